This design comes from an exercise in tuning for small area, a short achievable clock period and few clock cycles per item on the open sky130 flow, not from production work. Where RTL was checked, it was by simulation tests only, not by an equivalence proof against the original. Runs are listed by start time; runs that overlapped did not see each other's results, and the first one shown may already differ from the original design. Not every run is shown, and edits may drop behaviour that the tests do not exercise. No functional check of the RTL was part of runs 6 to 11. Power and IR drop assume default switching activity.

==> design/flow/design.v <==
`timescale 1ns / 1ps
package wwr_pkg;
  localparam int MAX_WIDTH = 62;
  localparam int              LEN_W   = 7;
  localparam logic [LEN_W-1:0] LEN_CAP = 7'd127;
  localparam logic [LEN_W-1:0] MAX_W   = LEN_W'(MAX_WIDTH);
  localparam int CNT_W     = $clog2(MAX_WIDTH + 1);
  localparam int IDX_W     = (MAX_WIDTH > 1) ? $clog2(MAX_WIDTH) : 1;
  localparam int ADDR_W    = IDX_W + 1;
  localparam int RAM_DEPTH = 2 ** ADDR_W;
  localparam logic [7:0] CH_NL  = 8'd10;
  localparam logic [7:0] CH_SP  = 8'd32;
  localparam logic [7:0] CH_TAB = 8'd9;
  localparam logic [7:0] CH_CR  = 8'd13;
  typedef struct packed {
    logic [1:0]       nl_count;
    logic             space;
    logic [CNT_W-1:0] word_len;
    logic             bank;
    logic             tail;
    logic [7:0]       tail_byte;
    logic             done;
    logic             overlong;
  } cmd_t;
  localparam int CMD_W = 2 + 1 + CNT_W + 1 + 1 + 8 + 1 + 1;
  typedef struct packed {
    logic valid;
    logic bank;
  } release_t;
  typedef struct packed {
    logic              en;
    logic [ADDR_W-1:0] addr;
    logic [7:0]        data;
  } ram_wr_t;
endpackage
`timescale 1ns / 1ps
module wwr_ram #(
  parameter int WIDTH = 8,
  parameter int DEPTH = 128
) (
  input  logic                     clk,
  input  logic                     we,
  input  logic [$clog2(DEPTH)-1:0] waddr,
  input  logic [WIDTH-1:0]         wdata,
  input  logic [$clog2(DEPTH)-1:0] raddr,
  output logic [WIDTH-1:0]         rdata
);
  logic [WIDTH-1:0] mem [0:DEPTH-1];
  always_ff @(posedge clk) begin
    if (we) begin
      mem[waddr] <= wdata;
    end
  end
  always_ff @(posedge clk) begin
    rdata <= mem[raddr];
  end
endmodule
`timescale 1ns / 1ps
import wwr_pkg::*;
module wwr_cmdq #(
  parameter int DEPTH = 4
) (
  input  logic          clk,
  input  logic          rst,
  input  logic          push,
  input  wwr_pkg::cmd_t wdata,
  output logic          full,
  input  logic          pop,
  output wwr_pkg::cmd_t rdata,
  output logic          empty
);
  localparam int PW = (DEPTH > 1) ? $clog2(DEPTH) : 1;
  localparam int CW = $clog2(DEPTH + 1);
  logic [CMD_W-1:0] slots [0:DEPTH-1];
  logic [PW-1:0] wr_ptr;
  logic [PW-1:0] rd_ptr;
  logic [CW-1:0] count;
  logic          do_push;
  logic          do_pop;
  assign full    = (count == CW'(DEPTH));
  assign empty   = (count == '0);
  assign do_push = push && !full;
  assign do_pop  = pop && !empty;
  assign rdata   = slots[rd_ptr];
  always_ff @(posedge clk) begin
    if (do_push) begin
      slots[wr_ptr] <= wdata;
    end
  end
  always_ff @(posedge clk) begin
    if (rst) begin
      wr_ptr <= '0;
      rd_ptr <= '0;
      count  <= '0;
    end else begin
      if (do_push) begin
        wr_ptr <= (wr_ptr == PW'(DEPTH - 1)) ? '0 : wr_ptr + 1'b1;
      end
      if (do_pop) begin
        rd_ptr <= (rd_ptr == PW'(DEPTH - 1)) ? '0 : rd_ptr + 1'b1;
      end
      case ({do_push, do_pop})
        2'b10:   count <= count + 1'b1;
        2'b01:   count <= count - 1'b1;
        default: count <= count;
      endcase
    end
  end
endmodule
`timescale 1ns / 1ps
import wwr_pkg::*;
module wwr_front (
  input  logic              clk,
  input  logic              rst,
  input  logic [5:0]        line_width,
  input  logic              push,
  output logic              full,
  input  logic [7:0]        byte_value,
  input  logic              end_of_text,
  input  logic              q_full,
  output logic              q_push,
  output wwr_pkg::cmd_t     q_cmd,
  output wwr_pkg::ram_wr_t  ram_wr,
  input  wwr_pkg::release_t rel
);
  function automatic logic [LEN_W-1:0] sat_inc(input logic [LEN_W-1:0] v);
    sat_inc = (v < LEN_CAP) ? v + 1'b1 : LEN_CAP;
  endfunction
  logic [LEN_W-1:0] word_length, word_length_next;
  logic [LEN_W-1:0] line_length, line_length_next;
  logic             inside_word, inside_word_next;
  logic             word_committed, word_committed_next;
  logic             prev_was_newline, prev_was_newline_next;
  logic             paragraph_pending, paragraph_pending_next;
  logic             overlong_seen, overlong_seen_next;
  logic             cur_bank;
  logic [1:0]       bank_busy;
  logic             accept;
  logic             blank;
  logic [LEN_W-1:0] w_eff;
  logic             cmd_valid;
  logic             wr_en;
  logic             para_start;
  logic [LEN_W-1:0] ll_p;
  logic [LEN_W-1:0] wl_p;
  logic             committed_p;
  logic [LEN_W:0]   pw_sum;
  logic             pw_nl;
  logic [LEN_W-1:0] ll_a;
  logic             pw_sp;
  logic [LEN_W-1:0] ll_b;
  logic [LEN_W:0]   ll_sum;
  logic [LEN_W-1:0] pw_ll;
  assign full   = q_full || bank_busy[cur_bank];
  assign accept = push && !full;
  assign blank  = (byte_value == CH_SP) || ((byte_value >= CH_TAB) && (byte_value <= CH_CR));
  assign w_eff  = ({1'b0, line_width} > MAX_W) ? MAX_W : {1'b0, line_width};
  assign pw_sum = {1'b0, line_length} + {{LEN_W{1'b0}}, 1'b1} + {1'b0, word_length};
  assign pw_nl  = (line_length != '0) && (pw_sum > {1'b0, w_eff});
  assign ll_a   = pw_nl ? '0 : line_length;
  assign pw_sp  = (ll_a != '0);
  assign ll_b   = pw_sp ? sat_inc(ll_a) : ll_a;
  assign ll_sum = {1'b0, ll_b} + {1'b0, word_length};
  assign pw_ll  = (ll_sum > {1'b0, LEN_CAP}) ? LEN_CAP : ll_sum[LEN_W-1:0];
  assign para_start  = !inside_word && paragraph_pending;
  assign ll_p        = para_start ? '0 : line_length;
  assign wl_p        = inside_word ? word_length : '0;
  assign committed_p = inside_word && word_committed;
  always_comb begin
    word_length_next       = word_length;
    line_length_next       = line_length;
    inside_word_next       = inside_word;
    word_committed_next    = word_committed;
    prev_was_newline_next  = prev_was_newline;
    paragraph_pending_next = paragraph_pending;
    overlong_seen_next     = overlong_seen;
    cmd_valid              = 1'b0;
    wr_en                  = 1'b0;
    q_cmd                  = '0;
    q_cmd.bank             = cur_bank;
    if (end_of_text) begin
      if (inside_word && !word_committed) begin
        q_cmd.nl_count = {1'b0, pw_nl};
        q_cmd.space    = pw_sp;
        q_cmd.word_len = word_length[CNT_W-1:0];
      end
      q_cmd.tail             = 1'b1;
      q_cmd.tail_byte        = CH_NL;
      q_cmd.done             = 1'b1;
      cmd_valid              = 1'b1;
      word_length_next       = '0;
      line_length_next       = '0;
      inside_word_next       = 1'b0;
      word_committed_next    = 1'b0;
      prev_was_newline_next  = 1'b0;
      paragraph_pending_next = 1'b0;
    end else if (blank) begin
      if (inside_word) begin
        if (!word_committed) begin
          q_cmd.nl_count   = {1'b0, pw_nl};
          q_cmd.space      = pw_sp;
          q_cmd.word_len   = word_length[CNT_W-1:0];
          cmd_valid        = 1'b1;
          line_length_next = pw_ll;
        end
        inside_word_next    = 1'b0;
        word_committed_next = 1'b0;
        word_length_next    = '0;
      end else if (prev_was_newline && byte_value == CH_NL) begin
        paragraph_pending_next = 1'b1;
        line_length_next       = '0;
      end
      prev_was_newline_next = (byte_value == CH_NL);
    end else begin
      prev_was_newline_next = 1'b0;
      inside_word_next      = 1'b1;
      line_length_next      = ll_p;
      word_length_next      = wl_p;
      word_committed_next   = committed_p;
      if (para_start) begin
        q_cmd.nl_count         = 2'd2;
        cmd_valid              = 1'b1;
        paragraph_pending_next = 1'b0;
      end
      if (committed_p) begin
        q_cmd.tail       = 1'b1;
        q_cmd.tail_byte  = byte_value;
        cmd_valid        = 1'b1;
        word_length_next = sat_inc(wl_p);
        line_length_next = sat_inc(ll_p);
      end else if (wl_p < w_eff && wl_p < MAX_W) begin
        wr_en            = 1'b1;
        word_length_next = wl_p + 1'b1;
      end else begin
        overlong_seen_next  = 1'b1;
        word_committed_next = 1'b1;
        if (ll_p != '0) begin
          q_cmd.nl_count = 2'd1;
        end
        q_cmd.word_len   = wl_p[CNT_W-1:0];
        q_cmd.tail       = 1'b1;
        q_cmd.tail_byte  = byte_value;
        cmd_valid        = 1'b1;
        word_length_next = sat_inc(wl_p);
        line_length_next = sat_inc(wl_p);
      end
    end
    q_cmd.overlong = overlong_seen_next;
  end
  assign q_push      = accept && cmd_valid;
  assign ram_wr.en   = accept && wr_en;
  assign ram_wr.addr = {cur_bank, wl_p[IDX_W-1:0]};
  assign ram_wr.data = byte_value;
  always_ff @(posedge clk) begin
    if (rst) begin
      word_length       <= '0;
      line_length       <= '0;
      inside_word       <= 1'b0;
      word_committed    <= 1'b0;
      prev_was_newline  <= 1'b0;
      paragraph_pending <= 1'b0;
      overlong_seen     <= 1'b0;
    end else if (accept) begin
      word_length       <= word_length_next;
      line_length       <= line_length_next;
      inside_word       <= inside_word_next;
      word_committed    <= word_committed_next;
      prev_was_newline  <= prev_was_newline_next;
      paragraph_pending <= paragraph_pending_next;
      overlong_seen     <= overlong_seen_next;
    end
  end
  always_ff @(posedge clk) begin
    if (rst) begin
      cur_bank  <= 1'b0;
      bank_busy <= 2'b00;
    end else begin
      if (rel.valid) begin
        bank_busy[rel.bank] <= 1'b0;
      end
      if (q_push && q_cmd.word_len != '0) begin
        bank_busy[cur_bank] <= 1'b1;
        cur_bank            <= !cur_bank;
      end
    end
  end
endmodule
`timescale 1ns / 1ps
import wwr_pkg::*;
module wwr_back (
  input  logic                       clk,
  input  logic                       rst,
  input  logic                       q_empty,
  input  wwr_pkg::cmd_t              q_cmd,
  output logic                       q_pop,
  output logic [wwr_pkg::ADDR_W-1:0] rd_addr,
  input  logic [7:0]                 rd_data,
  output wwr_pkg::release_t          rel,
  output logic                       empty,
  input  logic                       pop,
  output logic [7:0]                 out_byte,
  output logic                       last_of_run,
  output logic                       text_done,
  output logic                       overlong_flag
);
  logic             active;
  logic [1:0]       nl_left;
  logic             space_left;
  logic [CNT_W-1:0] idx;
  logic [CNT_W-1:0] word_len;
  logic             bank;
  logic             tail_left;
  logic [7:0]       tail_byte;
  logic             done_flag;
  logic             ovl;
  logic             out_valid;
  logic             can_emit;
  logic             emit;
  logic             run_end;
  logic             fin;
  logic             load;
  logic [1:0]       nl_after;
  logic             sp_after;
  logic [CNT_W-1:0] idx_after;
  logic             tail_after;
  logic [7:0]       emit_byte;
  assign can_emit = !out_valid || pop;
  assign emit     = active && can_emit;
  always_comb begin
    nl_after   = nl_left;
    sp_after   = space_left;
    idx_after  = idx;
    tail_after = tail_left;
    emit_byte  = tail_byte;
    if (nl_left != 2'd0) begin
      emit_byte = CH_NL;
      nl_after  = nl_left - 2'd1;
    end else if (space_left) begin
      emit_byte = CH_SP;
      sp_after  = 1'b0;
    end else if (idx != word_len) begin
      emit_byte = rd_data;
      idx_after = idx + 1'b1;
    end else begin
      tail_after = 1'b0;
    end
  end
  assign run_end = (nl_after == 2'd0) && !sp_after && (idx_after == word_len) && !tail_after;
  assign fin     = emit && run_end;
  assign load    = !q_empty && (!active || fin);
  assign q_pop   = load;
  always_comb begin
    if (load) begin
      rd_addr = {q_cmd.bank, {IDX_W{1'b0}}};
    end else if (emit) begin
      rd_addr = {bank, idx_after[IDX_W-1:0]};
    end else begin
      rd_addr = {bank, idx[IDX_W-1:0]};
    end
  end
  assign rel.valid = fin && (word_len != '0);
  assign rel.bank  = bank;
  always_ff @(posedge clk) begin
    if (rst) begin
      active <= 1'b0;
    end else if (load) begin
      active <= 1'b1;
    end else if (fin) begin
      active <= 1'b0;
    end
  end
  always_ff @(posedge clk) begin
    if (load) begin
      nl_left    <= q_cmd.nl_count;
      space_left <= q_cmd.space;
      idx        <= '0;
      word_len   <= q_cmd.word_len;
      bank       <= q_cmd.bank;
      tail_left  <= q_cmd.tail;
      tail_byte  <= q_cmd.tail_byte;
      done_flag  <= q_cmd.done;
      ovl        <= q_cmd.overlong;
    end else if (emit) begin
      nl_left    <= nl_after;
      space_left <= sp_after;
      idx        <= idx_after;
      tail_left  <= tail_after;
    end
  end
  always_ff @(posedge clk) begin
    if (rst) begin
      out_valid <= 1'b0;
    end else if (emit) begin
      out_valid <= 1'b1;
    end else if (pop) begin
      out_valid <= 1'b0;
    end
  end
  always_ff @(posedge clk) begin
    if (emit) begin
      out_byte      <= emit_byte;
      last_of_run   <= run_end;
      text_done     <= done_flag && run_end;
      overlong_flag <= ovl;
    end
  end
  assign empty = !out_valid;
endmodule
`timescale 1ns / 1ps
import wwr_pkg::*;
module greedy_word_wrap_stream #(
  parameter int CMDQ_DEPTH = 4
) (
  input  logic       clk,
  input  logic       rst,
  input  logic       cfg_write,
  input  logic [5:0] cfg_data,
  input  logic       push,
  output logic       full,
  input  logic [7:0] byte_value,
  input  logic       end_of_text,
  output logic       empty,
  input  logic       pop,
  output logic [7:0] out_byte,
  output logic       last_of_run,
  output logic       text_done,
  output logic       overlong_flag
);
  logic [5:0]        line_width;
  logic              q_push;
  logic              q_full;
  logic              q_pop;
  logic              q_empty;
  wwr_pkg::cmd_t     q_wdata;
  wwr_pkg::cmd_t     q_rdata;
  wwr_pkg::ram_wr_t  ram_wr;
  logic [ADDR_W-1:0] rd_addr;
  logic [7:0]        rd_data;
  wwr_pkg::release_t rel;
  always_ff @(posedge clk) begin
    if (rst) begin
      line_width <= 6'd62;
    end else if (cfg_write) begin
      line_width <= cfg_data;
    end
  end
  wwr_front u_front (
    .clk         (clk),
    .rst         (rst),
    .line_width  (line_width),
    .push        (push),
    .full        (full),
    .byte_value  (byte_value),
    .end_of_text (end_of_text),
    .q_full      (q_full),
    .q_push      (q_push),
    .q_cmd       (q_wdata),
    .ram_wr      (ram_wr),
    .rel         (rel)
  );
  wwr_cmdq #(
    .DEPTH (CMDQ_DEPTH)
  ) u_cmdq (
    .clk   (clk),
    .rst   (rst),
    .push  (q_push),
    .wdata (q_wdata),
    .full  (q_full),
    .pop   (q_pop),
    .rdata (q_rdata),
    .empty (q_empty)
  );
  wwr_ram #(
    .WIDTH (8),
    .DEPTH (RAM_DEPTH)
  ) u_word_store (
    .clk   (clk),
    .we    (ram_wr.en),
    .waddr (ram_wr.addr),
    .wdata (ram_wr.data),
    .raddr (rd_addr),
    .rdata (rd_data)
  );
  wwr_back u_back (
    .clk           (clk),
    .rst           (rst),
    .q_empty       (q_empty),
    .q_cmd         (q_rdata),
    .q_pop         (q_pop),
    .rd_addr       (rd_addr),
    .rd_data       (rd_data),
    .rel           (rel),
    .empty         (empty),
    .pop           (pop),
    .out_byte      (out_byte),
    .last_of_run   (last_of_run),
    .text_done     (text_done),
    .overlong_flag (overlong_flag)
  );
endmodule
==> design/flow/run.sh <==
#!/bin/bash
# synth_recipe.tcl (not shown) runs the flow's synth.tcl, then flattens the netlist and writes it again
# the make line also repeats each setting of config.mk as NAME=value (left out here)
make -C /OpenROAD-flow-scripts/flow DESIGN_CONFIG=/design/flow/config.mk WORK_HOME=/design/flow/orfs CLKGATE_MAP_FILE= SYNTH_SCRIPT=/design/flow/synth_recipe.tcl finish
==> design/flow/config.mk <==
export PLATFORM = sky130hd
export DESIGN_NAME = greedy_word_wrap_stream
export DESIGN_NICKNAME = greedy_word_wrap_stream
export VERILOG_FILES = /design/flow/design.v
export SDC_FILE = /design/flow/constraint.sdc
export NUM_CORES = 4
export LEC_CHECK = 0
export CAP_MARGIN = 20
export CORE_MARGIN = 2
export CORE_UTILIZATION = 40
export SLEW_MARGIN = 20
==> design/flow/constraint.sdc <==
create_clock -name core_clock -period 6.0 [get_ports {clk}]
set_input_delay 1.2000 -clock core_clock [delete_from_list [all_inputs] [get_ports {clk}]]
set_output_delay 1.2000 -clock core_clock [all_outputs]
set_load 0.01 [all_outputs]
==> results of run 1 <==
worst max-delay path: stages, from the launching register on:
cell and delay (ns):
edfxtp_1 0.50, or3_1 0.62, or4_1 0.59, a221oi_2 0.56, o211a_1 0.38, a21o_1 0.28, buf_4 0.36, nand2_1 0.17
buf_4 0.19, buf_4 0.21, a2111oi_0 0.61, o21ai_0 0.37, o31ai_1 0.27, o21ai_0 0.26, nand4_1 0.16
worst paths after layout:
check,startpoint,to,slack [ns]
worst max-delay path,u_back.space_left,u_word_store.rdata[2],0.41
worst min register to register,u_back.ovl,u_back.overlong_flag,0.44
worst min-delay path,u_back.ovl,u_back.overlong_flag,0.44
worst max register to register,u_back.space_left,u_word_store.rdata[2],0.41
layer usage:
| metal | GRT usage [%] | part of all wire (%) | vias to the layer above |
|---|---|---|---|
| li1 | - | - | 14130 |
| met1 | 35.08 | 39 | 16680 |
| met2 | 39.39 | 45 | 2114 |
| met3 | 5.465 | 11 | 418 |
| met4 | 12.01 | 5.2 | 2 |
| met5 | 0 | 0.0079 | - |
power by group through the flow:
stage	registers (mW)	logic (mW)	clock network, mW
floorplan	9.64	2.19	0
global placement	9.73	4.09	0
detailed placement	9.73	4.10	0
CTS	9.55	4.12	7.50
global route	9.57	4.38	7.81
finish	9.56	4.23	7.46
kinds of logic after synthesis:
| logic type | count (synthesis) | share of synthesized area [%] |
|---|---|---|
| flip-flops | 1193 | 71.38 |
| AND/OR/NAND/NOR | 1126 | 10.38 |
| AO/OA/AOI/OAI | 745 | 10.50 |
| buffers and inverters | 262 | 2.250 |
| multiplexers | 158 | 3.826 |
| adder cells (fa/ha/maj) | 40 | 1.058 |
| XOR/XNOR | 34 | 0.6023 |
| other | 1 | 0.007584 |
Yosys cell counts, drive strengths merged (8+ instances only):
| cell | instances |
|---|---|
| edfxtp | 1140 |
| nand2 | 406 |
| nor2 | 288 |
| nand3 | 143 |
| a21oi | 140 |
| o21ai | 131 |
| mux2i | 126 |
| clkbuf | 109 |
| buf | 105 |
| o221ai | 100 |
| nor3 | 75 |
| o211ai | 68 |
| dfxtp | 53 |
| inv | 48 |
| a31oi | 47 |
| o22ai | 43 |
| and3 | 40 |
| or3 | 39 |
| ha | 37 |
| nand4 | 35 |
| mux4 | 24 |
| a211oi | 23 |
| o21a | 21 |
| a21o | 20 |
| nor4 | 20 |
| a221oi | 19 |
| a22oi | 18 |
| and2 | 18 |
| xor2 | 18 |
| or4 | 16 |
| xnor2 | 16 |
| nand2b | 15 |
| a2111oi | 12 |
| nor2b | 11 |
| o31ai | 9 |
| a211o | 8 |
| a221o | 8 |
| a32oi | 8 |
| mux2 | 8 |
| o211a | 8 |
final cells by class:
type                       count  area, um^2  area share, %
inverter                      48       185.2         0.3271
tap                         1625        2033          3.591
multi-input combinational   2135       13300          23.50
clock inverter                81       644.4          1.138
antenna                        4       10.01        0.01768
clock buffer                 145        3243          5.728
sequential                  1193       35300          62.34
timing repair buffer         217        1902          3.359
metrics by stage:
step           hold WS (ns)  worst slack (ns)
5_1_grt              0.4699        0.00008216
2_1_floorplan        0.4003            0.8230
3_5_place_dp         0.4374            0.2381
4_1_cts              0.4482            0.2270
6_report             0.4417            0.4135
3_3_place_gp         0.4312            0.2902
placed cells by master, fill, tap and decap left out, drive strengths merged, types with 75 or more instances in the layout:
cell type  count
mux2i        126
o21ai        131
buf          193
nand2        406
nor2         288
o221ai       100
nand3        143
clkbuf       145
nor3          75
a21oi        140
edfxtp      1140
state kept, by name, summed over array words and instances (netlist names), 2 cells and up, named ones only:
name	flops
u_back.word_len	6
u_word_store.rdata	8
u_back.out_byte	8
u_front.bank_busy	2
u_front.word_length	7
u_back.idx	6
line_width	6
u_word_store.mem	1024
u_cmdq.count	3
u_cmdq.rd_ptr	2
u_front.line_length	7
u_back.tail_byte	8
u_cmdq.slots	84
u_back.nl_left	2
u_cmdq.wr_ptr	2
timing repair:
| item | in CTS | in global routing |
|---|---|---|
| gates resized for setup | 0 | 2 |
| hold buffers | 0 | 0 |
| setup buffers | 0 | 4 |
| setup endpoints to repair | 0 | 7 |
| endpoints found under the hold margin | 0 | 0 |
==> reports/qor.csv, run 1 <==
metric,value,unit
min_period,5.586,ns
grt_pass1_vias,31490,
num_rows,128,
cts.sinks,1193,
die_w,355.6,um
synth-seq-cells,1193,
clk_latency,0.73,ns
p_comb_share,19.9,%
syn_avg_cell_area,13.89,um^2
drive_above_1_share,11.94,%
routed-via-count,33340,
clkSlewWorstSetupHoldPaths,0.06,ns
place_hpwl,105800,um
fin_crit_sh,93.11,%
slew_headroom,24.60,%
crit_type,register to register,
worstHoldPathType,register to register,
ys_top_cells_by_area,"edfxtp_1 (69%), nand2_1 (3.1%), mux2i_1 (2.6%)",
ys_warn_count,5,
crit_fanout,19,
core_area,122200,um^2
status,"complete, no violations",
p_sw,6.398,mW
num-fill-cells,10650,
async_flop_share,0,%
cts_max_level,3,
clk_path_buf_depth,3,
ff2ff_path_depth,14,
slew_viol_final,0,
root_buffer,clkbuf_16,
finalNetCount,3776,
rsz0062_at_grt,no,
synth_ff_type,edfxtp_1,
tritoncts,built,
power_density,375.3,nW/um^2
antenna_found_initial,4,
tns,0,ns
maxCapViolations,0,
synth_area,49440,um^2
cp_data_required_time,6.67,ns
drtAntennaViolNets,0,
track_usage,25.71,%
arrival,6.26,ns
routed_wl,165500,um
yosysSeqAreaShare,71.38,%
p_leak,18.81,nW
p_seq_share,45.0,%
hold_path_depth,0,
synth_edf_count,1140,
cts_inserted_buffers,121,
finClkSkew,0.03933,ns
fin_cells,5448,
ys_types,92,
placed_cell_area,52680,um^2
grt_overflow_total,0,
switching_share,30.11,%
yosysTopAreaCellShare,69.24,%
finalHoldViolations,0,
finalSetupViolCount,0,
startpoint_type,register,
drt_pre_antenna_iters,6,
routedWlPerCell,30.38,um
start_util,40.46,%
tightest_slew,1.127,ns
num_io_pins,33,
routed_via_density,6.120,
place_inst,5214,
syn_inst,3559,
grt_max_degree,130,
drc,0,
endpoint_kind,register,
post-route-util,46.33,%
fin_area,56620,um^2
die_y,355.6,um
die_area,126400,um^2
clock.fmax,0.1790,GHz
yosysTopAreaCell,edfxtp_1,
drt-initial-drc-count,5027,
io_buffers,32,
power.internal,14.85,mW
grt_pass1_wl,233800,um
gp_congestion,0.9804,
finalPower,21.25,mW
syn2layout_area_growth,14.51,%
p_clk_share,35.1,%
ir_drop,0.2520,mV
Testbench counts, summed over its fixed seeds: cycles 32,575, items 23,625.
==> run 2: changes to the inputs <==
==> design/flow/design.v (replaced) <==
`timescale 1ns / 1ps
package wwr_pkg;
  localparam logic [7:0] CH_NL = 8'd10;
  localparam logic [7:0] CH_SP = 8'd32;
endpackage
`timescale 1ns / 1ps
import wwr_pkg::*;
module greedy_word_wrap_stream #(
  parameter int DEPTH = 62,
  parameter int QD    = 2
) (
  input  logic       clk,
  input  logic       rst,
  input  logic       cfg_write,
  input  logic [5:0] cfg_data,
  input  logic       push,
  output logic       full,
  input  logic [7:0] byte_value,
  input  logic       end_of_text,
  output logic       empty,
  input  logic       pop,
  output logic [7:0] out_byte,
  output logic       last_of_run,
  output logic       text_done,
  output logic       overlong_flag
);
  localparam int AW = $clog2(DEPTH);
  localparam int QW = $clog2(QD + 1);
  logic [5:0] wreg;
  always_ff @(posedge clk) begin
    if (rst) begin
      wreg <= 6'd62;
    end else if (cfg_write) begin
      wreg <= (cfg_data == 6'd63) ? 6'd62 : cfg_data;
    end
  end
  logic       v0, v1;
  logic [7:0] b0, b1;
  logic       e0, e1;
  logic       proc;
  logic       accept;
  logic       free0;
  assign full   = v1;
  assign accept = push && !v1;
  assign free0  = !v0 || proc;
  always_ff @(posedge clk) begin
    if (rst) begin
      v0 <= 1'b0;
      v1 <= 1'b0;
    end else begin
      if (free0) v0 <= v1 || accept;
      v1 <= (v1 || accept) && !free0;
    end
  end
  always_ff @(posedge clk) begin
    if (free0) begin
      b0 <= v1 ? b1 : byte_value;
      e0 <= v1 ? e1 : end_of_text;
    end
    if (!v1) begin
      b1 <= byte_value;
      e1 <= end_of_text;
    end
  end
  logic [5:0] line_len;    
  logic [5:0] word_len;    
  logic       in_word;
  logic       streaming;
  logic       prev_nl;
  logic       para;
  logic       blank, is_nl, wbyte;
  logic       lnz;
  logic [6:0] fit_sum;
  logic       p_nl, p_sp;
  logic [5:0] p_len;
  logic       placing, pstart, hold, trig;
  assign blank   = (b0 == 8'd32) || ((b0 >= 8'd9) && (b0 <= 8'd13));
  assign is_nl   = (b0 == 8'd10);
  assign wbyte   = !e0 && !blank;
  assign lnz     = (line_len != 6'd0);
  assign fit_sum = {1'b0, line_len} + {1'b0, word_len} + 7'd1;
  assign p_nl    = lnz && (fit_sum > {1'b0, wreg});
  assign p_sp    = lnz && !p_nl;
  assign p_len   = p_sp ? fit_sum[5:0] : word_len;
  assign placing = in_word && !streaming;
  assign pstart  = !in_word && para;
  assign hold    = !streaming && (word_len < wreg);
  assign trig    = !streaming && !hold;
  logic       c_valid;
  logic [1:0] c_nl;
  logic       c_sp;
  logic [5:0] c_len;
  logic       c_done;
  logic       c_strm;
  always_comb begin
    c_valid = 1'b0;
    c_nl    = 2'd0;
    c_sp    = 1'b0;
    c_len   = 6'd0;
    c_done  = 1'b0;
    if (e0) begin
      c_valid = 1'b1;
      c_done  = 1'b1;
      if (placing) begin
        c_nl  = {1'b0, p_nl};
        c_sp  = p_sp;
        c_len = word_len;
      end
    end else if (blank) begin
      if (placing) begin
        c_valid = 1'b1;
        c_nl    = {1'b0, p_nl};
        c_sp    = p_sp;
        c_len   = word_len;
      end
    end else begin
      if (pstart) begin
        c_valid = 1'b1;
        c_nl    = 2'd2;
      end
      if (trig) begin
        c_valid = 1'b1;
        if (!pstart && lnz) c_nl = 2'd1;
        c_len = word_len + 6'd1;
      end
    end
  end
  assign c_strm = wbyte && trig;
  logic [QW-1:0] qc;
  logic [AW:0]   fc;
  logic          q_room, f_room;
  assign q_room = (qc != QW'(QD));
  assign f_room = (fc != (AW+1)'(DEPTH));
  logic          t_q;
  logic [AW:0]   s_cnt;
  assign proc   = v0 && (!c_valid || q_room) && (!wbyte || f_room)
                && (!c_strm || (!t_q && s_cnt == '0));
  always_ff @(posedge clk) begin
    if (rst) begin
      line_len  <= 6'd0;
      word_len  <= 6'd0;
      in_word   <= 1'b0;
      streaming <= 1'b0;
      prev_nl   <= 1'b0;
      para      <= 1'b0;
    end else if (proc) begin
      if (e0) begin
        line_len  <= 6'd0;
        word_len  <= 6'd0;
        in_word   <= 1'b0;
        streaming <= 1'b0;
        prev_nl   <= 1'b0;
        para      <= 1'b0;
      end else if (blank) begin
        if (in_word) begin
          if (!streaming) line_len <= p_len;
          in_word   <= 1'b0;
          streaming <= 1'b0;
          word_len  <= 6'd0;
        end else if (prev_nl && is_nl) begin
          para     <= 1'b1;
          line_len <= 6'd0;
        end
        prev_nl <= is_nl;
      end else begin
        prev_nl <= 1'b0;
        in_word <= 1'b1;
        if (pstart) begin
          para     <= 1'b0;
          line_len <= 6'd0;
        end
        if (hold) begin
          word_len <= word_len + 6'd1;
        end else begin
          streaming <= 1'b1;
          line_len  <= 6'd63;
        end
      end
    end
  end
  logic [7:0]    mem [0:DEPTH-1];
  logic [AW-1:0] wp, rp;
  logic          we;
  logic          fetch;
  logic          consume;
  logic [1:0]    pc;
  logic [7:0]    pf0, pf1;
  logic [7:0]    rdat;
  assign we    = proc && wbyte;
  assign fetch = (fc != '0) && !pc[1];
  assign rdat  = mem[rp];
  always_ff @(posedge clk) begin
    if (we) mem[wp] <= b0;
  end
  always_ff @(posedge clk) begin
    if (rst) begin
      wp <= '0;
      rp <= '0;
      fc <= '0;
      pc <= 2'd0;
    end else begin
      if (we) wp <= (wp == AW'(DEPTH - 1)) ? '0 : wp + 1'b1;
      if (fetch) rp <= (rp == AW'(DEPTH - 1)) ? '0 : rp + 1'b1;
      fc <= fc + {{AW{1'b0}}, we} - {{AW{1'b0}}, fetch};
      pc <= pc + {1'b0, fetch} - {1'b0, consume};
    end
  end
  always_ff @(posedge clk) begin
    if (consume && pc[1]) begin
      pf0 <= pf1;
    end else if (fetch && (consume || pc == 2'd0)) begin
      pf0 <= rdat;
    end
    if (fetch && !consume && pc == 2'd1) begin
      pf1 <= rdat;
    end
  end
  localparam int CW = 11;
  logic [CW-1:0] cq [0:QD-1];
  logic [CW-1:0] c_word;
  logic          q_push, q_pop;
  assign c_word = {c_nl, c_sp, c_len, c_done, c_strm};
  assign q_push = proc && c_valid;
  always_ff @(posedge clk) begin
    if (rst) begin
      qc <= '0;
    end else begin
      qc <= qc + QW'(q_push) - QW'(q_pop);
    end
  end
  always_ff @(posedge clk) begin
    for (int i = 0; i < QD; i++) begin
      if (q_pop) begin
        if (q_push && QW'(i) == qc - 1'b1) begin
          cq[i] <= c_word;
        end else if (i < QD - 1) begin
          cq[i] <= cq[i+1];
        end
      end else if (q_push && QW'(i) == qc) begin
        cq[i] <= c_word;
      end
    end
  end
  logic [1:0] r_nl;
  logic       r_sp;
  logic [5:0] r_len;
  logic       r_done;
  logic       r_strm;
  logic       r_ovl;
  logic       act, e_nl, e_sp, e_by, e_dn, e_st, emit, last, pend;
  logic       o_ready;
  logic [7:0] e_byte;
  logic       s_inc, s_dec;
  assign act  = (r_nl != 2'd0) || r_sp || (r_len != 6'd0) || r_done;
  assign e_nl = (r_nl != 2'd0);
  assign e_sp = !e_nl && r_sp;
  assign e_by = !e_nl && !r_sp && (r_len != 6'd0);
  assign e_dn = !e_nl && !r_sp && (r_len == 6'd0) && r_done;
  assign e_st = !act && r_strm && !t_q && (s_cnt != '0);
  assign emit = o_ready && ((act && (!e_by || (pc != 2'd0))) || (e_st && (pc != 2'd0)));
  assign consume = emit && (e_by || e_st);
  assign last = e_dn || e_st
             || (e_by && r_len == 6'd1 && !r_done)
             || (e_sp && r_len == 6'd0 && !r_done)
             || (e_nl && r_nl == 2'd1 && !r_sp && r_len == 6'd0 && !r_done);
  assign s_inc = proc && wbyte && streaming;
  assign s_dec = emit && e_st;
  assign pend  = (act && !(emit && last))
              || (r_strm && !t_q && ((s_cnt > (AW+1)'(1)) || (s_cnt == (AW+1)'(1) && !s_dec)));
  assign q_pop = (qc != '0) && !pend;
  assign e_byte = (e_by || e_st) ? pf0 : (e_sp ? CH_SP : CH_NL);
  always_ff @(posedge clk) begin
    if (rst) begin
      r_nl   <= 2'd0;
      r_sp   <= 1'b0;
      r_len  <= 6'd0;
      r_done <= 1'b0;
      r_strm <= 1'b0;
      s_cnt  <= '0;
      t_q    <= 1'b0;
    end else begin
      if (q_pop) begin
        {r_nl, r_sp, r_len, r_done, r_strm} <= cq[0];
      end else if (emit) begin
        if (e_nl) r_nl <= r_nl - 2'd1;
        if (e_sp) r_sp <= 1'b0;
        if (e_by) r_len <= r_len - 6'd1;
        if (e_dn) r_done <= 1'b0;
      end
      s_cnt <= s_cnt + (AW+1)'(s_inc) - (AW+1)'(s_dec);
      if (q_push && c_strm) begin
        t_q <= 1'b1;
      end else if (q_pop && cq[0][0]) begin
        t_q <= 1'b0;
      end
    end
  end
  always_ff @(posedge clk) begin
    if (rst) begin
      r_ovl <= 1'b0;
    end else if (q_pop && cq[0][0]) begin
      r_ovl <= 1'b1;
    end
  end
  logic        ov, bv;
  logic [10:0] ob, bb;
  logic [10:0] e_word;
  logic        a_free;
  assign e_word  = {e_byte, last, e_dn, r_ovl};
  assign o_ready = !bv;
  assign a_free  = !ov || pop;
  always_ff @(posedge clk) begin
    if (rst) begin
      ov <= 1'b0;
      bv <= 1'b0;
    end else begin
      if (a_free) begin
        ov <= bv || emit;
        bv <= 1'b0;
      end else if (emit) begin
        bv <= 1'b1;
      end
    end
  end
  always_ff @(posedge clk) begin
    if (a_free) begin
      ob <= bv ? bb : e_word;
    end
    if (!bv) begin
      bb <= e_word;
    end
  end
  assign empty         = !ov;
  assign out_byte      = ob[10:3];
  assign last_of_run   = ob[2];
  assign text_done     = ob[1];
  assign overlong_flag = ob[0];
endmodule
==> reports/qor.csv, run 2 <==
metric,value,unit,change
status,"complete, no violations",,
drt-initial-drc-count,1148,,-77%
routedWlPerCell,21.61,um,-29%
cp_data_required_time,6.52,ns,-0.15 ns
routed-via-count,13620,,-59%
die_area,68710,um^2,-46%
synthXorXnorAreaFrac,0.9859,%,+0.38 points
post-route-util,45.72,%,-0.61 points
crit_fanout,29,,+10
ys_types,70,,-24%
cts.sinks,649,,-46%
timing.hold.ws,0.4518,ns,+0.01005 ns
synth_most_common_cell,edfxtp_1,,
layout_common_cells,"edfxtp_1 (554), mux4_2 (144), nor2_1 (123), dfxtp_1 (92), nand2_1 (73)",,
synth_comb_area_leader,multiplexers,,
rrSetupSlack,1.51,ns,+1.10 ns
fin_area,30110,um^2,-47%
slew_viol_final,0,,unchanged
synth_edf_count,554,,-51%
placed_cell_area,27900,um^2,-47%
tns,0,ns,unchanged
cts_inserted_buffers,69,,-43%
endpoint_kind,register,,
finalHoldViolations,0,,unchanged
async_flop_share,0,%,unchanged
fin_crit_sh,74.83,%,-18 points
track_usage,16.31,%,-9.4 points
p_clk_share,33.6,%,-1.5 points
finalPower,12.36,mW,-42%
switching_share,27.17,%,-2.9 points
clk_path_buf_depth,3,,unchanged
antenna_found_initial,0,,-4
min_period,4.490,ns,-1.096 ns
drtAntennaViolNets,0,,unchanged
tritoncts,built,,
endpoint,s_cnt[6],,
syn_inst,1561,,-56%
grt_pass1_vias,13750,,-56%
p_seq_share,45.2,%,+0.2 points
synth-seq-cells,649,,-46%
fin_cells,2527,,-54%
place_ws,1.481,ns,+1.243 ns
ir_drop,0.1976,mV,-22%
num_rows,94,,-27%
syn2layout_area_growth,12.99,%,
slew_headroom,32.31,%,+7.7 points
drc,0,,unchanged
syn_avg_cell_area,17.07,um^2,+23%
cts_max_level,3,,unchanged
place_hpwl,34640,um,-67%
gp_congestion,0.8222,,-16%
p_comb_share,21.2,%,+1.3 points
num-fill-cells,5604,,-47%
top_register,mem,,
worstHoldPathType,register to register,,
synth_area,26650,um^2,-46%
start_util,40.46,%,about the same
clock.fmax,0.2227,GHz,+24%
clk_latency,0.60,ns,-0.13 ns
grt_overflow_total,0,,unchanged
postCtsSetupBuffers,0,,unchanged
synth_compound_area_share,4.784,%,-5.7 points
root_buffer,clkbuf_16,,
ys_top_cells_by_area,"edfxtp_1 (62%), mux4_2 (12%), dfxtp_1 (7.1%)",,
yosysTopAreaCellShare,62.42,%,-6.8 points
setup_slack,1.510,ns,+1.096 ns
die_w,262.1,um,-26%
crit_type,register to register,,
power_density,410.5,nW/um^2,+9.4%
antennaDiodeCount,0,,-4
p_leak,9.668,nW,-49%
num_io_pins,33,,unchanged
power.internal,9.003,mW,-39%
drive_above_1_share,19.24,%,+7.3 points
place_inst,2402,,-54%
synthMuxAreaShare,14.65,%,+11 points
grt_max_degree,72,,-45%
ff2ff_path_depth,18,,+4
startpoint_type,register,,
core_area,65860,um^2,-46%
crit-reg2reg-launch,b0[5],,
synthTopCellsByCount,"edfxtp_1 (554), mux4_2 (144), nor2_1 (123)",,
finalSetupViolCount,0,,unchanged
clkSlewWorstSetupHoldPaths,0.06,ns,about the same
die_y,262.1,um,-26%
hold_buffers,0,,unchanged
ys_warn_count,2,,-3
rsz0062_at_grt,no,,
arrival,5.01,ns,-1.25 ns
io_buffers,32,,unchanged
post_cts_resized,0,,unchanged
yosysTopAreaCell,edfxtp_1,,
multi_input_area,7601,um^2,-43%
rr_endpoint,s_cnt[6],,
register_area,18550,um^2,-47%
synth_ff_type,edfxtp_1,,
yosysSeqAreaShare,69.56,%,-1.8 points
grt_pass1_wl,83950,um,-64%
routed_via_density,5.390,,-12%
routed_wl,54610,um,-67%
crit_start,b0[5],,
synth_fa_ha_area_share,2.854,%,+1.8 points
synthSimpleGateAreaFrac,5.249,%,-5.1 points
maxCapViolations,0,,unchanged
drt_pre_antenna_iters,5,,-1
p_sw,3.359,mW,-48%
finalNetCount,1688,,-55%
finClkSkew,0.02441,ns,-0.01492 ns
final_common_cell,edfxtp_1,,
tightest_slew,1.012,ns,-0.1152 ns
largest_reg_flops,496,,-52%
run 2: cell types whose count changed in the layout (fill, tap and decap cells not counted), moves of 53 or more:
cell       previous run  this run
nand3_1             143        16
mux4_2               24       144
o21ai_0             116        44
o211ai_1             66         9
clkbuf_16           125        72
nor3_1               73        12
o221ai_1            100         2
mux2i_1             126        12
a21oi_1             137        53
edfxtp_1           1140       554
nand2_1             404        73
nor2_1              278       123
buf_4               176        13
run 2: cells by family (layout without fill, tap and decap cells):
family | count (synthesis) | after routing
buffers and inverters | 124 | 226
adder cells (fa/ha/maj) | 59 | 59
AO/OA/AOI/OAI | 193 | 193
AND/OR/NAND/NOR | 302 | 302
XOR/XNOR | 30 | 30
flip-flops | 649 | 649
multiplexers | 204 | 204
run 2: worst min path at each step:
| stage | start | to | slack (ns) | cells past startpoint |
|---|---|---|---|---|
| CTS | prev_nl | prev_nl | 0.46 | 2 |
| global placement | prev_nl | prev_nl | 0.44 | 2 |
| detailed placement | prev_nl | prev_nl | 0.45 | 2 |
| global route | r_strm | r_strm | 0.49 | 2 |
| floorplan | bb[1] | bb[1] | 0.42 | 2 |
| finish | prev_nl | prev_nl | 0.45 | 2 |
run 2: worst max-delay path, stage by stage, from the launching register on:
cell	delay, ns
edfxtp_1	0.98
nor2b_1	0.17
a21oi_1	0.30
o221a_2	0.29
o21ai_0	0.19
nor2_1	0.14
buf_4	0.20
nand2_1	0.08
ha_1	0.29
inv_1	0.04
ha_1	0.20
fa_1	0.41
nor2b_1	0.15
o21ai_0	0.13
nor2b_1	0.20
or2_2	0.14
a21oi_1	0.06
or3_1	0.30
a21oi_1	0.15
run 2: per-layer routing:
layer  up-vias  GRT usage, %  routed length (um)
li1       6241             -                   -
met1      7017         22.21               23780
met2       292         26.64               26880
met3        71         3.231                2820
met4         0         4.881                1125
met5         -             0                   0
run 2: layout make-up:
cell class	count	share of cell area (%)
well taps	864	3.590
multi-input cells	788	25.24
flip-flops and latches	649	61.60
repair buffers	48	1.571
clock inverters	35	1.093
clock buffers	90	6.241
inverters	53	0.6607
run 2: power by group through the flow:
stage / clock [mW] / sequential (mW) / combinational (mW)
finish: 4.15 / 5.58 / 2.62
global route: 4.44 / 5.63 / 2.87
CTS: 4.25 / 5.60 / 2.67
detailed placement: 0 / 5.69 / 2.66
global placement: 0 / 5.68 / 2.63
floorplan: 0 / 5.54 / 2.02
Testbench counts for the RTL of run 2, summed over its fixed seeds: cycles 26,545, items 23,625.
==> run 3: changes to the inputs <==
--- a/design/flow/config.mk
+++ b/design/flow/config.mk
@@ -6,6 +6,8 @@
 export NUM_CORES = 4
 export LEC_CHECK = 0
+export ABC_CLOCK_PERIOD_IN_PS = 3000
 export CAP_MARGIN = 20
 export CORE_MARGIN = 2
 export CORE_UTILIZATION = 40
+export SETUP_SLACK_MARGIN = 3.0
 export SLEW_MARGIN = 20
==> reports/qor.csv, run 3 <==
metric,value,unit,change
status,"complete, no violations",,
synthTopCellsByCount,"edfxtp_1 (554), mux4_2 (144), nor2_1 (123)",,
finalNetCount,1766,,+4.6%
yosysSeqAreaShare,69.56,%,unchanged
rsz0062_at_grt,yes,,
synth_area,26650,um^2,unchanged
tritoncts,built,,
syn_inst,1561,,unchanged
grt_pass1_wl,90740,um,+8.1%
clkSlewWorstSetupHoldPaths,0.06,ns,about the same
synth_ff_type,edfxtp_1,,
critical-path-max-stage-delay,0.36,ns,-0.62 ns
finalHoldViolations,0,,unchanged
endpoint_kind,register,,
num_io_pins,33,,unchanged
tightest_slew,0.9036,ns,-0.1080 ns
cp_data_required_time,6.53,ns,about the same
drt_pre_antenna_iters,5,,unchanged
fin_crit_sh,59.18,%,-16 points
ys_types,70,,unchanged
routed-via-count,14420,,+5.9%
min_period,3.551,ns,-0.9391 ns
io_buffers,32,,unchanged
worstHoldPathType,register to register,,
yosysTopAreaCellShare,62.42,%,unchanged
timing.hold.ws,0.4510,ns,-0.0007200 ns
place_hpwl,35520,um,+2.6%
grt_pass1_vias,14240,,+3.5%
register_area,18580,um^2,+0.17%
drtAntennaViolNets,0,,unchanged
die_y,262.1,um,unchanged
clock.fmax,0.2816,GHz,+26%
largest_reg_flops,496,,unchanged
cts_max_level,3,,unchanged
grt_util_met2,29.71,%,+3.1 points
die_w,262.1,um,unchanged
grt_max_degree,64,,-11%
ys_top_cells_by_area,"edfxtp_1 (62%), mux4_2 (12%), dfxtp_1 (7.1%)",,
ys_warn_count,2,,unchanged
slew_viol_final,0,,unchanged
start_util,40.46,%,unchanged
finalSetupViolCount,0,,unchanged
power_density,402.1,nW/um^2,-2.0%
layout_common_cells,"edfxtp_1 (554), mux4_2 (144), dfxtp_1 (79), clkbuf_16 (71), nand2_1 (68)",,
p_leak,10.36,nW,+7.1%
crit_fanout,4,,-86%
num-fill-cells,5426,,-3.2%
cp_common_cell,ha_4,,
cts_inserted_buffers,69,,unchanged
final_common_cell,edfxtp_1,,
gp_congestion,0.8587,,+4.4%
slew_headroom,39.76,%,+7.4 points
finalPower,12.94,mW,+4.7%
grtUsageMet1,24.43,%,+2.2 points
synth-seq-cells,649,,unchanged
tns,0,ns,unchanged
critPathSlowestCell,dfxtp_4,,
cts.sinks,649,,unchanged
top_register,mem,,
finClkSkew,0.03202,ns,+0.007605 ns
drive_above_1_share,32.93,%,+14 points
maxCapViolations,0,,unchanged
crit_type,register to register,,
num_rows,94,,unchanged
syn_avg_cell_area,17.07,um^2,unchanged
crit_path_cell_trace,ha_4 > a21oi_4 > o21ai_4 > a211oi_4 > o21ai_4 > nor2_4 > nand2_4 > ha_4 > inv_2 > ha_4 > fa_2 > nor2b_4 > o21ai_2 > nor2b_4 > or2_4 > a21oi_2 > or3_1 > a21oi_2,,
antenna_found_initial,2,,+2
grt_overflow_total,0,,unchanged
met3_usage,3.077,%,-0.15 points
routed_via_density,5.537,,+2.7%
synth_edf_count,554,,unchanged
root_buffer,clkbuf_16,,
core_area,65860,um^2,unchanged
syn2layout_area_growth,20.76,%,
multi_input_area,8652,um^2,+14%
track_usage,18.05,%,+1.7 points
drt-initial-drc-count,1418,,+24%
clk_path_buf_depth,3,,unchanged
die_area,68710,um^2,unchanged
routedWlPerCell,23.79,um,+10%
grt_most_used_layer,met2,,
startpoint_type,register,,
clk_latency,0.61,ns,about the same
ir_drop,0.2106,mV,+6.6%
routed_wl,61980,um,+13%
yosysTopAreaCell,edfxtp_1,,
arrival,4.08,ns,-0.93 ns
drc,0,,unchanged
synth_most_common_cell,edfxtp_1,,
async_flop_share,0,%,unchanged
[run 3: cell count changes in the layout (fill, tap and decap cells not counted), moves of 9 or more]
cell / delta
ha_1: -13
nor2_4: +61
a21oi_2: +22
dfxtp_1: -13
buf_4: +48
inv_2: +10
buf_12: +12
nor2_1: -66
ha_4: +11
inv_1: -11
a21oi_1: -24
clkinv_2: +9
[run 3: area by class of cell]
| type | count | share of cell area (%) |
|---|---|---|
| sequential | 649 | 57.73 |
| multi-input combinational | 788 | 26.88 |
| clock buffer | 89 | 5.758 |
| timing repair buffer | 126 | 4.654 |
| tap | 864 | 3.359 |
| clock inverter | 35 | 0.9797 |
| inverter | 53 | 0.6259 |
| antenna | 1 | 0.007775 |
[run 3: timing repair]
action,in CTS,in global routing
setup buffers,35,30
pin swaps,26,42
hold buffers,0,0
cloned,7,2
endpoints found under the hold margin,0,0
setup endpoints to repair,590,457
resized for setup,103,83
[run 3: cell families after synthesis]
kind of cell / Yosys count / synth area share (%)
xor+xnor: 30 / 0.9859
buf+inv: 124 / 1.920
compound gates: 193 / 4.784
flops: 649 / 69.56
fa+ha+maj: 59 / 2.854
simple gates: 302 / 5.249
mux: 204 / 14.65
[run 3: final timing paths]
kind / end / cells after the start / slack [ns] / start
worst min-delay path: prev_nl / 2 / 0.45 / prev_nl
worst max-delay path: s_cnt[6] / 18 / 2.45 / word_len[2]
worst max register to register: s_cnt[6] / 18 / 2.45 / word_len[2]
worst min register to register: prev_nl / 2 / 0.45 / prev_nl
[run 3: metrics by stage]
stage / util, % / setup slack [ns] / instance area, um^2 / cells
global placement: 43.01 / 1.808 / 28330 / 2406
floorplan: - / 2.085 / 27060 / 1561
global route: 48.86 / 2.302 / 32180 / 2604
detailed placement: 43.01 / 1.761 / 28330 / 2406
CTS: 47.81 / 2.539 / 31490 / 2572
finish: 48.86 / 2.449 / 32180 / 2605
[run 3: metal layers]
| metal | share of wire, % | up-vias |
|---|---|---|
| met3 | 6.1 | 100 |
| met4 | 2.5 | 0 |
| met2 | 49 | 451 |
| met5 | 0 | - |
| met1 | 42 | 7447 |
| li1 | - | 6425 |
[run 3: worst max-delay path, delay by kind of cell, from the launching register on]
family,cells,cell delay (ns)
and+or+nand+nor,6,1.03
AOI/OAI and AO/OA,7,1.04
buffers and inverters,1,0.04
DFF,1,0.36
adders and majority gates,4,1.01
[run 3: power breakdown]
group / total, mW / internal (mW) / switching [mW]
logic: 3.38 / 1.65 / 1.73
registers: 5.45 / 5.29 / 0.168
clock network: 4.11 / 2.37 / 1.74
total: 12.9 / 9.30 / 3.64
==> run 4: changes to the inputs <==
==> design/flow/design.v (replaced) <==
`timescale 1ns / 1ps
package wwr_pkg;
  localparam logic [7:0] CH_NL = 8'd10;
  localparam logic [7:0] CH_SP = 8'd32;
endpackage
`timescale 1ns / 1ps
import wwr_pkg::*;
module greedy_word_wrap_stream #(
  parameter int DEPTH = 61,
  parameter int QD    = 3
) (
  input  logic       clk,
  input  logic       rst,
  input  logic       cfg_write,
  input  logic [5:0] cfg_data,
  input  logic       push,
  output logic       full,
  input  logic [7:0] byte_value,
  input  logic       end_of_text,
  output logic       empty,
  input  logic       pop,
  output logic [7:0] out_byte,
  output logic       last_of_run,
  output logic       text_done,
  output logic       overlong_flag
);
  localparam int AW = $clog2(DEPTH);
  localparam int QW = $clog2(QD + 1);
  logic [5:0] wreg;
  logic [5:0] cfg_w;
  assign cfg_w = (cfg_data == 6'd63) ? 6'd62 : cfg_data;
  always_ff @(posedge clk) begin
    if (rst) begin
      wreg <= 6'd62;
    end else if (cfg_write) begin
      wreg <= cfg_w;
    end
  end
  logic       v0, v1;
  logic [7:0] b0, b1;
  logic       e0, e1;
  logic       k0, k1;    
  logic       n0, n1;    
  logic       proc;
  logic       accept;
  logic       free0;
  logic       in_blank, in_nl;
  assign full     = v1;
  assign accept   = push && !v1;
  assign free0    = !v0 || proc;
  assign in_blank = (byte_value == 8'd32) || ((byte_value >= 8'd9) && (byte_value <= 8'd13));
  assign in_nl    = (byte_value == 8'd10);
  always_ff @(posedge clk) begin
    if (rst) begin
      v0 <= 1'b0;
      v1 <= 1'b0;
    end else begin
      if (free0) v0 <= v1 || accept;
      v1 <= (v1 || accept) && !free0;
    end
  end
  always_ff @(posedge clk) begin
    if (free0) begin
      b0 <= v1 ? b1 : byte_value;
      e0 <= v1 ? e1 : end_of_text;
      k0 <= v1 ? k1 : in_blank;
      n0 <= v1 ? n1 : in_nl;
    end
    if (!v1) begin
      b1 <= byte_value;
      e1 <= end_of_text;
      k1 <= in_blank;
      n1 <= in_nl;
    end
  end
  logic [5:0] word_len;    
  logic [5:0] wleft;       
  logic [7:0] slack;
  logic       lnz;
  logic       in_word;
  logic       streaming;
  logic       prev_nl;
  logic       para;
  logic       blank, is_nl, wbyte;
  logic       p_nl, p_sp;
  logic       placing, pstart, hold, trig;
  logic [7:0] w_m1;
  assign blank   = !e0 && k0;
  assign is_nl   = n0;
  assign wbyte   = !e0 && !k0;
  assign w_m1    = {2'b00, wreg} - 8'd1;
  assign p_nl    = lnz && slack[7];
  assign p_sp    = lnz && !slack[7];
  assign placing = in_word && !streaming;
  assign pstart  = !in_word && para;
  assign hold    = !streaming && (wleft != 6'd0);
  assign trig    = !streaming && (wleft == 6'd0);
  logic       c_valid;
  logic [1:0] c_nl;
  logic       c_sp;
  logic [5:0] c_len;
  logic       c_done;
  logic       c_strm;
  always_comb begin
    c_valid = 1'b0;
    c_nl    = 2'd0;
    c_sp    = 1'b0;
    c_len   = 6'd0;
    c_done  = 1'b0;
    if (e0) begin
      c_valid = 1'b1;
      c_done  = 1'b1;
      if (placing) begin
        c_nl  = {1'b0, p_nl};
        c_sp  = p_sp;
        c_len = word_len;
      end
    end else if (blank) begin
      if (placing) begin
        c_valid = 1'b1;
        c_nl    = {1'b0, p_nl};
        c_sp    = p_sp;
        c_len   = word_len;
      end
    end else begin
      if (pstart) begin
        c_valid = 1'b1;
        c_nl    = 2'd2;
      end
      if (trig) begin
        c_valid = 1'b1;
        if (!pstart && lnz) c_nl = 2'd1;
        c_len = word_len + 6'd1;
      end
    end
  end
  assign c_strm = wbyte && trig;
  logic [QW-1:0] qc;
  logic          cv_r;
  logic          q_room, f_room;
  assign q_room = cv_r ? (qc < QW'(QD - 1)) : (qc < QW'(QD));
  logic          t_q;
  logic [AW:0]   s_cnt;
  logic          s_inc_r;
  assign proc   = v0 && (!c_valid || q_room) && (!wbyte || f_room)
                && (!c_strm || (!t_q && s_z && !s_inc_r));
  always_ff @(posedge clk) begin
    if (rst) begin
      word_len  <= 6'd0;
      wleft     <= 6'd62;
      slack     <= 8'd61;
      lnz       <= 1'b0;
      in_word   <= 1'b0;
      streaming <= 1'b0;
      prev_nl   <= 1'b0;
      para      <= 1'b0;
    end else if (cfg_write) begin
      wleft     <= cfg_w;
      slack     <= {2'b00, cfg_w} - 8'd1;
    end else if (proc) begin
      if (e0) begin
        word_len  <= 6'd0;
        wleft     <= wreg;
        slack     <= w_m1;
        lnz       <= 1'b0;
        in_word   <= 1'b0;
        streaming <= 1'b0;
        prev_nl   <= 1'b0;
        para      <= 1'b0;
      end else if (blank) begin
        if (in_word) begin
          if (!streaming) begin
            lnz   <= 1'b1;
            slack <= p_sp ? slack - 8'd1 : {2'b00, wleft} - 8'd1;
          end
          in_word   <= 1'b0;
          streaming <= 1'b0;
          word_len  <= 6'd0;
          wleft     <= wreg;
        end else if (prev_nl && is_nl) begin
          para  <= 1'b1;
          lnz   <= 1'b0;
          slack <= w_m1;
        end
        prev_nl <= is_nl;
      end else begin
        prev_nl <= 1'b0;
        in_word <= 1'b1;
        if (pstart) para <= 1'b0;
        if (hold) begin
          word_len <= word_len + 6'd1;
          wleft    <= wleft - 6'd1;
          slack    <= (pstart ? w_m1 : slack) - 8'd1;
          if (pstart) lnz <= 1'b0;
        end else begin
          streaming <= 1'b1;
          lnz       <= 1'b1;
          slack     <= 8'hff;
        end
      end
    end
  end
  logic [7:0]    mem [0:DEPTH-1];
  logic [AW-1:0] wp, rp;
  logic          ww, rw;
  logic          we;
  logic          f_ne;
  logic          fetch;
  logic          consume;
  logic [1:0]    pc;
  logic [7:0]    pf0, pf1;
  logic [7:0]    rdat;
  assign we     = proc && wbyte;
  assign f_room = !((wp == rp) && (ww != rw));
  assign f_ne   = !((wp == rp) && (ww == rw));
  assign fetch  = f_ne && !pc[1];
  assign rdat   = mem[rp];
  always_ff @(posedge clk) begin
    if (f_room) mem[wp] <= b0;
  end
  always_ff @(posedge clk) begin
    if (rst) begin
      wp <= '0;
      rp <= '0;
      ww <= 1'b0;
      rw <= 1'b0;
      pc <= 2'd0;
    end else begin
      if (we) begin
        if (wp == AW'(DEPTH - 1)) begin
          wp <= '0;
          ww <= !ww;
        end else begin
          wp <= wp + 1'b1;
        end
      end
      if (fetch) begin
        if (rp == AW'(DEPTH - 1)) begin
          rp <= '0;
          rw <= !rw;
        end else begin
          rp <= rp + 1'b1;
        end
      end
      if (fetch && !consume) pc <= pc + 2'd1;
      else if (consume && !fetch) pc <= pc - 2'd1;
    end
  end
  always_ff @(posedge clk) begin
    if (consume && pc[1]) begin
      pf0 <= pf1;
    end else if (fetch && (consume || pc == 2'd0)) begin
      pf0 <= rdat;
    end
    if (fetch && !consume && pc == 2'd1) begin
      pf1 <= rdat;
    end
  end
  localparam int CW = 11;
  localparam int PW = (QD > 1) ? $clog2(QD) : 1;
  logic [CW-1:0] cq [0:QD-1];
  logic [CW-1:0] cmd_r;
  logic [CW-1:0] q_head;
  logic [PW-1:0] q_wp, q_rp;
  logic          q_push, q_pop;
  logic [1:0]    c_pre;
  assign q_push = cv_r;
  assign q_head = cq[q_rp];
  assign c_pre  = c_sp ? 2'd1 : c_nl;
  always_ff @(posedge clk) begin
    cmd_r <= {c_pre, c_sp, c_len, c_done, c_strm};
    if (rst) begin
      cv_r <= 1'b0;
      qc   <= '0;
      q_wp <= '0;
      q_rp <= '0;
    end else begin
      cv_r <= proc && c_valid;
      if (q_push && !q_pop) qc <= qc + 1'b1;
      else if (q_pop && !q_push) qc <= qc - 1'b1;
      if (q_push) q_wp <= (q_wp == PW'(QD - 1)) ? '0 : q_wp + 1'b1;
      if (q_pop)  q_rp <= (q_rp == PW'(QD - 1)) ? '0 : q_rp + 1'b1;
    end
  end
  always_ff @(posedge clk) begin
    if (q_push) cq[q_wp] <= cmd_r;
  end
  logic [1:0] r_pre;
  logic       r_psp;
  logic [5:0] r_len;
  logic       r_lz, r_l1;
  logic       r_done;
  logic       r_strm;
  logic       r_ovl;
  logic       s_z, s_1;
  logic       act, e_pr, e_by, e_dn, e_st, emit, last, pend;
  logic       o_ready;
  logic       pf_ok;
  logic [7:0] e_byte;
  logic       s_inc, s_dec;
  assign pf_ok = (pc != 2'd0);
  assign e_pr  = (r_pre != 2'd0);
  assign act   = e_pr || !r_lz || r_done;
  assign e_by  = !e_pr && !r_lz;
  assign e_dn  = !e_pr && r_lz && r_done;
  assign e_st  = !act && r_strm && !t_q && !s_z;
  assign emit  = o_ready && (e_pr || e_dn || ((e_by || e_st) && pf_ok));
  assign consume = emit && (e_by || e_st);
  assign last  = e_dn || e_st
              || (e_by && r_l1 && !r_done)
              || (e_pr && r_pre == 2'd1 && r_lz && !r_done);
  assign s_inc = s_inc_r;
  assign s_dec = emit && e_st;
  assign pend  = (act && !(emit && last))
              || (r_strm && !t_q && !s_z && !(s_1 && s_dec));
  assign q_pop = (qc != '0) && !pend;
  assign e_byte = (e_by || e_st) ? pf0 : ((e_pr && r_psp) ? CH_SP : CH_NL);
  always_ff @(posedge clk) begin
    if (rst) begin
      r_pre  <= 2'd0;
      r_len  <= 6'd0;
      r_lz   <= 1'b1;
      r_l1   <= 1'b0;
      r_done <= 1'b0;
      r_strm <= 1'b0;
    end else if (q_pop) begin
      {r_pre, r_psp, r_len, r_done, r_strm} <= q_head;
      r_lz <= (q_head[7:2] == 6'd0);
      r_l1 <= (q_head[7:2] == 6'd1);
    end else if (emit) begin
      if (e_pr) r_pre <= r_pre - 2'd1;
      if (e_by) begin
        r_len <= r_len - 6'd1;
        r_lz  <= r_l1;
        r_l1  <= (r_len == 6'd2);
      end
      if (e_dn) r_done <= 1'b0;
    end
  end
  logic [AW:0] s_p1, s_m1;
  assign s_p1 = s_cnt + 1'b1;
  assign s_m1 = s_cnt - 1'b1;
  always_ff @(posedge clk) begin
    if (rst) begin
      s_cnt   <= '0;
      s_z     <= 1'b1;
      s_1     <= 1'b0;
      t_q     <= 1'b0;
      s_inc_r <= 1'b0;
    end else begin
      s_inc_r <= proc && wbyte && streaming;
      if (s_inc && !s_dec) begin
        s_cnt <= s_p1;
        s_z   <= 1'b0;
        s_1   <= s_z;
      end else if (s_dec && !s_inc) begin
        s_cnt <= s_m1;
        s_z   <= s_1;
        s_1   <= (s_cnt == (AW+1)'(2));
      end
      if (proc && c_strm) begin
        t_q <= 1'b1;
      end else if (q_pop && q_head[0]) begin
        t_q <= 1'b0;
      end
    end
  end
  always_ff @(posedge clk) begin
    if (rst) begin
      r_ovl <= 1'b0;
    end else if (q_pop && q_head[0]) begin
      r_ovl <= 1'b1;
    end
  end
  logic        ov, bv;
  logic [10:0] ob, bb;
  logic [10:0] e_word;
  logic        a_free;
  assign e_word  = {e_byte, last, e_dn, r_ovl};
  assign o_ready = !bv;
  assign a_free  = !ov || pop;
  always_ff @(posedge clk) begin
    if (rst) begin
      ov <= 1'b0;
      bv <= 1'b0;
    end else begin
      if (a_free) begin
        ov <= bv || emit;
        bv <= 1'b0;
      end else if (emit) begin
        bv <= 1'b1;
      end
    end
  end
  always_ff @(posedge clk) begin
    if (a_free) begin
      ob <= bv ? bb : e_word;
    end
    if (!bv) begin
      bb <= e_word;
    end
  end
  assign empty         = !ov;
  assign out_byte      = ob[10:3];
  assign last_of_run   = ob[2];
  assign text_done     = ob[1];
  assign overlong_flag = ob[0];
endmodule
--- a/design/flow/config.mk
+++ b/design/flow/config.mk
@@ -6,8 +6,7 @@
 export NUM_CORES = 4
 export LEC_CHECK = 0
-export ABC_CLOCK_PERIOD_IN_PS = 3000
 export CAP_MARGIN = 20
 export CORE_MARGIN = 2
 export CORE_UTILIZATION = 40
-export SETUP_SLACK_MARGIN = 3.0
+export SETUP_SLACK_MARGIN = 3.5
 export SLEW_MARGIN = 20
==> reports/qor.csv, run 4 <==
metric,value,unit,change
routed-via-count,15710,,+8.9%
routed_via_density,5.542,,+0.10%
drtAntennaViolNets,0,,unchanged
p_leak,10.62,nW,+2.5%
fin_area,33580,um^2,+4.4%
grt_pass1_wl,98070,um,+8.1%
place_hpwl,39290,um,+11%
synth_edf_count,560,,+1.1%
status,"complete, no violations",,
drt_pre_antenna_iters,5,,unchanged
fin_crit_sh,47.06,%,-12 points
crit_buf_inv,2,,+1
die_w,268.1,um,+2.3%
routedWlPerCell,22.81,um,-4.1%
ys_top_cells_by_area,"edfxtp_1 (60%), mux4_2 (12%), dfxtp_1 (8.8%)",,
tritoncts,built,,
rrSetupSlack,3.18,ns,+0.73 ns
placed_cell_area,29280,um^2,+3.4%
min_period,2.824,ns,-0.7273 ns
critical-path-max-stage-delay,0.35,ns,about the same
final_common_cell,edfxtp_1,,
synth-seq-cells,683,,+5.2%
arrival,3.32,ns,-0.76 ns
rr_endpoint,s_cnt[6],,
root_buffer,clkbuf_16,,
place_inst,2617,,+8.8%
yosysSeqAreaShare,69.11,%,-0.45 points
cp_top_family,adder cells,,
endpoint_kind,register,,
crit_type,register to register,,
critPathSlowestCell,dfxtp_4,,
antennaDiodeCount,0,,-1
grt_pass1_vias,15800,,+11%
top_register,mem,,
crit_path_cell_trace,inv_4 > ha_4 > nor3_4 > nand4_1 > ha_4 > inv_8 > ha_4 > a21o_1 > a21oi_2 > o21bai_1 > a21oi_1 > mux2i_1 > mux2_2,,
core_area,68830,um^2,+4.5%
fin_cells,2834,,+8.8%
cts_inserted_buffers,72,,+4.3%
die_y,268.1,um,+2.3%
grt_overflow_total,0,,unchanged
async_flop_share,0,%,unchanged
yosysTopAreaCellShare,60.28,%,-2.1 points
syn_inst,1717,,+10%
clk_latency,0.62,ns,about the same
ir_drop,0.2183,mV,+3.6%
largest_reg_flops,488,,-1.6%
track_usage,18.19,%,+0.14 points
syn2layout_area_growth,20.39,%,
tns,0,ns,unchanged
synth_ff_type,edfxtp_1,,
finalNetCount,1891,,+7.1%
finalSetupViolCount,0,,unchanged
gp_congestion,0.8777,,+2.2%
drc,0,,unchanged
cp_common_cell,ha_4,,
die_area,71870,um^2,+4.6%
layout_common_cells,"edfxtp_1 (560), mux4_2 (144), dfxtp_1 (97), nor2_1 (76)",,
startpoint_type,register,,
maxCapViolations,0,,unchanged
power_density,376.3,nW/um^2,-6.4%
hold_path_startpoint,cmd_r[2],,
synth_most_common_cell,edfxtp_1,,
start_util,40.53,%,+0.067 points
yosysTopAreaCell,edfxtp_1,,
routed_wl,64650,um,+4.3%
clkSlewWorstSetupHoldPaths,0.06,ns,about the same
slew_headroom,31.07,%,-8.7 points
finClkSkew,0.02994,ns,-0.002073 ns
cp_data_required_time,6.49,ns,-0.04 ns
finalHoldViolations,0,,unchanged
clk_path_buf_depth,3,,unchanged
ys_warn_count,1,,-1
num-fill-cells,5688,,+4.8%
syn_avg_cell_area,16.25,um^2,-4.8%
rsz0062_at_grt,yes,,
clock.fmax,0.3542,GHz,+26%
crit_fanout,4,,unchanged
synthTopCellsByCount,"edfxtp_1 (560), mux4_2 (144), nor2_1 (128)",,
num_rows,96,,+2.1%
slew_viol_final,0,,unchanged
ff2ff_path_depth,13,,-5
synth_area,27900,um^2,+4.7%
grt_max_degree,62,,-3.1%
num_io_pins,33,,unchanged
worstHoldPathType,register to register,,
hold_buffers,0,,unchanged
crit-reg2reg-launch,pc[1],,
tightest_slew,1.030,ns,+0.1266 ns
cts_max_level,3,,unchanged
hold_path_depth,0,,-2
drive_above_1_share,30.85,%,-2.1 points
io_buffers,32,,unchanged
ys_types,81,,+16%
hold_end,cq[2][2],,
antenna_found_initial,1,,-1
cts.sinks,683,,+5.2%
drt-initial-drc-count,1448,,+2.1%
==> run 4: changes by cell type after synthesis, sizes merged, moves of 18 or more <==
cell / previous run / this run
mux2i: 12 / 41
a21oi: 53 / 74
mux2: 48 / 21
ha: 56 / 24
o21ai: 49 / 78
nor3: 12 / 34
dfxtp: 95 / 123
buf: 28 / 46
==> run 4: report_power, final <==
part | switching, mW | internal [mW]
clock network | 1.86 | 2.70
registers | 0.165 | 5.38
logic | 1.26 | 1.27
==> run 4: metal layers <==
metal | share of wire (%) | up-vias | global-route usage (%)
met2 | 49 | 415 | 29.09
li1 | - | 7019 | -
met4 | 2.2 | 2 | 5.889
met3 | 5.7 | 94 | 3.500
met5 | 0.012 | - | 0
met1 | 44 | 8177 | 25.16
==> run 4: worst max-delay path by stage <==
stage,start,endpoint,depth (start not counted)
finish,pc[1],s_cnt[6],13
global route,pc[1],s_cnt[6],13
CTS,r_pre[0],s_cnt[6],14
detailed placement,register,pf0[4],6
global placement,register,pf0[4],6
floorplan,r_pre[1],s_cnt[6],14
==> run 4: through the flow <==
stage	hold WS, ns	util [%]	worst slack, ns	total power, mW
final	0.4524	48.80	3.176	12.64
after global routing	0.4639	48.80	3.069	13.12
after detailed placement	0.4402	42.55	2.296	7.624
after CTS	0.4549	47.92	3.113	12.57
after floorplan	0.3427	-	3.415	7.053
after global placement	0.4280	42.55	2.324	7.586
==> run 4: final cells by class <==
class	count	area (um^2)	area share, %
flip-flops and latches	683	19340	57.58
multi-input cells	901	8886	26.46
clock buffers	92	1939	5.775
repair buffers	146	1590	4.735
well taps	931	1165	3.468
clock inverters	39	488.0	1.453
inverters	42	177.7	0.5290
==> run 4: worst register-to-register path, delay by kind of cell (launching register included) <==
kind | cells | cell delay [ns]
mux | 2 | 0.59
fa+ha+maj | 3 | 0.64
flops | 1 | 0.35
compound gates | 4 | 0.53
buf+inv | 2 | 0.11
simple gates | 2 | 0.46
==> run 4: cell families (layout without fill, tap and decap cells) <==
kind of cell	Yosys count	in the layout	share of synthesized area [%]
flip-flops	683	683	69.11
AND/OR/NAND/NOR	370	371	6.584
AO/OA/AOI/OAI	255	255	5.670
multiplexers	206	206	13.94
buffers and inverters	134	319	2.162
XOR/XNOR	44	44	1.381
adder cells (fa/ha/maj)	25	25	1.148
==> run 4: repair_timing <==
| action | in CTS | in global routing |
|---|---|---|
| gates resized for setup | 178 | 80 |
| endpoints found under the setup margin | 533 | 308 |
| cloned | 2 | 2 |
| setup buffers | 51 | 30 |
| pin swaps | 32 | 29 |
Testbench counts for the RTL of run 4, summed over its fixed seeds: cycles 25,878, items 23,625.
==> run 5: changes to the inputs <==
--- a/design/flow/config.mk
+++ b/design/flow/config.mk
@@ -9,4 +9,4 @@
 export CORE_MARGIN = 2
 export CORE_UTILIZATION = 40
-export SETUP_SLACK_MARGIN = 3.5
+export SETUP_SLACK_MARGIN = 4.5
 export SLEW_MARGIN = 20
==> reports/qor.csv, run 5 <==
metric,value,unit,change
fin_crit_sh,44.95,%,-2.1 points
finalHoldViolations,0,,unchanged
crit_fanout,6,,+2
tns,0,ns,unchanged
yosysTopAreaCellShare,60.28,%,unchanged
slew_viol_final,0,,unchanged
clk_path_buf_depth,3,,unchanged
place_hpwl,39550,um,+0.67%
synth-seq-cells,683,,unchanged
antenna_found_initial,0,,-1
grt_max_degree,62,,unchanged
register_area,19390,um^2,+0.27%
status,"complete, no violations",,
grt_overflow_total,0,,unchanged
fin_area,36670,um^2,+9.2%
crit_path_cell_trace,buf_6 > buf_12 > buf_16 > mux4_2 > mux4_2 > o22ai_2 > a21oi_2 > mux2_2,,
min_period,2.697,ns,-0.1269 ns
clkSlewWorstSetupHoldPaths,0.06,ns,about the same
place_inst,2606,,-0.42%
num-fill-cells,5249,,-7.7%
die_area,71870,um^2,unchanged
multi_input_area,10220,um^2,+15%
maxCapViolations,0,,unchanged
largest_reg_flops,488,,unchanged
drc,0,,unchanged
finalNetCount,2041,,+7.9%
yosysSeqAreaShare,69.11,%,unchanged
routed_wl,72070,um,+11%
critPathSlowestCell,mux4_2,,
endpoint_kind,register,,
num_rows,96,,unchanged
top_register,mem,,
timing.hold.ws,0.4435,ns,-0.008967 ns
routedWlPerCell,24.22,um,+6.2%
drtAntennaViolNets,0,,unchanged
track_usage,19.98,%,+1.8 points
setup_slack,3.303,ns,+0.1269 ns
async_flop_share,0,%,unchanged
p_leak,11.85,nW,+12%
syn_inst,1717,,unchanged
drive_above_1_share,44.81,%,+14 points
clock.fmax,0.3708,GHz,+4.7%
num_io_pins,33,,unchanged
drt-initial-drc-count,1510,,+4.3%
syn2layout_area_growth,31.46,%,
cp_data_required_time,6.37,ns,-0.12 ns
core_area,68830,um^2,unchanged
rsz0062_at_grt,yes,,
cp_top_family,multiplexers,,
gp_congestion,0.8615,,-1.8%
synth_ff_type,edfxtp_1,,
synth_most_common_cell,edfxtp_1,,
clk_latency,0.62,ns,about the same
syn_avg_cell_area,16.25,um^2,unchanged
hold_path_startpoint,bb[3],,
cp_common_cell,mux4_2,,
power_density,351.9,nW/um^2,-6.5%
startpoint_type,register,,
drt_pre_antenna_iters,7,,+2
arrival,3.06,ns,-0.26 ns
yosysTopAreaCell,edfxtp_1,,
tightest_slew,0.9016,ns,-0.1286 ns
tritoncts,built,,
placed_cell_area,30010,um^2,+2.5%
crit_type,register to register,,
ys_warn_count,1,,unchanged
ir_drop,0.2336,mV,+7.0%
synthTopCellsByCount,"edfxtp_1 (560), mux4_2 (144), nor2_1 (128)",,
grt_pass1_wl,106100,um,+8.2%
final_common_cell,edfxtp_1,,
routed_via_density,5.602,,+1.1%
root_buffer,clkbuf_16,,
place_ws,2.585,ns,+0.2882 ns
routed-via-count,16670,,+6.1%
finalSetupViolCount,0,,unchanged
slew_headroom,39.89,%,+8.8 points
finClkSkew,0.01736,ns,-0.01259 ns
io_buffers,32,,unchanged
worstHoldPathType,register to register,,
ys_top_cells_by_area,"edfxtp_1 (60%), mux4_2 (12%), dfxtp_1 (8.8%)",,
grt_pass1_vias,16650,,+5.4%
synth_edf_count,560,,unchanged
cts_inserted_buffers,71,,-1.4%
crit_buf_inv,3,,+1
die_y,268.1,um,unchanged
die_w,268.1,um,unchanged
cts.sinks,683,,unchanged
layout_common_cells,"edfxtp_1 (560), mux4_2 (144), buf_4 (121), dfxtp_1 (84), clkbuf_16 (74)",,
synth_area,27900,um^2,unchanged
critical-path-max-stage-delay,0.51,ns,+0.16 ns
fin_cells,2976,,+5.0%
start_util,40.53,%,unchanged
ys_types,81,,unchanged
cts_max_level,3,,unchanged
## run 5: power by group
group | switching (mW) | internal [mW] | leakage (nW) | total [mW]
logic | 1.49 | 1.64 | 4.65 | 3.13
registers | 0.173 | 5.38 | 6.13 | 5.56
clock network | 1.79 | 2.42 | 1.07 | 4.22
total | 3.46 | 9.45 | 11.9 | 12.9
## run 5: path summary, 6_finish.rpt
check | to | slack, ns | depth (start not counted)
hold reg to reg | bb[3] | 0.44 | 2
setup reg to reg | pf0[7] | 3.30 | 8
hold / removal | bb[3] | 0.44 | 2
setup / recovery | pf0[7] | 3.30 | 8
## run 5: final cells by class
type	instances	share of cell area, %
sequential	683	52.88
timing repair buffer	294	9.632
antenna	1	0.006824
inverter	42	0.4674
tap	931	3.177
clock inverter	32	0.7711
clock buffer	89	5.203
multi-input combinational	904	27.87
## run 5: what timing repair did
item | in CTS | in global routing
cloned | 17 | 2
gates resized for setup | 418 | 113
endpoints found under the setup margin | 721 | 664
setup buffers | 174 | 54
hold buffers | 0 | 0
pin swaps | 157 | 81
## run 5: worst register-to-register path: stages, from the launching register on
cell and delay [ns]:
dfxtp_4 0.42, buf_6 0.13, buf_12 0.14, buf_16 0.15, mux4_2 0.51, mux4_2 0.51, o22ai_2 0.25, a21oi_2 0.08
mux2_2 0.28
## run 5: cell families (layout without fill, tap and decap cells)
logic type      Yosys count  count (layout)  share of synthesized area (%)
flops                   683             683                          69.11
simple gates            370             374                          6.584
compound gates          255             255                          5.670
mux                     206             206                          13.94
buf+inv                 134             457                          2.162
xor+xnor                 44              44                          1.381
fa+ha+maj                25              25                          1.148
other cells               0               1                              0
## run 5: per-stage QoR
step                power [mW]  utilization (%)
global route             13.35            53.28
CTS                      12.83            51.88
global placement         7.623            43.61
floorplan                7.185                -
finish                   12.91            53.28
detailed placement       7.664            43.61
## run 5: routing by layer
| layer | vias to the layer above | track usage (%) | share of wire [%] |
|---|---|---|---|
| met5 | - | 0 | 0 |
| met4 | 0 | 7.580 | 3.3 |
| met3 | 144 | 2.877 | 5.5 |
| met2 | 567 | 32.73 | 50 |
| met1 | 8633 | 27.13 | 42 |
| li1 | 7328 | - | - |
==> run 6: changes to the inputs <==
--- a/design/flow/design.v
+++ b/design/flow/design.v
@@ -141,6 +141,6 @@
   assign q_room = cv_r ? (qc < QW'(QD - 1)) : (qc < QW'(QD));
   logic          t_q;
-  logic [AW:0]   s_cnt;
   logic          s_inc_r;
+  logic          s_z, s_1;
   assign proc   = v0 && (!c_valid || q_room) && (!wbyte || f_room)
                 && (!c_strm || (!t_q && s_z && !s_inc_r));
@@ -155,8 +155,10 @@
       prev_nl   <= 1'b0;
       para      <= 1'b0;
-    end else if (cfg_write) begin
-      wleft     <= cfg_w;
-      slack     <= {2'b00, cfg_w} - 8'd1;
-    end else if (proc) begin
+    end else begin
+      if (cfg_write) begin
+        wleft <= cfg_w;
+        slack <= {2'b00, cfg_w} - 8'd1;
+      end
+      if (proc) begin
       if (e0) begin
         word_len  <= 6'd0;
@@ -199,4 +201,5 @@
         end
       end
+      end
     end
   end
@@ -209,5 +212,4 @@
   logic          consume;
   logic [1:0]    pc;
-  logic [7:0]    pf0, pf1;
   logic [7:0]    rdat;
   assign we     = proc && wbyte;
@@ -247,12 +249,18 @@
     end
   end
+  logic [7:0] pfe [0:1];
+  logic       pf_w, pf_r;
+  logic [7:0] pf_head;
+  assign pf_head = pfe[pf_r];
   always_ff @(posedge clk) begin
-    if (consume && pc[1]) begin
-      pf0 <= pf1;
-    end else if (fetch && (consume || pc == 2'd0)) begin
-      pf0 <= rdat;
-    end
-    if (fetch && !consume && pc == 2'd1) begin
-      pf1 <= rdat;
+    if (fetch) pfe[pf_w] <= rdat;
+  end
+  always_ff @(posedge clk) begin
+    if (rst) begin
+      pf_w <= 1'b0;
+      pf_r <= 1'b0;
+    end else begin
+      if (fetch) pf_w <= !pf_w;
+      if (consume) pf_r <= !pf_r;
     end
   end
@@ -289,73 +297,106 @@
   logic       r_psp;
   logic [5:0] r_len;
-  logic       r_lz, r_l1;
+  logic       r_l1;
   logic       r_done;
   logic       r_strm;
   logic       r_ovl;
-  logic       s_z, s_1;
-  logic       act, e_pr, e_by, e_dn, e_st, emit, last, pend;
-  logic       o_ready;
-  logic       pf_ok;
+  logic       k_pr, k_by, k_dn, k_last;
+  logic       act, e_st, emit, last, pend, pf_ok, o_ready;
   logic [7:0] e_byte;
   logic       s_inc, s_dec;
+  logic [AW:0] s_wr, s_rd, s_rd1;
+  assign s_z   = (s_wr == s_rd);
+  assign s_1   = (s_wr == s_rd1);
   assign pf_ok = (pc != 2'd0);
-  assign e_pr  = (r_pre != 2'd0);
-  assign act   = e_pr || !r_lz || r_done;
-  assign e_by  = !e_pr && !r_lz;
-  assign e_dn  = !e_pr && r_lz && r_done;
+  assign act   = k_pr || k_by || k_dn;
   assign e_st  = !act && r_strm && !t_q && !s_z;
-  assign emit  = o_ready && (e_pr || e_dn || ((e_by || e_st) && pf_ok));
-  assign consume = emit && (e_by || e_st);
-  assign last  = e_dn || e_st
-              || (e_by && r_l1 && !r_done)
-              || (e_pr && r_pre == 2'd1 && r_lz && !r_done);
+  assign emit  = o_ready && (k_pr || k_dn || ((k_by || e_st) && pf_ok));
+  assign consume = emit && (k_by || e_st);
+  assign last  = k_last || e_st;
   assign s_inc = s_inc_r;
   assign s_dec = emit && e_st;
-  assign pend  = (act && !(emit && last))
+  assign pend  = (act && !(emit && k_last))
               || (r_strm && !t_q && !s_z && !(s_1 && s_dec));
   assign q_pop = (qc != '0) && !pend;
-  assign e_byte = (e_by || e_st) ? pf0 : ((e_pr && r_psp) ? CH_SP : CH_NL);
+  assign e_byte = (k_by || e_st) ? pf_head : ((k_pr && r_psp) ? CH_SP : CH_NL);
+  logic [1:0] h_pre;
+  logic [5:0] h_len;
+  logic       h_done, h_lz, h_l1;
+  logic       h_pr, h_by, h_dn, h_last;
+  assign h_pre  = q_head[10:9];
+  assign h_len  = q_head[7:2];
+  assign h_done = q_head[1];
+  assign h_lz   = (h_len == 6'd0);
+  assign h_l1   = (h_len == 6'd1);
+  assign h_pr   = (h_pre != 2'd0);
+  assign h_by   = (h_pre == 2'd0) && !h_lz;
+  assign h_dn   = (h_pre == 2'd0) && h_lz && h_done;
+  assign h_last = ((h_pre == 2'd1) && h_lz && !h_done)
+               || ((h_pre == 2'd0) && h_l1 && !h_done)
+               || h_dn;
+  logic       n_pr, n_by, n_dn, n_last;
+  logic       nb_l1, nb_last;
+  always_comb begin
+    n_pr   = (r_pre == 2'd2);
+    n_by   = (r_pre == 2'd1) && (r_len != 6'd0);
+    n_dn   = (r_pre == 2'd1) && (r_len == 6'd0) && r_done;
+    n_last = ((r_pre == 2'd2) && (r_len == 6'd0) && !r_done)
+          || ((r_pre == 2'd1) && r_l1 && !r_done)
+          || ((r_pre == 2'd1) && (r_len == 6'd0) && r_done);
+  end
+  assign nb_l1   = (r_len == 6'd2);
+  assign nb_last = (nb_l1 && !r_done) || (r_l1 && r_done);
   always_ff @(posedge clk) begin
     if (rst) begin
       r_pre  <= 2'd0;
       r_len  <= 6'd0;
-      r_lz   <= 1'b1;
-      r_l1   <= 1'b0;
       r_done <= 1'b0;
       r_strm <= 1'b0;
+      k_pr   <= 1'b0;
+      k_by   <= 1'b0;
+      k_dn   <= 1'b0;
+      k_last <= 1'b0;
     end else if (q_pop) begin
       {r_pre, r_psp, r_len, r_done, r_strm} <= q_head;
-      r_lz <= (q_head[7:2] == 6'd0);
-      r_l1 <= (q_head[7:2] == 6'd1);
+      r_l1   <= h_l1;
+      k_pr   <= h_pr;
+      k_by   <= h_by;
+      k_dn   <= h_dn;
+      k_last <= h_last;
     end else if (emit) begin
-      if (e_pr) r_pre <= r_pre - 2'd1;
-      if (e_by) begin
-        r_len <= r_len - 6'd1;
-        r_lz  <= r_l1;
-        r_l1  <= (r_len == 6'd2);
+      if (k_pr) begin
+        r_pre  <= r_pre - 2'd1;
+        k_pr   <= n_pr;
+        k_by   <= n_by;
+        k_dn   <= n_dn;
+        k_last <= n_last;
+      end
+      if (k_by) begin
+        r_len  <= r_len - 6'd1;
+        r_l1   <= nb_l1;
+        k_by   <= !r_l1;
+        k_dn   <= r_l1 && r_done;
+        k_last <= nb_last;
+      end
+      if (k_dn) begin
+        r_done <= 1'b0;
+        k_dn   <= 1'b0;
+        k_last <= 1'b0;
       end
-      if (e_dn) r_done <= 1'b0;
     end
   end
-  logic [AW:0] s_p1, s_m1;
-  assign s_p1 = s_cnt + 1'b1;
-  assign s_m1 = s_cnt - 1'b1;
   always_ff @(posedge clk) begin
     if (rst) begin
-      s_cnt   <= '0;
-      s_z     <= 1'b1;
-      s_1     <= 1'b0;
+      s_wr    <= '0;
+      s_rd    <= '0;
+      s_rd1   <= (AW+1)'(1);
       t_q     <= 1'b0;
       s_inc_r <= 1'b0;
     end else begin
       s_inc_r <= proc && wbyte && streaming;
-      if (s_inc && !s_dec) begin
-        s_cnt <= s_p1;
-        s_z   <= 1'b0;
-        s_1   <= s_z;
-      end else if (s_dec && !s_inc) begin
-        s_cnt <= s_m1;
-        s_z   <= s_1;
-        s_1   <= (s_cnt == (AW+1)'(2));
+      if (s_inc) s_wr <= s_wr + 1'b1;
+      if (s_dec) begin
+        s_rd  <= s_rd1;
+        s_rd1 <= s_rd1 + 1'b1;
       end
       if (proc && c_strm) begin
@@ -377,5 +418,5 @@
   logic [10:0] e_word;
   logic        a_free;
-  assign e_word  = {e_byte, last, e_dn, r_ovl};
+  assign e_word  = {e_byte, last, k_dn, r_ovl};
   assign o_ready = !bv;
   assign a_free  = !ov || pop;
--- a/design/flow/config.mk
+++ b/design/flow/config.mk
@@ -9,4 +9,4 @@
 export CORE_MARGIN = 2
 export CORE_UTILIZATION = 40
-export SETUP_SLACK_MARGIN = 4.5
+export SETUP_SLACK_MARGIN = 3.5
 export SLEW_MARGIN = 20
==> reports/qor.csv, run 6 <==
metric,value,unit,change
synth_fa_ha_area_share,0.8353,%,-0.31 points
startpoint_type,register,,
clk_latency,0.63,ns,about the same
tightest_slew,0.9848,ns,+0.08324 ns
slew_headroom,34.15,%,-5.7 points
num-fill-cells,5800,,+10%
track_usage,18.97,%,-1.0 points
slew_viol_final,0,,unchanged
routedWlPerCell,24.48,um,+1.1%
rrSetupSlack,3.34,ns,+0.04 ns
finalHoldViolations,0,,unchanged
drt-initial-drc-count,1444,,-4.4%
fin_crit_sh,44.27,%,-0.68 points
crit_path_cell_trace,buf_12 > buf_12 > buf_16 > mux4_2 > mux4_2 > mux4_2,,
grt_max_degree,77,,+24%
top_layer,met4,,
place_hpwl,40820,um,+3.2%
synth_edf_count,561,,+0.18%
p_leak,10.75,nW,-9.3%
wl_met3,4423,um,+11%
synth_compound_area_share,5.109,%,-0.56 points
timing.hold.ws,0.4547,ns,+0.01121 ns
routed_wl,69760,um,-3.2%
async_flop_share,0,%,unchanged
critPathSlowestCell,mux4_2,,
worstHoldPathType,register to register,,
synthXorXnorAreaFrac,2.216,%,+0.83 points
ys_types,66,,-19%
maxCapViolations,0,,unchanged
arrival,3.00,ns,-0.06 ns
rsz0062_at_grt,yes,,
cp_common_cell,mux4_2,,
synth-seq-cells,701,,+2.6%
drc,0,,unchanged
power_density,362.0,nW/um^2,+2.9%
antennaDiodeCount,0,,-1
finalPower,12.29,mW,-4.8%
multi_input_area,9173,um^2,-10%
tns,0,ns,unchanged
drt_pre_antenna_iters,6,,-1
yosysTopAreaCellShare,59.19,%,-1.1 points
clk_path_buf_depth,3,,unchanged
status,"complete, no violations",,
num_rows,97,,+1.0%
layout_common_cells,"edfxtp_1 (561), mux4_2 (160), dfxtp_1 (121), nor2_1 (102), nand2_1 (96)",,
die_y,270.7,um,+0.99%
cts_inserted_buffers,74,,+4.2%
die_w,270.7,um,+0.99%
post-route-util,48.31,%,-5.0 points
critical-path-max-stage-delay,0.56,ns,+0.05 ns
top_register,mem,,
yosysSeqAreaShare,69.04,%,about the same
grt_pass1_wl,104000,um,-2.0%
start_util,40.50,%,about the same
finalNetCount,1892,,-7.3%
gp_congestion,0.8705,,+1.0%
routed_via_density,5.628,,+0.46%
yosysTopAreaCell,edfxtp_1,,
synthSimpleGateAreaFrac,6.595,%,+0.010 points
synth_comb_area_leader,multiplexers,,
io_buffers,32,,unchanged
grt_overflow_total,0,,unchanged
finalSetupViolCount,0,,unchanged
min_period,2.656,ns,-0.04076 ns
num_io_pins,33,,unchanged
core_area,70270,um^2,+2.1%
register_area,19690,um^2,+1.5%
die_area,73300,um^2,+2.0%
grt_pass1_vias,16190,,-2.7%
synthMuxAreaShare,14.52,%,+0.57 points
endpoint_kind,register,,
ir_drop,0.2596,mV,+11%
clock.fmax,0.3765,GHz,+1.5%
cts.sinks,701,,+2.6%
synth_ff_type,edfxtp_1,,
synth_area,28460,um^2,+2.0%
routed-via-count,16040,,-3.8%
antenna_found_initial,0,,unchanged
ys_warn_count,1,,unchanged
crit_fanout,8,,+2
syn_avg_cell_area,16.21,um^2,-0.24%
crit_type,register to register,,
synth_most_common_cell,edfxtp_1,,
drtAntennaViolNets,0,,unchanged
clkSlewWorstSetupHoldPaths,0.06,ns,about the same
dr_wl_met2,34460,um,-3.5%
syn_inst,1756,,+2.3%
cp_data_required_time,6.35,ns,-0.02 ns
ys_top_cells_by_area,"edfxtp_1 (59%), mux4_2 (13%), dfxtp_1 (9.8%)",,
drt-met1-wl,29080,um,-3.0%
synthTopCellsByCount,"edfxtp_1 (561), nor2_1 (168), mux4_2 (160)",,
finClkSkew,0.03444,ns,+0.01708 ns
tritoncts,built,,
syn2layout_area_growth,19.28,%,
cts_max_level,3,,unchanged
drive_above_1_share,26.81,%,-18 points
final_common_cell,edfxtp_1,,
largest_reg_flops,488,,unchanged
root_buffer,clkbuf_16,,
[run 6: changes by cell type after synthesis, moves of 12 or more]
cell and change:
nor3_1 -12, clkbuf_1 +21, nor2_1 +40, dfxtp_1 +17
inv_1 -12, mux4_2 +16, xnor2_1 +18, nand2_1 +34
[run 6: where the power goes]
| part | internal, mW | switching, mW |
|---|---|---|
| Combinational | 1.07 | 1.13 |
| Sequential | 5.52 | 0.168 |
| Clock | 2.52 | 1.88 |
| Total | 9.11 | 3.18 |
[run 6: final cells by class]
type	count	area share [%]
Clock buffer	92	5.934
Clock inverter	41	0.9398
Inverter	28	0.3096
Multi-Input combinational cell	933	27.02
Sequential cell	701	58.00
Tap cell	940	3.465
Timing Repair Buffer	115	4.331
[run 6: cells by family (layout without fill, tap and decap cells)]
| logic type | count (synthesis) | after routing |
|---|---|---|
| buf+inv | 123 | 276 |
| mux | 211 | 211 |
| fa+ha+maj | 19 | 19 |
| compound gates | 225 | 225 |
| xor+xnor | 72 | 72 |
| simple gates | 405 | 406 |
| flops | 701 | 701 |
[run 6: worst paths after layout]
path | start | to | cells past startpoint
hold reg to reg | cmd_r[7] | cq[1][7] | 0
setup / recovery | register | pfe[1][7] | 6
hold / removal | cmd_r[7] | cq[1][7] | 0
setup reg to reg | register | pfe[1][7] | 6
[run 6: through the flow]
| step | instance area [um^2] | worst slack [ns] | instances |
|---|---|---|---|
| 6_report | 33950 | 3.344 | 2850 |
| 5_1_grt | 33950 | 3.298 | 2850 |
| 4_1_cts | 33510 | 3.310 | 2825 |
| 3_5_place_dp | 29820 | 2.442 | 2655 |
| 3_3_place_gp | 29820 | 2.474 | 2655 |
| 2_1_floorplan | 28530 | 3.299 | 1756 |
[run 6: worst max-delay path, delay by kind of cell, from the launching register on]
kind,cells,cell delay [ns]
mux,3,1.56
buf+inv,3,0.44
flops,1,0.38
[run 6: routing by layer]
metal  vias to the layer above  GRT usage, %
met5                         -             0
met4                         0         5.743
met3                       119         3.266
met2                       535         31.55
met1                      8321         25.56
li1                       7064             -
[run 6: repair_timing]
item                       in CTS  in global routing
resized for setup             228                 50
gates cloned                    9                  7
setup buffers                  28                 18
pin swaps                      12                 14
setup endpoints to repair     571                161
hold buffers                    0                  0
==> run 7: changes to the inputs <==
--- a/design/flow/design.v
+++ b/design/flow/design.v
@@ -28,11 +28,14 @@
   localparam int QW = $clog2(QD + 1);
   logic [5:0] wreg;
+  logic       cfg_d;
   logic [5:0] cfg_w;
   assign cfg_w = (cfg_data == 6'd63) ? 6'd62 : cfg_data;
   always_ff @(posedge clk) begin
     if (rst) begin
-      wreg <= 6'd62;
-    end else if (cfg_write) begin
-      wreg <= cfg_w;
+      wreg  <= 6'd62;
+      cfg_d <= 1'b0;
+    end else begin
+      cfg_d <= cfg_write;
+      if (cfg_write) wreg <= cfg_w;
     end
   end
@@ -156,7 +159,7 @@
       para      <= 1'b0;
     end else begin
-      if (cfg_write) begin
-        wleft <= cfg_w;
-        slack <= {2'b00, cfg_w} - 8'd1;
+      if (cfg_d) begin
+        wleft <= wreg;
+        slack <= w_m1;
       end
       if (proc) begin
@@ -216,5 +219,7 @@
   assign f_room = !((wp == rp) && (ww != rw));
   assign f_ne   = !((wp == rp) && (ww == rw));
-  assign fetch  = f_ne && !pc[1];
+  logic          rd_v;
+  logic [7:0]    rd_r;
+  assign fetch  = f_ne && ((pc == 2'd0) || (pc == 2'd1 && !rd_v) || consume);
   assign rdat   = mem[rp];
   always_ff @(posedge clk) begin
@@ -245,6 +250,6 @@
         end
       end
-      if (fetch && !consume) pc <= pc + 2'd1;
-      else if (consume && !fetch) pc <= pc - 2'd1;
+      if (rd_v && !consume) pc <= pc + 2'd1;
+      else if (consume && !rd_v) pc <= pc - 2'd1;
     end
   end
@@ -254,5 +259,6 @@
   assign pf_head = pfe[pf_r];
   always_ff @(posedge clk) begin
-    if (fetch) pfe[pf_w] <= rdat;
+    rd_r <= rdat;
+    if (rd_v) pfe[pf_w] <= rd_r;
   end
   always_ff @(posedge clk) begin
@@ -260,6 +266,8 @@
       pf_w <= 1'b0;
       pf_r <= 1'b0;
+      rd_v <= 1'b0;
     end else begin
-      if (fetch) pf_w <= !pf_w;
+      rd_v <= fetch;
+      if (rd_v) pf_w <= !pf_w;
       if (consume) pf_r <= !pf_r;
     end
==> reports/qor.csv, run 7 <==
metric,value,unit,change
layout_common_cells,"edfxtp_1 (561), mux4_2 (160), dfxtp_1 (125), nand2_1 (85), nor2_1 (83)",,
arrival,3.02,ns,+0.02 ns
gp_congestion,0.8707,,about the same
yosysSeqAreaShare,67.89,%,-1.2 points
crit_start,rp[0],,
finClkSkew,0.03770,ns,+0.003257 ns
root_buffer,clkbuf_16,,
maxCapViolations,0,,unchanged
rr_endpoint,rd_r[1],,
ff2ff_path_depth,5,,-1
num_rows,98,,+1.0%
grt_pass1_wl,107400,um,+3.3%
synthTopCellsByCount,"edfxtp_1 (561), mux4_2 (160), nor2_1 (149)",,
syn_inst,1811,,+3.1%
finalNetCount,1938,,+2.4%
grt_overflow_total,0,,unchanged
final_common_cell,edfxtp_1,,
drtAntennaViolNets,0,,unchanged
slew_headroom,34.18,%,about the same
p_leak,10.77,nW,+0.20%
synth_edf_count,561,,unchanged
switching_share,27.32,%,+1.4 points
placed_cell_area,30290,um^2,+1.6%
fin_crit_sh,42.21,%,-2.1 points
die_area,74830,um^2,+2.1%
antennaDiodeCount,0,,unchanged
start_util,40.51,%,about the same
grt_pass1_vias,16690,,+3.1%
drive_above_1_share,25.47,%,-1.3 points
synth_ff_type,edfxtp_1,,
fin_area,34290,um^2,+1.0%
clock.fmax,0.3949,GHz,+4.9%
num-fill-cells,5979,,+3.1%
cts_max_level,3,,unchanged
slew_viol_final,0,,unchanged
die_y,273.5,um,+1.0%
min_period,2.533,ns,-0.1234 ns
num_io_pins,33,,unchanged
synth_most_common_cell,edfxtp_1,,
routed_wl,71980,um,+3.2%
grt_max_degree,62,,-19%
post-route-util,47.80,%,-0.51 points
synth-seq-cells,705,,+0.57%
hold_buffers,0,,unchanged
critPathSlowestCell,mux4_2,,
drt-initial-drc-count,1609,,+11%
crit_fanout,7,,-1
power.internal,9.432,mW,+3.5%
cp_common_cell,mux4_2,,
cts_inserted_buffers,73,,-1.4%
p_comb_share,21.2,%,+3.3 points
drc,0,,unchanged
critical-path-max-stage-delay,0.56,ns,about the same
ys_warn_count,1,,unchanged
routedWlPerCell,24.81,um,+1.4%
ys_types,76,,+15%
die_w,273.5,um,+1.0%
path_depth,5,,-1
fin_cells,2901,,+1.8%
clk_path_buf_depth,3,,unchanged
yosysTopAreaCell,edfxtp_1,,
cp_data_required_time,6.49,ns,+0.14 ns
clk_latency,0.62,ns,about the same
endpoint_kind,register,,
track_usage,19.17,%,+0.20 points
clkSlewWorstSetupHoldPaths,0.06,ns,about the same
routed_via_density,5.717,,+1.6%
crit_path_cell_trace,buf_8 > buf_16 > mux4_2 > mux4_2 > mux4_2,,
cp_top_family,multiplexers,,
crit_type,register to register,,
syn2layout_area_growth,17.98,%,
endpoint,rd_r[1],,
tightest_slew,0.9843,ns,-0.0005086 ns
ys_top_cells_by_area,"edfxtp_1 (58%), mux4_2 (12%), dfxtp_1 (9.9%)",,
crit-reg2reg-launch,rp[0],,
antenna_found_initial,0,,unchanged
crit_buf_inv,2,,-1
status,"complete, no violations",,
tns,0,ns,unchanged
power_density,378.5,nW/um^2,+4.6%
rrSetupSlack,3.47,ns,+0.12 ns
tritoncts,built,,
place_inst,2710,,+2.1%
yosysTopAreaCellShare,57.97,%,-1.2 points
p_clk_share,34.1,%,-1.7 points
p_seq_share,44.8,%,-1.5 points
place_hpwl,41120,um,+0.75%
finalSetupViolCount,0,,unchanged
core_area,71730,um^2,+2.1%
hold_path_depth,1,,+1
io_buffers,32,,unchanged
routed-via-count,16590,,+3.4%
rsz0062_at_grt,yes,,
top_register,mem,,
startpoint_type,register,,
cts.sinks,705,,+0.57%
async_flop_share,0,%,unchanged
synth_area,29060,um^2,+2.1%
drt_pre_antenna_iters,5,,-1
syn_avg_cell_area,16.05,um^2,-0.99%
p_sw,3.545,mW,+11%
hold_path_startpoint,bb[8],,
finalHoldViolations,0,,unchanged
largest_reg_flops,488,,unchanged
ir_drop,0.2990,mV,+15%
worstHoldPathType,register to register,,
[run 7: area by class of cell]
| cell class | instances | area (um^2) | area share, % |
|---|---|---|---|
| clock buffers | 95 | 2003 | 5.842 |
| flip-flops and latches | 705 | 19760 | 57.64 |
| inverters | 31 | 116.4 | 0.3394 |
| repair buffers | 113 | 1440 | 4.200 |
| clock inverters | 34 | 325.3 | 0.9488 |
| well taps | 950 | 1189 | 3.467 |
| multi-input cells | 973 | 9450 | 27.56 |
[run 7: worst min-delay path by stage]
stage | end | slack (ns)
floorplan | cmd_r[1] | 0.35
global placement | cq[1][0] | 0.44
detailed placement | cq[1][0] | 0.44
CTS | cq[1][0] | 0.46
global route | cq[1][0] | 0.47
finish | bb[8] | 0.45
[run 7: metal layers]
layer  up-vias  GRT usage, %  share of wire [%]
met5         -             0                  0
met1      8594         25.78                 42
met2       554         31.85                 50
met4         0         6.198                2.9
met3       125         3.105                5.3
li1       7313             -                  -
[run 7: logic make-up after synthesis]
family / share of synthesized area, %
DFF: 67.89
adders and majority gates: 0.9041
buffers and inverters: 1.980
and+or+nand+nor: 7.100
muxes: 14.75
AOI/OAI and AO/OA: 5.567
xor gates and xnor gates: 1.808
[run 7: power groups by stage]
stage | Sequential, mW | Clock [mW] | Combinational, mW
after floorplan | 5.83 | 0 | 1.60
after global placement | 5.97 | 0 | 2.10
after detailed placement | 5.98 | 0 | 2.13
after CTS | 5.80 | 4.51 | 2.61
after global routing | 5.84 | 4.70 | 2.94
final | 5.81 | 4.42 | 2.75
[run 7: through the flow]
step / setup WS (ns) / hold slack (ns) / power (mW)
2_1_floorplan: 3.509 / 0.3462 / 7.436
3_3_place_gp: 2.383 / 0.4369 / 8.071
3_5_place_dp: 2.349 / 0.4388 / 8.105
4_1_cts: 3.306 / 0.4567 / 12.93
5_1_grt: 3.328 / 0.4729 / 13.47
6_report: 3.467 / 0.4545 / 12.98
[run 7: worst reg2reg max path, stage by stage, from the launching register on]
cell and delay, ns:
dfxtp_4 0.43, buf_8 0.17, buf_16 0.16, mux4_2 0.59
mux4_2 0.56, mux4_2 0.51
[run 7: what timing repair did]
| item | CTS | global route |
|---|---|---|
| endpoints found under the hold margin | 0 | 0 |
| resized for setup | 198 | 43 |
| setup buffers | 35 | 11 |
| setup endpoints to repair | 608 | 440 |
| cloned | 10 | 6 |
| pin swaps | 9 | 10 |
==> run 8: changes to the inputs <==
--- a/design/flow/config.mk
+++ b/design/flow/config.mk
@@ -9,4 +9,7 @@
 export CORE_MARGIN = 2
 export CORE_UTILIZATION = 40
+export CTS_BUF_LIST = sky130_fd_sc_hd__clkbuf_16
+export CTS_CLUSTER_DIAMETER = 100
+export CTS_CLUSTER_SIZE = 20
 export SETUP_SLACK_MARGIN = 3.5
 export SLEW_MARGIN = 20
==> reports/qor.csv, run 8 <==
metric,value,unit,change
status,"complete, no violations",,
critPathSlowestCell,mux4_2,,
drtAntennaViolNets,0,,unchanged
worstHoldPathType,register to register,,
maxCapViolations,0,,unchanged
ys_top_cells_by_area,"edfxtp_1 (58%), mux4_2 (12%), dfxtp_1 (9.9%)",,
synth_most_common_cell,edfxtp_1,,
gp_congestion,0.8707,,unchanged
drive_above_1_share,24.11,%,-1.4 points
drt-initial-drc-count,1554,,-3.4%
syn_avg_cell_area,16.05,um^2,unchanged
die_w,273.5,um,unchanged
rrSetupSlack,3.41,ns,-0.06 ns
start_util,40.51,%,unchanged
layout_common_cells,"edfxtp_1 (561), mux4_2 (160), dfxtp_1 (123), nand2_1 (86), nor2_1 (83)",,
clock.fmax,0.3856,GHz,-2.3%
synth_ff_type,edfxtp_1,,
ys_warn_count,1,,unchanged
finalNetCount,1925,,-0.67%
critical-path-max-stage-delay,0.58,ns,+0.02 ns
drc,0,,unchanged
num_io_pins,33,,unchanged
num-fill-cells,6061,,+1.4%
cts.sinks,705,,unchanged
fin_crit_sh,43.22,%,+1.0 points
grt_pass1_vias,16360,,-2.0%
drt_pre_antenna_iters,5,,unchanged
routed-via-count,16430,,-0.95%
startpoint_type,register,,
place_hpwl,41120,um,unchanged
post-route-util,46.59,%,-1.2 points
async_flop_share,0,%,unchanged
grt_overflow_total,0,,unchanged
crit_path_cell_trace,buf_12 > buf_12 > buf_16 > mux4_2 > mux4_2 > mux4_2,,
core_area,71730,um^2,unchanged
die_area,74830,um^2,unchanged
yosysSeqAreaShare,67.89,%,unchanged
tritoncts,built,,
yosysTopAreaCellShare,57.97,%,unchanged
place_ws,2.349,ns,unchanged
power_density,341.0,nW/um^2,-9.9%
clkSlewWorstSetupHoldPaths,0.09,ns,+0.03 ns
finClkSkew,0.03317,ns,-0.004527 ns
slew_viol_final,0,,unchanged
synth_edf_count,561,,unchanged
multi_input_area,9483,um^2,+0.34%
routed_via_density,5.732,,+0.26%
finalSetupViolCount,0,,unchanged
io_buffers,32,,unchanged
synthTopCellsByCount,"edfxtp_1 (561), mux4_2 (160), nor2_1 (149)",,
arrival,3.07,ns,+0.05 ns
timing.hold.ws,0.4566,ns,+0.002118 ns
routedWlPerCell,24.70,um,-0.43%
largest_reg_flops,488,,unchanged
syn_inst,1811,,unchanged
tns,0,ns,unchanged
num_rows,98,,unchanged
finalHoldViolations,0,,unchanged
die_y,273.5,um,unchanged
synth_area,29060,um^2,unchanged
cp_data_required_time,6.47,ns,-0.02 ns
endpoint_kind,register,,
clk_latency,0.62,ns,about the same
rsz0062_at_grt,yes,,
clk_path_buf_depth,3,,unchanged
top_register,mem,,
ys_types,76,,unchanged
syn2layout_area_growth,14.99,%,
antenna_found_initial,0,,unchanged
yosysTopAreaCell,edfxtp_1,,
cts_inserted_buffers,41,,-44%
synth-seq-cells,705,,unchanged
antennaDiodeCount,0,,unchanged
min_period,2.593,ns,+0.06070 ns
register_area,19770,um^2,about the same
crit_fanout,6,,-1
root_buffer,clkbuf_16,,
grt_max_degree,62,,unchanged
track_usage,18.85,%,-0.32 points
final_common_cell,edfxtp_1,,
tightest_slew,1.046,ns,+0.06144 ns
slew_headroom,30.07,%,-4.1 points
cp_top_family,multiplexers,,
grt_pass1_wl,105900,um,-1.4%
ir_drop,0.2223,mV,-26%
cts_max_level,2,,-1
setup_slack,3.407,ns,-0.06070 ns
crit_type,register to register,,
crit_buf_inv,3,,+1
p_leak,10.44,nW,-3.1%
cp_common_cell,mux4_2,,
routed_wl,70800,um,-1.6%
run 8: cell count changes in the layout (fill, tap and decap cells not counted), sizes merged:
cell         before  now
clkbuf          100   43
inv              35   63
buf              77  102
clkinv           24    2
bufinv            4    0
clkinvlp          2    0
dlygate4sd2       5    3
o41ai             4    3
run 8: layout make-up:
type	instances	area share (%)
clock inverters	34	0.5766
repair buffers	133	4.920
well taps	950	3.557
inverters	31	0.3482
flip-flops and latches	705	59.15
clock buffers	41	3.070
multi-input cells	972	28.38
run 8: report_power, final:
group	switching [mW]	internal, mW
Clock	1.58	1.27
Combinational	1.41	1.32
Sequential	0.232	5.57
run 8: per-stage QoR:
step | std cells | instance area, um^2 | power, mW
after floorplan | 1811 | 29060 | 7.436
after global placement | 2710 | 30290 | 8.071
after detailed placement | 2710 | 30290 | 8.105
after CTS | 2830 | 32760 | 11.37
after global routing | 2866 | 33420 | 11.86
final | 2866 | 33420 | 11.39
run 8: repair_timing:
action                     in CTS  in global routing
pin swaps                      11                 25
gates cloned                   10                  2
setup endpoints to repair     608                419
hold buffers                    0                  0
gates resized for setup       200                 59
setup buffers                  35                 34
run 8: worst reg2reg max path: cells and delay by family, from the launching register on:
kind	cells	cell delay, ns
flip-flops	1	0.46
multiplexers	3	1.59
buffers and inverters	3	0.42
run 8: worst paths after layout:
check	depth (start not counted)	start	to
worst max-delay path	6	rp[0]	rd_r[1]
worst min-delay path	0	cmd_r[0]	cq[1][0]
worst min register to register	0	cmd_r[0]	cq[1][0]
worst max register to register	6	rp[0]	rd_r[1]
run 8: logic make-up after synthesis:
group | share of synthesized area [%]
multiplexers | 14.75
XOR/XNOR | 1.808
AO/OA/AOI/OAI | 5.567
adder cells (fa/ha/maj) | 0.9041
AND/OR/NAND/NOR | 7.100
buffers and inverters | 1.980
flip-flops | 67.89
run 8: layer usage:
metal | up-vias | global-route usage (%) | part of all wire [%] | wire length [um]
met3 | 91 | 2.623 | 5.6 | 3998
met5 | - | 0 | 0 | 0
met1 | 8525 | 25.67 | 42 | 29730
met4 | 0 | 4.659 | 2.2 | 1561
li1 | 7242 | - | - | -
met2 | 570 | 31.95 | 50 | 35520
==> run 9: changes to the inputs <==
--- a/design/flow/config.mk
+++ b/design/flow/config.mk
@@ -12,4 +12,4 @@
 export CTS_CLUSTER_DIAMETER = 100
 export CTS_CLUSTER_SIZE = 20
-export SETUP_SLACK_MARGIN = 3.5
+export SETUP_SLACK_MARGIN = 4.0
 export SLEW_MARGIN = 20
==> reports/qor.csv, run 9 <==
metric,value,unit,change
finalHoldViolations,0,,unchanged
ir_drop,0.2543,mV,+14%
drt_pre_antenna_iters,7,,+2
clk_latency,0.59,ns,-0.03 ns
core_area,71730,um^2,unchanged
cts_max_level,2,,unchanged
critical-path-max-stage-delay,0.57,ns,about the same
yosysTopAreaCellShare,57.97,%,unchanged
num-fill-cells,5616,,-7.3%
critPathSlowestCell,mux4_2,,
p_leak,11.79,nW,+13%
yosysSeqAreaShare,67.89,%,unchanged
crit_fanout,8,,+2
layout_common_cells,"edfxtp_1 (561), mux4_2 (160), dfxtp_1 (105), buf_4 (95), buf_6 (93)",,
synthMuxAreaShare,14.75,%,unchanged
synthXorXnorAreaFrac,1.808,%,unchanged
synth_fa_ha_area_share,0.9041,%,unchanged
routed-via-count,17520,,+6.7%
synth_compound_area_share,5.567,%,unchanged
startpoint_type,register,,
drt-initial-drc-count,1685,,+8.4%
rsz0062_at_grt,yes,,
yosysTopAreaCell,edfxtp_1,,
grt_pass1_vias,17210,,+5.2%
syn_avg_cell_area,16.05,um^2,unchanged
synth_comb_area_leader,multiplexers,,
grt_overflow_total,0,,unchanged
routed_wl,75280,um,+6.3%
synth_ff_type,edfxtp_1,,
synth_most_common_cell,edfxtp_1,,
synth-seq-cells,705,,unchanged
num_io_pins,33,,unchanged
p_seq_share,47.8,%,-3.1 points
worstHoldPathType,register to register,,
timing.hold.ws,0.4574,ns,+0.0007430 ns
tightest_slew,1.010,ns,-0.03556 ns
drtAntennaViolNets,0,,unchanged
syn_inst,1811,,unchanged
min_period,2.575,ns,-0.01823 ns
ys_types,76,,unchanged
crit_type,register to register,,
clk_path_buf_depth,3,,unchanged
drc,0,,unchanged
cts_inserted_buffers,41,,unchanged
p_comb_share,28.5,%,+4.5 points
slew_headroom,32.40,%,+2.3 points
synth_edf_count,561,,unchanged
root_buffer,clkbuf_16,,
power_density,330.6,nW/um^2,-3.0%
p_clk_share,23.6,%,-1.5 points
cp_data_required_time,6.45,ns,-0.02 ns
hold_buffers,0,,unchanged
ys_warn_count,1,,unchanged
maxCapViolations,0,,unchanged
die_area,74830,um^2,unchanged
top_register,mem,,
die_y,273.5,um,unchanged
synthSimpleGateAreaFrac,7.099,%,unchanged
routedWlPerCell,24.78,um,+0.30%
antenna_found_initial,0,,unchanged
track_usage,19.75,%,+0.91 points
drive_above_1_share,37.79,%,+14 points
finalNetCount,2096,,+8.9%
status,"complete, no violations",,
largest_reg_flops,488,,unchanged
ys_top_cells_by_area,"edfxtp_1 (58%), mux4_2 (12%), dfxtp_1 (9.9%)",,
syn2layout_area_growth,25.94,%,
final_common_cell,edfxtp_1,,
tns,0,ns,unchanged
clkSlewWorstSetupHoldPaths,0.09,ns,about the same
antennaDiodeCount,0,,unchanged
synthTopCellsByCount,"edfxtp_1 (561), mux4_2 (160), nor2_1 (149)",,
tritoncts,built,,
finalPower,12.10,mW,+6.2%
place_hpwl,40910,um,-0.51%
die_w,273.5,um,unchanged
p_sw,3.480,mW,+7.8%
arrival,3.03,ns,-0.04 ns
switching_share,28.76,%,+0.43 points
endpoint_kind,register,,
synth_area,29060,um^2,unchanged
clock.fmax,0.3883,GHz,+0.71%
power.internal,8.621,mW,+5.6%
io_buffers,32,,unchanged
crit_path_cell_trace,buf_4 > buf_12 > buf_16 > mux4_2 > mux4_2 > mux4_2,,
start_util,40.51,%,unchanged
grt_max_degree,67,,+8.1%
routed_via_density,5.767,,+0.61%
num_rows,98,,unchanged
async_flop_share,0,%,unchanged
cts.sinks,705,,unchanged
slew_viol_final,0,,unchanged
gp_congestion,0.8887,,+2.1%
finalSetupViolCount,0,,unchanged
fin_crit_sh,42.92,%,-0.30 points
cp_common_cell,mux4_2,,
finClkSkew,0.02251,ns,-0.01066 ns
grt_pass1_wl,111200,um,+5.0%
[run 9: cell counts after synthesis]
Identical to the previous run, type by type.
[run 9: critical path, delay by kind of cell (launching register included)]
| kind | cells | cell delay, ns |
|---|---|---|
| buffers and inverters | 3 | 0.39 |
| DFF | 1 | 0.37 |
| muxes | 3 | 1.66 |
[run 9: power by group through the flow]
| stage | Sequential, mW | Combinational (mW) | Clock, mW |
|---|---|---|---|
| final | 5.79 | 3.45 | 2.86 |
| after global routing | 5.82 | 3.64 | 3.11 |
| after CTS | 5.79 | 3.06 | 2.94 |
| after detailed placement | 5.93 | 2.17 | 0 |
| after global placement | 5.92 | 2.14 | 0 |
| after floorplan | 5.84 | 1.69 | 0 |
[run 9: logic make-up after synthesis]
group	after synthesis
XOR/XNOR	60
AND/OR/NAND/NOR	420
multiplexers	226
flip-flops	705
buffers and inverters	134
AO/OA/AOI/OAI	245
adder cells (fa/ha/maj)	21
[run 9: final timing paths]
check | startpoint | to | slack (ns) | cells past startpoint
min | bb[6] | bb[6] | 0.46 | 2
max | rp[0] | rd_r[5] | 3.42 | 6
min reg2reg | bb[6] | bb[6] | 0.46 | 2
max reg2reg | rp[0] | rd_r[5] | 3.42 | 6
[run 9: layout make-up]
class | instances | area [um^2] | share of cell area [%]
repair inverters | 1 | 5.005 | 0.01367
flip-flops and latches | 705 | 19830 | 54.18
repair buffers | 299 | 3742 | 10.23
multi-input cells | 976 | 10490 | 28.67
inverters | 31 | 125.1 | 0.3419
clock buffers | 43 | 1076 | 2.940
clock inverters | 33 | 137.6 | 0.3761
well taps | 950 | 1189 | 3.248
[run 9: metal layers]
layer,wire [um],GRT usage (%)
met4,2628,5.896
met2,37230,32.93
met1,30740,27.05
met5,0,0
met3,4673,2.658
[run 9: stage by stage]
| stage | instances | worst slack, ns | area [um^2] | util (%) |
|---|---|---|---|---|
| after floorplan | 1811 | 3.738 | 29420 | - |
| after global placement | 2710 | 2.490 | 30470 | 42.48 |
| after detailed placement | 2710 | 2.433 | 30480 | 42.49 |
| after CTS | 2972 | 3.439 | 35290 | 49.20 |
| after global routing | 3038 | 3.422 | 36600 | 51.02 |
| final | 3038 | 3.425 | 36600 | 51.02 |
[run 9: timing repair]
| item | CTS | global route |
|---|---|---|
| pin swaps | 110 | 94 |
| cloned | 17 | 3 |
| resized for setup | 402 | 164 |
| setup endpoints to repair | 623 | 631 |
| setup buffers | 169 | 63 |
| hold endpoints to repair | 0 | 0 |
==> run 10: changes to the inputs <==
--- a/design/flow/design.v
+++ b/design/flow/design.v
@@ -8,5 +8,5 @@
 module greedy_word_wrap_stream #(
   parameter int DEPTH = 61,
-  parameter int QD    = 3
+  parameter int QD    = 4
 ) (
   input  logic       clk,
@@ -26,5 +26,4 @@
 );
   localparam int AW = $clog2(DEPTH);
-  localparam int QW = $clog2(QD + 1);
   logic [5:0] wreg;
   logic       cfg_d;
@@ -79,4 +78,5 @@
   logic [5:0] word_len;    
   logic [5:0] wleft;       
+  logic       wz;          
   logic [7:0] slack;
   logic       lnz;
@@ -97,6 +97,6 @@
   assign placing = in_word && !streaming;
   assign pstart  = !in_word && para;
-  assign hold    = !streaming && (wleft != 6'd0);
-  assign trig    = !streaming && (wleft == 6'd0);
+  assign hold    = !streaming && !wz;
+  assign trig    = !streaming && wz;
   logic       c_valid;
   logic [1:0] c_nl;
@@ -139,8 +139,10 @@
   end
   assign c_strm = wbyte && trig;
-  logic [QW-1:0] qc;
+  localparam int PW = $clog2(QD);
+  logic [PW:0]   q_wp, q_rp;
+  logic [QD-1:0] q_occ;    
   logic          cv_r;
   logic          q_room, f_room;
-  assign q_room = cv_r ? (qc < QW'(QD - 1)) : (qc < QW'(QD));
+  assign q_room = !q_occ[QD-1];
   logic          t_q;
   logic          s_inc_r;
@@ -152,4 +154,5 @@
       word_len  <= 6'd0;
       wleft     <= 6'd62;
+      wz        <= 1'b0;
       slack     <= 8'd61;
       lnz       <= 1'b0;
@@ -161,4 +164,5 @@
       if (cfg_d) begin
         wleft <= wreg;
+        wz    <= (wreg == 6'd0);
         slack <= w_m1;
       end
@@ -167,4 +171,5 @@
         word_len  <= 6'd0;
         wleft     <= wreg;
+        wz        <= (wreg == 6'd0);
         slack     <= w_m1;
         lnz       <= 1'b0;
@@ -183,4 +188,5 @@
           word_len  <= 6'd0;
           wleft     <= wreg;
+          wz        <= (wreg == 6'd0);
         end else if (prev_nl && is_nl) begin
           para  <= 1'b1;
@@ -196,4 +202,5 @@
           word_len <= word_len + 6'd1;
           wleft    <= wleft - 6'd1;
+          wz       <= (wleft == 6'd1);
           slack    <= (pstart ? w_m1 : slack) - 8'd1;
           if (pstart) lnz <= 1'b0;
@@ -274,13 +281,11 @@
   end
   localparam int CW = 11;
-  localparam int PW = (QD > 1) ? $clog2(QD) : 1;
   logic [CW-1:0] cq [0:QD-1];
   logic [CW-1:0] cmd_r;
   logic [CW-1:0] q_head;
-  logic [PW-1:0] q_wp, q_rp;
   logic          q_push, q_pop;
   logic [1:0]    c_pre;
   assign q_push = cv_r;
-  assign q_head = cq[q_rp];
+  assign q_head = cq[q_rp[PW-1:0]];
   assign c_pre  = c_sp ? 2'd1 : c_nl;
   always_ff @(posedge clk) begin
@@ -288,17 +293,17 @@
     if (rst) begin
       cv_r <= 1'b0;
-      qc   <= '0;
       q_wp <= '0;
+      q_occ <= '0;
       q_rp <= '0;
     end else begin
       cv_r <= proc && c_valid;
-      if (q_push && !q_pop) qc <= qc + 1'b1;
-      else if (q_pop && !q_push) qc <= qc - 1'b1;
-      if (q_push) q_wp <= (q_wp == PW'(QD - 1)) ? '0 : q_wp + 1'b1;
-      if (q_pop)  q_rp <= (q_rp == PW'(QD - 1)) ? '0 : q_rp + 1'b1;
+      if (q_push) q_wp <= q_wp + 1'b1;
+      if (proc && c_valid && !q_pop) q_occ <= {q_occ[QD-2:0], 1'b1};
+      else if (q_pop && !(proc && c_valid)) q_occ <= {1'b0, q_occ[QD-1:1]};
+      if (q_pop)  q_rp <= q_rp + 1'b1;
     end
   end
   always_ff @(posedge clk) begin
-    if (q_push) cq[q_wp] <= cmd_r;
+    if (q_push) cq[q_wp[PW-1:0]] <= cmd_r;
   end
   logic [1:0] r_pre;
@@ -326,5 +331,5 @@
   assign pend  = (act && !(emit && k_last))
               || (r_strm && !t_q && !s_z && !(s_1 && s_dec));
-  assign q_pop = (qc != '0) && !pend;
+  assign q_pop = (q_wp != q_rp) && !pend;
   assign e_byte = (k_by || e_st) ? pf_head : ((k_pr && r_psp) ? CH_SP : CH_NL);
   logic [1:0] h_pre;
--- a/design/flow/config.mk
+++ b/design/flow/config.mk
@@ -12,4 +12,4 @@
 export CTS_CLUSTER_DIAMETER = 100
 export CTS_CLUSTER_SIZE = 20
-export SETUP_SLACK_MARGIN = 4.0
+export SETUP_SLACK_MARGIN = 3.5
 export SLEW_MARGIN = 20
==> reports/qor.csv, run 10 <==
metric,value,unit,change
status,"complete, no violations",,
synthTopCellsByCount,"edfxtp_1 (572), mux4_2 (171), dfxtp_1 (149)",,
placed_cell_area,31100,um^2,+2.0%
gp_congestion,0.8970,,+0.93%
place_ws,2.291,ns,-0.1417 ns
drive_above_1_share,24.45,%,-13 points
post-route-util,46.62,%,-4.4 points
tritoncts,built,,
synth_most_common_cell,edfxtp_1,,
maxCapViolations,0,,unchanged
slew_headroom,38.41,%,+6.0 points
async_flop_share,0,%,unchanged
routed-via-count,16660,,-4.9%
die_y,276.1,um,+0.93%
crit_type,register to register,,
num_rows,99,,+1.0%
rsz0062_at_grt,yes,,
cts.sinks,721,,+2.3%
cp_data_required_time,6.48,ns,+0.03 ns
root_buffer,clkbuf_16,,
fin_area,34070,um^2,-6.9%
ir_drop,0.1798,mV,-29%
final_common_cell,edfxtp_1,,
num_io_pins,33,,unchanged
place_hpwl,41890,um,+2.4%
routed_via_density,5.718,,-0.86%
ys_top_cells_by_area,"edfxtp_1 (58%), mux4_2 (13%), dfxtp_1 (10%)",,
syn_inst,1827,,+0.88%
tightest_slew,0.9154,ns,-0.09477 ns
drc,0,,unchanged
die_area,76230,um^2,+1.9%
hold_end,bb[5],,
rr_endpoint,rd_r[2],,
finalSetupViolCount,0,,unchanged
arrival,3.00,ns,-0.03 ns
cts_inserted_buffers,42,,+2.4%
slew_viol_final,0,,unchanged
ys_types,73,,-3.9%
place_inst,2753,,+1.6%
io_buffers,32,,unchanged
synth_ff_type,edfxtp_1,,
synth_area,29620,um^2,+1.9%
worstHoldPathType,register to register,,
rrSetupSlack,3.48,ns,+0.05 ns
track_usage,18.75,%,-1.0 points
antenna_found_initial,2,,+2
cts_max_level,2,,unchanged
yosysTopAreaCellShare,58.00,%,about the same
antennaDiodeCount,0,,unchanged
die_w,276.1,um,+0.93%
grt_pass1_wl,108900,um,-2.0%
layout_common_cells,"edfxtp_1 (572), mux4_2 (171), dfxtp_1 (123), nor2_1 (97), buf_4 (91)",,
crit-reg2reg-launch,rp[0],,
hold_path_startpoint,bb[5],,
p_leak,10.77,nW,-8.6%
endpoint_kind,register,,
crit_fanout,6,,-2
clkSlewWorstSetupHoldPaths,0.09,ns,about the same
syn2layout_area_growth,15.05,%,
drt_pre_antenna_iters,16,,+9
tns,0,ns,unchanged
syn_avg_cell_area,16.21,um^2,+1.0%
clock.fmax,0.3964,GHz,+2.1%
routed_wl,71650,um,-4.8%
start_util,40.52,%,about the same
finClkSkew,0.03640,ns,+0.01389 ns
ys_warn_count,1,,unchanged
num-fill-cells,6161,,+9.7%
drt-initial-drc-count,1774,,+5.3%
hold_buffers,0,,unchanged
routedWlPerCell,24.59,um,-0.78%
drtAntennaViolNets,0,,unchanged
power_density,323.6,nW/um^2,-2.1%
grt_pass1_vias,16640,,-3.3%
synth-seq-cells,721,,+2.3%
clk_path_buf_depth,3,,unchanged
grt_max_degree,73,,+9.0%
fin_cells,2914,,-4.1%
yosysSeqAreaShare,68.07,%,+0.18 points
largest_reg_flops,488,,unchanged
clk_latency,0.61,ns,+0.02 ns
setup_slack,3.477,ns,+0.05239 ns
finalHoldViolations,0,,unchanged
finalNetCount,1969,,-6.1%
min_period,2.523,ns,-0.05239 ns
yosysTopAreaCell,edfxtp_1,,
synth_edf_count,572,,+2.0%
grt_overflow_total,0,,unchanged
startpoint_type,register,,
top_register,mem,,
hold_path_depth,2,,unchanged
fin_crit_sh,42.04,%,-0.87 points
ff2ff_path_depth,6,,unchanged
core_area,73080,um^2,+1.9%
==> run 10: how the worst max path moves through the flow <==
stage / startpoint / end / cells after the start
floorplan: rp[0] / mem[39][0] / 8
global placement: e0 / b0[3] / 5
detailed placement: e0 / b0[3] / 5
CTS: rp[0] / rd_r[4] / 6
global route: s_wr[4] / wp[4] / 8
finish: rp[0] / rd_r[2] / 6
==> run 10: final cells by class <==
cell class / count / area [um^2] / area share (%)
flip-flops and latches: 721 / 20220 / 59.36
clock inverters: 33 / 155.1 / 0.4553
multi-input cells: 961 / 9341 / 27.42
inverters: 35 / 138.9 / 0.4076
clock buffers: 44 / 1101 / 3.232
well taps: 959 / 1200 / 3.522
repair buffers: 161 / 1912 / 5.611
==> run 10: power breakdown <==
group / leakage, nW / internal [mW] / switching [mW]
clock: 0.720 / 1.35 / 1.60
sequential: 6.44 / 5.64 / 0.183
combinational: 3.61 / 1.12 / 1.15
total: 10.8 / 8.10 / 2.93
==> run 10: cell families after synthesis <==
kind of cell | count (synthesis) | share of synthesized area (%)
DFF | 721 | 68.07
and+or+nand+nor | 410 | 6.730
AOI/OAI and AO/OA | 232 | 5.163
xor gates and xnor gates | 64 | 1.893
buffers and inverters | 145 | 2.003
muxes | 228 | 15.00
adders and majority gates | 27 | 1.141
==> run 10: routing by layer <==
layer / up-vias / global-route usage [%] / share of wire [%]
met2: 534 / 30.69 / 48
li1: 7354 / - / -
met4: 0 / 4.231 / 2.0
met5: - / 0 / 0
met1: 8676 / 26.85 / 44
met3: 97 / 2.451 / 5.9
==> run 10: metrics by stage <==
stage | hold slack, ns | total power, mW
after floorplan | 0.4037 | 7.120
after global placement | 0.4352 | 7.648
after detailed placement | 0.4435 | 7.687
after CTS | 0.4678 | 10.99
after global routing | 0.4928 | 11.45
final | 0.4638 | 11.02
==> run 10: timing repair <==
action | CTS | global route
cloned | 17 | 2
gates resized for setup | 147 | 41
setup buffers | 38 | 27
endpoints found under the setup margin | 585 | 253
pin swaps | 6 | 11
==> run 10: critical path: stages (launching register included) <==
cell,delay (ns)
dfxtp_4,0.38
buf_12,0.12
buf_12,0.15
buf_12,0.16
mux4_2,0.55
mux4_2,0.55
mux4_2,0.47
==> run 11: changes to the inputs <==
--- a/design/flow/config.mk
+++ b/design/flow/config.mk
@@ -12,4 +12,4 @@
 export CTS_CLUSTER_DIAMETER = 100
 export CTS_CLUSTER_SIZE = 20
-export SETUP_SLACK_MARGIN = 3.5
+export SETUP_SLACK_MARGIN = 3.0
 export SLEW_MARGIN = 20
==> reports/qor.csv, run 11 <==
metric,value,unit,change
drive_above_1_share,18.11,%,-6.3 points
grt_max_degree,64,,-12%
root_buffer,clkbuf_16,,
maxCapViolations,0,,unchanged
clk_latency,0.61,ns,about the same
tns,0,ns,unchanged
synth_edf_count,572,,unchanged
cts_inserted_buffers,42,,unchanged
setup_slack,3.126,ns,-0.3510 ns
p_leak,10.21,nW,-5.2%
drt_pre_antenna_iters,16,,unchanged
critPathSlowestCell,nor2_1,,
die_area,76230,um^2,unchanged
syn_inst,1827,,unchanged
tritoncts,built,,
worstHoldPathType,register to register,,
place_ws,2.212,ns,-0.07872 ns
largest_reg_flops,488,,unchanged
startpoint_type,register,,
slew_headroom,36.82,%,-1.6 points
synthTopCellsByCount,"edfxtp_1 (572), mux4_2 (171), dfxtp_1 (149)",,
arrival,3.11,ns,+0.11 ns
num_rows,99,,unchanged
antenna_found_initial,1,,-1
grt_pass1_vias,16190,,-2.7%
placed_cell_area,31080,um^2,about the same
die_y,276.1,um,unchanged
crit_buf_inv,0,,-3
rsz0062_at_grt,yes,,
post-route-util,44.60,%,-2.0 points
syn2layout_area_growth,10.06,%,
grt_pass1_wl,102600,um,-5.8%
io_buffers,32,,unchanged
grtUsageMet1,24.69,%,-2.2 points
synth_ff_type,edfxtp_1,,
die_w,276.1,um,unchanged
finalNetCount,1901,,-3.5%
grt_overflow_total,0,,unchanged
routed_wl,67160,um,-6.3%
grt_most_used_layer,met2,,
status,"complete, no violations",,
register_area,20180,um^2,-0.21%
ir_drop,0.1979,mV,+10%
met3_usage,2.729,%,+0.28 points
min_period,2.874,ns,+0.3510 ns
fin_cells,2847,,-2.3%
clock.fmax,0.3480,GHz,-12%
core_area,73080,um^2,unchanged
crit_fanout,18,,+12
num-fill-cells,6312,,+2.5%
drtAntennaViolNets,0,,unchanged
ys_types,73,,unchanged
yosysTopAreaCellShare,58.00,%,unchanged
crit_path_cell_trace,xnor2_1 > nand4_1 > nor2_4 > or4_1 > nor2_1,,
finalSetupViolCount,0,,unchanged
cts_max_level,2,,unchanged
num_io_pins,33,,unchanged
timing.hold.ws,0.4600,ns,-0.003770 ns
drt-initial-drc-count,1436,,-19%
tightest_slew,0.9443,ns,+0.02883 ns
synth_area,29620,um^2,unchanged
top_register,mem,,
ys_warn_count,1,,unchanged
finClkSkew,0.02744,ns,-0.008966 ns
clk_path_buf_depth,3,,unchanged
finalHoldViolations,0,,unchanged
syn_avg_cell_area,16.21,um^2,unchanged
synth-seq-cells,721,,unchanged
multi_input_area,8942,um^2,-4.3%
routed_via_density,5.671,,-0.82%
synth_most_common_cell,edfxtp_1,,
drc,0,,unchanged
yosysSeqAreaShare,68.07,%,unchanged
critical-path-max-stage-delay,0.73,ns,+0.18 ns
layout_common_cells,"edfxtp_1 (572), mux4_2 (171), dfxtp_1 (139), nor2_1 (119), nand2_1 (90)",,
slew_viol_final,0,,unchanged
routedWlPerCell,23.59,um,-4.1%
gp_congestion,0.8715,,-2.8%
fin_crit_sh,47.89,%,+5.9 points
start_util,40.52,%,unchanged
cp_data_required_time,6.23,ns,-0.25 ns
place_inst,2758,,+0.18%
ys_top_cells_by_area,"edfxtp_1 (58%), mux4_2 (13%), dfxtp_1 (10%)",,
cp_top_family,simple AND/OR/NAND/NOR gates,,
cts.sinks,721,,unchanged
place_hpwl,41940,um,+0.13%
crit_type,register to register,,
power_density,324.7,nW/um^2,+0.35%
antennaDiodeCount,0,,unchanged
fin_area,32600,um^2,-4.3%
endpoint_kind,register,,
yosysTopAreaCell,edfxtp_1,,
routed-via-count,16140,,-3.1%
async_flop_share,0,%,unchanged
clkSlewWorstSetupHoldPaths,0.08,ns,about the same
final_common_cell,edfxtp_1,,
track_usage,17.52,%,-1.2 points
finalPower,10.58,mW,-4.0%
grt_util_met2,28.55,%,-2.1 points
run 11: cell counts after synthesis:
Identical to the previous run, type by type.
run 11: power by group:
group          internal, mW  leakage [nW]  switching (mW)
logic                 0.810          3.05           0.971
registers              5.64          6.43           0.199
clock network          1.36         0.725            1.60
run 11: cells by family after synthesis:
logic type / after synthesis / synth area share [%]
AND/OR/NAND/NOR: 410 / 6.730
flip-flops: 721 / 68.07
adder cells (fa/ha/maj): 27 / 1.141
XOR/XNOR: 64 / 1.893
multiplexers: 228 / 15.00
AO/OA/AOI/OAI: 232 / 5.163
buffers and inverters: 145 / 2.003
run 11: final timing paths:
path         startpoint    endpoint  slack, ns  cells past startpoint
min reg2reg       bb[1]       bb[1]       0.46                      2
max               rp[1]  mem[16][1]       3.13                      5
max reg2reg       rp[1]  mem[16][1]       3.13                      5
min               bb[1]       bb[1]       0.46                      2
run 11: cell type report:
| class | count | share of cell area (%) |
|---|---|---|
| clock buffer | 43 | 3.301 |
| tap | 959 | 3.681 |
| inverter | 35 | 0.4031 |
| sequential | 721 | 61.92 |
| timing repair buffer | 93 | 2.672 |
| multi-input combinational | 961 | 27.43 |
| clock inverter | 35 | 0.5911 |
run 11: routing by layer:
layer	part of all wire, %	up-vias
li1	-	7219
met1	44	8333
met2	48	508
met3	6.0	84
met4	2.2	0
met5	0	-
run 11: worst reg2reg max path, stage by stage (launching register included):
cell and delay (ns):
dfxtp_4 0.62, xnor2_1 0.17, nand4_1 0.22, nor2_4 0.09
or4_1 0.66, nor2_1 0.74
run 11: timing repair:
item,in CTS,in global routing
pin swaps,1,1
setup endpoints to repair,432,108
gates resized for setup,17,12
cloned,1,0
hold buffers,0,0
setup buffers,7,3
==> run 12: changes to the inputs <==
--- a/design/flow/design.v
+++ b/design/flow/design.v
@@ -280,5 +280,5 @@
     end
   end
-  localparam int CW = 11;
+  localparam int CW = 10;
   logic [CW-1:0] cq [0:QD-1];
   logic [CW-1:0] cmd_r;
@@ -288,7 +288,7 @@
   assign q_push = cv_r;
   assign q_head = cq[q_rp[PW-1:0]];
-  assign c_pre  = c_sp ? 2'd1 : c_nl;
+  assign c_pre  = c_sp ? 2'd1 : (c_nl == 2'd2) ? 2'd3 : (c_nl == 2'd1) ? 2'd2 : 2'd0;
   always_ff @(posedge clk) begin
-    cmd_r <= {c_pre, c_sp, c_len, c_done, c_strm};
+    cmd_r <= {c_pre, c_len, c_done, c_strm};
     if (rst) begin
       cv_r <= 1'b0;
@@ -337,5 +337,5 @@
   logic       h_done, h_lz, h_l1;
   logic       h_pr, h_by, h_dn, h_last;
-  assign h_pre  = q_head[10:9];
+  assign h_pre  = (q_head[9:8] == 2'd3) ? 2'd2 : {1'b0, q_head[9:8] != 2'd0};
   assign h_len  = q_head[7:2];
   assign h_done = q_head[1];
@@ -371,5 +371,7 @@
       k_last <= 1'b0;
     end else if (q_pop) begin
-      {r_pre, r_psp, r_len, r_done, r_strm} <= q_head;
+      r_pre  <= h_pre;
+      r_psp  <= (q_head[9:8] == 2'd1);
+      {r_len, r_done, r_strm} <= q_head[7:0];
       r_l1   <= h_l1;
       k_pr   <= h_pr;
@@ -427,5 +429,5 @@
     end
   end
-  logic        ov, bv;
+  logic        o_emp, bv;    
   logic [10:0] ob, bb;
   logic [10:0] e_word;
@@ -433,12 +435,12 @@
   assign e_word  = {e_byte, last, k_dn, r_ovl};
   assign o_ready = !bv;
-  assign a_free  = !ov || pop;
+  assign a_free  = o_emp || pop;
   always_ff @(posedge clk) begin
     if (rst) begin
-      ov <= 1'b0;
+      o_emp <= 1'b1;
       bv <= 1'b0;
     end else begin
       if (a_free) begin
-        ov <= bv || emit;
+        o_emp <= !(bv || emit);
         bv <= 1'b0;
       end else if (emit) begin
@@ -455,5 +457,5 @@
     end
   end
-  assign empty         = !ov;
+  assign empty         = o_emp;
   assign out_byte      = ob[10:3];
   assign last_of_run   = ob[2];
--- a/design/flow/config.mk
+++ b/design/flow/config.mk
@@ -12,4 +12,4 @@
 export CTS_CLUSTER_DIAMETER = 100
 export CTS_CLUSTER_SIZE = 20
-export SETUP_SLACK_MARGIN = 3.0
+export SETUP_SLACK_MARGIN = 3.5
 export SLEW_MARGIN = 20
==> reports/qor.csv, run 12 <==
metric,value,unit,change
status,"complete, no violations",,
num_rows,99,,unchanged
setup_slack,3.514,ns,+0.3876 ns
clk_path_buf_depth,3,,unchanged
arrival,2.96,ns,-0.15 ns
yosysSeqAreaShare,68.43,%,+0.36 points
antenna_found_initial,1,,unchanged
hold_buffers,0,,unchanged
yosysTopAreaCell,edfxtp_1,,
rsz0062_at_grt,yes,,
ys_top_cells_by_area,"edfxtp_1 (58%), mux4_2 (13%), dfxtp_1 (10%)",,
grt_pass1_vias,15910,,-1.7%
cts_max_level,2,,unchanged
grt_max_degree,90,,+41%
finalSetupViolCount,0,,unchanged
grt_pass1_wl,101800,um,-0.83%
crit_path_cell_trace,buf_12 > buf_8 > buf_12 > mux4_2 > mux4_2 > mux4_2,,
synth_area,29260,um^2,-1.2%
finalHoldViolations,0,,unchanged
placed_cell_area,30500,um^2,-1.8%
clock.fmax,0.4022,GHz,+16%
finalPower,11.30,mW,+6.7%
drtAntennaViolNets,0,,unchanged
worstHoldPathType,register to register,,
synth_ff_type,edfxtp_1,,
cp_data_required_time,6.47,ns,+0.24 ns
largest_reg_flops,488,,unchanged
top_register,mem,,
rrSetupSlack,3.51,ns,+0.39 ns
place_ws,2.371,ns,+0.1591 ns
die_area,75320,um^2,-1.2%
core_area,72710,um^2,-0.51%
fin_area,33630,um^2,+3.2%
routed_via_density,5.598,,-1.3%
antennaDiodeCount,0,,unchanged
die_w,274.4,um,-0.60%
fin_crit_sh,41.44,%,-6.5 points
drt-initial-drc-count,1609,,+12%
syn_inst,1811,,-0.88%
syn_avg_cell_area,16.16,um^2,-0.34%
routedWlPerCell,23.69,um,+0.41%
p_leak,10.55,nW,+3.3%
ir_drop,0.2706,mV,+37%
synthTopCellsByCount,"edfxtp_1 (568), nor2_1 (179), mux4_2 (170)",,
tns,0,ns,unchanged
finClkSkew,0.03390,ns,+0.006462 ns
ys_warn_count,1,,unchanged
die_y,274.4,um,-0.60%
tightest_slew,0.9429,ns,-0.001307 ns
layout_common_cells,"edfxtp_1 (568), mux4_2 (170), dfxtp_1 (130), nor2_1 (116), nand2_1 (88)",,
root_buffer,clkbuf_16,,
crit_type,register to register,,
crit_fanout,6,,-12
num_io_pins,33,,unchanged
drive_above_1_share,23.67,%,+5.6 points
critPathSlowestCell,mux4_2,,
timing.hold.ws,0.4658,ns,+0.005777 ns
async_flop_share,0,%,unchanged
synth_most_common_cell,edfxtp_1,,
synth_edf_count,568,,-0.70%
slew_viol_final,0,,unchanged
grt_overflow_total,0,,unchanged
place_hpwl,40110,um,-4.4%
endpoint_kind,register,,
clk_latency,0.60,ns,about the same
critical-path-max-stage-delay,0.55,ns,-0.18 ns
routed_wl,68050,um,+1.3%
ys_types,67,,-8.2%
power_density,335.9,nW/um^2,+3.5%
finalNetCount,1931,,+1.6%
syn2layout_area_growth,14.94,%,
cp_common_cell,mux4_2,,
drc,0,,unchanged
startpoint_type,register,,
clkSlewWorstSetupHoldPaths,0.08,ns,about the same
cts_inserted_buffers,43,,+2.4%
gp_congestion,0.8623,,-1.1%
yosysTopAreaCellShare,58.30,%,+0.30 points
maxCapViolations,0,,unchanged
routed-via-count,16080,,-0.37%
cts.sinks,716,,-0.69%
final_common_cell,edfxtp_1,,
io_buffers,32,,unchanged
synth-seq-cells,716,,-0.69%
start_util,40.24,%,-0.29 points
slew_headroom,36.95,%,+0.13 points
track_usage,17.98,%,+0.47 points
tritoncts,built,,
drt_pre_antenna_iters,5,,-11
min_period,2.486,ns,-0.3876 ns
[run 12: kinds of logic (layout without fill, tap and decap cells)]
group,Yosys count,count (layout),share of synthesized area (%)
xor gates and xnor gates,79,79,2.365
and+or+nand+nor,430,432,6.748
buffers and inverters,132,233,1.963
DFF,716,716,68.43
muxes,221,221,14.89
AOI/OAI and AO/OA,202,202,4.281
adders and majority gates,31,31,1.326
[run 12: what timing repair did]
action | CTS | global route
setup endpoints to repair | 593 | 532
setup buffers | 44 | 16
cloned | 10 | 5
resized for setup | 186 | 61
pin swaps | 12 | 9
[run 12: where the power goes]
group / switching, mW / leakage, nW / total [mW] / internal (mW)
Sequential: 0.190 / 6.40 / 5.80 / 5.61
Combinational: 1.26 / 3.42 / 2.50 / 1.25
Clock: 1.63 / 0.730 / 2.99 / 1.36
Total: 3.08 / 10.6 / 11.3 / 8.22
[run 12: stage by stage]
step                cells  utilization (%)
floorplan            1811                -
detailed placement   2719            41.95
finish               2873            46.25
global placement     2719            41.94
CTS                  2852            45.57
global route         2873            46.25
[run 12: final timing paths]
kind	from	endpoint	cells after the start
min reg2reg	r_strm	r_strm	2
max reg2reg	rp[0]	rd_r[6]	6
max	rp[0]	rd_r[6]	6
min	r_strm	r_strm	2
[run 12: final cells by class]
class	count	area, um^2
timing repair buffer	123	1531
tap	959	1200
sequential	716	20070
clock buffer	44	1101
clock inverter	35	191.4
inverter	31	117.6
multi-input combinational	965	9415
fill	6118	39080
[run 12: critical path: cells and delay by family (launching register included)]
family	cells	cell delay (ns)
multiplexers	3	1.54
buffers and inverters	3	0.42
flip-flops	1	0.41
[run 12: metal layers]
layer	global-route usage, %	share of wire [%]
met1	24.75	43
met4	5.406	2.8
met2	29.78	48
met5	0	0.025
met3	2.505	5.5
Testbench counts for the RTL of run 12, summed over its fixed seeds: cycles 25,442, items 23,625.
==> run 13: changes to the inputs <==
--- a/design/flow/config.mk
+++ b/design/flow/config.mk
@@ -8,5 +8,5 @@
 export CAP_MARGIN = 20
 export CORE_MARGIN = 2
-export CORE_UTILIZATION = 40
+export CORE_UTILIZATION = 55
 export CTS_BUF_LIST = sky130_fd_sc_hd__clkbuf_16
 export CTS_CLUSTER_DIAMETER = 100
==> reports/qor.csv, run 13 <==
metric,value,unit,change
critical-path-max-stage-delay,0.56,ns,about the same
cts_inserted_buffers,42,,-2.3%
num_rows,84,,-15%
p_comb_share,22.7,%,+0.5 points
drive_above_1_share,22.91,%,-0.75 points
rrSetupSlack,3.42,ns,-0.10 ns
synthTopCellsByCount,"edfxtp_1 (568), nor2_1 (179), mux4_2 (170)",,
hold_path_depth,0,,-2
cp_data_required_time,6.46,ns,about the same
p_seq_share,51.7,%,+0.3 points
num_io_pins,33,,unchanged
power.internal,8.184,mW,-0.42%
ys_types,67,,unchanged
startpoint_type,register,,
finalHoldViolations,0,,unchanged
synth_edf_count,568,,unchanged
synthSimpleGateAreaFrac,6.748,%,unchanged
tritoncts,built,,
placed_cell_area,30180,um^2,-1.1%
layout_common_cells,"edfxtp_1 (568), mux4_2 (170), dfxtp_1 (133), nor2_1 (117), nand2_1 (87)",,
rsz0062_at_grt,yes,,
syn_avg_cell_area,16.16,um^2,unchanged
routed-via-count,15910,,-1.1%
start_util,55.67,%,+15 points
tightest_slew,1.038,ns,+0.09506 ns
root_buffer,clkbuf_16,,
io_buffers,32,,unchanged
die_y,234.6,um,-15%
slew_viol_final,0,,unchanged
routed_wl,68120,um,about the same
grt_overflow_total,0,,unchanged
finClkSkew,0.02738,ns,-0.006520 ns
top_register,mem,,
crit_fanout,8,,+2
drtAntennaViolNets,0,,unchanged
drt_pre_antenna_iters,7,,+2
core_area,52550,um^2,-28%
grt_pass1_vias,15840,,-0.47%
cp_common_cell,mux4_2,,
ff2ff_path_depth,5,,-1
p_clk_share,25.7,%,-0.8 points
synth_most_common_cell,edfxtp_1,,
grt_pass1_wl,101900,um,+0.16%
yosysSeqAreaShare,68.43,%,unchanged
clkSlewWorstSetupHoldPaths,0.09,ns,about the same
routedWlPerCell,26.38,um,+11%
synth_ff_type,edfxtp_1,,
timing.hold.ws,0.4386,ns,-0.02715 ns
fin_area,33100,um^2,-1.6%
ys_warn_count,1,,unchanged
clock.fmax,0.3869,GHz,-3.8%
routed_via_density,6.163,,+10%
synth_fa_ha_area_share,1.326,%,unchanged
slew_headroom,30.59,%,-6.4 points
crit_path_cell_trace,buf_12 > buf_16 > mux4_2 > mux4_2 > mux4_2,,
min_period,2.584,ns,+0.09826 ns
cp_top_family,multiplexers,,
syn2layout_area_growth,13.13,%,
synth_comb_area_leader,multiplexers,,
ir_drop,0.3172,mV,+17%
syn_inst,1811,,unchanged
synthMuxAreaShare,14.89,%,unchanged
cts.sinks,716,,unchanged
tns,0,ns,unchanged
p_leak,10.45,nW,-0.96%
largest_reg_flops,488,,unchanged
p_sw,3.045,mW,-1.1%
die_area,55060,um^2,-27%
clk_path_buf_depth,3,,unchanged
die_w,234.6,um,-15%
path_depth,5,,-1
yosysTopAreaCellShare,58.30,%,unchanged
critPathSlowestCell,mux4_2,,
crit_type,register to register,,
finalSetupViolCount,0,,unchanged
antennaDiodeCount,0,,unchanged
clk_latency,0.60,ns,about the same
track_usage,24.80,%,+6.8 points
ys_top_cells_by_area,"edfxtp_1 (58%), mux4_2 (13%), dfxtp_1 (10%)",,
drc,0,,unchanged
hold_buffers,0,,unchanged
grt_max_degree,67,,-26%
synth-seq-cells,716,,unchanged
finalNetCount,1920,,-0.57%
synth_compound_area_share,4.281,%,unchanged
synth_area,29260,um^2,unchanged
endpoint_kind,register,,
cts_max_level,2,,unchanged
antenna_found_initial,0,,-1
place_hpwl,39510,um,-1.5%
final_common_cell,edfxtp_1,,
async_flop_share,0,%,unchanged
worstHoldPathType,register to register,,
drt-initial-drc-count,1567,,-2.6%
status,"complete, no violations",,
gp_congestion,0.8868,,+2.8%
fin_crit_sh,43.07,%,+1.6 points
yosysTopAreaCell,edfxtp_1,,
arrival,3.04,ns,+0.08 ns
power_density,339.2,nW/um^2,+0.99%
crit_buf_inv,2,,-1
synthXorXnorAreaFrac,2.365,%,unchanged
maxCapViolations,0,,unchanged
switching_share,27.12,%,-0.13 points
==> run 13: cell counts after synthesis <==
Identical to the previous run, type by type.
==> run 13: final cells by class <==
type                            count  area (um^2)
Clock buffer                       43         1076
Timing Repair Buffer              114         1520
Clock inverter                     26        123.9
Inverter                           31        117.6
Sequential cell                   716        20060
Fill cell                        3805        19450
Multi-Input combinational cell    964         9345
Tap cell                          688        860.8
==> run 13: timing repair <==
item | 4_1_cts | 5_1_grt
pin swaps | 5 | 13
resized for setup | 209 | 20
gates cloned | 12 | 5
setup endpoints to repair | 590 | 93
setup buffers | 28 | 19
==> run 13: worst paths after layout <==
kind	from	end
worst max-delay path	rp[0]	rd_r[6]
worst min-delay path	rd_r[6]	pfe[0][6]
worst max register to register	rp[0]	rd_r[6]
worst min register to register	rd_r[6]	pfe[0][6]
==> run 13: per-stage QoR <==
step           util, %  power, mW  setup WS [ns]  instances
6_report         62.99      11.23          3.416       2582
5_1_grt          62.99      11.67          3.395       2582
4_1_cts          62.22      11.21          3.404       2558
3_5_place_dp     57.42      7.940          2.345       2449
3_3_place_gp     57.42      7.913          2.513       2449
2_1_floorplan        -      7.337          3.503       1811
==> run 13: cell families (layout without fill, tap and decap cells) <==
family / after synthesis / count (layout)
multiplexers: 221 / 221
AND/OR/NAND/NOR: 430 / 431
adder cells (fa/ha/maj): 31 / 31
buffers and inverters: 132 / 214
flip-flops: 716 / 716
XOR/XNOR: 79 / 79
AO/OA/AOI/OAI: 202 / 202
==> run 13: routing by layer <==
layer	track usage [%]	wire length, um
met2	41.41	33700
met5	0	0
met4	8.477	2509
met3	3.806	3903
met1	33.61	28000
==> run 13: power groups by stage <==
| stage | combinational, mW | sequential (mW) | clock, mW |
|---|---|---|---|
| floorplan | 1.47 | 5.87 | 0 |
| global placement | 1.97 | 5.94 | 0 |
| detailed placement | 2.00 | 5.94 | 0 |
| CTS | 2.46 | 5.80 | 2.95 |
| global route | 2.72 | 5.83 | 3.12 |
| finish | 2.54 | 5.80 | 2.88 |
==> run 14: changes to the inputs <==
--- a/design/flow/design.v
+++ b/design/flow/design.v
@@ -147,5 +147,5 @@
   logic          t_q;
   logic          s_inc_r;
-  logic          s_z, s_1;
+  logic          s_z;
   assign proc   = v0 && (!c_valid || q_room) && (!wbyte || f_room)
                 && (!c_strm || (!t_q && s_z && !s_inc_r));
@@ -318,7 +318,13 @@
   logic [7:0] e_byte;
   logic       s_inc, s_dec;
-  logic [AW:0] s_wr, s_rd, s_rd1;
-  assign s_z   = (s_wr == s_rd);
-  assign s_1   = (s_wr == s_rd1);
+  logic [AW:0] s_cnt;
+  logic       s_dec_r;
+  logic       s_c1, s_c2, s_c3, s_one, s_two;
+  assign s_c1  = (s_cnt == (AW+1)'(1));
+  assign s_c2  = (s_cnt == (AW+1)'(2));
+  assign s_c3  = (s_cnt > (AW+1)'(2));
+  assign s_z   = (s_cnt == '0) || (s_c1 && s_dec_r);
+  assign s_one = (s_c1 && !s_dec_r) || (s_c2 && s_dec_r);
+  assign s_two = s_c3 || (s_c2 && !s_dec_r);
   assign pf_ok = (pc != 2'd0);
   assign act   = k_pr || k_by || k_dn;
@@ -330,5 +336,5 @@
   assign s_dec = emit && e_st;
   assign pend  = (act && !(emit && k_last))
-              || (r_strm && !t_q && !s_z && !(s_1 && s_dec));
+              || (r_strm && !t_q && (s_two || (s_one && !s_dec)));
   assign q_pop = (q_wp != q_rp) && !pend;
   assign e_byte = (k_by || e_st) ? pf_head : ((k_pr && r_psp) ? CH_SP : CH_NL);
@@ -403,16 +409,13 @@
   always_ff @(posedge clk) begin
     if (rst) begin
-      s_wr    <= '0;
-      s_rd    <= '0;
-      s_rd1   <= (AW+1)'(1);
+      s_cnt   <= '0;
+      s_dec_r <= 1'b0;
       t_q     <= 1'b0;
       s_inc_r <= 1'b0;
     end else begin
       s_inc_r <= proc && wbyte && streaming;
-      if (s_inc) s_wr <= s_wr + 1'b1;
-      if (s_dec) begin
-        s_rd  <= s_rd1;
-        s_rd1 <= s_rd1 + 1'b1;
-      end
+      s_dec_r <= s_dec;
+      if (s_inc && !s_dec_r) s_cnt <= s_cnt + 1'b1;
+      else if (s_dec_r && !s_inc) s_cnt <= s_cnt - 1'b1;
       if (proc && c_strm) begin
         t_q <= 1'b1;
--- a/design/flow/config.mk
+++ b/design/flow/config.mk
@@ -8,5 +8,5 @@
 export CAP_MARGIN = 20
 export CORE_MARGIN = 2
-export CORE_UTILIZATION = 55
+export CORE_UTILIZATION = 40
 export CTS_BUF_LIST = sky130_fd_sc_hd__clkbuf_16
 export CTS_CLUSTER_DIAMETER = 100
==> reports/qor.csv, run 14 <==
metric,value,unit,change
status,"complete, no violations",,
tns,0,ns,unchanged
routedWlPerCell,23.82,um,-9.7%
tritoncts,built,,
cp_data_required_time,6.44,ns,-0.02 ns
finalNetCount,1896,,-1.3%
clk_latency,0.60,ns,about the same
ir_drop,0.2411,mV,-24%
grt_pass1_wl,102000,um,about the same
syn_avg_cell_area,16.12,um^2,-0.23%
routed_wl,66870,um,-1.8%
layout_common_cells,"edfxtp_1 (568), mux4_2 (163), dfxtp_1 (117), nor2_1 (91), nand2_1 (73)",,
ys_top_cells_by_area,"edfxtp_1 (59%), mux4_2 (13%), dfxtp_1 (9.3%)",,
tightest_slew,0.9294,ns,-0.1086 ns
fin_crit_sh,43.83,%,+0.75 points
path_depth,12,,+7
crit_path_cell_trace,inv_4 > ha_4 > a21o_1 > a311o_1 > and2_4 > a211o_4 > buf_12 > ha_4 > mux2i_2 > nor2_1 > a21oi_1 > nor2_1,,
largest_reg_flops,488,,unchanged
drt_pre_antenna_iters,5,,-2
ys_warn_count,1,,unchanged
grt_util_met2,31.37,%,-10 points
synth_most_common_cell,edfxtp_1,,
p_comb_share,22.6,%,about the same
cts_max_level,2,,unchanged
grtUsageMet1,24.00,%,-9.6 points
critical-path-max-stage-delay,0.40,ns,-0.16 ns
num-fill-cells,6119,,+61%
routed-via-count,15800,,-0.74%
switching_share,26.96,%,-0.16 points
die_area,74660,um^2,+36%
synth-seq-cells,703,,-1.8%
place_hpwl,41000,um,+3.8%
gp_congestion,0.8613,,-2.9%
clkSlewWorstSetupHoldPaths,0.08,ns,about the same
final_common_cell,edfxtp_1,,
crit_fanout,4,,-4
synthSimpleGateAreaFrac,6.809,%,+0.061 points
drc,0,,unchanged
grt_overflow_total,0,,unchanged
grt_max_degree,78,,+16%
worstHoldPathType,register to register,,
synth_ff_type,edfxtp_1,,
clk_path_buf_depth,3,,unchanged
syn_inst,1799,,-0.66%
finalSetupViolCount,0,,unchanged
ff2ff_path_depth,12,,+7
rsz0062_at_grt,yes,,
yosysTopAreaCell,edfxtp_1,,
p_clk_share,25.8,%,about the same
io_buffers,32,,unchanged
met3_usage,2.079,%,-1.7 points
cts_inserted_buffers,41,,-2.4%
p_seq_share,51.5,%,-0.2 points
yosysTopAreaCellShare,58.82,%,+0.52 points
power.internal,8.089,mW,-1.2%
start_util,40.49,%,-15 points
arrival,3.07,ns,+0.03 ns
track_usage,17.95,%,-6.9 points
yosysSeqAreaShare,68.14,%,-0.28 points
endpoint_kind,register,,
synth_edf_count,568,,unchanged
power_density,336.6,nW/um^2,-0.77%
cts.sinks,703,,-1.8%
clock.fmax,0.3803,GHz,-1.7%
drtAntennaViolNets,0,,unchanged
finalPower,11.07,mW,-1.4%
hold_buffers,0,,unchanged
grt_pass1_vias,16250,,+2.6%
hold_path_depth,0,,unchanged
synthTopCellsByCount,"edfxtp_1 (568), mux4_2 (163), nor2_1 (152)",,
finClkSkew,0.01793,ns,-0.009454 ns
p_sw,2.986,mW,-1.9%
top_register,mem,,
synthXorXnorAreaFrac,1.601,%,-0.76 points
grt_most_used_layer,met2,,
drive_above_1_share,23.80,%,+0.89 points
synth_fa_ha_area_share,1.467,%,+0.14 points
syn2layout_area_growth,13.46,%,
post-route-util,45.94,%,-17 points
num_rows,98,,+17%
startpoint_type,register,,
synth_compound_area_share,5.562,%,+1.3 points
die_w,273.2,um,+16%
synth_area,29000,um^2,-0.89%
min_period,2.630,ns,+0.04519 ns
async_flop_share,0,%,unchanged
antenna_found_initial,0,,unchanged
setup_slack,3.370,ns,-0.04519 ns
timing.hold.ws,0.4297,ns,-0.008921 ns
crit_type,register to register,,
antennaDiodeCount,0,,unchanged
slew_headroom,38.04,%,+7.4 points
synthMuxAreaShare,14.57,%,-0.32 points
place_ws,2.415,ns,+0.06940 ns
slew_viol_final,0,,unchanged
drt-initial-drc-count,1501,,-4.2%
crit_buf_inv,2,,unchanged
cp_top_family,compound AO/OA/AOI/OAI gates,,
num_io_pins,33,,unchanged
critPathSlowestCell,a311o_1,,
maxCapViolations,0,,unchanged
core_area,71610,um^2,+36%
p_leak,10.24,nW,-2.0%
routed_via_density,5.627,,-8.7%
root_buffer,clkbuf_16,,
synth_comb_area_leader,multiplexers,,
ys_types,72,,+7.5%
die_y,273.2,um,+16%
finalHoldViolations,0,,unchanged
## run 14: cell types whose count changed after synthesis, moves of 8 or more
cell / before / now
xor2_1: 32 / 24
nor2_1: 179 / 152
nand2b_1: 12 / 24
o21ai_0: 38 / 47
xnor2_1: 47 / 29
o21ai_1: 8 / 0
o22ai_1: 1 / 9
dfxtp_1: 148 / 135
nand2_1: 91 / 78
clkbuf_1: 62 / 72
## run 14: cell type report
class	instances	area [um^2]	area share [%]
clock inverter	16	130.1	0.3955
inverter	36	142.6	0.4335
clock buffer	42	1051	3.195
tap	950	1189	3.613
sequential	703	19800	60.18
multi-input combinational	958	9444	28.71
timing repair buffer	102	1145	3.480
## run 14: worst paths after layout
| kind | startpoint | endpoint | slack [ns] |
|---|---|---|---|
| max reg2reg | s_cnt[0] | q_occ[1] | 3.37 |
| min reg2reg | rd_r[6] | pfe[0][6] | 0.43 |
| min | rd_r[6] | pfe[0][6] | 0.43 |
| max | s_cnt[0] | q_occ[1] | 3.37 |
## run 14: per-stage QoR
stage | std cells | instance area [um^2]
6_report | 2807 | 32900
2_1_floorplan | 1799 | 29020
3_5_place_dp | 2700 | 30300
3_3_place_gp | 2700 | 30290
5_1_grt | 2807 | 32900
4_1_cts | 2797 | 32660
## run 14: worst reg2reg max path, delay by kind of cell, from the launching register on
kind / cells / cell delay, ns
buffers and inverters: 2 / 0.19
DFF: 1 / 0.38
muxes: 1 / 0.17
AOI/OAI and AO/OA: 4 / 1.12
adders and majority gates: 2 / 0.32
and+or+nand+nor: 3 / 0.30
## run 14: power groups by stage
stage          combinational (mW)  clock [mW]  sequential [mW]
6_report                     2.51        2.86             5.71
5_1_grt                      2.68        3.10             5.73
4_1_cts                      2.46        2.94             5.70
3_5_place_dp                 2.08           0             5.82
3_3_place_gp                 2.07           0             5.82
2_1_floorplan                1.50           0             5.77
## run 14: routing by layer
metal | up-vias | wire length (um)
met1 | 8218 | 28270
li1 | 7112 | -
met2 | 380 | 34050
met4 | 0 | 1721
met3 | 85 | 2825
met5 | - | 0
## run 14: timing repair
action	in CTS	in global routing
gates resized for setup	197	40
setup endpoints to repair	579	505
pin swaps	10	7
hold endpoints to repair	0	0
setup buffers	33	8
gates cloned	6	2
## run 14: cell families (layout without fill, tap and decap cells)
logic type,Yosys count,count (layout)
flip-flops,703,703
AND/OR/NAND/NOR,410,410
AO/OA/AOI/OAI,244,244
multiplexers,217,217
buffers and inverters,138,196
XOR/XNOR,53,53
adder cells (fa/ha/maj),34,34
Testbench counts for the RTL of run 14, summed over its fixed seeds: cycles 25,442, items 23,625.
==> run 15: changes to the inputs <==
--- a/design/flow/config.mk
+++ b/design/flow/config.mk
@@ -11,5 +11,5 @@
 export CTS_BUF_LIST = sky130_fd_sc_hd__clkbuf_16
 export CTS_CLUSTER_DIAMETER = 100
-export CTS_CLUSTER_SIZE = 20
+export CTS_CLUSTER_SIZE = 25
 export SETUP_SLACK_MARGIN = 3.5
 export SLEW_MARGIN = 20
==> reports/qor.csv, run 15 <==
metric,value,unit,change
placed_cell_area,30300,um^2,unchanged
synthXorXnorAreaFrac,1.601,%,unchanged
startpoint_type,register,,
routed_wl,66440,um,-0.63%
cts_max_level,2,,unchanged
antenna_found_initial,0,,unchanged
finClkSkew,0.02027,ns,+0.002340 ns
routedWlPerCell,23.76,um,-0.24%
endpoint_kind,register,,
ys_top_cells_by_area,"edfxtp_1 (59%), mux4_2 (13%), dfxtp_1 (9.3%)",,
crit_type,register to register,,
drt-initial-drc-count,1579,,+5.2%
syn_inst,1799,,unchanged
routed_via_density,5.593,,-0.60%
ys_types,72,,unchanged
hold_path_depth,0,,unchanged
top_register,mem,,
finalNetCount,1887,,-0.47%
routed-via-count,15640,,-0.99%
synth_ff_type,edfxtp_1,,
drive_above_1_share,23.78,%,about the same
clk_path_buf_depth,3,,unchanged
fin_crit_sh,43.39,%,-0.44 points
p_comb_share,23.0,%,+0.4 points
min_period,2.603,ns,-0.02629 ns
crit_start,s_cnt[0],,
antennaDiodeCount,0,,unchanged
finalHoldViolations,0,,unchanged
hold_end,pfe[1][6],,
tritoncts,built,,
arrival,3.05,ns,-0.02 ns
synth_fa_ha_area_share,1.467,%,unchanged
ys_warn_count,1,,unchanged
synth_most_common_cell,edfxtp_1,,
drtAntennaViolNets,0,,unchanged
tightest_slew,0.9403,ns,+0.01091 ns
drc,0,,unchanged
power_density,328.9,nW/um^2,-2.3%
num-fill-cells,6141,,+0.36%
grt_overflow_total,0,,unchanged
die_y,273.2,um,unchanged
synth_comb_area_leader,multiplexers,,
tns,0,ns,unchanged
die_w,273.2,um,unchanged
clkSlewWorstSetupHoldPaths,0.10,ns,+0.02 ns
slew_headroom,37.31,%,-0.73 points
syn_avg_cell_area,16.12,um^2,unchanged
cp_data_required_time,6.44,ns,about the same
gp_congestion,0.8613,,unchanged
maxCapViolations,0,,unchanged
syn2layout_area_growth,12.74,%,
final_common_cell,edfxtp_1,,
yosysTopAreaCellShare,58.82,%,unchanged
finalSetupViolCount,0,,unchanged
rr_endpoint,q_occ[1],,
largest_reg_flops,488,,unchanged
synth_area,29000,um^2,unchanged
grt_pass1_wl,101500,um,-0.47%
layout_common_cells,"edfxtp_1 (568), mux4_2 (163), dfxtp_1 (115), nor2_1 (90), nand2_1 (73)",,
p_clk_share,24.0,%,-1.8 points
crit_fanout,4,,unchanged
num_io_pins,33,,unchanged
worstHoldPathType,register to register,,
cts.sinks,703,,unchanged
p_leak,10.12,nW,-1.1%
timing.hold.ws,0.4358,ns,+0.006092 ns
yosysTopAreaCell,edfxtp_1,,
switching_share,27.17,%,+0.21 points
fin_cells,2796,,-0.39%
synthMuxAreaShare,14.57,%,unchanged
root_buffer,clkbuf_16,,
rrSetupSlack,3.40,ns,+0.03 ns
ir_drop,0.2046,mV,-15%
synth-seq-cells,703,,unchanged
place_hpwl,41000,um,unchanged
crit-reg2reg-launch,s_cnt[0],,
synth_compound_area_share,5.562,%,unchanged
ff2ff_path_depth,12,,unchanged
num_rows,98,,unchanged
synthTopCellsByCount,"edfxtp_1 (568), mux4_2 (163), nor2_1 (152)",,
slew_viol_final,0,,unchanged
synth_edf_count,568,,unchanged
clk_latency,0.59,ns,about the same
fin_area,32690,um^2,-0.64%
p_seq_share,53.0,%,+1.5 points
core_area,71610,um^2,unchanged
rsz0062_at_grt,yes,,
grt_max_degree,78,,unchanged
yosysSeqAreaShare,68.14,%,unchanged
p_sw,2.921,mW,-2.2%
grt_pass1_vias,16150,,-0.62%
status,"complete, no violations",,
track_usage,17.89,%,-0.056 points
power.internal,7.829,mW,-3.2%
drt_pre_antenna_iters,7,,+2
finalPower,10.75,mW,-2.9%
synthSimpleGateAreaFrac,6.809,%,unchanged
place_inst,2700,,unchanged
hold_path_startpoint,rd_r[6],,
async_flop_share,0,%,unchanged
start_util,40.49,%,unchanged
io_buffers,32,,unchanged
clock.fmax,0.3841,GHz,+1.0%
cts_inserted_buffers,34,,-17%
die_area,74660,um^2,unchanged
==> run 15: cell counts after synthesis <==
Identical to the previous run, type by type.
==> run 15: layer usage <==
layer	vias to the layer above	GRT usage (%)	share of wire, %
met5	-	0	0
met4	0	4.731	2.3
met3	74	2.175	4.2
met2	365	31.20	51
met1	8114	23.73	42
li1	7086	-	-
==> run 15: kinds of logic after synthesis <==
family / count (synthesis)
flip-flops: 703
AND/OR/NAND/NOR: 410
AO/OA/AOI/OAI: 244
multiplexers: 217
buffers and inverters: 138
XOR/XNOR: 53
adder cells (fa/ha/maj): 34
==> run 15: final cells by class <==
type / instances / area [um^2] / share of cell area [%]
Sequential cell: 703 / 19800 / 60.57
Multi-Input combinational cell: 958 / 9463 / 28.95
Tap cell: 950 / 1189 / 3.636
Timing Repair Buffer: 100 / 1126 / 3.445
Clock buffer: 35 / 875.8 / 2.679
Inverter: 36 / 142.6 / 0.4363
Clock inverter: 14 / 92.59 / 0.2832
==> run 15: worst max-delay path, stage by stage (launching register included) <==
cell,delay (ns)
dfxtp_4,0.39
inv_4,0.05
ha_4,0.15
a21o_1,0.20
a311o_1,0.40
and2_4,0.16
a211o_4,0.34
buf_6,0.14
ha_4,0.18
mux2i_2,0.17
nor2_1,0.08
a21oi_1,0.15
nor2_1,0.06
==> run 15: worst max-delay path by stage <==
stage | end | cells after the start | slack (ns)
after CTS | mem[44][1] | 5 | 3.39
after detailed placement | q_occ[1] | 10 | 2.41
after global placement | q_occ[2] | 10 | 2.54
final | q_occ[1] | 12 | 3.40
after floorplan | q_occ[3] | 11 | 3.51
after global routing | q_occ[1] | 12 | 3.31
==> run 15: metrics by stage <==
step	util [%]	setup WS, ns
floorplan	-	3.514
global placement	42.30	2.538
detailed placement	42.32	2.415
CTS	45.33	3.387
global route	45.65	3.310
finish	45.65	3.397
==> run 15: power by group through the flow <==
stage | combinational, mW | sequential [mW] | clock, mW
after floorplan | 1.50 | 5.77 | 0
after global placement | 2.07 | 5.82 | 0
after detailed placement | 2.08 | 5.82 | 0
after CTS | 2.44 | 5.70 | 2.65
after global routing | 2.65 | 5.73 | 2.81
final | 2.47 | 5.70 | 2.58
==> run 15: what timing repair did <==
action                     in CTS  in global routing
setup endpoints to repair     580                512
setup buffers                  31                  9
gates resized for setup       200                 38
hold buffers                    0                  0
pin swaps                      10                  6
gates cloned                    6                  1
==> run 16: changes to the inputs <==
--- a/design/flow/design.v
+++ b/design/flow/design.v
@@ -321,8 +321,6 @@
   logic       s_dec_r;
   logic       s_c1, s_c2, s_c3, s_one, s_two;
-  assign s_c1  = (s_cnt == (AW+1)'(1));
-  assign s_c2  = (s_cnt == (AW+1)'(2));
-  assign s_c3  = (s_cnt > (AW+1)'(2));
-  assign s_z   = (s_cnt == '0) || (s_c1 && s_dec_r);
+  logic       s_c0;
+  assign s_z   = s_c0 || (s_c1 && s_dec_r);
   assign s_one = (s_c1 && !s_dec_r) || (s_c2 && s_dec_r);
   assign s_two = s_c3 || (s_c2 && !s_dec_r);
@@ -411,4 +409,8 @@
       s_cnt   <= '0;
       s_dec_r <= 1'b0;
+      s_c0    <= 1'b1;
+      s_c1    <= 1'b0;
+      s_c2    <= 1'b0;
+      s_c3    <= 1'b0;
       t_q     <= 1'b0;
       s_inc_r <= 1'b0;
@@ -416,6 +418,17 @@
       s_inc_r <= proc && wbyte && streaming;
       s_dec_r <= s_dec;
-      if (s_inc && !s_dec_r) s_cnt <= s_cnt + 1'b1;
-      else if (s_dec_r && !s_inc) s_cnt <= s_cnt - 1'b1;
+      if (s_inc && !s_dec_r) begin
+        s_cnt <= s_cnt + 1'b1;
+        s_c0  <= 1'b0;
+        s_c1  <= s_c0;
+        s_c2  <= s_c1;
+        s_c3  <= s_c2 || s_c3;
+      end else if (s_dec_r && !s_inc) begin
+        s_cnt <= s_cnt - 1'b1;
+        s_c0  <= s_c1;
+        s_c1  <= s_c2;
+        s_c2  <= (s_cnt == (AW+1)'(3));
+        s_c3  <= (s_cnt > (AW+1)'(3));
+      end
       if (proc && c_strm) begin
         t_q <= 1'b1;
--- a/design/flow/config.mk
+++ b/design/flow/config.mk
@@ -11,5 +11,5 @@
 export CTS_BUF_LIST = sky130_fd_sc_hd__clkbuf_16
 export CTS_CLUSTER_DIAMETER = 100
-export CTS_CLUSTER_SIZE = 25
+export CTS_CLUSTER_SIZE = 20
 export SETUP_SLACK_MARGIN = 3.5
 export SLEW_MARGIN = 20
==> reports/qor.csv, run 16 <==
metric,value,unit,change
ys_warn_count,1,,unchanged
worstHoldPathType,register to register,,
num_rows,99,,+1.0%
slew_headroom,34.71,%,-2.6 points
routed_wl,67540,um,+1.6%
drt_pre_antenna_iters,5,,-2
tritoncts,built,,
synth_ff_type,edfxtp_1,,
finalNetCount,1924,,+2.0%
finalPower,10.59,mW,-1.5%
layout_common_cells,"edfxtp_1 (568), mux4_2 (162), dfxtp_1 (119), nor2_1 (98), a21oi_1 (82)",,
die_y,274.3,um,+0.37%
tightest_slew,0.9783,ns,+0.03799 ns
antennaDiodeCount,0,,unchanged
clock.fmax,0.4024,GHz,+4.7%
p_sw,2.849,mW,-2.5%
cp_data_required_time,6.31,ns,-0.13 ns
crit-reg2reg-launch,wp[3],,
ys_types,81,,+13%
p_clk_share,26.9,%,+2.9 points
synth_area,29220,um^2,+0.76%
endpoint_kind,register,,
yosysSeqAreaShare,67.91,%,-0.24 points
crit_fanout,11,,+7
switching_share,26.90,%,-0.27 points
power.internal,7.740,mW,-1.1%
place_ws,2.274,ns,-0.1409 ns
syn_inst,1816,,+0.94%
slew_viol_final,0,,unchanged
routed-via-count,16230,,+3.8%
drc,0,,unchanged
hold_end,r_ovl,,
grt_overflow_total,0,,unchanged
die_w,274.3,um,+0.37%
ir_drop,0.2105,mV,+2.9%
cts_max_level,2,,unchanged
power_density,322.5,nW/um^2,-1.9%
cts.sinks,707,,+0.57%
num_io_pins,33,,unchanged
antenna_found_initial,0,,unchanged
p_comb_share,18.9,%,-4.1 points
track_usage,18.00,%,+0.10 points
routed_via_density,5.697,,+1.9%
drive_above_1_share,22.54,%,-1.2 points
async_flop_share,0,%,unchanged
gp_congestion,0.8590,,-0.27%
finalHoldViolations,0,,unchanged
root_buffer,clkbuf_16,,
crit_type,register to register,,
core_area,72590,um^2,+1.4%
arrival,2.80,ns,-0.25 ns
start_util,40.25,%,-0.24 points
startpoint_type,register,,
grt_pass1_wl,102700,um,+1.2%
ff2ff_path_depth,8,,-4
largest_reg_flops,488,,unchanged
top_register,mem,,
setup_slack,3.515,ns,+0.1179 ns
drt-initial-drc-count,1398,,-11%
p_seq_share,54.2,%,+1.2 points
cts_inserted_buffers,41,,+21%
yosysTopAreaCell,edfxtp_1,,
rr_endpoint,mem[39][2],,
synthTopCellsByCount,"edfxtp_1 (568), mux4_2 (162), nor2_1 (144)",,
p_leak,10.35,nW,+2.2%
io_buffers,32,,unchanged
clkSlewWorstSetupHoldPaths,0.09,ns,about the same
clk_latency,0.60,ns,about the same
synth_edf_count,568,,unchanged
yosysTopAreaCellShare,58.38,%,-0.44 points
ys_top_cells_by_area,"edfxtp_1 (58%), mux4_2 (12%), dfxtp_1 (9.5%)",,
timing.hold.ws,0.4562,ns,+0.02037 ns
fin_crit_sh,41.42,%,-2.0 points
routedWlPerCell,23.71,um,-0.24%
tns,0,ns,unchanged
finClkSkew,0.02615,ns,+0.005888 ns
finalSetupViolCount,0,,unchanged
clk_path_buf_depth,3,,unchanged
synth_most_common_cell,edfxtp_1,,
rsz0062_at_grt,yes,,
place_hpwl,40940,um,-0.15%
hold_buffers,0,,unchanged
status,"complete, no violations",,
rrSetupSlack,3.51,ns,+0.12 ns
hold_path_startpoint,r_ovl,,
maxCapViolations,0,,unchanged
hold_path_depth,2,,+2
grt_max_degree,62,,-21%
synth-seq-cells,707,,+0.57%
min_period,2.485,ns,-0.1179 ns
syn2layout_area_growth,12.39,%,
die_area,75220,um^2,+0.74%
syn_avg_cell_area,16.09,um^2,-0.19%
drtAntennaViolNets,0,,unchanged
final_common_cell,edfxtp_1,,
grt_pass1_vias,15990,,-0.97%
run 16: repair_timing:
item                                    CTS  global route
setup buffers                            36            13
resized for setup                       154            25
endpoints found under the setup margin  573           140
pin swaps                                15             4
gates cloned                              2             1
run 16: cell families after synthesis:
kind of cell    after synthesis  synth area share (%)
simple gates                411                 6.809
flops                       707                 67.91
xor+xnor                     50                 1.499
fa+ha+maj                    36                 1.567
compound gates              254                 5.769
buf+inv                     144                 2.128
mux                         214                 14.32
run 16: how the worst max path moves through the flow:
stage               startpoint         end  cells after the start
floorplan                wp[1]  mem[39][0]                      7
global placement            e0    q_occ[0]                     10
detailed placement          e0    q_occ[2]                     10
CTS                      wp[0]  mem[49][3]                      4
global route             wp[1]   mem[4][1]                      4
finish                   wp[3]  mem[39][2]                      8
run 16: final cells by class:
| class | instances | area (um^2) |
|---|---|---|
| repair buffers | 110 | 1167 |
| flip-flops and latches | 707 | 19890 |
| clock buffers | 43 | 1076 |
| fillers | 6317 | 39750 |
| inverters | 43 | 170.2 |
| multi-input cells | 965 | 9229 |
| clock inverters | 22 | 102.6 |
| well taps | 959 | 1200 |
run 16: metal layers:
metal	up-vias	share of wire [%]	track usage [%]
met5	-	0.034	0
met3	86	5.5	2.093
met2	482	49	29.92
li1	7206	-	-
met4	2	2.0	4.577
met1	8455	43	25.28
run 16: power by group through the flow:
stage,sequential (mW),combinational (mW),clock (mW)
floorplan,5.82,1.28,0
global placement,5.87,1.79,0
detailed placement,5.88,1.82,0
CTS,5.74,1.94,2.93
global route,5.77,2.16,3.08
finish,5.74,2.00,2.85
run 16: worst max-delay path, stage by stage, from the launching register on:
cell	delay, ns
dfxtp_2	0.49
xor2_1	0.27
nor4_4	0.10
and3_4	0.22
or4b_4	0.56
buf_12	0.17
buf_4	0.14
nor2_4	0.10
buf_12	0.14
run 16: metrics by stage:
stage | cells | instance area [um^2] | utilization, %
final | 2849 | 32830 | 45.23
after global routing | 2849 | 32830 | 45.23
after CTS | 2835 | 32630 | 44.95
after detailed placement | 2732 | 30510 | 42.03
after global placement | 2731 | 30480 | 42.00
after floorplan | 1816 | 29230 | -
Testbench counts for the RTL of run 16, summed over its fixed seeds: cycles 25,442, items 23,625.
==> run 17: changes to the inputs <==
--- a/design/flow/design.v
+++ b/design/flow/design.v
@@ -224,5 +224,9 @@
   logic [7:0]    rdat;
   assign we     = proc && wbyte;
-  assign f_room = !((wp == rp) && (ww != rw));
+  logic          f_full, f_af;
+  logic [AW-1:0] wp_p1;
+  assign wp_p1  = (wp == AW'(DEPTH - 1)) ? '0 : wp + 1'b1;
+  assign f_af   = (wp_p1 == rp) && ((wp == AW'(DEPTH - 1)) ? (ww == rw) : (ww != rw));
+  assign f_room = !f_full;
   assign f_ne   = !((wp == rp) && (ww == rw));
   logic          rd_v;
@@ -239,6 +243,9 @@
       ww <= 1'b0;
       rw <= 1'b0;
+      f_full <= 1'b0;
       pc <= 2'd0;
     end else begin
+      if (we && !fetch) f_full <= f_af;
+      else if (fetch && !we) f_full <= 1'b0;
       if (we) begin
         if (wp == AW'(DEPTH - 1)) begin
==> reports/qor.csv, run 17 <==
metric,value,unit,change
top_register,mem,,
clk_latency,0.62,ns,+0.02 ns
tns,0,ns,unchanged
ir_drop,0.2407,mV,+14%
drive_above_1_share,21.46,%,-1.1 points
drtAntennaViolNets,0,,unchanged
critical-path-max-stage-delay,0.57,ns,about the same
place_hpwl,40680,um,-0.63%
cp_data_required_time,6.52,ns,+0.21 ns
syn_inst,1849,,+1.8%
crit_buf_inv,1,,-2
grt_pass1_wl,102800,um,+0.12%
fin_crit_sh,43.01,%,+1.6 points
crit_type,register to register,,
start_util,40.21,%,about the same
num-fill-cells,6278,,-0.62%
die_area,75280,um^2,about the same
grt_max_degree,64,,+3.2%
finalHoldViolations,0,,unchanged
finClkSkew,0.03635,ns,+0.01020 ns
p_leak,10.38,nW,+0.26%
clkSlewWorstSetupHoldPaths,0.08,ns,about the same
synth_edf_count,568,,unchanged
syn2layout_area_growth,12.35,%,about the same
async_flop_share,0,%,unchanged
layout_common_cells,"edfxtp_1 (568), mux4_2 (158), nor2_1 (123), dfxtp_1 (121), a21oi_1 (96)",,
grt_overflow_total,0,,unchanged
fin_cells,2888,,+1.4%
routed_wl,68030,um,+0.73%
ys_warn_count,1,,unchanged
min_period,2.581,ns,+0.09523 ns
io_buffers,32,,unchanged
finalNetCount,1952,,+1.5%
root_buffer,clkbuf_16,,
register_area,19910,um^2,+0.11%
cp_top_family,simple AND/OR/NAND/NOR gates,,
worstHoldPathType,register to register,,
num_rows,99,,unchanged
critPathSlowestCell,dfxtp_2,,
multi_input_area,9168,um^2,-0.66%
drt_pre_antenna_iters,5,,unchanged
rsz0062_at_grt,yes,,
placed_cell_area,30560,um^2,+0.16%
place_inst,2757,,+0.92%
routed-via-count,16250,,+0.13%
routed_via_density,5.627,,-1.2%
slew_viol_final,0,,unchanged
drc,0,,unchanged
drt-initial-drc-count,1511,,+8.1%
cts_inserted_buffers,42,,+2.4%
largest_reg_flops,488,,unchanged
maxCapViolations,0,,unchanged
tightest_slew,0.9003,ns,-0.07807 ns
arrival,3.10,ns,+0.30 ns
endpoint_kind,register,,
grt_pass1_vias,16260,,+1.6%
clock.fmax,0.3875,GHz,-3.7%
status,"complete, no violations",,
final_common_cell,edfxtp_1,,
synth_ff_type,edfxtp_1,,
power_density,341.2,nW/um^2,+5.8%
antenna_found_initial,0,,unchanged
num_io_pins,33,,unchanged
synth_most_common_cell,edfxtp_1,,
yosysSeqAreaShare,67.92,%,about the same
synth-seq-cells,708,,+0.14%
die_y,274.4,um,about the same
ys_top_cells_by_area,"edfxtp_1 (58%), mux4_2 (12%), dfxtp_1 (9.6%)",,
routedWlPerCell,23.56,um,-0.63%
clk_path_buf_depth,3,,unchanged
yosysTopAreaCellShare,58.33,%,about the same
core_area,72710,um^2,+0.17%
yosysTopAreaCell,edfxtp_1,,
fin_area,32850,um^2,about the same
crit_path_cell_trace,xor2_1 > or4_4 > o41ai_4 > buf_4 > ha_1 > nor2_1 > nand4_1 > o32ai_2,,
cts.sinks,708,,+0.14%
startpoint_type,register,,
tritoncts,built,,
crit_fanout,14,,+3
cts_max_level,2,,unchanged
antennaDiodeCount,0,,unchanged
synthTopCellsByCount,"edfxtp_1 (568), nor2_1 (169), mux4_2 (155)",,
ys_types,72,,-11%
track_usage,18.14,%,+0.15 points
slew_headroom,39.76,%,+5.1 points
finalSetupViolCount,0,,unchanged
syn_avg_cell_area,15.81,um^2,-1.7%
die_w,274.4,um,about the same
gp_congestion,0.8432,,-1.8%
synth_area,29240,um^2,about the same
==> run 17: changes by cell type after synthesis, moves of 13 or more <==
cell / change
a21oi_1: +13
nor2_1: +25
nand2_1: +13
nand3_1: -16
buf_2: -21
clkbuf_1: +23
==> run 17: path summary, 6_finish.rpt <==
kind | start | end | slack, ns | cells after the start
max | wp[5] | f_full | 3.42 | 8
min | r_ovl | r_ovl | 0.45 | 2
max reg2reg | wp[5] | f_full | 3.42 | 8
min reg2reg | r_ovl | r_ovl | 0.45 | 2
==> run 17: cells by family (layout without fill, tap and decap cells) <==
family          after synthesis  count (layout)  synth area share, %
simple gates                418             418                6.624
compound gates              266             266                5.700
xor+xnor                     53              53                1.588
flops                       708             708                67.92
buf+inv                     148             228                1.973
fa+ha+maj                    37              37                1.609
mux                         219             219                14.59
==> run 17: where the power goes <==
group	internal, mW	leakage (nW)	switching (mW)	total (mW)
Sequential	5.54	6.33	0.175	5.72
Clock	1.33	0.716	1.63	2.96
Combinational	1.23	3.33	1.29	2.53
==> run 17: per-layer routing <==
layer  vias up  global-route usage [%]  part of all wire, %
met3        92                   2.592                  5.0
met1      8418                   24.16                   43
met4         0                   4.334                  2.1
met2       441                   31.41                   50
met5         -                       0                    0
li1       7301                       -                    -
==> run 17: timing repair <==
action / in CTS / in global routing
endpoints found under the setup margin: 488 / 379
hold buffers: 0 / 0
setup buffers: 28 / 19
gates resized for setup: 96 / 67
cloned: 4 / 2
pin swaps: 4 / 7
==> run 17: worst min-delay path: cells and delay by family (launching register included) <==
kind | cells | cell delay, ns
buffers and inverters | 1 | 0.05
DFF | 1 | 0.30
AOI/OAI and AO/OA | 1 | 0.05
==> run 17: metrics by stage <==
step                setup WS [ns]  util, %  power (mW)  hold WS, ns
floorplan                   3.501        -       7.373       0.3691
global placement            2.798    42.01       8.007       0.4373
detailed placement          2.695    42.03       8.045       0.4428
CTS                         3.308    44.62       11.22       0.4526
global route                3.336    45.18       11.67       0.4807
finish                      3.419    45.18       11.21       0.4487
==> run 17: area by class of cell <==
cell class	count	share of cell area, %
well taps	959	3.653
clock inverters	35	0.6247
inverters	44	0.5371
flip-flops and latches	708	60.61
multi-input cells	993	27.91
clock buffers	43	3.276
repair buffers	106	3.390
Testbench counts for the RTL of run 17, summed over its fixed seeds: cycles 25,442, items 23,625.
==> run 18: changes to the inputs <==
--- a/design/flow/config.mk
+++ b/design/flow/config.mk
@@ -11,5 +11,5 @@
 export CTS_BUF_LIST = sky130_fd_sc_hd__clkbuf_16
 export CTS_CLUSTER_DIAMETER = 100
-export CTS_CLUSTER_SIZE = 20
+export CTS_CLUSTER_SIZE = 25
 export SETUP_SLACK_MARGIN = 3.5
 export SLEW_MARGIN = 20
==> reports/qor.csv, run 18 <==
metric,value,unit,change
status,"complete, no violations",,
clk_latency,0.60,ns,-0.02 ns
grtUsageMet1,24.23,%,+0.070 points
endpoint_kind,register,,
place_hpwl,40680,um,unchanged
rsz0062_at_grt,yes,,
grt_util_met2,30.99,%,-0.43 points
crit-reg2reg-launch,wp[0],,
slew_viol_final,0,,unchanged
crit_fanout,11,,-3
switching_share,27.78,%,+0.12 points
fin_cells,2880,,-0.28%
critPathSlowestCell,dfxtp_1,,
routed_wl,67950,um,-0.12%
syn2layout_area_growth,11.75,%,
num_rows,99,,unchanged
arrival,2.78,ns,-0.32 ns
clock.fmax,0.3939,GHz,+1.7%
setup_slack,3.461,ns,+0.04203 ns
cts_max_level,2,,unchanged
p_seq_share,52.4,%,+1.4 points
antennaDiodeCount,0,,unchanged
routed_via_density,5.642,,+0.26%
cts_inserted_buffers,35,,-17%
finClkSkew,0.03773,ns,+0.001376 ns
grt_pass1_vias,16270,,+0.080%
cts.sinks,708,,unchanged
fin_crit_sh,42.31,%,-0.70 points
routedWlPerCell,23.59,um,+0.15%
multi_input_area,9175,um^2,about the same
ff2ff_path_depth,4,,-4
drc,0,,unchanged
finalHoldViolations,0,,unchanged
synth_most_common_cell,edfxtp_1,,
grt_overflow_total,0,,unchanged
layout_common_cells,"edfxtp_1 (568), mux4_2 (158), nor2_1 (123), dfxtp_1 (121), a21oi_1 (96)",,
p_comb_share,23.0,%,+0.4 points
tritoncts,built,,
finalSetupViolCount,0,,unchanged
num_io_pins,33,,unchanged
maxCapViolations,0,,unchanged
gp_congestion,0.8432,,unchanged
synth_comb_area_leader,multiplexers,,
antenna_found_initial,0,,unchanged
power_density,334.7,nW/um^2,-1.9%
drive_above_1_share,21.40,%,-0.067 points
crit_buf_inv,1,,unchanged
place_inst,2757,,unchanged
yosysSeqAreaShare,67.92,%,unchanged
grt_max_degree,64,,unchanged
drtAntennaViolNets,0,,unchanged
synthXorXnorAreaFrac,1.588,%,unchanged
ys_warn_count,1,,unchanged
die_area,75280,um^2,unchanged
finalNetCount,1951,,-0.051%
hold_path_depth,2,,unchanged
routed-via-count,16250,,-0.018%
synthTopCellsByCount,"edfxtp_1 (568), nor2_1 (169), mux4_2 (155)",,
cp_top_family,simple AND/OR/NAND/NOR gates,,
yosysTopAreaCellShare,58.33,%,unchanged
crit_type,register to register,,
start_util,40.21,%,unchanged
drt-initial-drc-count,1459,,-3.4%
worstHoldPathType,register to register,,
synth_ff_type,edfxtp_1,,
die_w,274.4,um,unchanged
syn_inst,1849,,unchanged
async_flop_share,0,%,unchanged
drt_pre_antenna_iters,8,,+3
ys_top_cells_by_area,"edfxtp_1 (58%), mux4_2 (12%), dfxtp_1 (9.6%)",,
synth_compound_area_share,5.700,%,unchanged
register_area,19910,um^2,unchanged
grt_most_used_layer,met2,,
crit_path_cell_trace,inv_1 > nor2_1 > nand2_1 > nor2_2,,
critical-path-max-stage-delay,0.64,ns,+0.07 ns
largest_reg_flops,488,,unchanged
rr_endpoint,mem[51][6],,
clk_path_buf_depth,3,,unchanged
startpoint_type,register,,
syn_avg_cell_area,15.81,um^2,unchanged
top_register,mem,,
tightest_slew,0.8576,ns,-0.04264 ns
p_clk_share,24.6,%,-1.8 points
tns,0,ns,unchanged
synth_edf_count,568,,unchanged
slew_headroom,42.38,%,+2.6 points
die_y,274.4,um,unchanged
grt_pass1_wl,102300,um,-0.51%
root_buffer,clkbuf_16,,
ys_types,72,,unchanged
place_ws,2.695,ns,unchanged
synth-seq-cells,708,,unchanged
power.internal,7.897,mW,-2.6%
hold_path_startpoint,r_ovl,,
p_sw,3.038,mW,-2.0%
synth_area,29240,um^2,unchanged
synthMuxAreaShare,14.59,%,unchanged
min_period,2.539,ns,-0.04203 ns
track_usage,17.94,%,-0.21 points
clkSlewWorstSetupHoldPaths,0.10,ns,+0.02 ns
p_leak,10.28,nW,-1.0%
rrSetupSlack,3.46,ns,+0.04 ns
io_buffers,32,,unchanged
synthSimpleGateAreaFrac,6.624,%,unchanged
hold_end,r_ovl,,
ir_drop,0.2320,mV,-3.6%
cp_data_required_time,6.24,ns,-0.28 ns
final_common_cell,edfxtp_1,,
core_area,72710,um^2,unchanged
num-fill-cells,6299,,+0.33%
yosysTopAreaCell,edfxtp_1,,
met3_usage,2.303,%,-0.29 points
synth_fa_ha_area_share,1.609,%,unchanged
run 18: changes by cell type in the layout (fill, tap and decap cells not counted), sizes merged:
cell,previous run,this run
clkbuf,46,43
bufbuf,2,1
clkinvlp,4,3
clkinv,7,2
inv,68,67
buf,72,75
run 18: kinds of logic after synthesis:
kind of cell    after synthesis
flops                       708
mux                         219
fa+ha+maj                    37
xor+xnor                     53
buf+inv                     148
simple gates                418
compound gates              266
run 18: final cells by class:
type / count / share of cell area (%)
Sequential cell: 708 / 60.94
Multi-Input combinational cell: 993 / 28.08
Tap cell: 959 / 3.672
Timing Repair Buffer: 112 / 3.538
Clock buffer: 36 / 2.757
Inverter: 44 / 0.5399
Clock inverter: 28 / 0.4748
run 18: worst max path at each step:
stage	startpoint	to	slack [ns]	depth (start not counted)
after floorplan	rp[5]	f_full	3.50	8
after CTS	wp[4]	f_full	3.30	6
after detailed placement	bv	q_occ[1]	2.69	9
after global routing	wp[0]	mem[51][6]	3.37	4
after global placement	bv	q_occ[2]	2.80	9
final	wp[0]	mem[51][6]	3.46	4
run 18: metal layers:
layer  wire length [um]  vias up  part of all wire, %
met5                  0        -                    0
met4               1417        0                  2.1
met3               3433       86                  5.1
met2              34260      454                   50
met1              28840     8423                   42
li1                   -     7286                    -
run 18: power groups by stage:
stage / Combinational, mW / Sequential, mW / Clock [mW]
detailed placement: 2.14 / 5.91 / 0
global route: 2.71 / 5.75 / 2.92
CTS: 2.34 / 5.74 / 2.76
floorplan: 1.59 / 5.79 / 0
finish: 2.52 / 5.72 / 2.69
global placement: 2.10 / 5.90 / 0
run 18: repair_timing:
action | CTS | global route
pin swaps | 3 | 7
endpoints found under the setup margin | 473 | 377
resized for setup | 96 | 70
hold buffers | 0 | 0
setup buffers | 24 | 29
cloned | 2 | 4
run 18: metrics by stage:
step                      hold WS (ns)  total power, mW  util [%]  cell area (um^2)
after floorplan                 0.3691            7.373         -             29240
after global placement          0.4373            8.007     42.01             30540
after detailed placement        0.4428            8.045     42.03             30560
after CTS                       0.4549            10.84     44.20             32140
after global routing            0.4831            11.37     44.94             32670
final                           0.4525            10.93     44.94             32670
run 18: tightest hold or removal path, cell delays in order (launching register included):
cell	delay, ns
dfxtp_1	0.31
inv_1	0.05
a21oi_1	0.05
==> run 19: changes to the inputs <==
--- a/design/flow/design.v
+++ b/design/flow/design.v
@@ -224,9 +224,5 @@
   logic [7:0]    rdat;
   assign we     = proc && wbyte;
-  logic          f_full, f_af;
-  logic [AW-1:0] wp_p1;
-  assign wp_p1  = (wp == AW'(DEPTH - 1)) ? '0 : wp + 1'b1;
-  assign f_af   = (wp_p1 == rp) && ((wp == AW'(DEPTH - 1)) ? (ww == rw) : (ww != rw));
-  assign f_room = !f_full;
+  assign f_room = !((wp == rp) && (ww != rw));
   assign f_ne   = !((wp == rp) && (ww == rw));
   logic          rd_v;
@@ -243,9 +239,6 @@
       ww <= 1'b0;
       rw <= 1'b0;
-      f_full <= 1'b0;
       pc <= 2'd0;
     end else begin
-      if (we && !fetch) f_full <= f_af;
-      else if (fetch && !we) f_full <= 1'b0;
       if (we) begin
         if (wp == AW'(DEPTH - 1)) begin
==> reports/qor.csv, run 19 <==
metric,value,unit,change
hold_buffers,0,,unchanged
synth_edf_count,568,,unchanged
crit_type,register to register,,
die_area,75220,um^2,about the same
ff2ff_path_depth,9,,+5
drc,0,,unchanged
routed_via_density,5.676,,+0.60%
yosysSeqAreaShare,67.91,%,about the same
grt_overflow_total,0,,unchanged
rr_endpoint,mem[39][6],,
antennaDiodeCount,0,,unchanged
gp_congestion,0.8590,,+1.9%
clk_path_buf_depth,3,,unchanged
status,"complete, no violations",,
place_hpwl,40940,um,+0.63%
syn_avg_cell_area,16.09,um^2,+1.7%
arrival,2.80,ns,+0.02 ns
tns,0,ns,unchanged
synth_ff_type,edfxtp_1,,
async_flop_share,0,%,unchanged
rsz0062_at_grt,yes,,
clock.fmax,0.4026,GHz,+2.2%
grt_pass1_wl,102600,um,+0.32%
final_common_cell,edfxtp_1,,
synth_most_common_cell,edfxtp_1,,
cts_inserted_buffers,35,,unchanged
synthMuxAreaShare,14.32,%,-0.27 points
die_y,274.3,um,about the same
drive_above_1_share,22.51,%,+1.1 points
largest_reg_flops,488,,unchanged
drtAntennaViolNets,0,,unchanged
synthSimpleGateAreaFrac,6.809,%,+0.19 points
die_w,274.3,um,about the same
worstHoldPathType,register to register,,
crit_start,rp[2],,
track_usage,18.00,%,+0.068 points
num_rows,99,,unchanged
io_buffers,32,,unchanged
antenna_found_initial,0,,unchanged
timing.hold.ws,0.4583,ns,+0.005770 ns
start_util,40.25,%,about the same
synthXorXnorAreaFrac,1.499,%,-0.089 points
fin_cells,2838,,-1.5%
finalHoldViolations,0,,unchanged
place_inst,2732,,-0.91%
synthTopCellsByCount,"edfxtp_1 (568), mux4_2 (162), nor2_1 (144)",,
finClkSkew,0.02999,ns,-0.007736 ns
slew_viol_final,0,,unchanged
crit-reg2reg-launch,rp[2],,
clkSlewWorstSetupHoldPaths,0.09,ns,about the same
fin_crit_sh,41.40,%,-0.91 points
startpoint_type,register,,
finalSetupViolCount,0,,unchanged
cts_max_level,2,,unchanged
rrSetupSlack,3.52,ns,+0.05 ns
grt_pass1_vias,15900,,-2.3%
synth_area,29220,um^2,about the same
min_period,2.484,ns,-0.05461 ns
cp_data_required_time,6.31,ns,+0.07 ns
synth-seq-cells,707,,-0.14%
root_buffer,clkbuf_16,,
drt_pre_antenna_iters,5,,-3
endpoint,mem[39][6],,
top_register,mem,,
power_density,318.9,nW/um^2,-4.7%
num_io_pins,33,,unchanged
tightest_slew,0.9819,ns,+0.1243 ns
drt-initial-drc-count,1339,,-8.2%
routed_wl,67230,um,-1.1%
ys_types,81,,+13%
p_leak,10.23,nW,-0.43%
ir_drop,0.2083,mV,-10%
ys_warn_count,1,,unchanged
yosysTopAreaCell,edfxtp_1,,
crit_fanout,19,,+8
slew_headroom,34.47,%,-7.9 points
synth_compound_area_share,5.769,%,+0.069 points
ys_top_cells_by_area,"edfxtp_1 (58%), mux4_2 (12%), dfxtp_1 (9.5%)",,
finalNetCount,1916,,-1.8%
synth_comb_area_leader,multiplexers,,
syn_inst,1816,,-1.8%
tritoncts,built,,
cts.sinks,707,,-0.14%
maxCapViolations,0,,unchanged
layout_common_cells,"edfxtp_1 (568), mux4_2 (162), dfxtp_1 (119), nor2_1 (98), a21oi_1 (82)",,
hold_path_startpoint,r_ovl,,
yosysTopAreaCellShare,58.38,%,about the same
routedWlPerCell,23.69,um,+0.41%
routed-via-count,16110,,-0.87%
core_area,72590,um^2,-0.17%
clk_latency,0.60,ns,about the same
synth_fa_ha_area_share,1.567,%,-0.042 points
grt_max_degree,62,,-3.1%
endpoint_kind,register,,
syn2layout_area_growth,11.90,%,
[run 19: where the power goes]
group	leakage, nW	switching, mW	internal (mW)
sequential	6.33	0.185	5.56
combinational	3.35	1.12	0.885
clock	0.548	1.53	1.14
[run 19: routing by layer]
layer / wire (um) / global-route usage, % / share of wire [%] / up-vias
li1: - / - / - / 7182
met1: 29190 / 25.07 / 43 / 8419
met2: 33440 / 30.36 / 50 / 438
met3: 3420 / 2.329 / 5.1 / 69
met4: 1175 / 3.819 / 1.7 / 0
met5: 0 / 0 / 0 / -
[run 19: cell families after synthesis]
| logic type | after synthesis |
|---|---|
| compound gates | 254 |
| xor+xnor | 50 |
| fa+ha+maj | 36 |
| buf+inv | 144 |
| flops | 707 |
| mux | 214 |
| simple gates | 411 |
[run 19: area by class of cell]
cell class / instances / area [um^2]
Clock buffer: 37 / 925.9
Clock inverter: 19 / 118.9
Fill cell: 6337 / 39900
Inverter: 43 / 172.7
Multi-Input combinational cell: 965 / 9234
Sequential cell: 707 / 19890
Tap cell: 959 / 1200
Timing Repair Buffer: 108 / 1151
[run 19: stage by stage]
step | setup WS, ns | cell area (um^2) | utilization [%] | power [mW]
CTS | 3.466 | 32470 | 44.73 | 10.45
floorplan | 3.529 | 29230 | - | 7.100
finish | 3.516 | 32690 | 45.04 | 10.42
detailed placement | 2.274 | 30510 | 42.03 | 7.700
global placement | 2.302 | 30480 | 42.00 | 7.664
global route | 3.482 | 32690 | 45.04 | 10.85
[run 19: what timing repair did]
action / in CTS / in global routing
gates cloned: 2 / 1
endpoints found under the setup margin: 573 / 148
gates resized for setup: 159 / 24
setup buffers: 31 / 16
pin swaps: 14 / 3
[run 19: critical path: stages (launching register included)]
cell     delay, ns
dfxtp_4       0.41
buf_12        0.19
xor2_2        0.19
nor4_4        0.07
and3_4        0.22
or4b_4        0.56
buf_12        0.17
buf_4         0.14
nor2_4        0.10
buf_12        0.14
[run 19: how the worst min path moves through the flow]
stage | endpoint | slack (ns) | cells after the start
floorplan | pfe[0][0] | 0.40 | 0
global placement | bb[8] | 0.44 | 1
detailed placement | bb[1] | 0.45 | 2
CTS | r_ovl | 0.46 | 2
global route | r_ovl | 0.48 | 2
finish | r_ovl | 0.46 | 2
Testbench counts for the RTL of run 19, summed over its fixed seeds: cycles 25,442, items 23,625.
==> run 20: changes to the inputs <==
--- a/design/flow/design.v
+++ b/design/flow/design.v
@@ -7,5 +7,5 @@
 import wwr_pkg::*;
 module greedy_word_wrap_stream #(
-  parameter int DEPTH = 61,
+  parameter int DEPTH = 60,
   parameter int QD    = 4
 ) (
@@ -144,10 +144,16 @@
   logic          cv_r;
   logic          q_room, f_room;
-  assign q_room = !q_occ[QD-1];
+  assign q_room = !q_occ[QD-1] && !(cv_r && q_occ[QD-2]);
   logic          t_q;
   logic          s_inc_r;
   logic          s_z;
-  assign proc   = v0 && (!c_valid || q_room) && (!wbyte || f_room)
-                && (!c_strm || (!t_q && s_z && !s_inc_r));
+  logic          t_sent, t_early, c_new;
+  assign c_new   = c_valid && !t_sent;
+  assign proc    = v0 && (!c_new || q_room) && (!wbyte || f_room)
+                 && (!c_strm || t_sent || (!t_q && s_z && !s_inc_r));
+  assign t_early = v0 && c_strm && !t_sent && !f_room && q_room
+                 && !t_q && s_z && !s_inc_r;
+  logic          q_new;    
+  assign q_new   = (proc && c_new) || t_early;
   always_ff @(posedge clk) begin
     if (rst) begin
@@ -295,10 +301,13 @@
       q_wp <= '0;
       q_occ <= '0;
+      t_sent <= 1'b0;
       q_rp <= '0;
     end else begin
-      cv_r <= proc && c_valid;
+      cv_r <= q_new;
       if (q_push) q_wp <= q_wp + 1'b1;
-      if (proc && c_valid && !q_pop) q_occ <= {q_occ[QD-2:0], 1'b1};
-      else if (q_pop && !(proc && c_valid)) q_occ <= {1'b0, q_occ[QD-1:1]};
+      if (q_push && !q_pop) q_occ <= {q_occ[QD-2:0], 1'b1};
+      else if (q_pop && !q_push) q_occ <= {1'b0, q_occ[QD-1:1]};
+      if (t_early) t_sent <= 1'b1;
+      else if (proc) t_sent <= 1'b0;
       if (q_pop)  q_rp <= q_rp + 1'b1;
     end
@@ -431,5 +440,5 @@
         s_c3  <= (s_cnt > (AW+1)'(3));
       end
-      if (proc && c_strm) begin
+      if ((proc && c_strm && !t_sent) || t_early) begin
         t_q <= 1'b1;
       end else if (q_pop && q_head[0]) begin
==> reports/qor.csv, run 20 <==
metric,value,unit,change
critical-path-max-stage-delay,0.36,ns,-0.20 ns
synthTopCellsByCount,"edfxtp_1 (560), nor2_1 (167), mux4_2 (151)",,
core_area,71610,um^2,-1.3%
num_rows,98,,-1.0%
routedWlPerCell,23.77,um,+0.34%
finalNetCount,1930,,+0.73%
layout_common_cells,"edfxtp_1 (560), mux4_2 (151), dfxtp_1 (121), nor2_1 (110), nand2_1 (83)",,
yosysSeqAreaShare,67.76,%,-0.15 points
synthSimpleGateAreaFrac,7.415,%,+0.61 points
yosysTopAreaCellShare,58.08,%,-0.30 points
ys_types,79,,-2.5%
crit_buf_inv,1,,-3
drt-initial-drc-count,1676,,+25%
num-fill-cells,6200,,-2.2%
syn_avg_cell_area,15.80,um^2,-1.8%
cp_data_required_time,4.80,ns,-1.51 ns
status,"complete, no violations",,
grt_max_degree,67,,+8.1%
grt_pass1_wl,101300,um,-1.3%
synth_compound_area_share,5.713,%,-0.056 points
drive_above_1_share,22.46,%,-0.050 points
gp_congestion,0.8663,,+0.85%
drt_pre_antenna_iters,5,,unchanged
startpoint_type,register,,
worstHoldPathType,register to register,,
crit_type,register to output port,,
fin_crit_sh,40.53,%,-0.87 points
finClkSkew,0.03656,ns,+0.006561 ns
synth_most_common_cell,edfxtp_1,,
finalSetupViolCount,0,,unchanged
synth-seq-cells,700,,-0.99%
p_leak,10.13,nW,-1.0%
tritoncts,built,,
ys_top_cells_by_area,"edfxtp_1 (58%), mux4_2 (12%), dfxtp_1 (9.7%)",,
ys_warn_count,1,,unchanged
clkSlewWorstSetupHoldPaths,0.09,ns,about the same
routed_via_density,5.710,,+0.60%
crit_path_cell_trace,dlygate4sd2_1,,
largest_reg_flops,480,,-1.6%
routed_wl,67770,um,+0.80%
yosysTopAreaCell,edfxtp_1,,
routed-via-count,16280,,+1.1%
drc,0,,unchanged
clk_latency,0.59,ns,about the same
clk_path_buf_depth,3,,unchanged
root_buffer,clkbuf_16,,
endpoint_kind,output port,,
cts.sinks,700,,-0.99%
die_y,273.0,um,-0.44%
drtAntennaViolNets,0,,unchanged
setup_slack,3.568,ns,+0.05206 ns
cts_max_level,2,,unchanged
antennaDiodeCount,0,,unchanged
clock.fmax,0.4112,GHz,+2.1%
register_area,19660,um^2,-1.2%
crit_fanout,2,,-17
place_ws,2.151,ns,-0.1229 ns
synth_area,28950,um^2,-0.90%
synthMuxAreaShare,14.06,%,-0.26 points
synth_ff_type,edfxtp_1,,
final_common_cell,edfxtp_1,,
cp_top_family,flip-flops,,
min_period,2.432,ns,-0.05206 ns
num_io_pins,33,,unchanged
io_buffers,32,,unchanged
fin_cells,2851,,+0.46%
slew_viol_final,0,,unchanged
ir_drop,0.1862,mV,-11%
rrSetupSlack,3.58,ns,+0.06 ns
die_area,74550,um^2,-0.88%
multi_input_area,9408,um^2,+1.9%
critPathSlowestCell,dfxtp_4,,
die_w,273.0,um,-0.44%
finalHoldViolations,0,,unchanged
async_flop_share,0,%,unchanged
synth_edf_count,560,,-1.4%
synthXorXnorAreaFrac,1.599,%,+0.10 points
grt_overflow_total,0,,unchanged
synth_fa_ha_area_share,1.495,%,-0.072 points
place_inst,2728,,-0.15%
place_hpwl,40490,um,-1.1%
power_density,328.6,nW/um^2,+3.0%
top_register,mem,,
rsz0062_at_grt,no,,
tns,0,ns,unchanged
antenna_found_initial,0,,unchanged
track_usage,17.99,%,about the same
hold_buffers,0,,unchanged
arrival,1.23,ns,-1.57 ns
maxCapViolations,0,,unchanged
start_util,40.43,%,+0.18 points
synth_comb_area_leader,multiplexers,,
tightest_slew,0.9750,ns,-0.006895 ns
grt_pass1_vias,15890,,-0.057%
cts_inserted_buffers,35,,unchanged
syn2layout_area_growth,12.31,%,
syn_inst,1833,,+0.94%
slew_headroom,35.00,%,+0.53 points
run 20: cell count changes after synthesis, moves of 9 or more:
cell,previous run,this run
nor2_1,144,167
o21ai_0,37,50
mux2i_1,40,50
a211oi_1,8,17
inv_1,41,31
mux4_2,162,151
run 20: cell families (layout without fill, tap and decap cells):
| kind of cell | count (synthesis) | in the layout |
|---|---|---|
| AOI/OAI and AO/OA | 255 | 257 |
| xor gates and xnor gates | 52 | 52 |
| DFF | 700 | 700 |
| and+or+nand+nor | 440 | 441 |
| adders and majority gates | 34 | 34 |
| muxes | 216 | 216 |
| buffers and inverters | 136 | 201 |
run 20: path summary, 6_finish.rpt:
path            from  endpoint  depth (start not counted)
max               v1      full                          1
min           r_strm    r_strm                          2
max reg2reg  wreg[0]  slack[6]                         11
min reg2reg   r_strm    r_strm                          2
run 20: routing by layer:
layer	vias to the layer above	share of wire [%]	track usage, %
met3	86	5.6	2.003
met1	8462	43	25.02
met5	-	0	0
met2	512	50	30.22
met4	0	2.2	4.688
li1	7219	-	-
run 20: report_power, final:
group / total, mW / internal [mW] / leakage, nW / switching (mW)
sequential: 5.78 / 5.54 / 6.25 / 0.246
combinational: 2.21 / 0.998 / 3.28 / 1.21
clock: 2.69 / 1.17 / 0.595 / 1.52
total: 10.7 / 7.71 / 10.1 / 2.97
run 20: per-stage QoR:
step	power, mW	utilization, %	area [um^2]	hold WS [ns]
after global routing	11.14	45.41	32520	0.4750
after detailed placement	7.937	42.13	30170	0.4418
after CTS	10.70	44.56	31910	0.4550
after global placement	7.902	42.12	30160	0.4368
final	10.68	45.41	32520	0.4532
after floorplan	7.295	-	28960	0.4037
run 20: timing repair:
action | in CTS | in global routing
gates cloned | 4 | 4
pin swaps | 2 | 13
gates resized for setup | 140 | 54
setup buffers | 15 | 38
endpoints found under the setup margin | 585 | 507
run 20: area by class of cell:
| type | count | area share (%) |
|---|---|---|
| Sequential cell | 700 | 60.44 |
| Timing Repair inverter | 1 | 0.02309 |
| Clock inverter | 24 | 0.3925 |
| Multi-Input combinational cell | 1000 | 28.93 |
| Tap cell | 950 | 3.655 |
| Timing Repair Buffer | 107 | 3.240 |
| Inverter | 31 | 0.3925 |
| Clock buffer | 38 | 2.924 |
run 20: tightest hold or removal path: stages, from the launching register on:
cell	delay (ns)
dfxtp_1	0.31
nand2_1	0.05
a21oi_1	0.05
Testbench counts for the RTL of run 20, summed over its fixed seeds: cycles 25,442, items 23,625.
==> run 21: changes to the inputs <==
--- a/design/flow/design.v
+++ b/design/flow/design.v
@@ -144,5 +144,5 @@
   logic          cv_r;
   logic          q_room, f_room;
-  assign q_room = !q_occ[QD-1] && !(cv_r && q_occ[QD-2]);
+  assign q_room = !q_occ[QD-1];
   logic          t_q;
   logic          s_inc_r;
@@ -306,6 +306,6 @@
       cv_r <= q_new;
       if (q_push) q_wp <= q_wp + 1'b1;
-      if (q_push && !q_pop) q_occ <= {q_occ[QD-2:0], 1'b1};
-      else if (q_pop && !q_push) q_occ <= {1'b0, q_occ[QD-1:1]};
+      if (q_new && !q_pop) q_occ <= {q_occ[QD-2:0], 1'b1};
+      else if (q_pop && !q_new) q_occ <= {1'b0, q_occ[QD-1:1]};
       if (t_early) t_sent <= 1'b1;
       else if (proc) t_sent <= 1'b0;
==> reports/qor.csv, run 21 <==
metric,value,unit,change
fin_area,32410,um^2,-0.35%
die_area,74420,um^2,-0.18%
worstHoldPathType,register to register,,
synth_most_common_cell,edfxtp_1,,
cts_max_level,2,,unchanged
async_flop_share,0,%,unchanged
rsz0062_at_grt,yes,,
tightest_slew,1.130,ns,+0.1545 ns
gp_congestion,0.8551,,-1.3%
finalHoldViolations,0,,unchanged
yosysTopAreaCell,edfxtp_1,,
synth_edf_count,560,,unchanged
track_usage,18.33,%,+0.35 points
synthTopCellsByCount,"edfxtp_1 (560), nor2_1 (169), mux4_2 (148)",,
crit_fanout,12,,+10
fin_crit_sh,41.87,%,+1.3 points
grt_pass1_vias,16170,,+1.7%
grt_pass1_wl,103300,um,+2.0%
die_w,272.8,um,about the same
routed_via_density,5.691,,-0.33%
p_comb_share,22.7,%,+2.0 points
num_rows,98,,unchanged
routedWlPerCell,23.97,um,+0.85%
cts_inserted_buffers,35,,unchanged
tritoncts,built,,
ys_warn_count,1,,unchanged
clk_path_buf_depth,3,,unchanged
layout_common_cells,"edfxtp_1 (560), mux4_2 (148), dfxtp_1 (119), nor2_1 (112)",,
startpoint_type,register,,
crit_type,register to register,,
maxCapViolations,0,,unchanged
clkSlewWorstSetupHoldPaths,0.11,ns,+0.02 ns
routed_wl,68560,um,+1.2%
drtAntennaViolNets,0,,unchanged
drt-initial-drc-count,1430,,-15%
p_seq_share,52.5,%,-1.6 points
place_hpwl,41140,um,+1.6%
slew_viol_final,0,,unchanged
antenna_found_initial,1,,+1
syn2layout_area_growth,12.13,%,
die_y,272.8,um,about the same
final_common_cell,edfxtp_1,,
tns,0,ns,unchanged
largest_reg_flops,480,,unchanged
clk_latency,0.60,ns,about the same
syn_avg_cell_area,15.60,um^2,-1.3%
synth_area,28900,um^2,-0.18%
finalSetupViolCount,0,,unchanged
ys_types,68,,-14%
arrival,2.75,ns,+1.52 ns
drc,0,,unchanged
clock.fmax,0.3980,GHz,-3.2%
grt_overflow_total,0,,unchanged
p_leak,10.16,nW,+0.37%
endpoint_kind,register,,
placed_cell_area,30220,um^2,+0.17%
p_sw,3.034,mW,+2.0%
min_period,2.512,ns,+0.08038 ns
cp_data_required_time,6.23,ns,+1.43 ns
syn_inst,1853,,+1.1%
drive_above_1_share,22.83,%,+0.37 points
num_io_pins,33,,unchanged
slew_headroom,24.70,%,-10 points
power_density,334.2,nW/um^2,+1.7%
status,"complete, no violations",,
yosysSeqAreaShare,67.88,%,+0.12 points
antennaDiodeCount,0,,unchanged
power.internal,7.797,mW,+1.1%
ys_top_cells_by_area,"edfxtp_1 (58%), mux4_2 (12%), dfxtp_1 (9.7%)",,
synth-seq-cells,700,,unchanged
yosysTopAreaCellShare,58.18,%,+0.11 points
switching_share,28.01,%,+0.18 points
p_clk_share,24.8,%,-0.4 points
ir_drop,0.2141,mV,+15%
start_util,40.43,%,about the same
top_register,mem,,
finalNetCount,1937,,+0.36%
cts.sinks,700,,unchanged
synth_ff_type,edfxtp_1,,
core_area,71490,um^2,-0.17%
routed-via-count,16280,,-0.012%
io_buffers,32,,unchanged
drt_pre_antenna_iters,5,,unchanged
grt_max_degree,65,,-3.0%
finClkSkew,0.03104,ns,-0.005514 ns
timing.hold.ws,0.4622,ns,+0.008980 ns
root_buffer,clkbuf_16,,
-- run 21: path summary, 6_finish.rpt --
check         start         to  slack (ns)  cells past startpoint
min reg2reg  r_strm     r_strm        0.46                      2
min          r_strm     r_strm        0.46                      2
max reg2reg   wp[5]  mem[7][0]        3.49                      6
max           wp[5]  mem[7][0]        3.49                      6
-- run 21: what timing repair did --
action / CTS / global route
cloned: 7 / 2
hold buffers: 0 / 0
gates resized for setup: 136 / 52
setup endpoints to repair: 583 / 444
pin swaps: 7 / 7
setup buffers: 31 / 7
endpoints found under the hold margin: 0 / 0
-- run 21: critical path: stages (launching register included) --
cell,delay (ns)
dfxtp_2,0.52
xor2_1,0.28
nor4_4,0.10
buf_4,0.16
nand3_2,0.28
nand2_2,0.28
nor2_2,0.53
-- run 21: metrics by stage --
stage | instances | worst slack, ns | power [mW] | util [%]
final | 2860 | 3.488 | 10.83 | 45.33
after global placement | 2749 | 2.343 | 7.897 | 42.27
after detailed placement | 2749 | 2.251 | 7.923 | 42.28
after floorplan | 1853 | 3.322 | 7.285 | -
after CTS | 2851 | 3.374 | 10.82 | 44.88
after global routing | 2860 | 3.378 | 11.27 | 45.33
-- run 21: cell type report --
cell class              instances  area, um^2
fillers                      6124       39080
flip-flops and latches        700       19660
multi-input cells            1005        9279
well taps                     950        1189
repair buffers                100        1046
clock buffers                  36       900.9
clock inverters                28       167.7
inverters                      40       161.4
repair inverters                1       7.507
-- run 21: metal layers --
layer / up-vias / track usage (%) / share of wire, %
li1: 7236 / - / -
met1: 8415 / 25.38 / 43
met2: 540 / 30.55 / 49
met3: 84 / 3.146 / 6.3
met4: 2 / 3.730 / 1.8
met5: - / 0 / 0.015
-- run 21: power groups by stage --
stage,Sequential (mW),Combinational (mW),Clock [mW]
floorplan,5.74,1.55,0
global placement,5.81,2.08,0
detailed placement,5.82,2.10,0
CTS,5.68,2.39,2.75
global route,5.71,2.64,2.91
finish,5.69,2.46,2.68
-- run 21: cells by family (layout without fill, tap and decap cells) --
family          after synthesis  in the layout  share of synthesized area (%)
buf+inv                     150            205                          2.035
mux                         215            215                          13.95
fa+ha+maj                    34             34                          1.498
flops                       700            700                          67.88
simple gates                446            447                          7.364
xor+xnor                     50             50                          1.515
compound gates              258            259                          5.758
Testbench counts for the RTL of run 21, summed over its fixed seeds: cycles 25,442, items 23,625.
==> run 22: changes to the inputs <==
--- a/design/flow/design.v
+++ b/design/flow/design.v
@@ -144,5 +144,5 @@
   logic          cv_r;
   logic          q_room, f_room;
-  assign q_room = !q_occ[QD-1];
+  assign q_room = !q_occ[QD-1] && !(cv_r && q_occ[QD-2]);
   logic          t_q;
   logic          s_inc_r;
@@ -306,6 +306,6 @@
       cv_r <= q_new;
       if (q_push) q_wp <= q_wp + 1'b1;
-      if (q_new && !q_pop) q_occ <= {q_occ[QD-2:0], 1'b1};
-      else if (q_pop && !q_new) q_occ <= {1'b0, q_occ[QD-1:1]};
+      if (q_push && !q_pop) q_occ <= {q_occ[QD-2:0], 1'b1};
+      else if (q_pop && !q_push) q_occ <= {1'b0, q_occ[QD-1:1]};
       if (t_early) t_sent <= 1'b1;
       else if (proc) t_sent <= 1'b0;
--- a/design/flow/config.mk
+++ b/design/flow/config.mk
@@ -12,4 +12,4 @@
 export CTS_CLUSTER_DIAMETER = 100
 export CTS_CLUSTER_SIZE = 25
-export SETUP_SLACK_MARGIN = 3.5
+export SETUP_SLACK_MARGIN = 3.4
 export SLEW_MARGIN = 20
==> reports/qor.csv, run 22 <==
metric,value,unit,change
die_area,74550,um^2,+0.18%
routedWlPerCell,23.76,um,-0.90%
syn2layout_area_growth,10.52,%,
finClkSkew,0.02403,ns,-0.007012 ns
drt-initial-drc-count,1387,,-3.0%
cts.sinks,700,,unchanged
die_y,273.0,um,about the same
layout_common_cells,"edfxtp_1 (560), mux4_2 (151), dfxtp_1 (125), nor2_1 (115), nand2_1 (84)",,
antennaDiodeCount,0,,unchanged
synth-seq-cells,700,,unchanged
endpoint_kind,register,,
place_hpwl,40650,um,-1.2%
min_period,2.598,ns,+0.08577 ns
p_leak,9.957,nW,-2.0%
ys_top_cells_by_area,"edfxtp_1 (58%), mux4_2 (12%), dfxtp_1 (9.7%)",,
p_seq_share,54.3,%,+1.8 points
finalSetupViolCount,0,,unchanged
synth_most_common_cell,edfxtp_1,,
syn_inst,1833,,-1.1%
fin_area,32000,um^2,-1.3%
synthTopCellsByCount,"edfxtp_1 (560), nor2_1 (167), mux4_2 (151)",,
finalPower,10.68,mW,-1.4%
start_util,40.43,%,about the same
synth_ff_type,edfxtp_1,,
antenna_found_initial,1,,unchanged
cts_inserted_buffers,35,,unchanged
grt_pass1_wl,101000,um,-2.3%
drive_above_1_share,20.15,%,-2.7 points
finalHoldViolations,0,,unchanged
yosysTopAreaCell,edfxtp_1,,
grt_max_degree,66,,+1.5%
clk_latency,0.59,ns,about the same
routed-via-count,16050,,-1.4%
tritoncts,built,,
arrival,2.82,ns,+0.07 ns
p_clk_share,25.4,%,+0.6 points
ys_types,79,,+16%
clock.fmax,0.3849,GHz,-3.3%
drc,0,,unchanged
power.internal,7.687,mW,-1.4%
p_comb_share,20.3,%,-2.4 points
crit_fanout,12,,unchanged
cp_data_required_time,6.22,ns,about the same
p_sw,2.992,mW,-1.4%
maxCapViolations,0,,unchanged
clk_path_buf_depth,3,,unchanged
clkSlewWorstSetupHoldPaths,0.11,ns,about the same
yosysSeqAreaShare,67.76,%,-0.12 points
rsz0062_at_grt,yes,,
tns,0,ns,unchanged
routed_wl,67020,um,-2.2%
synth_edf_count,560,,unchanged
top_register,mem,,
drtAntennaViolNets,0,,unchanged
switching_share,28.02,%,about the same
num_rows,98,,unchanged
synth_area,28950,um^2,+0.18%
largest_reg_flops,480,,unchanged
placed_cell_area,30180,um^2,-0.14%
async_flop_share,0,%,unchanged
grt_pass1_vias,15830,,-2.1%
power_density,333.7,nW/um^2,-0.15%
worstHoldPathType,register to register,,
final_common_cell,edfxtp_1,,
ys_warn_count,1,,unchanged
track_usage,17.91,%,-0.42 points
fin_crit_sh,43.30,%,+1.4 points
drt_pre_antenna_iters,5,,unchanged
slew_viol_final,0,,unchanged
routed_via_density,5.688,,about the same
ir_drop,0.2281,mV,+6.6%
startpoint_type,register,,
status,"complete, no violations",,
tightest_slew,1.104,ns,-0.02568 ns
io_buffers,32,,unchanged
finalNetCount,1898,,-2.0%
cts_max_level,2,,unchanged
syn_avg_cell_area,15.80,um^2,+1.3%
core_area,71610,um^2,+0.17%
die_w,273.0,um,about the same
yosysTopAreaCellShare,58.08,%,-0.11 points
root_buffer,clkbuf_16,,
crit_type,register to register,,
grt_overflow_total,0,,unchanged
slew_headroom,26.19,%,+1.5 points
num_io_pins,33,,unchanged
gp_congestion,0.8870,,+3.7%
-- run 22: final cells by class --
class	instances	area, um^2
clock buffers	36	900.9
flip-flops and latches	700	19650
inverters	31	120.1
clock inverters	28	183.9
repair buffers	78	769.5
multi-input cells	998	9190
well taps	950	1189
fillers	6205	39610
-- run 22: worst max-delay path: stages, from the launching register on --
cell	delay [ns]
dfxtp_1	0.57
nand3b_1	0.84
nor2_2	0.82
-- run 22: kinds of logic after synthesis --
kind of cell	share of synthesized area (%)
xor gates and xnor gates	1.599
buffers and inverters	1.962
AOI/OAI and AO/OA	5.713
and+or+nand+nor	7.415
adders and majority gates	1.495
DFF	67.76
muxes	14.06
-- run 22: power by group through the flow --
stage	Combinational (mW)	Sequential, mW	Clock [mW]
final	2.17	5.80	2.71
after global placement	1.99	5.95	0
after global routing	2.37	5.83	2.93
after floorplan	1.50	5.80	0
after CTS	2.18	5.80	2.77
after detailed placement	2.02	5.95	0
-- run 22: through the flow --
stage	std cells	setup slack (ns)	utilization, %	hold WS (ns)
after floorplan	1833	3.487	-	0.4037
after global placement	2730	2.305	42.14	0.4373
after detailed placement	2730	2.201	42.14	0.4435
after global routing	2821	3.285	44.69	0.4865
after CTS	2808	3.351	44.46	0.4573
final	2821	3.402	44.69	0.4602
-- run 22: path summary, 6_finish.rpt --
check | startpoint | endpoint | slack, ns | cells past startpoint
max | wp[1] | mem[27][1] | 3.40 | 2
min | r_ovl | r_ovl | 0.46 | 2
max reg2reg | wp[1] | mem[27][1] | 3.40 | 2
min reg2reg | r_ovl | r_ovl | 0.46 | 2
-- run 22: what timing repair did --
action | CTS | global route
gates cloned | 3 | 0
endpoints found under the setup margin | 574 | 499
hold buffers | 0 | 0
setup buffers | 11 | 13
pin swaps | 2 | 8
gates resized for setup | 124 | 22
-- run 22: routing by layer --
layer  vias up  track usage (%)  part of all wire [%]
li1       7142                -                     -
met1      8305            25.17                    43
met2       525            29.75                    49
met3        74            2.258                   5.8
met4         0            4.314                   1.9
met5         -                0                     0
Testbench counts for the RTL of run 22, summed over its fixed seeds: cycles 25,442, items 23,625.
==> run 23: changes to the inputs <==
--- a/design/flow/config.mk
+++ b/design/flow/config.mk
@@ -12,4 +12,4 @@
 export CTS_CLUSTER_DIAMETER = 100
 export CTS_CLUSTER_SIZE = 25
-export SETUP_SLACK_MARGIN = 3.4
+export SETUP_SLACK_MARGIN = 3.9
 export SLEW_MARGIN = 20
==> reports/qor.csv, run 23 <==
metric,value,unit,change
routed_wl,70850,um,+5.7%
syn_inst,1833,,unchanged
power_density,322.8,nW/um^2,-3.3%
start_util,40.43,%,unchanged
top_register,mem,,
startpoint_type,register,,
slew_viol_final,0,,unchanged
worstHoldPathType,register to register,,
yosysTopAreaCell,edfxtp_1,,
largest_reg_flops,480,,unchanged
antenna_found_initial,0,,-1
register_area,19700,um^2,+0.27%
grt_pass1_wl,105800,um,+4.8%
grt_pass1_vias,16540,,+4.5%
die_area,74550,um^2,unchanged
clock.fmax,0.4205,GHz,+9.3%
synth_most_common_cell,edfxtp_1,,
finalNetCount,2054,,+8.2%
cts.sinks,700,,unchanged
timing.hold.ws,0.4623,ns,+0.002101 ns
cts_max_level,2,,unchanged
ir_drop,0.2402,mV,+5.3%
slew_headroom,47.75,%,+22 points
drc,0,,unchanged
place_hpwl,40390,um,-0.65%
clk_path_buf_depth,3,,unchanged
maxCapViolations,0,,unchanged
hold_buffers,0,,unchanged
synth_ff_type,edfxtp_1,,
drt-initial-drc-count,1692,,+22%
multi_input_area,10270,um^2,+12%
ys_types,79,,unchanged
core_area,71610,um^2,unchanged
root_buffer,clkbuf_16,,
synth_area,28950,um^2,unchanged
clkSlewWorstSetupHoldPaths,0.10,ns,about the same
async_flop_share,0,%,unchanged
synth_edf_count,560,,unchanged
cts_inserted_buffers,34,,-2.9%
cp_data_required_time,6.52,ns,+0.30 ns
gp_congestion,0.8593,,-3.1%
clk_latency,0.61,ns,+0.02 ns
grt_max_degree,61,,-7.6%
ys_top_cells_by_area,"edfxtp_1 (58%), mux4_2 (12%), dfxtp_1 (9.7%)",,
io_buffers,32,,unchanged
p_leak,11.11,nW,+12%
finalSetupViolCount,0,,unchanged
crit_type,register to register,,
routedWlPerCell,23.81,um,+0.22%
yosysSeqAreaShare,67.76,%,unchanged
drt_pre_antenna_iters,5,,unchanged
syn_avg_cell_area,15.80,um^2,unchanged
synthTopCellsByCount,"edfxtp_1 (560), nor2_1 (167), mux4_2 (151)",,
fin_crit_sh,39.63,%,-3.7 points
tritoncts,built,,
tns,0,ns,unchanged
crit_fanout,3,,-9
num-fill-cells,5911,,-4.7%
finalHoldViolations,0,,unchanged
track_usage,18.77,%,+0.86 points
die_y,273.0,um,unchanged
num_rows,98,,unchanged
antennaDiodeCount,0,,unchanged
syn2layout_area_growth,20.87,%,
status,"complete, no violations",,
endpoint_kind,register,,
synth-seq-cells,700,,unchanged
num_io_pins,33,,unchanged
grt_overflow_total,0,,unchanged
routed-via-count,16790,,+4.6%
ys_warn_count,1,,unchanged
rsz0062_at_grt,yes,,
die_w,273.0,um,unchanged
drive_above_1_share,33.61,%,+13 points
yosysTopAreaCellShare,58.08,%,unchanged
tightest_slew,0.7778,ns,-0.3261 ns
final_common_cell,edfxtp_1,,
min_period,2.378,ns,-0.2200 ns
finClkSkew,0.03543,ns,+0.01140 ns
routed_via_density,5.641,,-0.83%
layout_common_cells,"edfxtp_1 (560), mux4_2 (151), dfxtp_1 (105), nor2_1 (103), buf_4 (100)",,
drtAntennaViolNets,0,,unchanged
arrival,2.90,ns,+0.08 ns
==> run 23: final timing paths <==
check,start,end,slack (ns),depth (start not counted)
worst max-delay path,wreg[1],slack[6],3.62,11
worst min register to register,bb[2],bb[2],0.46,1
worst max register to register,wreg[1],slack[6],3.62,11
worst min-delay path,bb[2],bb[2],0.46,1
==> run 23: final cells by class <==
class	instances	share of cell area [%]
repair inverters	1	0.02145
flip-flops and latches	700	56.29
inverters	31	0.3826
well taps	950	3.396
clock buffers	35	2.503
multi-input cells	1004	29.35
repair buffers	228	7.655
clock inverters	27	0.4040
==> run 23: what timing repair did <==
item / CTS / global route
pin swaps: 47 / 67
resized for setup: 373 / 106
cloned: 21 / 2
setup endpoints to repair: 604 / 516
setup buffers: 110 / 53
==> run 23: cell families after synthesis <==
kind of cell	after synthesis	synth area share, %
and+or+nand+nor	440	7.415
xor gates and xnor gates	52	1.599
muxes	216	14.06
buffers and inverters	136	1.962
DFF	700	67.76
adders and majority gates	34	1.495
AOI/OAI and AO/OA	255	5.713
==> run 23: critical path, cell delays in order (launching register included) <==
cell and delay [ns]:
dfxtp_4 0.38, clkinvlp_4 0.10, ha_4 0.29, nor2_4 0.04
a21oi_2 0.10, ha_2 0.21, and3b_1 0.20, a22o_1 0.20
nor4_1 0.07, or3_1 0.37, nand4bb_1 0.21, a21oi_1 0.15
==> run 23: where the power goes <==
part | internal [mW] | switching, mW | total [mW]
Sequential | 5.54 | 0.213 | 5.75
Combinational | 1.45 | 1.48 | 2.93
Clock | 1.09 | 1.52 | 2.61
Total | 8.08 | 3.22 | 11.3
==> run 23: routing by layer <==
layer | vias to the layer above | routed length, um | track usage (%)
li1 | 7485 | - | -
met1 | 8699 | 30380 | 25.79
met2 | 503 | 34940 | 31.65
met3 | 100 | 3485 | 2.003
met4 | 0 | 2046 | 5.551
met5 | - | 0 | 0
==> run 23: metrics by stage <==
stage	instance area (um^2)	power, mW	cells	util (%)	setup slack [ns]
final	35000	11.30	2976	48.87	3.622
after floorplan	29140	7.355	1833	-	3.755
after global routing	35000	11.75	2976	48.87	3.511
after CTS	33960	11.13	2921	47.42	3.613
after detailed placement	30240	7.957	2728	42.22	2.363
after global placement	30240	7.914	2728	42.22	2.495
==> run 24: changes to the inputs <==
--- a/design/flow/config.mk
+++ b/design/flow/config.mk
@@ -12,4 +12,4 @@
 export CTS_CLUSTER_DIAMETER = 100
 export CTS_CLUSTER_SIZE = 25
-export SETUP_SLACK_MARGIN = 3.9
+export SETUP_SLACK_MARGIN = 3.7
 export SLEW_MARGIN = 20
==> reports/qor.csv, run 24 <==
metric,value,unit,change
status,"complete, no violations",,
syn2layout_area_growth,13.73,%,
hold_path_startpoint,r_strm,,
io_buffers,32,,unchanged
synthTopCellsByCount,"edfxtp_1 (560), nor2_1 (167), mux4_2 (151)",,
root_buffer,clkbuf_16,,
grt_overflow_total,0,,unchanged
die_area,74550,um^2,unchanged
place_inst,2731,,+0.11%
synth-seq-cells,700,,unchanged
rr_endpoint,slack[6],,
clk_latency,0.58,ns,-0.03 ns
grt_max_degree,66,,+8.2%
ff2ff_path_depth,11,,unchanged
drive_above_1_share,25.56,%,-8.0 points
die_y,273.0,um,unchanged
drt-initial-drc-count,1611,,-4.8%
num_io_pins,33,,unchanged
startpoint_type,register,,
synth_edf_count,560,,unchanged
slew_viol_final,0,,unchanged
layout_common_cells,"edfxtp_1 (560), mux4_2 (151), dfxtp_1 (113), nor2_1 (106), nand2_1 (82)",,
power_density,324.7,nW/um^2,+0.58%
cp_data_required_time,6.51,ns,about the same
fin_area,32930,um^2,-5.9%
tightest_slew,1.109,ns,+0.3309 ns
start_util,40.43,%,unchanged
routed-via-count,16160,,-3.7%
slew_headroom,26.09,%,-22 points
drc,0,,unchanged
placed_cell_area,30210,um^2,about the same
rsz0062_at_grt,yes,,
routedWlPerCell,23.75,um,-0.25%
synth_most_common_cell,edfxtp_1,,
arrival,2.89,ns,about the same
crit_type,register to register,,
timing.hold.ws,0.4562,ns,-0.006088 ns
syn_inst,1833,,unchanged
clock.fmax,0.4205,GHz,about the same
antenna_found_initial,0,,unchanged
synth_area,28950,um^2,unchanged
rrSetupSlack,3.62,ns,about the same
ys_warn_count,1,,unchanged
worstHoldPathType,register to register,,
routed_wl,67900,um,-4.2%
hold_path_depth,2,,+1
grt_pass1_wl,101800,um,-3.8%
finalPower,10.69,mW,-5.4%
cts_max_level,2,,unchanged
drtAntennaViolNets,0,,unchanged
clkSlewWorstSetupHoldPaths,0.09,ns,about the same
tns,0,ns,unchanged
finalSetupViolCount,0,,unchanged
crit-reg2reg-launch,wreg[0],,
syn_avg_cell_area,15.80,um^2,unchanged
finalHoldViolations,0,,unchanged
cts.sinks,700,,unchanged
yosysTopAreaCell,edfxtp_1,,
tritoncts,built,,
finClkSkew,0.01926,ns,-0.01617 ns
grt_pass1_vias,16020,,-3.2%
min_period,2.378,ns,+0.0002900 ns
ir_drop,0.2089,mV,-13%
fin_crit_sh,39.64,%,about the same
async_flop_share,0,%,unchanged
yosysTopAreaCellShare,58.08,%,unchanged
ys_top_cells_by_area,"edfxtp_1 (58%), mux4_2 (12%), dfxtp_1 (9.7%)",,
core_area,71610,um^2,unchanged
ys_types,79,,unchanged
top_register,mem,,
yosysSeqAreaShare,67.76,%,unchanged
final_common_cell,edfxtp_1,,
cts_inserted_buffers,34,,unchanged
clk_path_buf_depth,3,,unchanged
largest_reg_flops,480,,unchanged
track_usage,18.11,%,-0.66 points
finalNetCount,1943,,-5.4%
maxCapViolations,0,,unchanged
drt_pre_antenna_iters,6,,+1
fin_cells,2859,,-3.9%
synth_ff_type,edfxtp_1,,
crit_fanout,3,,unchanged
endpoint_kind,register,,
antennaDiodeCount,0,,unchanged
p_leak,10.25,nW,-7.7%
gp_congestion,0.8893,,+3.5%
routed_via_density,5.653,,+0.22%
die_w,273.0,um,unchanged
num_rows,98,,unchanged
hold_end,r_strm,,
place_hpwl,41010,um,+1.5%
run 24: cell counts after synthesis:
Identical to the previous run, type by type.
run 24: per-layer routing:
metal | track usage, % | routed length [um] | vias to the layer above | part of all wire (%)
li1 | - | - | 7249 | -
met1 | 24.85 | 28670 | 8262 | 42
met2 | 29.84 | 33280 | 562 | 49
met3 | 3.400 | 4516 | 90 | 6.7
met4 | 4.544 | 1432 | 0 | 2.1
met5 | 0 | 0 | - | 0
run 24: final cells by class:
| class | count | area (um^2) |
|---|---|---|
| sequential | 700 | 19690 |
| clock buffer | 35 | 875.8 |
| clock inverter | 21 | 98.84 |
| tap | 950 | 1189 |
| timing repair buffer | 122 | 1311 |
| inverter | 31 | 122.6 |
| multi-input combinational | 1000 | 9642 |
| fill | 6094 | 38680 |
run 24: timing repair:
| action | 4_1_cts | 5_1_grt |
|---|---|---|
| gates resized for setup | 239 | 69 |
| setup endpoints to repair | 587 | 409 |
| cloned | 5 | 4 |
| pin swaps | 19 | 11 |
| setup buffers | 52 | 11 |
| hold buffers | 0 | 0 |
run 24: critical path, cell delays in order (launching register included):
cell,delay (ns)
dfxtp_4,0.37
clkinvlp_4,0.11
ha_4,0.29
nor2_2,0.04
a21oi_2,0.10
ha_2,0.20
and3b_1,0.19
a22o_1,0.21
nor4_1,0.06
or3_1,0.37
nand4bb_1,0.20
a21oi_2,0.16
run 24: through the flow:
stage	utilization [%]	setup WS [ns]
2_1_floorplan	-	3.700
3_3_place_gp	42.19	2.525
3_5_place_dp	42.19	2.435
4_1_cts	45.29	3.603
5_1_grt	45.98	3.415
6_report	45.98	3.622
run 24: kinds of logic (layout without fill, tap and decap cells):
| logic type | Yosys count | count (layout) | share of synthesized area (%) |
|---|---|---|---|
| fa+ha+maj | 34 | 34 | 1.495 |
| compound gates | 255 | 256 | 5.713 |
| simple gates | 440 | 442 | 7.415 |
| mux | 216 | 216 | 14.06 |
| flops | 700 | 700 | 67.76 |
| buf+inv | 136 | 209 | 1.962 |
| xor+xnor | 52 | 52 | 1.599 |
run 24: worst max path at each step:
stage                  from     endpoint  slack [ns]  cells past startpoint
finish              wreg[0]     slack[6]        3.62                     11
global placement      rp[3]    mem[2][7]        2.53                      5
global route        wreg[0]     slack[6]        3.42                     11
floorplan           wreg[0]     slack[5]        3.70                     10
detailed placement    rp[3]        b0[3]        2.43                      6
CTS                   ob[7]  out_byte[4]        3.60                      1
run 24: power breakdown:
part | switching (mW) | total (mW) | internal [mW]
logic | 1.26 | 2.37 | 1.11
registers | 0.236 | 5.77 | 5.54
clock network | 1.47 | 2.55 | 1.08
total | 2.97 | 10.7 | 7.73
==> run 25: changes to the inputs <==
--- a/design/flow/config.mk
+++ b/design/flow/config.mk
@@ -12,4 +12,4 @@
 export CTS_CLUSTER_DIAMETER = 100
 export CTS_CLUSTER_SIZE = 25
-export SETUP_SLACK_MARGIN = 3.7
+export SETUP_SLACK_MARGIN = 3.6
 export SLEW_MARGIN = 20
==> reports/qor.csv, run 25 <==
metric,value,unit,change
power.internal,7.668,mW,-0.76%
crit_start,v1,,
critical-path-max-stage-delay,0.36,ns,about the same
ys_warn_count,1,,unchanged
hold_path_depth,2,,unchanged
clk_latency,0.59,ns,about the same
antenna_found_initial,1,,+1
crit_path_cell_trace,clkdlybuf4s15_2,,
syn_avg_cell_area,15.80,um^2,unchanged
num_rows,98,,unchanged
fin_area,32530,um^2,-1.2%
antennaDiodeCount,0,,unchanged
maxCapViolations,0,,unchanged
p_sw,2.958,mW,-0.28%
ys_top_cells_by_area,"edfxtp_1 (58%), mux4_2 (12%), dfxtp_1 (9.7%)",,
die_y,273.0,um,unchanged
synth_ff_type,edfxtp_1,,
endpoint_kind,output port,,
place_hpwl,40810,um,-0.49%
cp_top_family,flip-flops,,
layout_common_cells,"edfxtp_1 (560), mux4_2 (151), dfxtp_1 (117), nor2_1 (109), nand2_1 (83)",,
synth_area,28950,um^2,unchanged
ff2ff_path_depth,6,,-5
power_density,326.7,nW/um^2,+0.60%
grt_pass1_vias,15900,,-0.74%
fin_cells,2845,,-0.49%
finClkSkew,0.02196,ns,+0.002696 ns
drt-initial-drc-count,1839,,+14%
ys_types,79,,unchanged
p_comb_share,21.4,%,-0.8 points
synth-seq-cells,700,,unchanged
io_buffers,32,,unchanged
die_area,74550,um^2,unchanged
routed_wl,67860,um,about the same
crit_type,register to output port,,
p_seq_share,54.4,%,+0.4 points
synthTopCellsByCount,"edfxtp_1 (560), nor2_1 (167), mux4_2 (151)",,
crit-reg2reg-launch,rp[0],,
grt_pass1_wl,101300,um,-0.51%
rr_endpoint,rd_r[7],,
track_usage,17.91,%,-0.20 points
slew_viol_final,0,,unchanged
ir_drop,0.2278,mV,+9.1%
rrSetupSlack,3.66,ns,+0.04 ns
placed_cell_area,30230,um^2,about the same
grt_overflow_total,0,,unchanged
largest_reg_flops,480,,unchanged
rsz0062_at_grt,yes,,
tightest_slew,1.024,ns,-0.08509 ns
async_flop_share,0,%,unchanged
slew_headroom,31.76,%,+5.7 points
clk_path_buf_depth,3,,unchanged
fin_crit_sh,39.02,%,-0.62 points
worstHoldPathType,register to register,,
hold_buffers,0,,unchanged
clock.fmax,0.4271,GHz,+1.6%
startpoint_type,register,,
tritoncts,built,,
yosysSeqAreaShare,67.76,%,unchanged
hold_path_startpoint,r_strm,,
synth_most_common_cell,edfxtp_1,,
path_depth,1,,-10
cts_max_level,2,,unchanged
status,"complete, no violations",,
start_util,40.43,%,unchanged
endpoint,full,,
num_io_pins,33,,unchanged
gp_congestion,0.8340,,-6.2%
yosysTopAreaCell,edfxtp_1,,
crit_buf_inv,1,,unchanged
switching_share,27.84,%,+0.097 points
num-fill-cells,6177,,+1.4%
drive_above_1_share,23.43,%,-2.1 points
cts.sinks,700,,unchanged
crit_fanout,2,,-1
final_common_cell,edfxtp_1,,
p_leak,10.12,nW,-1.2%
core_area,71610,um^2,unchanged
drc,0,,unchanged
syn2layout_area_growth,12.35,%,
p_clk_share,24.3,%,+0.5 points
synth_edf_count,560,,unchanged
routedWlPerCell,23.85,um,+0.43%
critPathSlowestCell,dfxtp_4,,
syn_inst,1833,,unchanged
finalHoldViolations,0,,unchanged
finalNetCount,1925,,-0.93%
grt_max_degree,66,,unchanged
place_inst,2735,,+0.15%
cp_data_required_time,4.80,ns,-1.71 ns
yosysTopAreaCellShare,58.08,%,unchanged
routed-via-count,16100,,-0.41%
arrival,1.14,ns,-1.75 ns
drtAntennaViolNets,0,,unchanged
tns,0,ns,unchanged
cts_inserted_buffers,34,,unchanged
die_w,273.0,um,unchanged
min_period,2.341,ns,-0.03709 ns
root_buffer,clkbuf_16,,
drt_pre_antenna_iters,5,,-1
finalSetupViolCount,0,,unchanged
clkSlewWorstSetupHoldPaths,0.10,ns,about the same
top_register,mem,,
routed_via_density,5.658,,about the same
==> run 25: cell counts after synthesis <==
No cell type changed its count.
==> run 25: repair_timing <==
action,in CTS,in global routing
cloned,3,3
pin swaps,9,11
gates resized for setup,190,76
endpoints found under the setup margin,563,439
setup buffers,19,25
==> run 25: layer usage <==
layer | part of all wire, % | routed length (um) | GRT usage (%) | up-vias
li1 | - | - | - | 7191
met1 | 43 | 28910 | 24.78 | 8347
met2 | 49 | 33470 | 29.90 | 471
met3 | 5.8 | 3964 | 2.513 | 85
met4 | 2.2 | 1497 | 4.544 | 2
met5 | 0.019 | 13 | 0 | -
==> run 25: power groups by stage <==
stage	clock [mW]	combinational (mW)	sequential, mW
floorplan	0	1.50	5.80
global placement	0	2.00	5.92
detailed placement	0	2.04	5.92
CTS	2.65	2.19	5.78
global route	2.82	2.45	5.81
finish	2.58	2.27	5.78
==> run 25: worst min-delay path by stage <==
stage          slack, ns         to
2_1_floorplan       0.40  pfe[0][0]
3_3_place_gp        0.44     r_strm
3_5_place_dp        0.44      bb[5]
4_1_cts             0.46     r_strm
5_1_grt             0.49     r_strm
6_report            0.46     r_strm
==> run 25: layout make-up <==
cell class	instances	area (um^2)	share of cell area (%)
Tap cell	950	1189	3.654
Timing Repair Buffer	106	1134	3.485
Sequential cell	700	19670	60.46
Inverter	31	122.6	0.3770
Clock buffer	35	875.8	2.693
Multi-Input combinational cell	998	9420	28.96
Clock inverter	25	120.1	0.3693
==> run 25: per-stage QoR <==
step	hold WS, ns	power [mW]	worst slack (ns)	utilization, %
3_3_place_gp	0.4406	7.924	2.476	42.19
5_1_grt	0.4867	11.08	3.547	45.43
3_5_place_dp	0.4443	7.963	2.698	42.21
6_report	0.4550	10.63	3.659	45.43
2_1_floorplan	0.4037	7.297	3.595	-
4_1_cts	0.4589	10.62	3.405	44.63
==> run 25: cell families (layout without fill, tap and decap cells) <==
kind of cell	Yosys count	after routing	synth area share, %
AO/OA/AOI/OAI	255	255	5.713
XOR/XNOR	52	52	1.599
adder cells (fa/ha/maj)	34	34	1.495
buffers and inverters	136	197	1.962
flip-flops	700	700	67.76
multiplexers	216	216	14.06
AND/OR/NAND/NOR	440	441	7.415
==> run 26: changes to the inputs <==
--- a/design/flow/config.mk
+++ b/design/flow/config.mk
@@ -12,4 +12,4 @@
 export CTS_CLUSTER_DIAMETER = 100
 export CTS_CLUSTER_SIZE = 25
-export SETUP_SLACK_MARGIN = 3.6
+export SETUP_SLACK_MARGIN = 3.55
 export SLEW_MARGIN = 20
==> reports/qor.csv, run 26 <==
metric,value,unit,change
grt_pass1_vias,15900,,+0.013%
synth_most_common_cell,edfxtp_1,,
die_y,273.0,um,unchanged
clk_latency,0.58,ns,about the same
die_w,273.0,um,unchanged
cts.sinks,700,,unchanged
ys_warn_count,1,,unchanged
synth-seq-cells,700,,unchanged
num_rows,98,,unchanged
num-fill-cells,6182,,+0.081%
finalSetupViolCount,0,,unchanged
rrSetupSlack,3.60,ns,-0.06 ns
clkSlewWorstSetupHoldPaths,0.10,ns,about the same
cp_data_required_time,6.51,ns,+1.71 ns
status,"complete, no violations",,
synthTopCellsByCount,"edfxtp_1 (560), nor2_1 (167), mux4_2 (151)",,
rr_endpoint,slack[6],,
ys_top_cells_by_area,"edfxtp_1 (58%), mux4_2 (12%), dfxtp_1 (9.7%)",,
tns,0,ns,unchanged
die_area,74550,um^2,unchanged
antennaDiodeCount,0,,unchanged
critPathSlowestCell,or3_1,,
p_comb_share,21.0,%,-0.4 points
grt_pass1_wl,101000,um,-0.29%
slew_headroom,29.14,%,-2.6 points
clk_path_buf_depth,3,,unchanged
synth_ff_type,edfxtp_1,,
tightest_slew,1.063,ns,+0.03936 ns
syn2layout_area_growth,11.87,%,
power.internal,7.644,mW,-0.31%
final_common_cell,edfxtp_1,,
rsz0062_at_grt,yes,,
hold_path_startpoint,r_strm,,
dr_wl_met2,32690,um,-2.3%
drt-initial-drc-count,1692,,-8.0%
ff2ff_path_depth,12,,+6
p_sw,2.925,mW,-1.1%
synth_area,28950,um^2,unchanged
worstHoldPathType,register to register,,
arrival,2.90,ns,+1.76 ns
syn_inst,1833,,unchanged
finalHoldViolations,0,,unchanged
drtAntennaViolNets,0,,unchanged
drc,0,,unchanged
routed_wl,66650,um,-1.8%
cts_max_level,2,,unchanged
p_seq_share,54.6,%,+0.2 points
root_buffer,clkbuf_16,,
slew_viol_final,0,,unchanged
drt_pre_antenna_iters,7,,+2
ys_types,79,,unchanged
largest_reg_flops,480,,unchanged
p_leak,10.10,nW,-0.20%
p_clk_share,24.4,%,about the same
clock.fmax,0.4168,GHz,-2.4%
top_layer,met4,,
core_area,71610,um^2,unchanged
critical-path-max-stage-delay,0.38,ns,+0.02 ns
wl_met3,3707,um,-6.5%
min_period,2.399,ns,+0.05821 ns
hold_path_depth,2,,unchanged
maxCapViolations,0,,unchanged
hold_buffers,0,,unchanged
hold_end,r_strm,,
grt_overflow_total,0,,unchanged
gp_congestion,0.8340,,unchanged
yosysSeqAreaShare,67.76,%,unchanged
crit-reg2reg-launch,wreg[0],,
place_hpwl,40810,um,unchanged
layout_common_cells,"edfxtp_1 (560), mux4_2 (151), dfxtp_1 (123), nor2_1 (110), nand2_1 (83)",,
fin_cells,2847,,+0.070%
finClkSkew,0.01895,ns,-0.003009 ns
place_inst,2735,,unchanged
drt-met1-wl,28600,um,-1.1%
num_io_pins,33,,unchanged
power_density,326.3,nW/um^2,-0.11%
startpoint_type,register,,
top_register,mem,,
cp_top_family,simple AND/OR/NAND/NOR gates,,
switching_share,27.68,%,-0.16 points
async_flop_share,0,%,unchanged
syn_avg_cell_area,15.80,um^2,unchanged
yosysTopAreaCell,edfxtp_1,,
yosysTopAreaCellShare,58.08,%,unchanged
track_usage,17.89,%,about the same
crit_buf_inv,2,,+1
routed-via-count,15990,,-0.65%
fin_crit_sh,39.99,%,+0.97 points
crit_type,register to register,,
grt_max_degree,66,,unchanged
antenna_found_initial,0,,-1
cts_inserted_buffers,34,,unchanged
ir_drop,0.2278,mV,about the same
routedWlPerCell,23.41,um,-1.9%
crit_fanout,4,,+2
synth_edf_count,560,,unchanged
endpoint_kind,register,,
start_util,40.43,%,unchanged
crit_path_cell_trace,clkinvlp_4 > buf_6 > ha_4 > nor2_4 > a21oi_2 > ha_2 > and3b_2 > a22o_4 > nor4_2 > or3_1 > nand4bb_1 > a21oi_1,,
io_buffers,32,,unchanged
finalNetCount,1927,,+0.10%
drive_above_1_share,22.51,%,-0.92 points
tritoncts,built,,
routed_via_density,5.617,,-0.72%
run 26: cell counts after synthesis:
Identical to the previous run, type by type.
run 26: how the worst max path moves through the flow:
| stage | startpoint | endpoint | slack (ns) | depth (start not counted) |
|---|---|---|---|---|
| 2_1_floorplan | in_word | slack[6] | 3.60 | 13 |
| 3_3_place_gp | rp[3] | mem[2][1] | 2.48 | 5 |
| 3_5_place_dp | rp[0] | v1 | 2.70 | 7 |
| 4_1_cts | rp[1] | mem[38][3] | 3.48 | 5 |
| 5_1_grt | wreg[0] | slack[6] | 3.48 | 12 |
| 6_report | wreg[0] | slack[6] | 3.60 | 12 |
run 26: stage by stage:
| step | util, % | hold WS (ns) | cell area (um^2) | setup WS (ns) | power [mW] |
|---|---|---|---|---|---|
| after floorplan | - | 0.4037 | 28960 | 3.595 | 7.297 |
| after global placement | 42.19 | 0.4406 | 30210 | 2.476 | 7.924 |
| after detailed placement | 42.21 | 0.4443 | 30230 | 2.698 | 7.963 |
| after CTS | 44.44 | 0.4589 | 31820 | 3.484 | 10.61 |
| after global routing | 45.23 | 0.4867 | 32390 | 3.482 | 11.03 |
| final | 45.23 | 0.4553 | 32390 | 3.601 | 10.57 |
run 26: per-layer routing:
layer | vias to the layer above | global-route usage, %
li1 | 7194 | -
met1 | 8229 | 24.62
met2 | 490 | 29.86
met3 | 79 | 2.548
met4 | 0 | 4.832
met5 | - | 0
run 26: cell families (layout without fill, tap and decap cells):
| group | count (synthesis) | in the layout | synth area share (%) |
|---|---|---|---|
| flip-flops | 700 | 700 | 67.76 |
| multiplexers | 216 | 216 | 14.06 |
| adder cells (fa/ha/maj) | 34 | 34 | 1.495 |
| XOR/XNOR | 52 | 52 | 1.599 |
| AO/OA/AOI/OAI | 255 | 255 | 5.713 |
| buffers and inverters | 136 | 199 | 1.962 |
| AND/OR/NAND/NOR | 440 | 441 | 7.415 |
run 26: worst min-delay path, cell delays in order, from the launching register on:
cell     delay, ns
dfxtp_1       0.32
nand2_1       0.05
a21oi_1       0.05
run 26: timing repair:
item,in CTS,in global routing
gates resized for setup,150,69
pin swaps,7,9
setup buffers,15,34
endpoints found under the setup margin,558,502
cloned,3,0
run 26: cell type report:
cell class                 count  area, um^2  area share (%)
multi-input combinational    998        9331           28.81
clock inverter                25       120.1          0.3708
inverter                      31       122.6          0.3786
tap                          950        1189           3.670
timing repair buffer         108        1087           3.357
clock buffer                  35       875.8           2.704
sequential                   700       19670           60.71
run 26: power by group through the flow:
stage	sequential (mW)	clock (mW)	combinational, mW
4_1_cts	5.78	2.65	2.18
3_5_place_dp	5.92	0	2.04
3_3_place_gp	5.92	0	2.00
5_1_grt	5.81	2.81	2.41
6_report	5.77	2.57	2.22
2_1_floorplan	5.80	0	1.50
==> run 27: changes to the inputs <==
--- a/design/flow/config.mk
+++ b/design/flow/config.mk
@@ -12,4 +12,4 @@
 export CTS_CLUSTER_DIAMETER = 100
 export CTS_CLUSTER_SIZE = 25
-export SETUP_SLACK_MARGIN = 3.55
+export SETUP_SLACK_MARGIN = 3.65
 export SLEW_MARGIN = 20
==> reports/qor.csv, run 27 <==
metric,value,unit,change
num_io_pins,33,,unchanged
crit_start,wreg[0],,
crit_fanout,4,,unchanged
place_ws,2.138,ns,-0.5595 ns
min_period,2.400,ns,+0.0007700 ns
power_density,326.9,nW/um^2,+0.17%
wl_met3,4180,um,+13%
synth-seq-cells,700,,unchanged
drt-initial-drc-count,1552,,-8.3%
syn_inst,1833,,unchanged
largest_reg_flops,480,,unchanged
io_buffers,32,,unchanged
final_common_cell,edfxtp_1,,
gp_congestion,0.8702,,+4.3%
yosysSeqAreaShare,67.76,%,unchanged
grt_pass1_wl,102900,um,+1.9%
rsz0062_at_grt,yes,,
ir_drop,0.1917,mV,-16%
place_hpwl,39620,um,-2.9%
drive_above_1_share,25.77,%,+3.3 points
core_area,71610,um^2,unchanged
finalHoldViolations,0,,unchanged
clkSlewWorstSetupHoldPaths,0.10,ns,about the same
synth_ff_type,edfxtp_1,,
yosysTopAreaCellShare,58.08,%,unchanged
die_area,74550,um^2,unchanged
top_register,mem,,
worstHoldPathType,register to register,,
register_area,19670,um^2,about the same
root_buffer,clkbuf_16,,
fin_crit_sh,40.00,%,about the same
routed-via-count,16250,,+1.6%
synth_area,28950,um^2,unchanged
synth_edf_count,560,,unchanged
slew_headroom,33.78,%,+4.6 points
multi_input_area,9593,um^2,+2.8%
synth_comb_area_leader,multiplexers,,
synthTopCellsByCount,"edfxtp_1 (560), nor2_1 (167), mux4_2 (151)",,
routed_via_density,5.657,,+0.70%
top_layer,met4,,
startpoint_type,register,,
critPathSlowestCell,dfxtp_4,,
finClkSkew,0.02391,ns,+0.004962 ns
cts_max_level,2,,unchanged
synth_fa_ha_area_share,1.495,%,unchanged
critical-path-max-stage-delay,0.37,ns,about the same
drc,0,,unchanged
drt_pre_antenna_iters,5,,-2
endpoint_kind,register,,
syn_avg_cell_area,15.80,um^2,unchanged
synth_compound_area_share,5.713,%,unchanged
crit_path_cell_trace,clkinvlp_4 > ha_4 > nor2_1 > a21oi_1 > ha_2 > and3b_2 > a22o_1 > nor4_1 > or3_1 > nand4bb_1 > a21oi_1,,
ys_top_cells_by_area,"edfxtp_1 (58%), mux4_2 (12%), dfxtp_1 (9.7%)",,
clk_path_buf_depth,3,,unchanged
finalPower,10.87,mW,+2.8%
p_leak,10.36,nW,+2.5%
synth_most_common_cell,edfxtp_1,,
slew_viol_final,0,,unchanged
num_rows,98,,unchanged
yosysTopAreaCell,edfxtp_1,,
synthMuxAreaShare,14.06,%,unchanged
tritoncts,built,,
grt_overflow_total,0,,unchanged
setup_slack,3.600,ns,-0.0007700 ns
arrival,2.90,ns,about the same
track_usage,18.26,%,+0.37 points
place_inst,2728,,-0.26%
async_flop_share,0,%,unchanged
syn2layout_area_growth,14.80,%,
drt-met1-wl,28610,um,about the same
clk_latency,0.58,ns,about the same
die_w,273.0,um,unchanged
dr_wl_met2,34070,um,+4.2%
die_y,273.0,um,unchanged
start_util,40.43,%,unchanged
cp_common_cell,a21oi_1,,
cts.sinks,700,,unchanged
maxCapViolations,0,,unchanged
status,"complete, no violations",,
grt_pass1_vias,16270,,+2.3%
finalSetupViolCount,0,,unchanged
drtAntennaViolNets,0,,unchanged
ys_types,79,,unchanged
hold_path_startpoint,r_strm,,
crit-reg2reg-launch,wreg[0],,
cp_data_required_time,6.50,ns,about the same
antenna_found_initial,0,,unchanged
crit_type,register to register,,
routedWlPerCell,23.84,um,+1.8%
num-fill-cells,6117,,-1.1%
fin_cells,2872,,+0.88%
finalNetCount,1956,,+1.5%
synthXorXnorAreaFrac,1.599,%,unchanged
tightest_slew,0.9933,ns,-0.06964 ns
grt_max_degree,70,,+6.1%
tns,0,ns,unchanged
clock.fmax,0.4166,GHz,about the same
ys_warn_count,1,,unchanged
layout_common_cells,"edfxtp_1 (560), mux4_2 (151), dfxtp_1 (118), nor2_1 (108), nand2_1 (82)",,
cts_inserted_buffers,34,,unchanged
routed_wl,68470,um,+2.7%
synthSimpleGateAreaFrac,7.415,%,unchanged
run 27: cell types whose count changed in the layout (fill, tap and decap cells not counted), moves of 6 or more:
cell / before / now
buf_16: 2 / 12
nor2_2: 23 / 14
inv_1: 49 / 40
buf_2: 4 / 14
clkdlybuf4s15_1: 6 / 0
buf_6: 4 / 12
nor2_4: 34 / 45
buf_12: 11 / 19
run 27: path summary, 6_finish.rpt:
path	end	slack (ns)	cells after the start
worst max register to register	slack[6]	3.60	11
worst min-delay path	r_strm	0.46	2
worst max-delay path	slack[6]	3.60	11
worst min register to register	r_strm	0.46	2
run 27: cells by family (layout without fill, tap and decap cells):
family / count (synthesis) / count (layout)
simple gates: 440 / 441
buf+inv: 136 / 222
other cells: 0 / 1
compound gates: 255 / 256
fa+ha+maj: 34 / 34
flops: 700 / 700
xor+xnor: 52 / 52
mux: 216 / 216
run 27: cell type report:
type | count | area share [%]
clock inverter | 20 | 0.3538
sequential | 700 | 59.18
inverter | 31 | 0.3839
multi-input combinational | 999 | 28.86
clock buffer | 35 | 2.635
antenna | 1 | 0.007528
timing repair buffer | 136 | 5.006
tap | 950 | 3.576
run 27: metal layers:
metal | track usage, % | vias up
met5 | 0 | -
met4 | 5.263 | 0
met2 | 30.66 | 520
met1 | 24.59 | 8364
met3 | 2.970 | 87
li1 | - | 7275
run 27: stage by stage:
| stage | hold slack, ns | utilization (%) | cell area, um^2 |
|---|---|---|---|
| 6_report | 0.4611 | 46.42 | 33240 |
| 5_1_grt | 0.4867 | 46.42 | 33240 |
| 4_1_cts | 0.4610 | 45.48 | 32570 |
| 3_5_place_dp | 0.4374 | 42.14 | 30180 |
| 3_3_place_gp | 0.4131 | 42.14 | 30180 |
| 2_1_floorplan | 0.4037 | - | 28970 |
run 27: timing repair:
action                     4_1_cts  5_1_grt
hold buffers                     0        0
resized for setup              237       67
cloned                          12        4
setup buffers                   46       26
pin swaps                       26       23
setup endpoints to repair      587      410
run 27: worst max-delay path: cells and delay by family (launching register included):
family	cells	cell delay [ns]
buffers and inverters	1	0.13
flip-flops	1	0.37
adder cells (fa/ha/maj)	2	0.53
AO/OA/AOI/OAI	3	0.44
AND/OR/NAND/NOR	5	0.86
run 27: power breakdown:
group / switching (mW) / leakage [nW] / internal (mW)
registers: 0.222 / 6.25 / 5.54
clock network: 1.50 / 0.533 / 1.12
logic: 1.32 / 3.58 / 1.16

-- re-timing with driven ports --
Ports are ideal in the flow. The routed layouts listed here were re-timed in OpenROAD.
Step 1 (the two cells are an assumption about what drives the block):
set clk [get_ports {clk}]
set_driving_cell -lib_cell sky130_fd_sc_hd__clkbuf_16 $clk
set_driving_cell -lib_cell sky130_fd_sc_hd__buf_2 [delete_from_list [all_inputs] $clk]
Step 2 also shifts input and output timing later by t, the mid clock arrival at the registers, as if the neighbouring blocks saw the same clock.
Slacks: ideal / step 1 / step 2; pairs: ideal / step 1.
run	shift t [ns]	setup slack, ns	cell pins on the clock port's net
run 1	0.784	0.414 / 0.414 / 0.043	1
run 2	0.645	1.510 / 1.510 / 1.510	1
run 3	0.653	2.449 / 2.449 / 2.449	1
run 4	0.671	3.176 / 3.176 / 2.969	1
run 5	0.668	3.303 / 3.303 / 3.273	1
run 6	0.673	3.344 / 3.344 / 2.974	1
run 7	0.669	3.467 / 3.467 / 2.983	1
run 8	0.663	3.407 / 3.407 / 2.984	1
run 9	0.645	3.425 / 3.425 / 3.300	1
run 10	0.651	3.477 / 3.477 / 3.185	1
run 11	0.665	3.126 / 3.080 / 2.998	1
run 12	0.644	3.514 / 3.512 / 3.218	1
run 13	0.641	3.416 / 3.416 / 3.087	1
run 14	0.645	3.370 / 3.370 / 3.111	1
run 15	0.643	3.397 / 3.397 / 3.098	1
run 16	0.649	3.515 / 3.495 / 3.142	1
run 17	0.665	3.419 / 3.419 / 3.124	1
run 18	0.645	3.461 / 3.461 / 3.156	1
run 19	0.647	3.516 / 3.515 / 3.145	1
run 20	0.635	3.568 / 3.505 / 3.189	1
run 21	0.649	3.488 / 3.488 / 3.113	1
run 22	0.643	3.402 / 3.402 / 2.893	1
run 23	0.658	3.622 / 3.605 / 3.227	1
run 24	0.639	3.622 / 3.588 / 3.231	1
run 25	0.637	3.659 / 3.595 / 3.167	1
run 26	0.638	3.601 / 3.541 / 3.176	1
run 27	0.633	3.600 / 3.589 / 3.151	1
After both steps setup and hold are still met in every run listed. For run 22, which loses most, drivers alone change the setup slack by 0.000 ns; drivers and shift together by -0.509 ns.
